Background: an optimization exercise with open tools, aiming at small area, a short achievable clock period and few clock cycles per item. Do not read the settings as production practice.
Where RTL was checked, it was by simulation tests only, not by an equivalence proof against the original.
Order is by start time. A run may have started before the one above it ended, and the first run may already hold edits.
Some runs may be left out. An edit can pass the tests and still lose a function that they never use.
Only the layout flow was run in runs 1 to 3; the RTL was not checked for function there.
Power and IR drop assume default switching activity.

## design/flow/constraint.sdc

```tcl
create_clock -name core_clock -period 7.5 [get_ports {clk}]
set_input_delay 1.5000 -clock core_clock [delete_from_list [all_inputs] [get_ports {clk}]]
set_output_delay 1.5000 -clock core_clock [all_outputs]
set_load 0.01 [all_outputs]
```

## design/flow/config.mk

```make
export PLATFORM = sky130hd
export DESIGN_NAME = tlb_fifo_lru_replacement_unit
export DESIGN_NICKNAME = tlb_fifo_lru_replacement_unit
export VERILOG_FILES = /design/flow/design.v
export SDC_FILE = /design/flow/constraint.sdc
export NUM_CORES = 4
export LEC_CHECK = 0
export CAP_MARGIN = 20
export CORE_MARGIN = 2
export CORE_UTILIZATION = 40
export SLEW_MARGIN = 20
```

## design/flow/design.v

```verilog
package tlbfl_pkg;
  localparam int unsigned DEF_ENTRIES = 16;
  localparam int unsigned PID_W       = 16;
  localparam int unsigned PAGE_W      = 20;
  localparam int unsigned FRAME_W     = 20;
  localparam int unsigned CAP_W       = 5;
  localparam int unsigned CFG_ADDR_W  = 3;
  localparam int unsigned CFG_DATA_W  = 32;
  localparam logic MODE_FIFO  = 1'b0;
  localparam logic MODE_LRU   = 1'b1;
  localparam logic REQ_LOOKUP = 1'b0;
  localparam logic REQ_ADD    = 1'b1;
  localparam logic REG_MODE   = 1'b0;
  localparam logic REG_CAP    = 1'b1;
  typedef struct packed {
    logic [PID_W-1:0]   pid;
    logic [PAGE_W-1:0]  page;
    logic [FRAME_W-1:0] frame;
  } entry_t;
  typedef struct packed {
    logic              cmp_en;
    logic              upd_en;
    logic              mode;
    logic              dec_en;
    logic              evict;
    logic              promote;
    logic              append;
    logic [PID_W-1:0]  key_pid;
    logic [PAGE_W-1:0] key_page;
    entry_t            new_ent;
  } cell_ctrl_t;
  typedef struct packed {
    logic               found;
    logic [FRAME_W-1:0] frame;
  } hit_chain_t;
  typedef struct packed {
    logic              found;
    logic [PAGE_W-1:0] page;
  } vic_chain_t;
endpackage
module tlbfl_regs (
  input  logic                              clk,
  input  logic                              rst_n,
  input  logic                              cfg_psel,
  input  logic                              cfg_penable,
  input  logic                              cfg_pwrite,
  input  logic [tlbfl_pkg::CFG_ADDR_W-1:0]  cfg_paddr,
  input  logic [tlbfl_pkg::CFG_DATA_W-1:0]  cfg_pwdata,
  output logic [tlbfl_pkg::CFG_DATA_W-1:0]  cfg_prdata,
  output logic                              cfg_pready,
  output logic                              mode,
  output logic [tlbfl_pkg::CAP_W-1:0]       capacity
);
  logic             mode_r;
  logic [tlbfl_pkg::CAP_W-1:0] cap_r;
  logic             wr_en;
  logic             reg_idx;
  assign cfg_pready = 1'b1;
  assign wr_en      = cfg_psel && cfg_penable && cfg_pwrite && cfg_pready;
  assign reg_idx    = cfg_paddr[2];
  always_ff @(posedge clk) begin
    if (!rst_n) begin
      mode_r <= tlbfl_pkg::MODE_FIFO;
      cap_r  <= '0;
    end else if (wr_en) begin
      unique case (reg_idx)
        tlbfl_pkg::REG_MODE: mode_r <= cfg_pwdata[0];
        tlbfl_pkg::REG_CAP:  cap_r  <= cfg_pwdata[tlbfl_pkg::CAP_W-1:0];
        default: ;
      endcase
    end
  end
  always_comb begin
    cfg_prdata = '0;
    unique case (reg_idx)
      tlbfl_pkg::REG_MODE: cfg_prdata[0]       = mode_r;
      tlbfl_pkg::REG_CAP:  cfg_prdata[tlbfl_pkg::CAP_W-1:0] = cap_r;
      default: ;
    endcase
  end
  assign mode     = mode_r;
  assign capacity = cap_r;
endmodule
module tlbfl_cell (
  input  logic                         clk,
  input  logic                         wr_en,
  input  logic [tlbfl_pkg::PID_W-1:0]   wr_pid,
  input  logic [tlbfl_pkg::PAGE_W-1:0]  wr_page,
  input  logic [tlbfl_pkg::FRAME_W-1:0] wr_frame,
  input  logic [tlbfl_pkg::PID_W-1:0]   key_pid,
  input  logic [tlbfl_pkg::PAGE_W-1:0]  key_page,
  output logic                         eq,
  output logic [tlbfl_pkg::PAGE_W-1:0]  page,
  output logic [tlbfl_pkg::FRAME_W-1:0] frame
);
  logic [tlbfl_pkg::PID_W-1:0] pid_r;
  logic [tlbfl_pkg::PAGE_W-1:0] page_r;
  logic [tlbfl_pkg::FRAME_W-1:0] frame_r;
  always_ff @(posedge clk) begin
    if (wr_en) begin
      pid_r   <= wr_pid;
      page_r  <= wr_page;
      frame_r <= wr_frame;
    end
  end
  assign eq    = (pid_r == key_pid) && (page_r == key_page);
  assign page  = page_r;
  assign frame = frame_r;
endmodule
module tlb_fifo_lru_replacement_unit #(
  parameter int unsigned ENTRIES = tlbfl_pkg::DEF_ENTRIES
) (
  input  logic                              clk,
  input  logic                              rst_n,
  input  logic                              in_valid,
  output logic                              in_ready,
  input  logic                              in_req_type,
  input  logic [tlbfl_pkg::PID_W-1:0]       in_proc_id,
  input  logic [tlbfl_pkg::PAGE_W-1:0]      in_page_num,
  input  logic [tlbfl_pkg::FRAME_W-1:0]     in_frame_in,
  output logic                              out_valid,
  input  logic                              out_ready,
  output logic                              out_hit,
  output logic [tlbfl_pkg::FRAME_W-1:0]     out_frame_out,
  output logic                              out_evicted,
  output logic [tlbfl_pkg::PAGE_W-1:0]      out_evicted_page,
  input  logic                              cfg_psel,
  input  logic                              cfg_penable,
  input  logic                              cfg_pwrite,
  input  logic [tlbfl_pkg::CFG_ADDR_W-1:0]  cfg_paddr,
  input  logic [tlbfl_pkg::CFG_DATA_W-1:0]  cfg_pwdata,
  output logic [tlbfl_pkg::CFG_DATA_W-1:0]  cfg_prdata,
  output logic                              cfg_pready
);
  localparam int unsigned N  = 16;
  localparam int unsigned PW = tlbfl_pkg::PID_W;
  localparam int unsigned GW = tlbfl_pkg::PAGE_W;
  localparam int unsigned FW = tlbfl_pkg::FRAME_W;
  logic                        mode;
  logic [tlbfl_pkg::CAP_W-1:0] capacity;
  tlbfl_regs u_regs (
    .clk         (clk),
    .rst_n       (rst_n),
    .cfg_psel    (cfg_psel),
    .cfg_penable (cfg_penable),
    .cfg_pwrite  (cfg_pwrite),
    .cfg_paddr   (cfg_paddr),
    .cfg_pwdata  (cfg_pwdata),
    .cfg_prdata  (cfg_prdata),
    .cfg_pready  (cfg_pready),
    .mode        (mode),
    .capacity    (capacity)
  );
  logic          req_v, req_t;
  logic [PW-1:0] req_pid;
  logic [GW-1:0] req_page;
  logic [FW-1:0] req_frame;
  logic          out_valid_r;
  logic          fire;
  assign fire     = req_v && (!out_valid_r || out_ready);
  assign in_ready = !req_v || fire;
  always_ff @(posedge clk) begin
    if (!rst_n) req_v <= 1'b0;
    else if (in_ready) req_v <= in_valid;
  end
  always_ff @(posedge clk) begin
    if (in_ready) begin
      req_t     <= in_req_type;
      req_pid   <= in_proc_id;
      req_page  <= in_page_num;
      req_frame <= in_frame_in;
    end
  end
  logic [N-1:0]         valid_q, eq, match, wr;
  logic [N-1:0][GW-1:0] page_s;
  logic [N-1:0][FW-1:0] frame_s;
  for (genvar i = 0; i < N; i++) begin : g_slot
    tlbfl_cell u_cell (
      .clk      (clk),
      .wr_en    (wr[i]),
      .wr_pid   (req_pid),
      .wr_page  (req_page),
      .wr_frame (req_frame),
      .key_pid  (req_pid),
      .key_page (req_page),
      .eq       (eq[i]),
      .page     (page_s[i]),
      .frame    (frame_s[i])
    );
  end
  assign match = valid_q & eq;
  logic [N-1:0][N-1:0] old_q, rec_q;    
  logic [N-1:0][N-1:0] ins_bef, below;   
  for (genvar a = 0; a < N; a++) begin : g_ra
    for (genvar b = 0; b < N; b++) begin : g_rb
      if (a < b) begin : g_lt
        assign ins_bef[a][b] = old_q[a][b];
        assign below[a][b]  = !rec_q[a][b];
      end else if (a > b) begin : g_gt
        assign ins_bef[a][b] = !old_q[b][a];
        assign below[a][b]  = rec_q[b][a];
      end else begin : g_eq
        assign ins_bef[a][b] = 1'b0;
        assign below[a][b]  = 1'b0;
      end
    end
  end
  logic [N-1:0] first, fifo_vic, lru_vic, vic, free_s, ins, top;
  for (genvar i = 0; i < N; i++) begin : g_sel
    logic [N-1:0] older_match, not_after, not_above;
    for (genvar j = 0; j < N; j++) begin : g_j
      if (j == i) begin : g_self
        assign older_match[j] = 1'b0;
        assign not_after[j]   = 1'b1;
        assign not_above[j]   = 1'b1;
      end else begin : g_other
        assign older_match[j] = match[j] && ins_bef[j][i];
        assign not_after[j]   = !valid_q[j] || ins_bef[i][j];
        assign not_above[j]   = !valid_q[j] || below[i][j];
      end
    end
    assign first[i]    = match[i] && !(|older_match);
    assign fifo_vic[i] = valid_q[i] && (&not_after);
    assign lru_vic[i]  = valid_q[i] && (&not_above);
    if (i == 0) begin : g_f0
      assign free_s[i] = !valid_q[0];
    end else begin : g_fi
      assign free_s[i] = !valid_q[i] && (&valid_q[i-1:0]);
    end
  end
  assign vic = (mode == tlbfl_pkg::MODE_LRU) ? lru_vic : fifo_vic;
  logic [4:0] cnt_q;
  logic       en, full, is_add, hit, do_app, promote;
  logic       res_hit, res_ev;
  logic [FW-1:0] res_frame;
  logic [GW-1:0] res_epage;
  assign en      = (capacity != '0);
  assign full    = (cnt_q >= capacity) || cnt_q[4];
  assign is_add  = (req_t == tlbfl_pkg::REQ_ADD);
  assign hit     = |match;
  assign ins     = full ? vic : free_s;
  assign do_app  = fire && en && is_add;
  assign wr      = do_app ? ins : '0;
  assign promote = fire && en && !is_add && (mode == tlbfl_pkg::MODE_LRU);
  assign top     = wr | (promote ? first : '0);
  assign res_hit = en && !is_add && hit;
  assign res_ev  = en && is_add && full;
  always_comb begin
    res_frame = '0;
    res_epage = '0;
    for (int i = 0; i < N; i++) begin
      res_frame = res_frame | (frame_s[i] & {FW{first[i]}});
      res_epage = res_epage | (page_s[i] & {GW{vic[i]}});
    end
    if (!(en && !is_add)) res_frame = '0;
    if (!res_ev) res_epage = '0;
  end
  always_ff @(posedge clk) begin
    if (!rst_n) begin
      valid_q <= '0;
      cnt_q   <= '0;
    end else begin
      valid_q <= valid_q | wr;
      if (do_app && !full) cnt_q <= cnt_q + 5'd1;
    end
  end
  for (genvar a = 0; a < N; a++) begin : g_wa
    for (genvar b = a + 1; b < N; b++) begin : g_wb
      always_ff @(posedge clk) begin
        if (wr[a])      old_q[a][b] <= 1'b0;
        else if (wr[b]) old_q[a][b] <= 1'b1;
        if (top[a])      rec_q[a][b] <= 1'b1;
        else if (top[b]) rec_q[a][b] <= 1'b0;
      end
    end
  end
  logic          out_hit_r, out_ev_r;
  logic [FW-1:0] out_frame_r;
  logic [GW-1:0] out_epage_r;
  always_ff @(posedge clk) begin
    if (!rst_n) out_valid_r <= 1'b0;
    else        out_valid_r <= fire || (out_valid_r && !out_ready);
  end
  always_ff @(posedge clk) begin
    if (fire) begin
      out_hit_r   <= res_hit;
      out_frame_r <= res_frame;
      out_ev_r    <= res_ev;
      out_epage_r <= res_epage;
    end
  end
  assign out_valid        = out_valid_r;
  assign out_hit          = out_hit_r;
  assign out_frame_out    = out_frame_r;
  assign out_evicted      = out_ev_r;
  assign out_evicted_page = out_epage_r;
endmodule
```

## design/flow/run.sh

```bash
#!/bin/bash
# synth_recipe.tcl (not shown) runs the flow's synth.tcl, then flattens the netlist and writes it again
# the make line also repeats each setting of config.mk as NAME=value (left out here)
make -C /OpenROAD-flow-scripts/flow DESIGN_CONFIG=/design/flow/config.mk WORK_HOME=/design/flow/orfs CLKGATE_MAP_FILE= SYNTH_SCRIPT=/design/flow/synth_recipe.tcl finish
```

==> metrics.md, run 1 <==
| Metric | Value |
|---|---|
| Power per Cell Area | `239 mW/mm²` |
| IO Pins | `between 150 and 200` |
| Worst slew margin | `between 10% and 20%` |
| Setup violators final | `0` |
| Final hold vios | `0` |
| Fraction of layout cells with a size suffix above 1 | `11.4%` |
| Vias | `between 40,000 and 50,000` |
| Asr flop ratio synth | `0%` |
| Status | `timing/DRC/antenna clean` |
| Global route overflow | `0` |
| Residual DRC | `0` |
| Max H-tree Level | `4` |
| Synth cell count leaders | `995 x edfxtp_1, 464 x xnor2_1, 298 x nand2_1, 269 x dfxtp_1, 257 x nor2_1` |
| Xor/xnor cell area share of the yosys netlist | `a little over 8%` |
| Slew Limit Fails | `0` |
| Number of instances in the placed design | `6,058` |
| Worst-margin pin slew | `around 1.2 ns` |
| WL/cell | `~36 µm` |
| DR iter-0 viols | `~6,700` |
| Synth unique cells | `between 90 and 100` |
| Mux share of post-synthesis cell area | `less than 1%` |
| Simple-gate share of the synthesized area | `between 10 and 15%` |
| Post-CTS Resized | `0` |
| Post-Syn Instances | `approximately 4,200` |
| Final Skew | `between 0.03 and 0.04 ns` |
| Largest family of logic cells by synthesized area | `compound AO/OA/AOI/OAI gates` |
| Routed vias/inst | `roughly 6.4` |
| Share of the synthesized area in the top cell type | `between 50% and 60%` |
| Setup Buffers After CTS | `0` |
| Fin crit share | `72.8%` |
| Non-Filler Instances | `6,321` |
| Max VDD drop | `approximately 0.16 mV` |
| Setup total negative slack | `0 ns` |
| Final HPWL DP | `149,000 µm` |
| Seq/Total Area, Yosys | `64.1%` |
| Initial antenna violation count | `14` |
| Vias in the first global route | `about 38,000` |
| CP startpoint kind | `flip-flop` |
| Synth area leader | `edfxtp_1` |
| LEAKAGE | `between 20 and 25 nW` |
| Num CTS Buffers | `approximately 140` |
| Worst-path clk slew | `0.06 ns` |
| Crit. Startpoint | `req_page[16]` |
| Drt pass-1 iters | `8` |
| Core area | `0.137 mm²` |
| TritonCTS clock tree | `done` |
| Post-synthesis compound-gate area fraction | `about an eighth` |
| Die height | `~370 µm` |
| Filler cells | `between 10,000 and 15,000` |
| Syn. warnings | `3` |
| RR Startpoint | `req_page[16]` |
| R2r setup slk | `between 2 and 2.5 ns` |
| Worst-path fanout max | `16` |
| Initial Util | `around two fifths` |
| Area growth syn-to-layout | `15.1%` |
| Largest net degree at the start of global routing | `70` |
| Syn avg cell area | `approximately 13 µm²` |
| Die X | `between 300 and 400 µm` |
| Clock Tree Buf Depth | `3` |
| Die area | `around 0.14 mm²` |
| Gp weighted congestion | `approximately 1.1` |
| Synth area leaders | `edfxtp_1 54%, dfxtp_1 9.8%, xnor2_1 7.4%` |
| Clock sink total | `roughly 1,300` |
| First-pass GRT wire length | `~300,000 µm` |
| Worst Hold Class | `flip-flop to flip-flop` |
| Crit path required time | `8.00 ns` |
| Final ANT Viol Nets | `0` |
| Rows | `~140` |
| Max Cap Viol | `0` |
| Crit path time final | `roughly 5.5 ns` |
| FMAX | `between 0.15 and 0.2 GHz` |
| RSZ-0062 raised after global routing | `no` |
| Post-Syn Area | `0.0550 mm²` |
| Total Power | `~15 mW` |
| Top FF cell, synth | `edfxtp_1` |
| Synth Register Bits | `between 1,000 and 1,500` |
| CTS root buf | `clkbuf_16` |
| Number of I/O port buffers | `around 120` |
| Clock Latency Late Sink | `0.81 ns` |
| Crit end category | `flip-flop` |
| Final wirelength | `approximately 220,000 µm` |
| Cts hold-fix bufs | `0` |
| Critical Path AT | `between 5 and 6 ns` |
| HP Start | `below[245]` |
| WS Path Type | `flip-flop to flip-flop` |
| Post-synth EDFFs | `995` |
| GRT Overall Usage | `between 30% and 40%` |
| Adder-Cell Fraction of Synth Area | `0.136%` |
| # nets final | `4,512` |
| Library cell with the highest instance count after synthesis | `edfxtp_1` |
metal layers:
metal	vias up	global-route usage, %	part of all wire (%)
met2	3016	44.8	42
met1	20406	43.1	40
met3	664	10.1	13
met5	-	0.377	0.071
li1	16566	-	-
met4	16	14.8	5.3
cell type report:
cell class              instances  area (µm²)  share of cell area, %
diodes                          6        15.0                 0.0237
clock buffers                 183        3790                   5.99
clock inverters                71         800                   1.26
inverters                     105         405                  0.640
multi-input cells            2586       18100                   28.5
flip-flops and latches       1264       35300                   55.7
well taps                    1794        2240                   3.54
repair buffers                312        2730                   4.31
through the flow:
stage          util [%]  area, µm²  worst slack (ns)  hold WS [ns]
6_report           46.2      63300              2.04         0.458
5_1_grt            46.2      63300              1.95         0.473
4_1_cts            46.2      63300              2.19         0.457
3_5_place_dp       42.8      58700              2.22         0.448
3_3_place_gp       42.8      58700              2.16         0.433
2_1_floorplan         -      55100              2.57         0.422
path summary, 6_finish.rpt:
check / endpoint / depth (start not counted)
hold / removal: below[245] / 2
setup reg to reg: out_frame_r[8] / 9
hold reg to reg: below[245] / 2
setup / recovery: out_frame_r[8] / 9
worst max-delay path, cell delays in order (launching register included):
cell       delay (ns)
edfxtp_1         0.72
xnor2_1          0.98
o2111ai_1        0.29
nor4_2           0.50
nand2_1          0.70
o221ai_1         0.90
nor4_4           0.24
buf_4            0.29
a221oi_1         0.32
a31oi_1          0.19
cell families (layout without fill, tap and decap cells):
kind of cell    count (synthesis)  count (layout)
flops                        1264            1264
simple gates                 1130            1130
compound gates                907             907
xor+xnor                      509             509
buf+inv                       404             671
fa+ha+maj                       6               6
mux                             6               6
other cells                     2              34
registers in the layout, summed over array words and instances (netlist names), 5 cells and up:
name / cells
g_slot.u_cell.frame_r: 320
g_slot.u_cell.page_r: 320
g_slot.u_cell.pid_r: 256
below: 120
ins_bef: 120
out_epage_r: 20
out_frame_r: 20
req_frame: 20
req_page: 20
req_pid: 16
valid_q: 16
cnt_q: 5
u_regs.cap_r: 5
power by group:
part           internal (mW)  switching, mW
Combinational          0.202          0.351
Clock                   3.93           2.96
Sequential              7.60          0.101
Total                   11.7           3.41
placed cells by master (no fill, tap or decap), types with 28 or more instances in the layout:
cell,instances
clkbuf_1,29
nor3_1,37
nand2b_1,40
a31oi_1,41
nand4_1,199
nand3_1,82
clkdlybuf4s50_1,118
nand2_1,297
nor2_1,255
a21o_1,48
o2111ai_1,32
conb_1,28
dfxtp_1,269
buf_4,185
a22o_1,131
edfxtp_1,995
a221oi_1,169
and3_1,47
o22ai_1,96
xnor2_1,463
o21ai_0,58
a22oi_1,121
clkbuf_16,141
inv_1,89
xor2_1,43
==> run 2, diff against run 1 <==
--- a/design/flow/design.v
+++ b/design/flow/design.v
@@ -157,12 +157,19 @@
   logic [FW-1:0] req_frame;
-  logic          out_valid_r;
-  logic          fire;
-  assign fire     = req_v && (!out_valid_r || out_ready);
-  assign in_ready = !req_v || fire;
+  logic          out_valid_r, tail_v;
+  logic          fire, req_ld, req_ld_nxt, in_ready_q;
+  assign fire     = req_v && !tail_v;
+  assign in_ready = in_ready_q;
   always_ff @(posedge clk) begin
-    if (!rst_n) req_v <= 1'b0;
-    else if (in_ready) req_v <= in_valid;
+    if (!rst_n) begin
+      req_v      <= 1'b0;
+      req_ld     <= 1'b1;
+      in_ready_q <= 1'b1;
+    end else begin
+      if (req_ld) req_v <= in_valid;
+      req_ld     <= req_ld_nxt;
+      in_ready_q <= req_ld_nxt;
+    end
   end
   always_ff @(posedge clk) begin
-    if (in_ready) begin
+    if (req_ld) begin
       req_t     <= in_req_type;
@@ -183,4 +190,4 @@
       .wr_frame (req_frame),
-      .key_pid  (req_pid),
-      .key_page (req_page),
+      .key_pid  (in_proc_id),
+      .key_page (in_page_num),
       .eq       (eq[i]),
@@ -190,3 +197,9 @@
   end
-  assign match = valid_q & eq;
+  logic same_key;
+  logic [N-1:0] match_q;
+  assign same_key = (in_proc_id == req_pid) && (in_page_num == req_page);
+  always_ff @(posedge clk) begin
+    if (req_ld) match_q <= (valid_q & eq & ~wr) | (wr & {N{same_key}});
+  end
+  assign match = match_q;
   logic [N-1:0][N-1:0] old_q, rec_q;    
@@ -276,15 +289,31 @@
   end
-  logic          out_hit_r, out_ev_r;
-  logic [FW-1:0] out_frame_r;
-  logic [GW-1:0] out_epage_r;
-  always_ff @(posedge clk) begin
-    if (!rst_n) out_valid_r <= 1'b0;
-    else        out_valid_r <= fire || (out_valid_r && !out_ready);
+  logic          out_hit_r, out_ev_r, tail_hit, tail_ev, head_ld;
+  logic [FW-1:0] out_frame_r, tail_frame;
+  logic [GW-1:0] out_epage_r, tail_epage;
+  logic          req_v_nxt, tail_v_nxt;
+  assign head_ld    = !out_valid_r || out_ready;
+  assign req_v_nxt  = req_ld ? in_valid : req_v;
+  assign tail_v_nxt = tail_v ? !head_ld : (fire && !head_ld);
+  assign req_ld_nxt = !req_v_nxt || !tail_v_nxt;
+  always_ff @(posedge clk) begin
+    if (!rst_n) begin
+      out_valid_r <= 1'b0;
+      tail_v      <= 1'b0;
+    end else begin
+      if (head_ld) out_valid_r <= tail_v || fire;
+      tail_v <= tail_v_nxt;
+    end
   end
   always_ff @(posedge clk) begin
-    if (fire) begin
-      out_hit_r   <= res_hit;
-      out_frame_r <= res_frame;
-      out_ev_r    <= res_ev;
-      out_epage_r <= res_epage;
+    if (head_ld && (tail_v || fire)) begin
+      out_hit_r   <= tail_v ? tail_hit   : res_hit;
+      out_frame_r <= tail_v ? tail_frame : res_frame;
+      out_ev_r    <= tail_v ? tail_ev    : res_ev;
+      out_epage_r <= tail_v ? tail_epage : res_epage;
+    end
+    if (!tail_v) begin
+      tail_hit   <= res_hit;
+      tail_frame <= res_frame;
+      tail_ev    <= res_ev;
+      tail_epage <= res_epage;
     end
--- a/design/flow/config.mk
+++ b/design/flow/config.mk
@@ -10,2 +10,3 @@
 export CORE_UTILIZATION = 40
+export SETUP_SLACK_MARGIN = 4.0
 export SLEW_MARGIN = 20
==> run 2 against run 1 <==
  * Still clean on timing, DRC and antenna
  * Sequential share of layout area fell by 3.2 points
  * Clock power is 2% higher
  * Fmax increased by 52%
  * Sequential cell count increased by 60
  * Hold slack worse by 0.016 ns
  * Synthesized area rose by 6.2%
  * Register-to-register slack gained 1.9 ns
  * Clock skew increased by 0.021 ns
  * Worst setup slack better by 1.9 ns
  * First-iteration DRC count increased by 8.8%
  * Wire length grew 18%
  * Total power increased by 4.3%
  * Largest cell class unchanged
==> metrics.md, run 2 <==
| Metric | Value |
|---|---|
| Status | `timing/DRC/antenna clean (unchanged)` |
| FMAX | `0.278 GHz (was 0.183 GHz)` |
| Asr flop ratio synth | `0% (unchanged)` |
| CP startpoint kind | `primary input (was flip-flop)` |
| Setup total negative slack | `0 ns (unchanged)` |
| GR Util met1 | `46.4% (was 43.1%)` |
| RSZ-0062 raised after global routing | `yes (was no)` |
| Post-Syn Area | `0.0585 mm² (was 0.0550 mm²)` |
| Final HPWL DP | `166,000 µm (was 149,000 µm)` |
| Synth unique cells | `86 (was 93)` |
| Gp weighted congestion | `1.03 (was 1.06)` |
| M3 GR Usage | `13.5% (was 10.1%)` |
| Residual DRC | `0 (unchanged)` |
| Setup ws final | `3.90 ns (was 2.04 ns)` |
| Worst-path clk slew | `0.06 ns (about the same)` |
| Drt pass-1 iters | `8 (unchanged)` |
| IO Pins | `176 (unchanged)` |
| Clock Tree Buf Depth | `3 (unchanged)` |
| Routed vias/inst | `6.59 (was 6.43)` |
| Worst-path fanout max | `10 (was 16)` |
| WL/cell | `39.1 µm (was 35.5 µm)` |
| LEAKAGE | `23.8 nW (was 20.6 nW)` |
| Most common cell after layout, fill and taps aside | `edfxtp_1 (unchanged)` |
| Fin crit share | `48.0% (was 72.8%)` |
| Multi-input gate area | `0.0209 mm² (was 0.0181 mm²)` |
| Die area | `0.149 mm² (was 0.141 mm²)` |
| Synth Register Bits | `1,324 (was 1,264)` |
| Crit end category | `flip-flop (unchanged)` |
| Initial Util | `40.2% (about the same)` |
| Initial antenna violation count | `13 (was 14)` |
| Critical Path AT | `4.27 ns (was 5.96 ns)` |
| Post-Syn Instances | `4,457 (was 4,228)` |
| WS Path Type | `primary input to flip-flop (was flip-flop to flip-flop)` |
| Final hold vios | `0 (unchanged)` |
| Vias | `44,942 (was 40,668)` |
| Slew Limit Fails | `0 (unchanged)` |
| Fraction of layout cells with a size suffix above 1 | `16.7% (was 11.4%)` |
| Seq/Total Area, Yosys | `62.7% (was 64.1%)` |
| Die X | `386 µm (was 375 µm)` |
| Clock Latency Late Sink | `0.84 ns (was 0.81 ns)` |
| Largest net degree at the start of global routing | `48 (was 70)` |
| TritonCTS clock tree | `done (unchanged)` |
| Crit path time final | `3.60 ns (was 5.46 ns)` |
| Max H-tree Level | `4 (unchanged)` |
| Fin util | `48.0% (was 46.2%)` |
| Synth area leader | `edfxtp_1 (unchanged)` |
| Final ANT Viol Nets | `0 (unchanged)` |
| Clock sink total | `1,324 (was 1,264)` |
| Post-synth EDFFs | `1,011 (was 995)` |
| Worst Hold Class | `flip-flop to flip-flop (unchanged)` |
| Die height | `386 µm (was 375 µm)` |
| GRT Overall Usage | `35.0% (was 31.4%)` |
| Rows | `140 (was 136)` |
| Number of I/O port buffers | `118 (unchanged)` |
| Worst slew margin | `20.6% (was 18.1%)` |
| Power per Cell Area | `226 mW/mm² (was 239 mW/mm²)` |
| Worst-margin pin slew | `1.18 ns (was 1.23 ns)` |
| Library cell with the highest instance count after synthesis | `edfxtp_1 (unchanged)` |
| GR Util met2 | `48.8% (was 44.8%)` |
| Core area | `0.145 mm² (was 0.137 mm²)` |
| CTS root buf | `clkbuf_16 (unchanged)` |
| Share of the synthesized area in the top cell type | `51.9% (was 54.3%)` |
| Vias in the first global route | `42,395 (was 38,002)` |
| Num CTS Buffers | `143 (was 138)` |
| # nets final | `4,874 (was 4,512)` |
| Final Skew | `0.0568 ns (was 0.0357 ns)` |
| Max VDD drop | `0.252 mV (was 0.159 mV)` |
| Most frequent cells in the layout | `1,011 x edfxtp_1, 425 x xnor2_1, 296 x dfxtp_1 (was 995 x edfxtp_1, 463 x xnor2_1, 297 x nand2_1)` |
| Global route overflow | `0 (unchanged)` |
| DR iter-0 viols | `7,258 (was 6,673)` |
| Global routing's busiest layer | `met2 (unchanged)` |
| Max Cap Viol | `0 (unchanged)` |
| Setup violators final | `0 (unchanged)` |
| Synth cell count leaders | `1,011 x edfxtp_1, 445 x xnor2_1, 313 x dfxtp_1, 262 x o211ai_1, 257 x nand2_1 (was 995 x edfxtp_1, 464 x xnor2_1, 298 x nand2_1, 269 x dfxtp_1, 257 x nor2_1)` |
| Final wirelength | `266,000 µm (was 225,000 µm)` |
| Syn. warnings | `3 (unchanged)` |
| Filler cells | `12,841 (was 12,197)` |
| Crit path required time | `8.17 ns (was 8.00 ns)` |
| Area growth syn-to-layout | `19.5% (was 15.1%)` |
| Syn avg cell area | `13.1 µm² (was 13.0 µm²)` |
| Top FF cell, synth | `edfxtp_1 (unchanged)` |
| Synth area leaders | `edfxtp_1 52%, dfxtp_1 11%, xnor2_1 6.7% (was edfxtp_1 54%, dfxtp_1 9.8%, xnor2_1 7.4%)` |
| First-pass GRT wire length | `358,000 µm (was 308,000 µm)` |
| FF/Latch Area | `0.0367 mm² (was 0.0353 mm²)` |
| Largest regs | `g_slot.u_cell.frame_r x320, g_slot.u_cell.page_r x320, g_slot.u_cell.pid_r x256 (unchanged)` |
| Pre-CTS setup slack | `2.33 ns (was 2.22 ns)` |
[run 2: cell count changes after synthesis, moves of 86 or more]
cell       change
nand2b_1     +187
o2111ai_1    +144
a221oi_1     -133
nor4_1        +86
xor2_1       +118
nor2_1       -219
o211ai_1     +254
o22ai_1       -94
[run 2: kinds of logic (layout without fill, tap and decap cells)]
logic type	after synthesis	in the layout	synth area share, %
compound gates	1077	1078	14.4
mux	36	36	0.676
other cells	2	37	0.0128
buf+inv	453	855	3.75
fa+ha+maj	6	6	0.128
xor+xnor	606	606	9.08
flops	1324	1324	62.7
simple gates	953	956	9.31
[run 2: repair_timing]
item,4_1_cts,5_1_grt
gates cloned,11,4
hold buffers,0,0
pin swaps,22,31
setup buffers,66,37
gates resized for setup,331,80
endpoints found under the hold margin,0,0
setup endpoints to repair,1186,464
[run 2: area by class of cell]
cell class,instances,area share [%]
Timing Repair inverter,7,0.0842
Clock buffer,191,5.56
Multi-Input combinational cell,2710,29.9
Antenna cell,9,0.0323
Inverter,130,0.966
Sequential cell,1324,52.5
Timing Repair Buffer,453,6.43
Tap cell,1917,3.43
Clock inverter,74,1.08
[run 2: metal layers]
| layer | vias to the layer above | share of wire, % |
|---|---|---|
| met4 | 14 | 7.0 |
| met3 | 892 | 14 |
| met2 | 3749 | 41 |
| li1 | 17695 | - |
| met1 | 22592 | 38 |
| met5 | - | 0.038 |
[run 2: through the flow]
stage | cell area (µm²) | std cells | hold slack, ns | total power, mW
4_1_cts | 69100 | 6765 | 0.443 | 15.8
6_report | 69800 | 6815 | 0.442 | 15.8
3_5_place_dp | 62600 | 6423 | 0.428 | 8.81
2_1_floorplan | 58600 | 4483 | 0.412 | 8.45
5_1_grt | 69800 | 6806 | 0.482 | 16.1
3_3_place_gp | 62600 | 6422 | 0.431 | 8.80
[run 2: worst paths after layout]
| check | from | end | slack, ns | depth (start not counted) |
|---|---|---|---|---|
| setup / recovery | in_proc_id[0] | match_q[6] | 3.90 | 7 |
| setup reg to reg | valid_q[13] | out_epage_r[13] | 3.90 | 10 |
| hold / removal | tail_frame[2] | tail_frame[2] | 0.44 | 2 |
| hold reg to reg | tail_frame[2] | tail_frame[2] | 0.44 | 2 |
[run 2: power by group]
part / internal, mW / total [mW] / switching (mW)
Sequential: 7.92 / 7.99 / 0.0702
Combinational: 0.247 / 0.750 / 0.502
Clock: 3.88 / 7.06 / 3.18
[run 2: worst max-delay path, cell delays in order]
cell,delay [ns]
clkdlybuf4s15_2,0.45
xnor2_1,0.31
nand4_1,0.52
nor4_2,0.36
nand4_1,0.31
or4_4,0.65
mux2i_1,0.15
==> run 3, diff against run 2 <==
--- a/design/flow/design.v
+++ b/design/flow/design.v
@@ -157,19 +157,12 @@
   logic [FW-1:0] req_frame;
-  logic          out_valid_r, tail_v;
-  logic          fire, req_ld, req_ld_nxt, in_ready_q;
-  assign fire     = req_v && !tail_v;
-  assign in_ready = in_ready_q;
+  logic          out_valid_r;
+  logic          fire;
+  assign fire     = req_v && (!out_valid_r || out_ready);
+  assign in_ready = !req_v || fire;
   always_ff @(posedge clk) begin
-    if (!rst_n) begin
-      req_v      <= 1'b0;
-      req_ld     <= 1'b1;
-      in_ready_q <= 1'b1;
-    end else begin
-      if (req_ld) req_v <= in_valid;
-      req_ld     <= req_ld_nxt;
-      in_ready_q <= req_ld_nxt;
-    end
+    if (!rst_n) req_v <= 1'b0;
+    else if (in_ready) req_v <= in_valid;
   end
   always_ff @(posedge clk) begin
-    if (req_ld) begin
+    if (in_ready) begin
       req_t     <= in_req_type;
@@ -180,3 +173,3 @@
   end
-  logic [N-1:0]         valid_q, eq, match, wr;
+  logic [N-1:0]         valid_q, eq, wr, wr_v;
   logic [N-1:0][GW-1:0] page_s;
@@ -197,11 +190,4 @@
   end
-  logic same_key;
-  logic [N-1:0] match_q;
-  assign same_key = (in_proc_id == req_pid) && (in_page_num == req_page);
-  always_ff @(posedge clk) begin
-    if (req_ld) match_q <= (valid_q & eq & ~wr) | (wr & {N{same_key}});
-  end
-  assign match = match_q;
   logic [N-1:0][N-1:0] old_q, rec_q;    
-  logic [N-1:0][N-1:0] ins_bef, below;   
+  logic [N-1:0][N-1:0] ins_bef, below;  
   for (genvar a = 0; a < N; a++) begin : g_ra
@@ -210,9 +196,9 @@
         assign ins_bef[a][b] = old_q[a][b];
-        assign below[a][b]  = !rec_q[a][b];
+        assign below[a][b]   = !rec_q[a][b];
       end else if (a > b) begin : g_gt
         assign ins_bef[a][b] = !old_q[b][a];
-        assign below[a][b]  = rec_q[b][a];
+        assign below[a][b]   = rec_q[b][a];
       end else begin : g_eq
         assign ins_bef[a][b] = 1'b0;
-        assign below[a][b]  = 1'b0;
+        assign below[a][b]   = 1'b0;
       end
@@ -220,5 +206,10 @@
   end
-  logic [N-1:0] first, fifo_vic, lru_vic, vic, free_s, ins, top;
-  for (genvar i = 0; i < N; i++) begin : g_sel
-    logic [N-1:0] older_match, not_after, not_above;
+  logic         same_key, m_any, hit_n;
+  logic [N-1:0] m_raw, first_raw, first_n, first_q;
+  logic         hit_q;
+  assign same_key = (in_proc_id == req_pid) && (in_page_num == req_page);
+  assign m_raw    = valid_q & eq & ~wr_v;
+  assign m_any    = |m_raw;
+  for (genvar i = 0; i < N; i++) begin : g_first
+    logic [N-1:0] older_match;
     for (genvar j = 0; j < N; j++) begin : g_j
@@ -226,13 +217,35 @@
         assign older_match[j] = 1'b0;
-        assign not_after[j]   = 1'b1;
-        assign not_above[j]   = 1'b1;
       end else begin : g_other
-        assign older_match[j] = match[j] && ins_bef[j][i];
-        assign not_after[j]   = !valid_q[j] || ins_bef[i][j];
-        assign not_above[j]   = !valid_q[j] || below[i][j];
+        assign older_match[j] = m_raw[j] && ins_bef[j][i];
+      end
+    end
+    assign first_raw[i] = m_raw[i] && !(|older_match);
+  end
+  assign first_n = m_any ? first_raw : (wr_v & {N{same_key}});
+  assign hit_n   = m_any || (same_key && (|wr_v));
+  always_ff @(posedge clk) begin
+    if (in_ready) begin
+      first_q <= first_n;
+      hit_q   <= hit_n;
+    end
+  end
+  logic [N-1:0] fifo_vic_q, lru_vic_q, fifo_rest, lru_rest, fifo_2nd, lru_2nd;
+  logic [N-1:0] vic, free_s, ins, top;
+  logic         empty;
+  assign fifo_rest = valid_q & ~fifo_vic_q;
+  assign lru_rest  = valid_q & ~lru_vic_q;
+  assign empty     = !(|valid_q);
+  for (genvar i = 0; i < N; i++) begin : g_sel
+    logic [N-1:0] not_after, not_above;
+    for (genvar j = 0; j < N; j++) begin : g_j
+      if (j == i) begin : g_self
+        assign not_after[j] = 1'b1;
+        assign not_above[j] = 1'b1;
+      end else begin : g_other
+        assign not_after[j] = !fifo_rest[j] || ins_bef[i][j];
+        assign not_above[j] = !lru_rest[j] || below[i][j];
       end
     end
-    assign first[i]    = match[i] && !(|older_match);
-    assign fifo_vic[i] = valid_q[i] && (&not_after);
-    assign lru_vic[i]  = valid_q[i] && (&not_above);
+    assign fifo_2nd[i] = fifo_rest[i] && (&not_after);
+    assign lru_2nd[i]  = lru_rest[i] && (&not_above);
     if (i == 0) begin : g_f0
@@ -243,5 +256,5 @@
   end
-  assign vic = (mode == tlbfl_pkg::MODE_LRU) ? lru_vic : fifo_vic;
+  assign vic = (mode == tlbfl_pkg::MODE_LRU) ? lru_vic_q : fifo_vic_q;
   logic [4:0] cnt_q;
-  logic       en, full, is_add, hit, do_app, promote;
+  logic       en, full, is_add, app_v, do_app, promote;
   logic       res_hit, res_ev;
@@ -252,9 +265,10 @@
   assign is_add  = (req_t == tlbfl_pkg::REQ_ADD);
-  assign hit     = |match;
   assign ins     = full ? vic : free_s;
+  assign app_v   = req_v && en && is_add;
   assign do_app  = fire && en && is_add;
+  assign wr_v    = app_v ? ins : '0;
   assign wr      = do_app ? ins : '0;
   assign promote = fire && en && !is_add && (mode == tlbfl_pkg::MODE_LRU);
-  assign top     = wr | (promote ? first : '0);
-  assign res_hit = en && !is_add && hit;
+  assign top     = wr | (promote ? first_q : '0);
+  assign res_hit = en && !is_add && hit_q;
   assign res_ev  = en && is_add && full;
@@ -264,6 +278,6 @@
     for (int i = 0; i < N; i++) begin
-      res_frame = res_frame | (frame_s[i] & {FW{first[i]}});
+      res_frame = res_frame | (frame_s[i] & {FW{first_q[i]}});
       res_epage = res_epage | (page_s[i] & {GW{vic[i]}});
     end
-    if (!(en && !is_add)) res_frame = '0;
+    if (!res_hit) res_frame = '0;
     if (!res_ev) res_epage = '0;
@@ -279,2 +293,8 @@
   end
+  always_ff @(posedge clk) begin
+    if (|(wr & fifo_vic_q))     fifo_vic_q <= (|fifo_rest) ? fifo_2nd : wr;
+    else if (empty)             fifo_vic_q <= wr;
+    if (|(top & lru_vic_q))     lru_vic_q  <= (|lru_rest) ? lru_2nd : top;
+    else if (empty)             lru_vic_q  <= top;
+  end
   for (genvar a = 0; a < N; a++) begin : g_wa
@@ -289,31 +309,15 @@
   end
-  logic          out_hit_r, out_ev_r, tail_hit, tail_ev, head_ld;
-  logic [FW-1:0] out_frame_r, tail_frame;
-  logic [GW-1:0] out_epage_r, tail_epage;
-  logic          req_v_nxt, tail_v_nxt;
-  assign head_ld    = !out_valid_r || out_ready;
-  assign req_v_nxt  = req_ld ? in_valid : req_v;
-  assign tail_v_nxt = tail_v ? !head_ld : (fire && !head_ld);
-  assign req_ld_nxt = !req_v_nxt || !tail_v_nxt;
-  always_ff @(posedge clk) begin
-    if (!rst_n) begin
-      out_valid_r <= 1'b0;
-      tail_v      <= 1'b0;
-    end else begin
-      if (head_ld) out_valid_r <= tail_v || fire;
-      tail_v <= tail_v_nxt;
-    end
+  logic          out_hit_r, out_ev_r;
+  logic [FW-1:0] out_frame_r;
+  logic [GW-1:0] out_epage_r;
+  always_ff @(posedge clk) begin
+    if (!rst_n) out_valid_r <= 1'b0;
+    else        out_valid_r <= fire || (out_valid_r && !out_ready);
   end
   always_ff @(posedge clk) begin
-    if (head_ld && (tail_v || fire)) begin
-      out_hit_r   <= tail_v ? tail_hit   : res_hit;
-      out_frame_r <= tail_v ? tail_frame : res_frame;
-      out_ev_r    <= tail_v ? tail_ev    : res_ev;
-      out_epage_r <= tail_v ? tail_epage : res_epage;
-    end
-    if (!tail_v) begin
-      tail_hit   <= res_hit;
-      tail_frame <= res_frame;
-      tail_ev    <= res_ev;
-      tail_epage <= res_epage;
+    if (fire) begin
+      out_hit_r   <= res_hit;
+      out_frame_r <= res_frame;
+      out_ev_r    <= res_ev;
+      out_epage_r <= res_epage;
     end
==> run 3 against run 2 <==
  * Wire length shrank 7.5%
  * Total power increased by 4.6%
  * Final cell count grew 0.15%
  * Clock skew is 0.016 ns higher
  * Synthesized area decreased by 2.4%
  * Clock-buffer cell count down 20
  * Hold slack better by 0.020 ns
  * Register-to-register slack worse by 0.03 ns
  * Sequential power up 3.9%
  * Largest cell class unchanged
  * Highest routed layer unchanged
==> metrics.md, run 3 <==
| Metric | Value |
|---|---|
| Clock Latency Late Sink | `0.81 ns (was 0.84 ns)` |
| Asr flop ratio synth | `0% (unchanged)` |
| LEAKAGE | `24.2 nW (was 23.8 nW)` |
| Die height | `382 µm (was 386 µm)` |
| WL/cell | `36.1 µm (was 39.1 µm)` |
| Core area | `0.142 mm² (was 0.145 mm²)` |
| Max H-tree Level | `4 (unchanged)` |
| Final ANT Viol Nets | `0 (unchanged)` |
| Fin crit share | `51.5% (was 48.0%)` |
| Power per Cell Area | `238 mW/mm² (was 226 mW/mm²)` |
| Largest regs | `g_slot.u_cell.frame_r x320, g_slot.u_cell.page_r x320, g_slot.u_cell.pid_r x256 (unchanged)` |
| Max Cap Viol | `0 (unchanged)` |
| Final hold vios | `0 (unchanged)` |
| Drt pass-1 iters | `9 (was 8)` |
| Residual DRC | `0 (unchanged)` |
| IO Pins | `176 (unchanged)` |
| Clock Tree Buf Depth | `3 (unchanged)` |
| Library cell with the highest instance count after synthesis | `edfxtp_1 (unchanged)` |
| Die X | `382 µm (was 386 µm)` |
| Most frequent cells in the layout | `1,044 x edfxtp_1, 344 x nor2_1, 322 x nand2_1 (was 1,011 x edfxtp_1, 425 x xnor2_1, 296 x dfxtp_1)` |
| Crit path required time | `8.02 ns (was 8.17 ns)` |
| Vias in the first global route | `40,958 (was 42,395)` |
| Num CTS Buffers | `142 (was 143)` |
| # nets final | `4,916 (was 4,874)` |
| Area growth syn-to-layout | `21.8% (was 19.5%)` |
| First-pass GRT wire length | `337,000 µm (was 358,000 µm)` |
| Setup total negative slack | `0 ns (unchanged)` |
| Post-Syn Instances | `4,481 (was 4,457)` |
| Crit end category | `flip-flop (unchanged)` |
| Fraction of layout cells with a size suffix above 1 | `17.9% (was 16.7%)` |
| Critical Path AT | `4.38 ns (was 4.27 ns)` |
| Worst-path clk slew | `0.06 ns (about the same)` |
| Final HPWL DP | `155,000 µm (was 166,000 µm)` |
| Worst-margin pin slew | `1.13 ns (was 1.18 ns)` |
| Post-Syn Area | `0.0571 mm² (was 0.0585 mm²)` |
| FMAX | `0.259 GHz (was 0.278 GHz)` |
| Synth area leader | `edfxtp_1 (unchanged)` |
| Clock sink total | `1,313 (was 1,324)` |
| Syn avg cell area | `12.7 µm² (was 13.1 µm²)` |
| Final wirelength | `246,000 µm (was 266,000 µm)` |
| Max VDD drop | `0.211 mV (was 0.252 mV)` |
| Syn. warnings | `3 (unchanged)` |
| NetSw | `3.98 mW (was 3.75 mW)` |
| GRT Overall Usage | `33.0% (was 35.0%)` |
| Global route overflow | `0 (unchanged)` |
| Crit. Startpoint | `in_page_num[2] (was in_proc_id[0])` |
| Seq/Total Area, Yosys | `64.4% (was 62.7%)` |
| Initial Util | `40.3% (was 40.2%)` |
| Initial antenna violation count | `12 (was 13)` |
| Sw Share | `24.1% (was 23.7%)` |
| RSZ-0062 raised after global routing | `yes (unchanged)` |
| Top FF cell, synth | `edfxtp_1 (unchanged)` |
| WS Path Type | `primary input to flip-flop (unchanged)` |
| RR Startpoint | `u_regs.cap_r[4] (was valid_q[13])` |
| Vias | `43,964 (was 44,942)` |
| Synth area leaders | `edfxtp_1 55%, dfxtp_1 9.4%, xor2_1 4.6% (was edfxtp_1 52%, dfxtp_1 11%, xnor2_1 6.7%)` |
| Number of I/O port buffers | `118 (unchanged)` |
| Routed vias/inst | `6.44 (was 6.59)` |
| Total Power | `16.5 mW (was 15.8 mW)` |
| Slew Limit Fails | `0 (unchanged)` |
| Gp weighted congestion | `1.04 (was 1.03)` |
| CTS root buf | `clkbuf_16 (unchanged)` |
| Comb pwr share | `5.9% (was 4.7%)` |
| Rows | `138 (was 140)` |
| Synth Register Bits | `1,313 (was 1,324)` |
| Synth unique cells | `87 (was 86)` |
| Worst Hold Class | `flip-flop to flip-flop (unchanged)` |
| Largest net degree at the start of global routing | `60 (was 48)` |
| TritonCTS clock tree | `done (unchanged)` |
| Final Skew | `0.0726 ns (was 0.0568 ns)` |
| DR iter-0 viols | `7,328 (was 7,258)` |
| Die area | `0.146 mm² (was 0.149 mm²)` |
| Worst-path fanout max | `5 (was 10)` |
| Status | `timing/DRC/antenna clean (unchanged)` |
| CP startpoint kind | `primary input (unchanged)` |
| Crit path time final | `3.86 ns (was 3.60 ns)` |
| Worst slew margin | `22.9% (was 20.6%)` |
| Synth cell count leaders | `1,044 x edfxtp_1, 355 x nor2_1, 326 x nand2_1, 298 x xor2_1, 296 x xnor2_1 (was 1,011 x edfxtp_1, 445 x xnor2_1, 313 x dfxtp_1, 262 x o211ai_1, 257 x nand2_1)` |
| Most common cell after layout, fill and taps aside | `edfxtp_1 (unchanged)` |
| HP Start | `below[197] (was tail_frame[2])` |
| Clock power share | `43.9% (was 44.7%)` |
| Share of the synthesized area in the top cell type | `54.9% (was 51.9%)` |
| Int Pwr | `12.5 mW (was 12.0 mW)` |
| Post-synth EDFFs | `1,044 (was 1,011)` |
| Setup violators final | `0 (unchanged)` |
| Reg power frac | `50.2% (was 50.6%)` |
run 3: cell types whose count changed in the layout (fill, tap and decap cells not counted), sizes merged, moves of 137 or more:
cell	previous run	this run
xor2	161	298
xnor2	445	296
o211ai	262	9
nor2	40	358
o2111ai	176	14
nand2b	227	38
run 3: cell type report:
class	instances	area, µm²
Clock inverter	94	1020
Inverter	59	250
Sequential cell	1313	36800
Fill cell	12400	72100
Antenna cell	3	7.51
Timing Repair Buffer	462	4710
Multi-Input combinational cell	2833	20600
Tap cell	1890	2360
Clock buffer	171	3790
run 3: critical path, cell delays in order:
cell       delay, ns
buf_12          0.11
xor2_4          0.20
nor4_4          0.46
nand4_1         0.43
or4_4           0.69
buf_12          0.18
buf_8           0.13
nor3b_2         0.19
a2111oi_2       0.08
nand4_1         0.26
o32ai_2         0.12
run 3: cell families (layout without fill, tap and decap cells):
logic type | count (synthesis) | in the layout | share of synthesized area, %
simple gates | 1304 | 1309 | 11.1
compound gates | 828 | 829 | 11.1
buf+inv | 367 | 786 | 2.85
other cells | 2 | 31 | 0.0132
fa+ha+maj | 6 | 6 | 0.132
mux | 67 | 67 | 1.29
flops | 1313 | 1313 | 64.4
xor+xnor | 594 | 594 | 9.12
run 3: path summary, 6_finish.rpt:
check,end,slack (ns),cells past startpoint
setup / recovery,first_q[12],3.64,11
hold / removal,below[197],0.46,2
setup reg to reg,first_q[4],3.87,12
hold reg to reg,below[197],0.46,2
run 3: metrics by stage:
stage	hold slack (ns)	util, %	instances	cell area [µm²]	setup slack (ns)
global placement	0.441	43.3	6417	61300	1.35
CTS	0.459	48.8	6808	69100	3.81
detailed placement	0.449	43.3	6420	61300	1.55
finish	0.462	49.1	6825	69500	3.64
floorplan	0.430	-	4507	57900	3.52
global route	0.474	49.1	6823	69500	3.71
run 3: repair_timing:
action	4_1_cts	5_1_grt
gates cloned	13	2
endpoints found under the setup margin	839	288
pin swaps	86	39
resized for setup	533	71
hold buffers	0	0
setup buffers	110	12
run 3: routing by layer:
metal,part of all wire [%],vias up,global-route usage [%]
met3,13,653,8.82
met1,39,22161,46.6
met5,0.040,-,0
li1,-,17634,-
met4,4.9,14,13.2
met2,43,3502,48.2
run 3: power groups by stage:
stage | Clock, mW | Combinational (mW) | Sequential [mW]
2_1_floorplan | 0 | 0.480 | 8.33
3_3_place_gp | 0 | 0.826 | 8.44
3_5_place_dp | 0 | 0.830 | 8.44
4_1_cts | 7.29 | 0.935 | 8.29
5_1_grt | 7.57 | 1.01 | 8.31
6_report | 7.25 | 0.978 | 8.30
==> run 4, diff against run 3 <==
--- a/design/flow/design.v
+++ b/design/flow/design.v
@@ -158,5 +158,6 @@
   logic          out_valid_r;
-  logic          fire;
+  logic          fire, req_ld;
   assign fire     = req_v && (!out_valid_r || out_ready);
   assign in_ready = !req_v || fire;
+  assign req_ld   = in_ready;
   always_ff @(posedge clk) begin
@@ -166,3 +167,3 @@
   always_ff @(posedge clk) begin
-    if (in_ready) begin
+    if (req_ld) begin
       req_t     <= in_req_type;
@@ -208,3 +209,2 @@
   logic [N-1:0] m_raw, first_raw, first_n, first_q;
-  logic         hit_q;
   assign same_key = (in_proc_id == req_pid) && (in_page_num == req_page);
@@ -225,6 +225,12 @@
   assign hit_n   = m_any || (same_key && (|wr_v));
+  logic en, app_q, lkp_q, hitres_q, promo_q;
+  assign en = (capacity != '0);
   always_ff @(posedge clk) begin
-    if (in_ready) begin
-      first_q <= first_n;
-      hit_q   <= hit_n;
+    if (req_ld) begin
+      first_q  <= first_n;
+      app_q    <= en && (in_req_type == tlbfl_pkg::REQ_ADD);
+      lkp_q    <= en && (in_req_type == tlbfl_pkg::REQ_LOOKUP);
+      hitres_q <= en && (in_req_type == tlbfl_pkg::REQ_LOOKUP) && hit_n;
+      promo_q  <= en && (in_req_type == tlbfl_pkg::REQ_LOOKUP) && hit_n &&
+                  (mode == tlbfl_pkg::MODE_LRU);
     end
@@ -232,3 +238,3 @@
   logic [N-1:0] fifo_vic_q, lru_vic_q, fifo_rest, lru_rest, fifo_2nd, lru_2nd;
-  logic [N-1:0] vic, free_s, ins, top;
+  logic [N-1:0] fifo_vic_n, lru_vic_n, free_q, free_n, ins_q, ins_n, top;
   logic         empty;
@@ -236,3 +242,3 @@
   assign lru_rest  = valid_q & ~lru_vic_q;
-  assign empty     = !(|valid_q);
+  assign empty     = !valid_q[0];
   for (genvar i = 0; i < N; i++) begin : g_sel
@@ -250,11 +256,7 @@
     assign lru_2nd[i]  = lru_rest[i] && (&not_above);
-    if (i == 0) begin : g_f0
-      assign free_s[i] = !valid_q[0];
-    end else begin : g_fi
-      assign free_s[i] = !valid_q[i] && (&valid_q[i-1:0]);
-    end
   end
-  assign vic = (mode == tlbfl_pkg::MODE_LRU) ? lru_vic_q : fifo_vic_q;
-  logic [4:0] cnt_q;
-  logic       en, full, is_add, app_v, do_app, promote;
+  logic [4:0] cnt_q, cnt_n;
+  logic       full_q, full_n, do_app, grow;
+  logic [N-1:0] arm_q, arm_n;
+  logic         req_v_n, app_n;
   logic       res_hit, res_ev;
@@ -262,14 +264,9 @@
   logic [GW-1:0] res_epage;
-  assign en      = (capacity != '0);
-  assign full    = (cnt_q >= capacity) || cnt_q[4];
-  assign is_add  = (req_t == tlbfl_pkg::REQ_ADD);
-  assign ins     = full ? vic : free_s;
-  assign app_v   = req_v && en && is_add;
-  assign do_app  = fire && en && is_add;
-  assign wr_v    = app_v ? ins : '0;
-  assign wr      = do_app ? ins : '0;
-  assign promote = fire && en && !is_add && (mode == tlbfl_pkg::MODE_LRU);
-  assign top     = wr | (promote ? first_q : '0);
-  assign res_hit = en && !is_add && hit_q;
-  assign res_ev  = en && is_add && full;
+  assign do_app  = fire && app_q;
+  assign grow    = do_app && !full_q;
+  assign wr_v    = arm_q;
+  assign wr      = (!out_valid_r || out_ready) ? arm_q : '0;
+  assign top     = wr | ((fire && promo_q) ? first_q : '0);
+  assign res_hit = hitres_q;
+  assign res_ev  = app_q && full_q;
   always_comb begin
@@ -279,3 +276,3 @@
       res_frame = res_frame | (frame_s[i] & {FW{first_q[i]}});
-      res_epage = res_epage | (page_s[i] & {GW{vic[i]}});
+      res_epage = res_epage | (page_s[i] & {GW{ins_q[i]}});
     end
@@ -284,2 +281,15 @@
   end
+  always_comb begin
+    fifo_vic_n = fifo_vic_q;
+    lru_vic_n  = lru_vic_q;
+    if (|(wr & fifo_vic_q))  fifo_vic_n = (|fifo_rest) ? fifo_2nd : wr;
+    else if (empty)          fifo_vic_n = wr;
+    if (|(top & lru_vic_q))  lru_vic_n  = (|lru_rest) ? lru_2nd : top;
+    else if (empty)          lru_vic_n  = top;
+  end
+  assign cnt_n  = grow ? cnt_q + 5'd1 : cnt_q;
+  assign free_n = grow ? {free_q[N-2:0], 1'b0} : free_q;
+  assign full_n = (cnt_n >= capacity) || cnt_n[4];
+  assign ins_n  = !full_n ? free_n :
+                  (mode == tlbfl_pkg::MODE_LRU) ? lru_vic_n : fifo_vic_n;
   always_ff @(posedge clk) begin
@@ -288,12 +298,21 @@
       cnt_q   <= '0;
+      free_q  <= N'(1);
     end else begin
       valid_q <= valid_q | wr;
-      if (do_app && !full) cnt_q <= cnt_q + 5'd1;
+      cnt_q   <= cnt_n;
+      free_q  <= free_n;
     end
   end
+  assign req_v_n = in_ready ? in_valid : req_v;
+  assign app_n   = in_ready ? (en && (in_req_type == tlbfl_pkg::REQ_ADD)) : app_q;
+  assign arm_n   = (req_v_n && app_n) ? ins_n : '0;
+  always_ff @(posedge clk) begin
+    if (!rst_n) arm_q <= '0;
+    else        arm_q <= arm_n;
+  end
   always_ff @(posedge clk) begin
-    if (|(wr & fifo_vic_q))     fifo_vic_q <= (|fifo_rest) ? fifo_2nd : wr;
-    else if (empty)             fifo_vic_q <= wr;
-    if (|(top & lru_vic_q))     lru_vic_q  <= (|lru_rest) ? lru_2nd : top;
-    else if (empty)             lru_vic_q  <= top;
+    fifo_vic_q <= fifo_vic_n;
+    lru_vic_q  <= lru_vic_n;
+    ins_q      <= ins_n;
+    full_q     <= full_n;
   end
--- a/design/flow/config.mk
+++ b/design/flow/config.mk
@@ -10,3 +10,5 @@
 export CORE_UTILIZATION = 40
-export SETUP_SLACK_MARGIN = 4.0
+export CTS_CLUSTER_DIAMETER = 100
+export CTS_CLUSTER_SIZE = 20
+export SETUP_SLACK_MARGIN = 4.3
 export SLEW_MARGIN = 20
==> run 4 against run 3 <==
  * Sequential cell count rose by 50
  * Synthesized area up 1.5%
  * Cell area is 2.8% higher
  * Synthesized cell count decreased by 1.7%
  * Wire length increased by 3.8%
  * Still clean
  * Clock power is 34% lower
  * Hold slack better by 0.0024 ns
  * Critical path type is now primary input to output pin
==> metrics.md, run 4 <==
| Metric | Value |
|---|---|
| Status | `timing/DRC/antenna clean (unchanged)` |
| Library cell with the highest instance count after synthesis | `edfxtp_1 (unchanged)` |
| RSZ-0062 raised after global routing | `yes (unchanged)` |
| Slew Limit Fails | `0 (unchanged)` |
| Final wirelength | `256,000 µm (was 246,000 µm)` |
| Post-Syn Area | `0.0579 mm² (was 0.0571 mm²)` |
| Synth area leaders | `edfxtp_1 52%, dfxtp_1 12%, xor2_1 8.5% (was edfxtp_1 55%, dfxtp_1 9.4%, xor2_1 4.6%)` |
| Critical Path AT | `2.14 ns (was 4.38 ns)` |
| Crit path required time | `6.00 ns (was 8.02 ns)` |
| Max Cap Viol | `0 (unchanged)` |
| Most common cell after layout, fill and taps aside | `edfxtp_1 (unchanged)` |
| Synth cell count leaders | `1,012 x edfxtp_1, 565 x xor2_1, 351 x dfxtp_1, 225 x nand2_1, 209 x a22oi_1 (was 1,044 x edfxtp_1, 355 x nor2_1, 326 x nand2_1, 298 x xor2_1, 296 x xnor2_1)` |
| CP startpoint kind | `primary input (unchanged)` |
| Final HPWL DP | `161,000 µm (was 155,000 µm)` |
| Setup total negative slack | `0 ns (unchanged)` |
| Largest net degree at the start of global routing | `65 (was 60)` |
| WL/cell | `37.8 µm (was 36.1 µm)` |
| Share of the synthesized area in the top cell type | `52.5% (was 54.9%)` |
| Worst slew margin | `22.5% (was 22.9%)` |
| Power per Cell Area | `197 mW/mm² (was 238 mW/mm²)` |
| Initial Util | `40.3% (about the same)` |
| IO Pins | `176 (unchanged)` |
| Post-Syn Instances | `4,407 (was 4,481)` |
| Max H-tree Level | `3 (was 4)` |
| Most frequent cells in the layout | `1,012 x edfxtp_1, 452 x xor2_1, 337 x dfxtp_1 (was 1,044 x edfxtp_1, 344 x nor2_1, 322 x nand2_1)` |
| Worst-path clk slew | `0.09 ns (was 0.06 ns)` |
| Asr flop ratio synth | `0% (unchanged)` |
| Worst path max stage delay | `0.20 ns (was 0.69 ns)` |
| DR iter-0 viols | `6,735 (was 7,328)` |
| Clock sink total | `1,363 (was 1,313)` |
| CTS root buf | `clkbuf_16 (unchanged)` |
| Worst path slowest cell | `nand3b_1 (was or4_4)` |
| Post-synth EDFFs | `1,012 (was 1,044)` |
| Drt pass-1 iters | `18 (was 9)` |
| Seq/Total Area, Yosys | `64.6% (was 64.4%)` |
| Number of I/O port buffers | `118 (unchanged)` |
| Die area | `0.148 mm² (was 0.146 mm²)` |
| Core area | `0.144 mm² (was 0.142 mm²)` |
| Routed vias/inst | `6.49 (was 6.44)` |
| Fin util | `49.7% (was 49.1%)` |
| Setup violators final | `0 (unchanged)` |
| Initial antenna violation count | `4 (was 12)` |
| Final Skew | `0.0515 ns (was 0.0726 ns)` |
| Crit path time final | `3.64 ns (was 3.86 ns)` |
| Final hold vios | `0 (unchanged)` |
| Vias | `43,894 (was 43,964)` |
| Most common cell on crit path | `buf_6` |
| LEAKAGE | `25.2 nW (was 24.2 nW)` |
| Largest regs | `g_slot.u_cell.frame_r x320, g_slot.u_cell.page_r x320, g_slot.u_cell.pid_r x256 (unchanged)` |
| Clock Tree Buf Depth | `3 (unchanged)` |
| Final ANT Viol Nets | `0 (unchanged)` |
| Gp weighted congestion | `1.03 (was 1.04)` |
| Residual DRC | `0 (unchanged)` |
| Synth unique cells | `73 (was 87)` |
| FMAX | `0.275 GHz (was 0.259 GHz)` |
| Crit end category | `output pin (was flip-flop)` |
| Rows | `139 (was 138)` |
| Synth area leader | `edfxtp_1 (unchanged)` |
| Syn. warnings | `3 (unchanged)` |
| Global route overflow | `0 (unchanged)` |
| Clock Latency Late Sink | `0.76 ns (was 0.81 ns)` |
| Die X | `385 µm (was 382 µm)` |
| Vias in the first global route | `41,621 (was 40,958)` |
| Num CTS Buffers | `80 (was 142)` |
| TritonCTS clock tree | `done (unchanged)` |
| Fin crit share | `48.6% (was 51.5%)` |
| First-pass GRT wire length | `346,000 µm (was 337,000 µm)` |
| Cells along the critical path | `buf_6, nand3b_1, buf_12, buf_6 (was buf_12, xor2_4, nor4_4, nand4_1, or4_4, buf_12, buf_8, nor3b_2, a2111oi_2, nand4_1, o32ai_2)` |
| GRT Overall Usage | `33.9% (was 33.0%)` |
| # nets final | `4,904 (was 4,916)` |
| Worst-path fanout max | `3 (was 5)` |
| Max VDD drop | `0.212 mV (was 0.211 mV)` |
| Worst-margin pin slew | `1.16 ns (was 1.13 ns)` |
| Fraction of layout cells with a size suffix above 1 | `21.4% (was 17.9%)` |
| Synth Register Bits | `1,363 (was 1,313)` |
| Top FF cell, synth | `edfxtp_1 (unchanged)` |
| Area growth syn-to-layout | `23.3% (was 21.8%)` |
| WS Path Type | `primary input to output pin (was primary input to flip-flop)` |
| Total Power | `14.1 mW (was 16.5 mW)` |
| Die height | `385 µm (was 382 µm)` |
| Syn avg cell area | `13.1 µm² (was 12.7 µm²)` |
| Worst Hold Class | `flip-flop to flip-flop (unchanged)` |
==> run 4: cell count changes after synthesis, sizes merged, moves of 77 or more <==
cell,before,now
nor2,357,190
xor2,298,565
nor4,127,204
dfxtp,269,351
nand2,327,225
xnor2,296,48
==> run 4: per-layer routing <==
layer / GRT usage [%] / part of all wire (%)
met1: 44.6 / 38
met2: 51.0 / 44
met3: 6.80 / 11
met4: 21.9 / 7.9
met5: 0 / 0.0074
==> run 4: critical path: cells and delay by family <==
family / cells / cell delay [ns]
buffers and inverters: 3 / 0.43
and+or+nand+nor: 1 / 0.20
==> run 4: cells by family after synthesis <==
family | share of synthesized area [%]
flip-flops | 64.6
multiplexers | 0.402
XOR/XNOR | 9.27
buffers and inverters | 3.42
other | 0.0130
AO/OA/AOI/OAI | 13.1
adder cells (fa/ha/maj) | 0.130
AND/OR/NAND/NOR | 9.09
==> run 4: what timing repair did <==
item	CTS	global route
gates resized for setup	893	122
pin swaps	159	52
gates cloned	16	4
hold buffers	0	0
setup buffers	223	40
setup endpoints to repair	1132	225
==> run 4: power by group <==
part / switching, mW / internal [mW]
logic: 0.619 / 0.407
clock network: 2.70 / 2.06
registers: 0.170 / 8.13
==> run 4: final timing paths <==
check	from	end	slack (ns)	cells past startpoint
setup / recovery	out_ready	in_ready	3.86	4
hold / removal	below[147]	below[147]	0.46	2
setup reg to reg	valid_q[13]	ins_q[0]	4.18	7
hold reg to reg	below[147]	below[147]	0.46	2
==> run 4: layout make-up <==
cell class,count,area [µm²]
timing repair buffer,584,6410
inverter,121,636
sequential,1363,37400
tap,1903,2380
multi-input combinational,2648,22100
clock inverter,15,251
timing repair inverter,1,8.76
antenna,2,5.00
clock buffer,123,2160
fill,12512,72200
==> run 4: through the flow <==
step                      cell area, µm²  instances  setup slack [ns]  hold WS, ns
after CTS                          70300       6713              3.86        0.463
after global placement             61800       6335              1.21        0.444
final                              71400       6760              3.86        0.464
after global routing               71400       6758              3.82        0.487
after floorplan                    58800       4433              2.59        0.432
after detailed placement           61800       6336              1.26        0.450
Testbench counts for the RTL of run 4, summed over its fixed seeds: cycles 17,632, items 17,600.
==> run 5, diff against run 4 <==
--- a/design/flow/design.v
+++ b/design/flow/design.v
@@ -207,7 +207,6 @@
   end
-  logic         same_key, m_any, hit_n;
-  logic [N-1:0] m_raw, first_raw, first_n, first_q;
+  logic         same_key;
+  logic [N-1:0] match_q, first_q;
+  logic         hit;
   assign same_key = (in_proc_id == req_pid) && (in_page_num == req_page);
-  assign m_raw    = valid_q & eq & ~wr_v;
-  assign m_any    = |m_raw;
   for (genvar i = 0; i < N; i++) begin : g_first
@@ -218,10 +217,9 @@
       end else begin : g_other
-        assign older_match[j] = m_raw[j] && ins_bef[j][i];
+        assign older_match[j] = match_q[j] && ins_bef[j][i];
       end
     end
-    assign first_raw[i] = m_raw[i] && !(|older_match);
+    assign first_q[i] = match_q[i] && !(|older_match);
   end
-  assign first_n = m_any ? first_raw : (wr_v & {N{same_key}});
-  assign hit_n   = m_any || (same_key && (|wr_v));
-  logic en, app_q, lkp_q, hitres_q, promo_q;
+  assign hit = |match_q;
+  logic en, app_q, lkp_q, lru_q;
   assign en = (capacity != '0);
@@ -229,8 +227,7 @@
     if (req_ld) begin
-      first_q  <= first_n;
-      app_q    <= en && (in_req_type == tlbfl_pkg::REQ_ADD);
-      lkp_q    <= en && (in_req_type == tlbfl_pkg::REQ_LOOKUP);
-      hitres_q <= en && (in_req_type == tlbfl_pkg::REQ_LOOKUP) && hit_n;
-      promo_q  <= en && (in_req_type == tlbfl_pkg::REQ_LOOKUP) && hit_n &&
-                  (mode == tlbfl_pkg::MODE_LRU);
+      match_q <= (valid_q & eq & ~wr_v) | (wr_v & {N{same_key}});
+      app_q   <= en && (in_req_type == tlbfl_pkg::REQ_ADD);
+      lkp_q   <= en && (in_req_type == tlbfl_pkg::REQ_LOOKUP);
+      lru_q   <= en && (in_req_type == tlbfl_pkg::REQ_LOOKUP) &&
+                 (mode == tlbfl_pkg::MODE_LRU);
     end
@@ -268,4 +265,4 @@
   assign wr      = (!out_valid_r || out_ready) ? arm_q : '0;
-  assign top     = wr | ((fire && promo_q) ? first_q : '0);
-  assign res_hit = hitres_q;
+  assign top     = wr | ((fire && lru_q) ? first_q : '0);
+  assign res_hit = lkp_q && hit;
   assign res_ev  = app_q && full_q;
@@ -289,7 +286,14 @@
   end
-  assign cnt_n  = grow ? cnt_q + 5'd1 : cnt_q;
-  assign free_n = grow ? {free_q[N-2:0], 1'b0} : free_q;
-  assign full_n = (cnt_n >= capacity) || cnt_n[4];
-  assign ins_n  = !full_n ? free_n :
-                  (mode == tlbfl_pkg::MODE_LRU) ? lru_vic_n : fifo_vic_n;
+  logic [4:0]   cnt_inc;
+  logic         full_s, full_g;
+  logic [N-1:0] vic_n, free_inc;
+  assign cnt_inc  = cnt_q + 5'd1;
+  assign free_inc = {free_q[N-2:0], 1'b0};
+  assign full_s   = (cnt_q >= capacity) || cnt_q[4];
+  assign full_g   = (cnt_inc >= capacity) || cnt_inc[4];
+  assign vic_n    = (mode == tlbfl_pkg::MODE_LRU) ? lru_vic_n : fifo_vic_n;
+  assign cnt_n    = grow ? cnt_inc : cnt_q;
+  assign free_n   = grow ? free_inc : free_q;
+  assign full_n   = grow ? full_g : full_s;
+  assign ins_n    = grow ? (full_g ? vic_n : free_inc) : (full_s ? vic_n : free_q);
   always_ff @(posedge clk) begin
--- a/design/flow/config.mk
+++ b/design/flow/config.mk
@@ -12,3 +12,3 @@
 export CTS_CLUSTER_SIZE = 20
-export SETUP_SLACK_MARGIN = 4.3
+export SETUP_SLACK_MARGIN = 4.0
 export SLEW_MARGIN = 20
==> run 5 against run 4 <==
  * Still clean
  * Non-clock buffer count is 282 lower
  * Synthesized area is 0.73% higher
  * Synthesized cell count is 3.7% higher
  * Core utilization is 4.9 points lower
  * Global-route usage is 2.6 points lower
  * Wire length is 7.0% lower
  * Largest cell class unchanged
==> metrics.md, run 5 <==
| Metric | Value |
|---|---|
| Status | `timing/DRC/antenna clean (unchanged)` |
| Gp weighted congestion | `1.01 (was 1.03)` |
| Final hold vios | `0 (unchanged)` |
| FMAX | `0.266 GHz (was 0.275 GHz)` |
| Worst slew margin | `24.7% (was 22.5%)` |
| Max VDD drop | `0.176 mV (was 0.212 mV)` |
| Vias | `42,486 (was 43,894)` |
| Die height | `386 µm (was 385 µm)` |
| Total Power | `13.6 mW (was 14.1 mW)` |
| Vias in the first global route | `39,258 (was 41,621)` |
| Post-Syn Instances | `4,569 (was 4,407)` |
| Setup violators final | `0 (unchanged)` |
| Cts hold-fix bufs | `0 (unchanged)` |
| Crit path required time | `6.00 ns (about the same)` |
| Initial Util | `40.2% (was 40.3%)` |
| Crit end category | `output pin (unchanged)` |
| Met3 wire len | `27,900 µm (was 28,100 µm)` |
| Power per Cell Area | `208 mW/mm² (was 197 mW/mm²)` |
| Met1 WL | `94,000 µm (was 96,100 µm)` |
| Max H-tree Level | `3 (unchanged)` |
| Number of I/O port buffers | `118 (unchanged)` |
| Synth area leader | `edfxtp_1 (unchanged)` |
| Seq/Total Area, Yosys | `64.1% (was 64.6%)` |
| Initial antenna violation count | `11 (was 4)` |
| Worst-path clk slew | `0.08 ns (was 0.09 ns)` |
| Synth unique cells | `85 (was 73)` |
| RSZ-0062 raised after global routing | `yes (unchanged)` |
| Clock power share | `34.0% (was 33.8%)` |
| Residual DRC | `0 (unchanged)` |
| Worst Hold Class | `flip-flop to flip-flop (unchanged)` |
| Routed vias/inst | `6.41 (was 6.49)` |
| # nets final | `4,784 (was 4,904)` |
| NetSw | `3.16 mW (was 3.49 mW)` |
| Synth area leaders | `edfxtp_1 52%, dfxtp_1 12%, xnor2_1 7.8% (was edfxtp_1 52%, dfxtp_1 12%, xor2_1 8.5%)` |
| Most common cell on crit path | `buf_6 (unchanged)` |
| Largest net degree at the start of global routing | `57 (was 65)` |
| Pre-CTS setup slack | `2.41 ns (was 1.26 ns)` |
| WS Path Type | `primary input to output pin (unchanged)` |
| Area growth syn-to-layout | `11.6% (was 23.3%)` |
| Largest regs | `g_slot.u_cell.frame_r x320, g_slot.u_cell.page_r x320, g_slot.u_cell.pid_r x256 (unchanged)` |
| Worst path max stage delay | `0.19 ns (was 0.20 ns)` |
| Drt pass-1 iters | `8 (was 18)` |
| CP startpoint kind | `primary input (unchanged)` |
| Multi-input gate area | `0.0200 mm² (was 0.0221 mm²)` |
| Die X | `386 µm (was 385 µm)` |
| DR iter-0 viols | `6,760 (was 6,735)` |
| IO Pins | `176 (unchanged)` |
| Worst-path fanout max | `2 (was 3)` |
| Share of the synthesized area in the top cell type | `52.1% (was 52.5%)` |
| Synth cell count leaders | `1,012 x edfxtp_1, 521 x xnor2_1, 371 x nand2_1, 351 x dfxtp_1, 316 x nor2_1 (was 1,012 x edfxtp_1, 565 x xor2_1, 351 x dfxtp_1, 225 x nand2_1, 209 x a22oi_1)` |
| Final ANT Viol Nets | `0 (unchanged)` |
| Filler cells | `13,142 (was 12,512)` |
| Final Skew | `0.0398 ns (was 0.0515 ns)` |
| Asr flop ratio synth | `0% (unchanged)` |
| Cells along the critical path | `buf_6, nor2b_4, and2_4, clkinvlp_4, buf_6 (was buf_6, nand3b_1, buf_12, buf_6)` |
| Setup total negative slack | `0 ns (unchanged)` |
| Rows | `140 (was 139)` |
| WL/cell | `35.9 µm (was 37.8 µm)` |
| Comb pwr share | `5.1% (was 7.3%)` |
| Final HPWL DP | `152,000 µm (was 161,000 µm)` |
| Core area | `0.145 mm² (was 0.144 mm²)` |
| GRT Overall Usage | `31.3% (was 33.9%)` |
| Int Pwr | `10.4 mW (was 10.6 mW)` |
| Library cell with the highest instance count after synthesis | `edfxtp_1 (unchanged)` |
| Worst-margin pin slew | `1.13 ns (was 1.16 ns)` |
| TritonCTS clock tree | `done (unchanged)` |
| Worst path slowest cell | `clkinvlp_4 (was nand3b_1)` |
| Clock Latency Late Sink | `0.75 ns (was 0.76 ns)` |
| FF/Latch Area | `0.0374 mm² (about the same)` |
| Crit path time final | `3.76 ns (was 3.64 ns)` |
| Max Cap Viol | `0 (unchanged)` |
| Clock sink total | `1,363 (unchanged)` |
| Num CTS Buffers | `80 (unchanged)` |
| Most frequent cells in the layout | `1,012 x edfxtp_1, 516 x xnor2_1, 368 x nand2_1 (was 1,012 x edfxtp_1, 452 x xor2_1, 337 x dfxtp_1)` |
| Top cell family by delay on the critical path | `buffers and inverters (unchanged)` |
| Setup ws final | `3.74 ns (was 3.86 ns)` |
| Syn avg cell area | `12.8 µm² (was 13.1 µm²)` |
| Most common cell after layout, fill and taps aside | `edfxtp_1 (unchanged)` |
| Highest routed layer | `met5 (unchanged)` |
| CTS root buf | `clkbuf_16 (unchanged)` |
| Post-synth EDFFs | `1,012 (unchanged)` |
| Synth Register Bits | `1,363 (unchanged)` |
| Final wirelength | `238,000 µm (was 256,000 µm)` |
| Critical Path AT | `2.26 ns (was 2.14 ns)` |
| Syn. warnings | `3 (unchanged)` |
| Die area | `0.149 mm² (was 0.148 mm²)` |
| Fin util | `44.8% (was 49.7%)` |
| LEAKAGE | `21.5 nW (was 25.2 nW)` |
| Fraction of layout cells with a size suffix above 1 | `9.19% (was 21.4%)` |
| Fin crit share | `50.1% (was 48.6%)` |
| First-pass GRT wire length | `324,000 µm (was 346,000 µm)` |
| Post-Syn Area | `0.0583 mm² (was 0.0579 mm²)` |
| Global route overflow | `0 (unchanged)` |
| Top FF cell, synth | `edfxtp_1 (unchanged)` |
| Met2 wire length | `104,000 µm (was 111,000 µm)` |
| Slew Limit Fails | `0 (unchanged)` |
| Reg power frac | `60.9% (was 58.9%)` |
| Buf/Inv on CP | `3 (unchanged)` |
| Clock Tree Buf Depth | `3 (unchanged)` |
| Sw Share | `23.3% (was 24.8%)` |
| R2r setup slk | `4.00 ns (was 4.18 ns)` |
run 5: cell types whose count changed after synthesis, sizes merged, moves of 36 or more:
cell    previous run  this run
xor2             565        89
xnor2             48       521
nand2            225       373
nor2             190       318
nor4             204        90
inv              119        40
clkbuf           163       227
nand2b            35        97
buf              141        81
nand3             96        41
nand4            101       142
a22oi            209       171
a22o             106       142
run 5: worst paths after layout:
| kind | cells after the start | to | startpoint |
|---|---|---|---|
| max | 5 | in_ready | out_ready |
| min | 0 | g_slot[8].u_cell.pid_r[13] | req_pid[13] |
| max reg2reg | 9 | arm_q[7] | arm_q[2] |
| min reg2reg | 0 | g_slot[8].u_cell.pid_r[13] | req_pid[13] |
run 5: stage by stage:
step / area (µm²) / hold slack [ns] / cells
floorplan: 58500 / 0.432 / 4595
global placement: 62000 / 0.429 / 6469
detailed placement: 62000 / 0.439 / 6469
CTS: 64800 / 0.459 / 6619
global route: 65100 / 0.478 / 6629
finish: 65100 / 0.454 / 6632
run 5: logic make-up (layout without fill, tap and decap cells):
group / Yosys count / in the layout / share of synthesized area [%]
AO/OA/AOI/OAI: 984 / 984 / 13.1
XOR/XNOR: 610 / 610 / 9.16
adder cells (fa/ha/maj): 11 / 11 / 0.236
buffers and inverters: 357 / 471 / 2.62
flip-flops: 1363 / 1363 / 64.1
multiplexers: 16 / 16 / 0.281
other: 2 / 31 / 0.0129
AND/OR/NAND/NOR: 1226 / 1229 / 10.5
run 5: layout make-up:
cell class / count / share of cell area [%]
Inverter: 49 / 0.394
Timing Repair Buffer: 302 / 4.10
Sequential cell: 1363 / 57.5
Tap cell: 1917 / 3.69
Multi-Input combinational cell: 2878 / 30.7
Clock buffer: 108 / 3.25
Antenna cell: 3 / 0.0115
Clock inverter: 12 / 0.323
run 5: timing repair:
action	4_1_cts	5_1_grt
endpoints found under the hold margin	0	0
setup buffers	29	8
gates cloned	1	2
gates resized for setup	92	62
pin swaps	3	3
setup endpoints to repair	607	53
run 5: power by group through the flow:
stage / logic, mW / clock network [mW] / registers (mW)
final: 0.685 / 4.61 / 8.26
after global routing: 0.703 / 4.90 / 8.27
after CTS: 0.661 / 4.68 / 8.26
after detailed placement: 0.650 / 0 / 8.43
after global placement: 0.649 / 0 / 8.43
after floorplan: 0.343 / 0 / 8.39
run 5: layer usage:
layer,GRT usage (%),vias up
met5,0,-
met4,13.2,6
met2,47.3,2940
met1,43.7,21601
li1,-,17378
met3,6.32,561
Testbench counts for the RTL of run 5, summed over its fixed seeds: cycles 17,632, items 17,600.
==> run 6, diff against run 5 <==
--- a/design/flow/design.v
+++ b/design/flow/design.v
@@ -160,3 +160,4 @@
   assign fire     = req_v && (!out_valid_r || out_ready);
-  assign in_ready = !req_v || fire;
+  logic          idle_q;
+  assign in_ready = idle_q || out_ready;
   assign req_ld   = in_ready;
@@ -336,4 +337,9 @@
   always_ff @(posedge clk) begin
-    if (!rst_n) out_valid_r <= 1'b0;
-    else        out_valid_r <= fire || (out_valid_r && !out_ready);
+    if (!rst_n) begin
+      out_valid_r <= 1'b0;
+      idle_q      <= 1'b1;
+    end else begin
+      out_valid_r <= fire || (out_valid_r && !out_ready);
+      idle_q      <= !req_v_n || !(fire || (out_valid_r && !out_ready));
+    end
   end
==> run 6 against run 5 <==
  * Wire length up 0.90%
  * Critical path type is now primary input to flip-flop
  * First-iteration DRC count down 0.49%
  * Sequential cell count increased by 1
  * Largest cell class unchanged
  * Worst setup slack improved by 0.080 ns
==> metrics.md, run 6 <==
| Metric | Value |
|---|---|
| Synth cell count leaders | `1,012 x edfxtp_1, 480 x xnor2_1, 376 x nand2_1, 352 x dfxtp_1, 321 x nor2_1 (was 1,012 x edfxtp_1, 521 x xnor2_1, 371 x nand2_1, 351 x dfxtp_1, 316 x nor2_1)` |
| Post-Syn Area | `0.0581 mm² (was 0.0583 mm²)` |
| Filler cells | `13,067 (was 13,142)` |
| Most frequent cells in the layout | `1,012 x edfxtp_1, 478 x xnor2_1, 371 x nand2_1 (was 1,012 x edfxtp_1, 516 x xnor2_1, 368 x nand2_1)` |
| FMAX | `0.272 GHz (was 0.266 GHz)` |
| Synth area leader | `edfxtp_1 (unchanged)` |
| Vias in the first global route | `39,548 (was 39,258)` |
| Residual DRC | `0 (unchanged)` |
| Seq/Total Area, Yosys | `64.4% (was 64.1%)` |
| Largest regs | `g_slot.u_cell.frame_r x320, g_slot.u_cell.page_r x320, g_slot.u_cell.pid_r x256 (unchanged)` |
| Core area | `0.144 mm² (was 0.145 mm²)` |
| Fraction of layout cells with a size suffix above 1 | `9.34% (was 9.19%)` |
| Share of the synthesized area in the top cell type | `52.3% (was 52.1%)` |
| Die height | `385 µm (was 386 µm)` |
| Initial Util | `40.4% (was 40.2%)` |
| Status | `timing/DRC/antenna clean (unchanged)` |
| Worst-path clk slew | `0.08 ns (about the same)` |
| Int Pwr | `10.4 mW (about the same)` |
| # nets final | `4,811 (was 4,784)` |
| Syn. warnings | `3 (unchanged)` |
| Worst-margin pin slew | `1.18 ns (was 1.13 ns)` |
| Area growth syn-to-layout | `12.1% (was 11.6%)` |
| Routed vias/inst | `6.45 (was 6.41)` |
| Setup ws final | `3.82 ns (was 3.74 ns)` |
| Most common cell after layout, fill and taps aside | `edfxtp_1 (unchanged)` |
| WL/cell | `36.1 µm (was 35.9 µm)` |
| GRT Overall Usage | `31.4% (was 31.3%)` |
| Worst path max stage delay | `0.59 ns (was 0.19 ns)` |
| Worst-path fanout max | `16 (was 2)` |
| Comb pwr share | `5.6% (was 5.1%)` |
| Gp weighted congestion | `1.02 (was 1.01)` |
| Setup total negative slack | `0 ns (unchanged)` |
| Library cell with the highest instance count after synthesis | `edfxtp_1 (unchanged)` |
| WS Path Type | `primary input to flip-flop (was primary input to output pin)` |
| Worst slew margin | `21.6% (was 24.7%)` |
| Syn avg cell area | `12.7 µm² (was 12.8 µm²)` |
| Reg power frac | `60.5% (was 60.9%)` |
| Pre-CTS setup slack | `1.82 ns (was 2.41 ns)` |
| Synth Register Bits | `1,364 (was 1,363)` |
| Final HPWL DP | `150,000 µm (was 152,000 µm)` |
| Critical Path AT | `4.24 ns (was 2.26 ns)` |
| Setup violators final | `0 (unchanged)` |
| Cells along the critical path | `clkdlybuf4s50_1, xor2_1, nor4_1, nand4_1, nor4_2, buf_4, nand2_1, o21ai_0 (was buf_6, nor2b_4, and2_4, clkinvlp_4, buf_6)` |
| NetSw | `3.28 mW (was 3.16 mW)` |
| Post-synth EDFFs | `1,012 (unchanged)` |
| TritonCTS clock tree | `done (unchanged)` |
| Vias | `42,820 (was 42,486)` |
| Max H-tree Level | `3 (unchanged)` |
| Top FF cell, synth | `edfxtp_1 (unchanged)` |
| Drt pass-1 iters | `6 (was 8)` |
| Top cell family by delay on the critical path | `simple AND/OR/NAND/NOR gates (was buffers and inverters)` |
| Die area | `0.148 mm² (was 0.149 mm²)` |
| Max VDD drop | `0.213 mV (was 0.176 mV)` |
| Final wirelength | `240,000 µm (was 238,000 µm)` |
| First-pass GRT wire length | `325,000 µm (was 324,000 µm)` |
| Global route overflow | `0 (unchanged)` |
| Rows | `139 (was 140)` |
| Num CTS Buffers | `80 (unchanged)` |
| Crit path required time | `8.06 ns (was 6.00 ns)` |
| LEAKAGE | `21.6 nW (was 21.5 nW)` |
| Buf/Inv on CP | `2 (was 3)` |
| Max Cap Viol | `0 (unchanged)` |
| Multi-input gate area | `0.0199 mm² (was 0.0200 mm²)` |
| Final hold vios | `0 (unchanged)` |
| Synth area leaders | `edfxtp_1 52%, dfxtp_1 12%, xnor2_1 7.2% (was edfxtp_1 52%, dfxtp_1 12%, xnor2_1 7.8%)` |
| Fin util | `45.2% (was 44.8%)` |
| Slew Limit Fails | `0 (unchanged)` |
| CTS root buf | `clkbuf_16 (unchanged)` |
| Number of I/O port buffers | `118 (unchanged)` |
| Power per Cell Area | `211 mW/mm² (was 208 mW/mm²)` |
| Initial antenna violation count | `12 (was 11)` |
| Final Skew | `0.0627 ns (was 0.0398 ns)` |
| Synth unique cells | `81 (was 85)` |
| FF/Latch Area | `0.0375 mm² (was 0.0374 mm²)` |
| Clock sink total | `1,364 (was 1,363)` |
| Clock power share | `34.0% (about the same)` |
| Die X | `385 µm (was 386 µm)` |
| Largest net degree at the start of global routing | `62 (was 57)` |
| Worst Hold Class | `flip-flop to flip-flop (unchanged)` |
| Crit end category | `flip-flop (was output pin)` |
| Worst hold slack | `0.456 ns (was 0.454 ns)` |
| CP startpoint kind | `primary input (unchanged)` |
| RSZ-0062 raised after global routing | `yes (unchanged)` |
| Asr flop ratio synth | `0% (unchanged)` |
| Crit path time final | `3.68 ns (was 3.76 ns)` |
| Clock Latency Late Sink | `0.76 ns (was 0.75 ns)` |
| Final ANT Viol Nets | `0 (unchanged)` |
| Clock Tree Buf Depth | `3 (unchanged)` |
| Worst path slowest cell | `clkdlybuf4s50_1 (was clkinvlp_4)` |
| Post-Syn Instances | `4,575 (was 4,569)` |
| Total Power | `13.7 mW (was 13.6 mW)` |
| Fin crit share | `49.0% (was 50.1%)` |
| DR iter-0 viols | `6,727 (was 6,760)` |
| Sw Share | `23.9% (was 23.3%)` |
| IO Pins | `176 (unchanged)` |
## run 6: changes by cell type after synthesis, moves of 8 or more
| cell | delta |
|---|---|
| a211oi_1 | -8 |
| xor2_1 | +40 |
| nor4_1 | +14 |
| xnor2_1 | -41 |
| a21oi_1 | +13 |
| a22oi_1 | +13 |
## run 6: kinds of logic after synthesis
family	after synthesis	share of synthesized area, %
AO/OA/AOI/OAI	979	12.9
buffers and inverters	355	2.55
multiplexers	17	0.299
other	2	0.0129
adder cells (fa/ha/maj)	11	0.237
XOR/XNOR	609	9.18
AND/OR/NAND/NOR	1238	10.4
flip-flops	1364	64.4
## run 6: what timing repair did
item / CTS / global route
gates cloned: 2 / 3
setup buffers: 20 / 12
resized for setup: 97 / 31
endpoints found under the setup margin: 408 / 40
pin swaps: 8 / 10
hold buffers: 0 / 0
## run 6: worst paths after layout
path,start,endpoint,cells past startpoint,slack [ns]
max,in_page_num[14],match_q[4],8,3.82
min,req_pid[12],g_slot[11].u_cell.pid_r[12],0,0.46
max reg2reg,match_q[10],arm_q[12],11,3.91
min reg2reg,req_pid[12],g_slot[11].u_cell.pid_r[12],0,0.46
## run 6: power groups by stage
stage,clock network (mW),logic [mW],registers [mW]
final,4.66,0.763,8.30
after global routing,4.92,0.781,8.31
after CTS,4.68,0.727,8.29
after global placement,0,0.699,8.46
after floorplan,0,0.365,8.42
after detailed placement,0,0.703,8.47
## run 6: area by class of cell
cell class	count	share of cell area, %
Antenna cell	6	0.0230
Clock buffer	101	3.19
Clock inverter	14	0.350
Inverter	48	0.328
Multi-Input combinational cell	2886	30.6
Sequential cell	1364	57.5
Tap cell	1903	3.66
Timing Repair Buffer	321	4.36
## run 6: metal layers
layer / vias up / GRT usage (%) / part of all wire, %
met5: - / 0 / 0.023
met4: 8 / 12.5 / 5.3
met3: 609 / 8.41 / 12
met2: 3087 / 46.9 / 43
met1: 21680 / 43.5 / 39
li1: 17436 / - / -
## run 6: through the flow
step	instances	instance area (µm²)
after CTS	6622	64800
after global placement	6485	62100
after floorplan	4601	58500
final	6643	65100
after global routing	6637	65100
after detailed placement	6485	62100
Testbench counts for the RTL of run 6, summed over its fixed seeds: cycles 17,632, items 17,600.
==> run 7, diff against run 6 <==
--- a/design/flow/config.mk
+++ b/design/flow/config.mk
@@ -12,3 +12,3 @@
 export CTS_CLUSTER_SIZE = 20
-export SETUP_SLACK_MARGIN = 4.0
+export SETUP_SLACK_MARGIN = 3.8
 export SLEW_MARGIN = 20
==> run 7 against run 6 <==
  * Clock skew down 0.022 ns
  * Still clean on timing, DRC and antenna
  * Largest power group unchanged
  * Largest cell class unchanged
  * Final cell count down 0.24%
  * Global-route usage about the same
==> metrics.md, run 7 <==
| Metric | Value |
|---|---|
| Setup violators final | `0 (unchanged)` |
| Vias | `42,523 (was 42,820)` |
| FMAX | `0.263 GHz (was 0.272 GHz)` |
| Cts hold-fix bufs | `0 (unchanged)` |
| Die height | `385 µm (unchanged)` |
| Final wirelength | `237,000 µm (was 240,000 µm)` |
| Clock Latency Late Sink | `0.74 ns (was 0.76 ns)` |
| HP Start | `below[83] (was req_pid[12])` |
| Top cell family by delay on the critical path | `buffers and inverters (was simple AND/OR/NAND/NOR gates)` |
| Final HPWL DP | `153,000 µm (was 150,000 µm)` |
| CTS root buf | `clkbuf_16 (unchanged)` |
| Synth unique cells | `81 (unchanged)` |
| Number of I/O port buffers | `118 (unchanged)` |
| CP startpoint kind | `primary input (unchanged)` |
| Setup ws final | `3.70 ns (was 3.82 ns)` |
| Seq/Total Area, Yosys | `64.4% (unchanged)` |
| # nets final | `4,799 (was 4,811)` |
| Worst-case reg-to-reg path depth | `11 (unchanged)` |
| WHS Endpoint | `below[83] (was g_slot[11].u_cell.pid_r[12])` |
| Clock Tree Buf Depth | `3 (unchanged)` |
| Max VDD drop | `0.158 mV (was 0.213 mV)` |
| Crit end category | `flip-flop (unchanged)` |
| Final hold vios | `0 (unchanged)` |
| Post-synth EDFFs | `1,012 (unchanged)` |
| Worst slew margin | `24.9% (was 21.6%)` |
| Crit path time final | `3.80 ns (was 3.68 ns)` |
| Syn. warnings | `3 (unchanged)` |
| Post-Syn Area | `0.0581 mm² (unchanged)` |
| R2r setup slk | `3.79 ns (was 3.91 ns)` |
| Worst Hold Class | `flip-flop to flip-flop (unchanged)` |
| Final Skew | `0.0410 ns (was 0.0627 ns)` |
| Setup total negative slack | `0 ns (unchanged)` |
| Hold depth | `2 (was 0)` |
| Global route overflow | `0 (unchanged)` |
| Clock sink total | `1,364 (unchanged)` |
| Synth Register Bits | `1,364 (unchanged)` |
| Status | `timing/DRC/antenna clean (unchanged)` |
| Pre-CTS setup slack | `1.94 ns (was 1.82 ns)` |
| Most common cell after layout, fill and taps aside | `edfxtp_1 (unchanged)` |
| Crit path required time | `8.06 ns (about the same)` |
| DR iter-0 viols | `6,534 (was 6,727)` |
| Residual DRC | `0 (unchanged)` |
| Top FF cell, synth | `edfxtp_1 (unchanged)` |
| Share of the synthesized area in the top cell type | `52.3% (unchanged)` |
| Fin crit share | `50.7% (was 49.0%)` |
| Initial antenna violation count | `11 (was 12)` |
| Filler cells | `13,178 (was 13,067)` |
| Gp weighted congestion | `1.01 (was 1.02)` |
| First-pass GRT wire length | `326,000 µm (was 325,000 µm)` |
| Synth area leaders | `edfxtp_1 52%, dfxtp_1 12%, xnor2_1 7.2% (unchanged)` |
| Diode count | `0 (was 6)` |
| Max Cap Viol | `0 (unchanged)` |
| LEAKAGE | `21.4 nW (was 21.6 nW)` |
| Die X | `385 µm (unchanged)` |
| WL/cell | `35.8 µm (was 36.1 µm)` |
| RR Startpoint | `match_q[15] (was match_q[10])` |
| Cells along the critical path | `clkdlybuf4s50_1, buf_8, xor2_1, nor4_2, nand4_1, nor4_2, buf_4, a32o_1 (was clkdlybuf4s50_1, xor2_1, nor4_1, nand4_1, nor4_2, buf_4, nand2_1, o21ai_0)` |
| Syn avg cell area | `12.7 µm² (unchanged)` |
| Most common cell on crit path | `nor4_2` |
| Critical Path AT | `4.36 ns (was 4.24 ns)` |
| Buf/Inv on CP | `3 (was 2)` |
| Synth area leader | `edfxtp_1 (unchanged)` |
| Area growth syn-to-layout | `11.4% (was 12.1%)` |
| Post-Syn Instances | `4,575 (unchanged)` |
| Die area | `0.148 mm² (unchanged)` |
| Largest regs | `g_slot.u_cell.frame_r x320, g_slot.u_cell.page_r x320, g_slot.u_cell.pid_r x256 (unchanged)` |
| Worst path slowest cell | `clkdlybuf4s50_1 (unchanged)` |
| Library cell with the highest instance count after synthesis | `edfxtp_1 (unchanged)` |
| Largest net degree at the start of global routing | `58 (was 62)` |
| Synth cell count leaders | `1,012 x edfxtp_1, 480 x xnor2_1, 376 x nand2_1, 352 x dfxtp_1, 321 x nor2_1 (unchanged)` |
| Worst-margin pin slew | `1.13 ns (was 1.18 ns)` |
| Vias in the first global route | `39,127 (was 39,548)` |
| TritonCTS clock tree | `done (unchanged)` |
| Power per Cell Area | `213 mW/mm² (was 211 mW/mm²)` |
| GRT Overall Usage | `31.4% (about the same)` |
| Asr flop ratio synth | `0% (unchanged)` |
| Final ANT Viol Nets | `0 (unchanged)` |
| Initial Util | `40.4% (unchanged)` |
| Max H-tree Level | `3 (unchanged)` |
| Most frequent cells in the layout | `1,012 x edfxtp_1, 479 x xnor2_1, 374 x nand2_1 (was 1,012 x edfxtp_1, 478 x xnor2_1, 371 x nand2_1)` |
| Worst path max stage delay | `0.64 ns (was 0.59 ns)` |
| Worst-path fanout max | `17 (was 16)` |
| Num CTS Buffers | `80 (unchanged)` |
| Rows | `139 (unchanged)` |
| R2R Path End | `arm_q[14] (was arm_q[12])` |
| Worst-path clk slew | `0.09 ns (was 0.08 ns)` |
| Drt pass-1 iters | `6 (unchanged)` |
| Slew Limit Fails | `0 (unchanged)` |
| Core area | `0.144 mm² (unchanged)` |
| Fraction of layout cells with a size suffix above 1 | `8.36% (was 9.34%)` |
| WS Path Type | `primary input to flip-flop (unchanged)` |
| Routed vias/inst | `6.42 (was 6.45)` |
| RSZ-0062 raised after global routing | `yes (unchanged)` |
| IO Pins | `176 (unchanged)` |
## run 7: cell counts after synthesis
Identical to the previous run, type by type.
## run 7: through the flow
| step | hold WS, ns | utilization (%) | cells | total power [mW] | cell area, µm² |
|---|---|---|---|---|---|
| finish | 0.465 | 45.0 | 6627 | 13.8 | 64700 |
| global route | 0.485 | 45.0 | 6627 | 14.1 | 64700 |
| CTS | 0.462 | 44.9 | 6624 | 13.8 | 64600 |
| detailed placement | 0.450 | 43.1 | 6501 | 9.16 | 62100 |
| global placement | 0.444 | 43.1 | 6501 | 9.16 | 62100 |
| floorplan | 0.432 | - | 4601 | 8.78 | 58300 |
## run 7: kinds of logic after synthesis
logic type                 synth area share (%)
other                                    0.0129
adders and majority gates                 0.237
AOI/OAI and AO/OA                          12.9
xor gates and xnor gates                   9.18
and+or+nand+nor                            10.4
buffers and inverters                      2.55
DFF                                        64.4
muxes                                     0.299
## run 7: worst max-delay path by stage
| stage | slack (ns) | cells after the start | start | to |
|---|---|---|---|---|
| 3_5_place_dp | 1.94 | 11 | out_ready | ins_q[1] |
| 3_3_place_gp | 1.94 | 11 | out_ready | arm_q[4] |
| 6_report | 3.70 | 8 | in_proc_id[15] | match_q[3] |
| 4_1_cts | 3.81 | 7 | in_proc_id[1] | match_q[3] |
| 2_1_floorplan | 3.39 | 2 | out_ready | in_ready |
| 5_1_grt | 3.76 | 7 | in_page_num[19] | match_q[15] |
## run 7: metal layers
metal	vias up	global-route usage [%]	part of all wire (%)	routed length, µm
li1	17417	-	-	-
met4	12	11.3	4.4	10500
met1	21621	44.4	40	95100
met2	2952	47.4	44	104000
met5	-	0	0.033	78
met3	521	7.01	12	27700
## run 7: where the power goes
group	switching, mW	internal (mW)	leakage [nW]
logic	0.479	0.249	8.18
clock network	2.63	2.11	1.15
registers	0.128	8.17	12.1
total	3.24	10.5	21.4
## run 7: layout make-up
class | count | area [µm²] | area share [%]
clock buffer | 104 | 2130 | 3.30
clock inverter | 13 | 253 | 0.390
inverter | 48 | 209 | 0.323
multi-input combinational | 2882 | 19600 | 30.4
sequential | 1364 | 37500 | 57.9
tap | 1903 | 2380 | 3.68
timing repair buffer | 313 | 2650 | 4.10
## run 7: worst reg2reg max path, cell delays in order, from the launching register on
cell      delay (ns)
edfxtp_1        0.65
inv_2           0.38
o211ai_1        0.21
nor4_4          0.46
buf_4           0.52
a21oi_1         0.14
buf_4           0.27
o21ai_0         0.48
o211ai_1        0.16
o21ai_0         0.12
a2111o_1        0.14
and2_1          0.11
## run 7: what timing repair did
item | CTS | global route
setup buffers | 6 | 3
pin swaps | 5 | 1
gates resized for setup | 58 | 15
endpoints found under the setup margin | 59 | 32
==> run 8, diff against run 7 <==
--- a/design/flow/design.v
+++ b/design/flow/design.v
@@ -162,3 +162,3 @@
   assign in_ready = idle_q || out_ready;
-  assign req_ld   = in_ready;
+  assign req_ld   = in_ready && in_valid;
   always_ff @(posedge clk) begin
@@ -260,4 +260,3 @@
   logic       res_hit, res_ev;
-  logic [FW-1:0] res_frame;
-  logic [GW-1:0] res_epage;
+  logic [FW-1:0] res_val;
   assign do_app  = fire && app_q;
@@ -270,10 +269,7 @@
   always_comb begin
-    res_frame = '0;
-    res_epage = '0;
+    res_val = '0;
     for (int i = 0; i < N; i++) begin
-      res_frame = res_frame | (frame_s[i] & {FW{first_q[i]}});
-      res_epage = res_epage | (page_s[i] & {GW{ins_q[i]}});
+      res_val = res_val | (frame_s[i] & {FW{first_q[i] && lkp_q}})
+                        | (page_s[i]  & {GW{ins_q[i] && app_q}});
     end
-    if (!res_hit) res_frame = '0;
-    if (!res_ev) res_epage = '0;
   end
@@ -311,3 +307,3 @@
   assign req_v_n = in_ready ? in_valid : req_v;
-  assign app_n   = in_ready ? (en && (in_req_type == tlbfl_pkg::REQ_ADD)) : app_q;
+  assign app_n   = req_ld ? (en && (in_req_type == tlbfl_pkg::REQ_ADD)) : app_q;
   assign arm_n   = (req_v_n && app_n) ? ins_n : '0;
@@ -334,4 +330,3 @@
   logic          out_hit_r, out_ev_r;
-  logic [FW-1:0] out_frame_r;
-  logic [GW-1:0] out_epage_r;
+  logic [FW-1:0] out_val_r;
   always_ff @(posedge clk) begin
@@ -348,5 +343,4 @@
       out_hit_r   <= res_hit;
-      out_frame_r <= res_frame;
+      out_val_r   <= res_val;
       out_ev_r    <= res_ev;
-      out_epage_r <= res_epage;
     end
@@ -355,5 +349,5 @@
   assign out_hit          = out_hit_r;
-  assign out_frame_out    = out_frame_r;
+  assign out_frame_out    = out_val_r & {FW{out_hit_r}};
   assign out_evicted      = out_ev_r;
-  assign out_evicted_page = out_epage_r;
+  assign out_evicted_page = out_val_r & {GW{out_ev_r}};
 endmodule
--- a/design/flow/config.mk
+++ b/design/flow/config.mk
@@ -12,3 +12,3 @@
 export CTS_CLUSTER_SIZE = 20
-export SETUP_SLACK_MARGIN = 3.8
+export SETUP_SLACK_MARGIN = 4.0
 export SLEW_MARGIN = 20
==> run 8 against run 7 <==
  * Fmax grew 6.4%
  * Global-route usage is 0.78 points lower
  * Clock-buffer cell count up 1
  * Synthesized area shrank 1.2%
  * Core utilization rose by 0.11 points
  * Clock skew rose by 0.0062 ns
  * Wire length fell by 3.1%
  * Clock power decreased by 3%
  * Critical path depth shrank 1
  * Largest cell class unchanged
  * Largest power group unchanged
==> metrics.md, run 8 <==
| Metric | Value |
|---|---|
| Slew Limit Fails | `0 (unchanged)` |
| Syn avg cell area | `12.6 µm² (was 12.7 µm²)` |
| Vias | `41,758 (was 42,523)` |
| Worst Hold Class | `flip-flop to flip-flop (unchanged)` |
| Clock sink total | `1,344 (was 1,364)` |
| Fin crit share | `47.6% (was 50.7%)` |
| Final HPWL DP | `148,000 µm (was 153,000 µm)` |
| Global routing's busiest layer | `met2 (unchanged)` |
| CP startpoint kind | `primary input (unchanged)` |
| Setup violators final | `0 (unchanged)` |
| Crit path required time | `8.05 ns (was 8.06 ns)` |
| Number of I/O port buffers | `118 (unchanged)` |
| Post-synth EDFFs | `992 (was 1,012)` |
| FF/Latch Area | `0.0368 mm² (was 0.0375 mm²)` |
| Share of the synthesized area in the top cell type | `51.9% (was 52.3%)` |
| Crit path time final | `3.57 ns (was 3.80 ns)` |
| # nets final | `4,811 (was 4,799)` |
| GRT Overall Usage | `30.7% (was 31.4%)` |
| Post-Syn Instances | `4,562 (was 4,575)` |
| Routed vias/inst | `6.29 (was 6.42)` |
| Clock Latency Late Sink | `0.73 ns (was 0.74 ns)` |
| GR Util met1 | `41.6% (was 44.4%)` |
| Clock Tree Buf Depth | `3 (unchanged)` |
| Rows | `139 (unchanged)` |
| Largest regs | `g_slot.u_cell.frame_r x320, g_slot.u_cell.page_r x320, g_slot.u_cell.pid_r x256 (unchanged)` |
| Power per Cell Area | `210 mW/mm² (was 213 mW/mm²)` |
| Largest net degree at the start of global routing | `60 (was 58)` |
| Max H-tree Level | `3 (unchanged)` |
| Max Cap Viol | `0 (unchanged)` |
| TritonCTS clock tree | `done (unchanged)` |
| M3 GR Usage | `6.65% (was 7.01%)` |
| Synth cell count leaders | `992 x edfxtp_1, 473 x xnor2_1, 414 x nand2_1, 352 x dfxtp_1, 297 x nor2_1 (was 1,012 x edfxtp_1, 480 x xnor2_1, 376 x nand2_1, 352 x dfxtp_1, 321 x nor2_1)` |
| FMAX | `0.280 GHz (was 0.263 GHz)` |
| DR iter-0 viols | `5,899 (was 6,534)` |
| Crit end category | `flip-flop (unchanged)` |
| WL/cell | `34.6 µm (was 35.8 µm)` |
| Final Skew | `0.0472 ns (was 0.0410 ns)` |
| Residual DRC | `0 (unchanged)` |
| CTS root buf | `clkbuf_16 (unchanged)` |
| Critical Path AT | `4.12 ns (was 4.36 ns)` |
| Synth area leaders | `edfxtp_1 52%, dfxtp_1 12%, xnor2_1 7.2% (unchanged)` |
| Num CTS Buffers | `80 (unchanged)` |
| Final ANT Viol Nets | `0 (unchanged)` |
| Pre-CTS setup slack | `2.40 ns (was 1.94 ns)` |
| Library cell with the highest instance count after synthesis | `edfxtp_1 (unchanged)` |
| Worst-margin pin slew | `1.07 ns (was 1.13 ns)` |
| Filler cells | `13,040 (was 13,178)` |
| GR Util met2 | `46.4% (was 47.4%)` |
| Core area | `0.143 mm² (was 0.144 mm²)` |
| Seq/Total Area, Yosys | `64.1% (was 64.4%)` |
| First-pass GRT wire length | `316,000 µm (was 326,000 µm)` |
| IO Pins | `176 (unchanged)` |
| Synth Register Bits | `1,344 (was 1,364)` |
| Worst slew margin | `28.2% (was 24.9%)` |
| Status | `timing/DRC/antenna clean (unchanged)` |
| Worst-path fanout max | `19 (was 17)` |
| Synth unique cells | `74 (was 81)` |
| Multi-input gate area | `0.0196 mm² (about the same)` |
| Die height | `383 µm (was 385 µm)` |
| Top FF cell, synth | `edfxtp_1 (unchanged)` |
| Die area | `0.147 mm² (was 0.148 mm²)` |
| WS Path Type | `primary input to flip-flop (unchanged)` |
| Post-Syn Area | `0.0574 mm² (was 0.0581 mm²)` |
| LEAKAGE | `21.9 nW (was 21.4 nW)` |
| RSZ-0062 raised after global routing | `yes (unchanged)` |
| Vias in the first global route | `38,877 (was 39,127)` |
| Synth area leader | `edfxtp_1 (unchanged)` |
| Worst-path clk slew | `0.10 ns (was 0.09 ns)` |
| Syn. warnings | `3 (unchanged)` |
| Most common cell after layout, fill and taps aside | `edfxtp_1 (unchanged)` |
| Initial Util | `40.1% (was 40.4%)` |
| Fraction of layout cells with a size suffix above 1 | `9.21% (was 8.36%)` |
| Most frequent cells in the layout | `992 x edfxtp_1, 472 x xnor2_1, 414 x nand2_1 (was 1,012 x edfxtp_1, 479 x xnor2_1, 374 x nand2_1)` |
| Setup ws final | `3.93 ns (was 3.70 ns)` |
| Global route overflow | `0 (unchanged)` |
| Final hold vios | `0 (unchanged)` |
| Gp weighted congestion | `1.00 (was 1.01)` |
| Asr flop ratio synth | `0% (unchanged)` |
| Initial antenna violation count | `12 (was 11)` |
| Final wirelength | `230,000 µm (was 237,000 µm)` |
| Die X | `383 µm (was 385 µm)` |
| Max VDD drop | `0.175 mV (was 0.158 mV)` |
| Area growth syn-to-layout | `12.3% (was 11.4%)` |
| Drt pass-1 iters | `6 (unchanged)` |
| Setup total negative slack | `0 ns (unchanged)` |
[run 8: changes by cell type after synthesis, moves of 18 or more]
| cell | previous run | this run |
|---|---|---|
| inv_1 | 35 | 65 |
| nor2_1 | 321 | 297 |
| nand2_1 | 376 | 414 |
| a21oi_1 | 72 | 47 |
| and3_1 | 44 | 5 |
| and2_1 | 23 | 92 |
| nand3_1 | 41 | 62 |
| a31oi_1 | 40 | 4 |
| nor3_1 | 28 | 10 |
| a22o_1 | 137 | 115 |
| o22ai_1 | 72 | 93 |
| a222oi_1 | 5 | 33 |
| edfxtp_1 | 1012 | 992 |
[run 8: worst paths after layout]
path                        from      endpoint  slack (ns)  cells past startpoint
setup / recovery  in_page_num[0]    match_q[7]        3.93                      7
hold / removal        below[237]    below[237]        0.46                      2
hold reg to reg       below[237]    below[237]        0.46                      2
setup reg to reg           app_q  out_val_r[5]        4.03                      7
[run 8: critical path: stages]
cell and delay (ns):
clkdlybuf4s50_1 0.39, buf_4 0.25, xnor2_1 0.54, nand4_1 0.21
nor4_2 0.50, nand4_1 0.42, o21ai_0 0.31
[run 8: metal layers]
layer	part of all wire (%)	vias up	wire, µm
met5	0.022	-	51
met4	6.3	8	14600
met3	11	598	24900
met2	44	2790	101000
met1	39	21067	89900
li1	-	17295	-
[run 8: repair_timing]
action / 4_1_cts / 5_1_grt
endpoints found under the setup margin: 397 / 64
cloned: 2 / 0
pin swaps: 1 / 5
setup buffers: 34 / 9
hold buffers: 0 / 0
resized for setup: 117 / 48
[run 8: where the power goes]
part,internal [mW],total [mW],switching (mW)
clock,2.03,4.62,2.59
sequential,8.05,8.17,0.115
combinational,0.265,0.765,0.500
total,10.4,13.6,3.20
[run 8: final cells by class]
type	instances	share of cell area, %
multi-input cells	2867	30.4
flip-flops and latches	1344	57.1
clock inverters	12	0.343
diodes	4	0.0155
repair buffers	335	4.64
inverters	73	0.477
clock buffers	105	3.28
well taps	1903	3.69
[run 8: kinds of logic (layout without fill, tap and decap cells)]
family                   after synthesis  count (layout)  share of synthesized area, %
adder cells (fa/ha/maj)               11              11                         0.240
AND/OR/NAND/NOR                     1291            1291                          11.0
XOR/XNOR                             605             605                          9.23
flip-flops                          1344            1344                          64.1
buffers and inverters                377             525                          2.73
multiplexers                          37              37                         0.673
other                                  2              32                        0.0131
AO/OA/AOI/OAI                        895             895                          12.0
[run 8: per-stage QoR]
stage | hold slack, ns | total power, mW | instances | util [%] | instance area, µm²
global route | 0.488 | 13.9 | 6639 | 45.1 | 64500
CTS | 0.463 | 13.6 | 6630 | 44.9 | 64300
finish | 0.464 | 13.6 | 6643 | 45.1 | 64500
detailed placement | 0.449 | 9.04 | 6477 | 42.8 | 61300
global placement | 0.443 | 9.04 | 6477 | 42.8 | 61300
floorplan | 0.430 | 8.68 | 4588 | - | 57600
Testbench counts for the RTL of run 8, summed over its fixed seeds: cycles 17,632, items 17,600.
==> run 9, diff against run 8 <==
--- a/design/flow/config.mk
+++ b/design/flow/config.mk
@@ -12,3 +12,3 @@
 export CTS_CLUSTER_SIZE = 20
-export SETUP_SLACK_MARGIN = 4.0
+export SETUP_SLACK_MARGIN = 4.15
 export SLEW_MARGIN = 20
==> run 9 against run 8 <==
  * Combinational power is 2% higher
  * Core utilization is 0.16 points higher
  * Synthesized area stayed put
  * Clock power is 2% lower
  * Highest routed layer unchanged
  * Still clean on timing, DRC and antenna
  * Sequential cell count stayed put
  * Critical path depth is 4 lower
  * Clock skew is 0.012 ns lower
  * Die area stayed put
  * Via count is 0.82% higher
  * Worst setup slack better by 0.061 ns
  * Hold slack worse by 0.0031 ns
==> metrics.md, run 9 <==
| Metric | Value |
|---|---|
| Synth unique cells | `74 (unchanged)` |
| Critical Path AT | `2.01 ns (was 4.12 ns)` |
| Simple-gate share of the synthesized area | `11.0% (unchanged)` |
| Global route overflow | `0 (unchanged)` |
| Largest net degree at the start of global routing | `57 (was 60)` |
| Crit. Startpoint | `cfg_paddr[2] (was in_page_num[0])` |
| Crit end category | `output pin (was flip-flop)` |
| Slew Limit Fails | `0 (unchanged)` |
| Residual DRC | `0 (unchanged)` |
| CTS root buf | `clkbuf_16 (unchanged)` |
| Clock Latency Late Sink | `0.74 ns (was 0.73 ns)` |
| Num CTS Buffers | `78 (was 80)` |
| Final ANT Viol Nets | `0 (unchanged)` |
| Adder-Cell Fraction of Synth Area | `0.240% (unchanged)` |
| Mux share of post-synthesis cell area | `0.673% (unchanged)` |
| FMAX | `0.285 GHz (was 0.280 GHz)` |
| Status | `timing/DRC/antenna clean (unchanged)` |
| Asr flop ratio synth | `0% (unchanged)` |
| Final HPWL DP | `148,000 µm (about the same)` |
| GRT Overall Usage | `30.8% (was 30.7%)` |
| Cts hold-fix bufs | `0 (unchanged)` |
| Synth area leaders | `edfxtp_1 52%, dfxtp_1 12%, xnor2_1 7.2% (unchanged)` |
| R2R Path End | `out_val_r[18] (was out_val_r[5])` |
| Fraction of layout cells with a size suffix above 1 | `11.3% (was 9.21%)` |
| Met2 wire length | `101,000 µm (about the same)` |
| Worst-path fanout max | `2 (was 19)` |
| Max Cap Viol | `0 (unchanged)` |
| Non-Filler Instances | `6,648 (was 6,643)` |
| Final wirelength | `231,000 µm (was 230,000 µm)` |
| Most common cell after layout, fill and taps aside | `edfxtp_1 (unchanged)` |
| Top FF cell, synth | `edfxtp_1 (unchanged)` |
| Seq/Total Area, Yosys | `64.1% (unchanged)` |
| TritonCTS clock tree | `done (unchanged)` |
| Pre-CTS setup slack | `2.18 ns (was 2.40 ns)` |
| CP startpoint kind | `primary input (unchanged)` |
| Die area | `0.147 mm² (unchanged)` |
| Crit path required time | `6.00 ns (was 8.05 ns)` |
| Worst Hold Class | `flip-flop to flip-flop (unchanged)` |
| Synth Register Bits | `1,344 (unchanged)` |
| CP endpoint | `cfg_prdata[0] (was match_q[7])` |
| Total Power | `13.5 mW (was 13.6 mW)` |
| Synth area leader | `edfxtp_1 (unchanged)` |
| Area growth syn-to-layout | `12.7% (was 12.3%)` |
| Max VDD drop | `0.233 mV (was 0.175 mV)` |
| Final hold vios | `0 (unchanged)` |
| Crit path time final | `3.51 ns (was 3.57 ns)` |
| R2r setup slk | `4.10 ns (was 4.03 ns)` |
| Post-synth EDFFs | `992 (unchanged)` |
| DR iter-0 viols | `6,521 (was 5,899)` |
| Post-synthesis compound-gate area fraction | `12.0% (unchanged)` |
| Initial Util | `40.1% (unchanged)` |
| # nets final | `4,813 (was 4,811)` |
| Core area | `0.143 mm² (unchanged)` |
| Xor/xnor cell area share of the yosys netlist | `9.23% (unchanged)` |
| Largest family of logic cells by synthesized area | `compound AO/OA/AOI/OAI gates (unchanged)` |
| Largest regs | `g_slot.u_cell.frame_r x320, g_slot.u_cell.page_r x320, g_slot.u_cell.pid_r x256 (unchanged)` |
| First-pass GRT wire length | `317,000 µm (was 316,000 µm)` |
| Library cell with the highest instance count after synthesis | `edfxtp_1 (unchanged)` |
| Power per Cell Area | `209 mW/mm² (was 210 mW/mm²)` |
| Drt pass-1 iters | `9 (was 6)` |
| LEAKAGE | `21.9 nW (about the same)` |
| Clock Tree Buf Depth | `3 (unchanged)` |
| Post-Syn Area | `0.0574 mm² (unchanged)` |
| Worst-path clk slew | `0.08 ns (was 0.10 ns)` |
| Clock sink total | `1,344 (unchanged)` |
| RSZ-0062 raised after global routing | `yes (unchanged)` |
| Syn. warnings | `3 (unchanged)` |
| Met1 WL | `90,900 µm (was 89,900 µm)` |
| Worst hold slack | `0.461 ns (was 0.464 ns)` |
| RR Startpoint | `match_q[12] (was app_q)` |
| Highest routed layer | `met5 (unchanged)` |
| Number of I/O port buffers | `118 (unchanged)` |
| Routed vias/inst | `6.33 (was 6.29)` |
| Final Skew | `0.0356 ns (was 0.0472 ns)` |
| WL/cell | `34.7 µm (was 34.6 µm)` |
| IO Pins | `176 (unchanged)` |
| Post-Syn Instances | `4,562 (unchanged)` |
| Worst-margin pin slew | `1.16 ns (was 1.07 ns)` |
| Fin crit share | `46.8% (was 47.6%)` |
| Worst-case reg-to-reg path depth | `10 (was 7)` |
| Filler cells | `13,001 (was 13,040)` |
| Synth cell count leaders | `992 x edfxtp_1, 473 x xnor2_1, 414 x nand2_1, 352 x dfxtp_1, 297 x nor2_1 (unchanged)` |
| Number of instances in the placed design | `6,471 (was 6,477)` |
| Syn avg cell area | `12.6 µm² (unchanged)` |
| Vias | `42,102 (was 41,758)` |
| Die X | `383 µm (unchanged)` |
| Setup ws final | `3.99 ns (was 3.93 ns)` |
| Share of the synthesized area in the top cell type | `51.9% (unchanged)` |
| Die height | `383 µm (unchanged)` |
| Initial antenna violation count | `15 (was 12)` |
| Setup violators final | `0 (unchanged)` |
| Max H-tree Level | `3 (unchanged)` |
| Vias in the first global route | `38,834 (was 38,877)` |
| Rows | `139 (unchanged)` |
| Setup total negative slack | `0 ns (unchanged)` |
| Worst slew margin | `22.7% (was 28.2%)` |
| HP Start | `free_q[15] (was below[237])` |
| WS Path Type | `primary input to output pin (was primary input to flip-flop)` |
| Met3 wire len | `25,400 µm (was 24,900 µm)` |
| Gp weighted congestion | `0.985 (was 1.00)` |
| Most frequent cells in the layout | `992 x edfxtp_1, 468 x xnor2_1, 412 x nand2_1 (was 992 x edfxtp_1, 472 x xnor2_1, 414 x nand2_1)` |
-- run 9: per-layer routing --
metal / vias up / GRT usage [%]
met5: - / 0
met4: 10 / 15.2
met3: 590 / 6.39
met2: 2910 / 46.4
met1: 21268 / 42.2
li1: 17324 / -
-- run 9: cell families (layout without fill, tap and decap cells) --
logic type,after synthesis,after routing
simple gates,1291,1293
compound gates,895,895
mux,37,37
xor+xnor,605,605
other cells,2,36
flops,1344,1344
buf+inv,377,524
fa+ha+maj,11,11
-- run 9: cell type report --
type / count / area (µm²) / area share [%]
sequential: 1344 / 36800 / 56.9
multi-input combinational: 2869 / 19900 / 30.8
timing repair buffer: 337 / 3030 / 4.68
tap: 1903 / 2380 / 3.68
clock buffer: 105 / 2050 / 3.17
inverter: 73 / 315 / 0.487
clock inverter: 9 / 180 / 0.278
antenna: 8 / 20.0 / 0.0309
-- run 9: critical path: stages --
cell,delay [ns]
buf_8,0.10
mux2_4,0.29
buf_6,0.12
-- run 9: how the worst min path moves through the flow --
| stage | to | slack, ns | cells past startpoint |
|---|---|---|---|
| final | free_q[15] | 0.46 | 2 |
| after floorplan | below[219] | 0.43 | 2 |
| after detailed placement | below[83] | 0.45 | 2 |
| after global routing | below[230] | 0.49 | 2 |
| after global placement | below[246] | 0.44 | 2 |
| after CTS | free_q[15] | 0.46 | 2 |
-- run 9: through the flow --
stage | util [%] | instance area, µm²
after floorplan | - | 57700
after global placement | 42.8 | 61300
after detailed placement | 42.8 | 61300
after CTS | 44.9 | 64300
after global routing | 45.2 | 64700
final | 45.2 | 64700
-- run 9: where the power goes --
| group | leakage (nW) | internal [mW] | switching (mW) |
|---|---|---|---|
| registers | 11.8 | 8.05 | 0.124 |
| clock network | 1.07 | 1.96 | 2.58 |
| logic | 8.98 | 0.274 | 0.506 |
-- run 9: timing repair --
item,in CTS,in global routing
setup endpoints to repair,725,90
cloned,2,2
setup buffers,35,15
gates resized for setup,276,110
pin swaps,13,17
==> run 10, diff against run 9 <==
--- a/design/flow/config.mk
+++ b/design/flow/config.mk
@@ -10,4 +10,4 @@
 export CORE_UTILIZATION = 40
-export CTS_CLUSTER_DIAMETER = 100
-export CTS_CLUSTER_SIZE = 20
+export CTS_CLUSTER_DIAMETER = 110
+export CTS_CLUSTER_SIZE = 24
 export SETUP_SLACK_MARGIN = 4.15
==> run 10 against run 9 <==
  * Die area is the same
  * Via count is 0.21% lower
  * Highest routed layer unchanged
  * Hold slack better by 0.0059 ns
  * Register-to-register slack got worse by 0.04 ns
  * Synthesized area did not move
  * Global-route usage down 0.10 points
  * Still clean
  * Core utilization is 0.40 points lower
  * First-iteration DRC count grew 1.6%
==> metrics.md, run 10 <==
| Metric | Value |
|---|---|
| GR Util met1 | `41.8% (was 42.2%)` |
| Num CTS Buffers | `67 (was 78)` |
| Final Skew | `0.0277 ns (was 0.0356 ns)` |
| Area growth syn-to-layout | `11.7% (was 12.7%)` |
| Fin crit share | `46.8% (about the same)` |
| Post-Syn Instances | `4,562 (unchanged)` |
| Die X | `383 µm (unchanged)` |
| FMAX | `0.285 GHz (about the same)` |
| Fin util | `44.8% (was 45.2%)` |
| Seq/Total Area, Yosys | `64.1% (unchanged)` |
| First-pass GRT wire length | `316,000 µm (was 317,000 µm)` |
| Global route overflow | `0 (unchanged)` |
| HP Start | `below[83] (was free_q[15])` |
| Synth Register Bits | `1,344 (unchanged)` |
| M3 GR Usage | `6.53% (was 6.39%)` |
| Most frequent cells in the layout | `992 x edfxtp_1, 469 x xnor2_1, 412 x nand2_1 (was 992 x edfxtp_1, 468 x xnor2_1, 412 x nand2_1)` |
| Power per Cell Area | `205 mW/mm² (was 209 mW/mm²)` |
| Initial Util | `40.1% (unchanged)` |
| Filler cells | `13,044 (was 13,001)` |
| FF/Latch Area | `0.0368 mm² (unchanged)` |
| Worst-case reg-to-reg path depth | `8 (was 10)` |
| Final wirelength | `230,000 µm (was 231,000 µm)` |
| WS Path Type | `primary input to output pin (unchanged)` |
| Worst-path clk slew | `0.10 ns (was 0.08 ns)` |
| Slew Limit Fails | `0 (unchanged)` |
| TritonCTS clock tree | `done (unchanged)` |
| Global routing's busiest layer | `met2 (unchanged)` |
| Post-synth EDFFs | `992 (unchanged)` |
| Max Cap Viol | `0 (unchanged)` |
| Number of I/O port buffers | `118 (unchanged)` |
| Die area | `0.147 mm² (unchanged)` |
| Post-Syn Area | `0.0574 mm² (unchanged)` |
| Gp weighted congestion | `0.985 (unchanged)` |
| Crit path time final | `3.51 ns (about the same)` |
| Crit end category | `output pin (unchanged)` |
| CP startpoint kind | `primary input (unchanged)` |
| Final hold vios | `0 (unchanged)` |
| Final ANT Viol Nets | `0 (unchanged)` |
| Clock power share | `32.1% (was 33.6%)` |
| R2R Path End | `arm_q[2] (was out_val_r[18])` |
| Largest regs | `g_slot.u_cell.frame_r x320, g_slot.u_cell.page_r x320, g_slot.u_cell.pid_r x256 (unchanged)` |
| RR Startpoint | `valid_q[2] (was match_q[12])` |
| Worst Hold Class | `flip-flop to flip-flop (unchanged)` |
| Critical Path AT | `2.01 ns (about the same)` |
| Asr flop ratio synth | `0% (unchanged)` |
| Vias | `42,012 (was 42,102)` |
| RSZ-0062 raised after global routing | `yes (unchanged)` |
| Total Power | `13.2 mW (was 13.5 mW)` |
| Rows | `139 (unchanged)` |
| Die height | `383 µm (unchanged)` |
| Max VDD drop | `0.206 mV (was 0.233 mV)` |
| Crit path required time | `6.00 ns (about the same)` |
| LEAKAGE | `21.6 nW (was 21.9 nW)` |
| Int Pwr | `10.1 mW (was 10.3 mW)` |
| Syn. warnings | `3 (unchanged)` |
| Routed vias/inst | `6.35 (was 6.33)` |
| Library cell with the highest instance count after synthesis | `edfxtp_1 (unchanged)` |
| Synth unique cells | `74 (unchanged)` |
| CTS root buf | `clkbuf_16 (unchanged)` |
| Clock Latency Late Sink | `0.72 ns (was 0.74 ns)` |
| Sw Share | `23.7% (was 23.8%)` |
| Synth area leaders | `edfxtp_1 52%, dfxtp_1 12%, xnor2_1 7.2% (unchanged)` |
| Most common cell after layout, fill and taps aside | `edfxtp_1 (unchanged)` |
| Residual DRC | `0 (unchanged)` |
| Multi-input gate area | `0.0198 mm² (was 0.0199 mm²)` |
| Status | `timing/DRC/antenna clean (unchanged)` |
| Initial antenna violation count | `11 (was 15)` |
| GR Util met2 | `46.4% (about the same)` |
| Core area | `0.143 mm² (unchanged)` |
| Largest net degree at the start of global routing | `57 (unchanged)` |
| Setup total negative slack | `0 ns (unchanged)` |
| Top FF cell, synth | `edfxtp_1 (unchanged)` |
| Synth area leader | `edfxtp_1 (unchanged)` |
| Drt pass-1 iters | `6 (was 9)` |
| Share of the synthesized area in the top cell type | `51.9% (unchanged)` |
| Syn avg cell area | `12.6 µm² (unchanged)` |
| WL/cell | `34.7 µm (about the same)` |
| Worst-margin pin slew | `1.17 ns (was 1.16 ns)` |
| Vias in the first global route | `38,874 (was 38,834)` |
| IO Pins | `176 (unchanged)` |
| Cts hold-fix bufs | `0 (unchanged)` |
| Clock Tree Buf Depth | `3 (unchanged)` |
| R2r setup slk | `4.06 ns (was 4.10 ns)` |
| Fraction of layout cells with a size suffix above 1 | `10.5% (was 11.3%)` |
| DR iter-0 viols | `6,627 (was 6,521)` |
| Max H-tree Level | `3 (unchanged)` |
| Comb pwr share | `5.9% (was 5.8%)` |
| Clock sink total | `1,344 (unchanged)` |
| WHS Endpoint | `below[83] (was free_q[15])` |
| Worst slew margin | `21.3% (was 22.7%)` |
| Worst-path fanout max | `5 (was 2)` |
| GRT Overall Usage | `30.7% (was 30.8%)` |
| Synth cell count leaders | `992 x edfxtp_1, 473 x xnor2_1, 414 x nand2_1, 352 x dfxtp_1, 297 x nor2_1 (unchanged)` |
| Setup violators final | `0 (unchanged)` |
| Final HPWL DP | `148,000 µm (unchanged)` |
| # nets final | `4,786 (was 4,813)` |
| Hold depth | `2 (unchanged)` |
| Reg power frac | `62.1% (was 60.6%)` |
| NetSw | `3.12 mW (was 3.21 mW)` |
run 10: per-layer routing:
layer	up-vias	share of wire, %	wire, µm
li1	17242	-	-
met1	21213	39	89500
met2	2963	44	100000
met3	592	11	26100
met4	2	6.1	14000
met5	-	0.0044	10
run 10: final cells by class:
type,instances,area share (%)
antenna,3,0.0117
timing repair buffer,323,4.45
inverter,73,0.486
multi-input combinational,2867,30.9
tap,1903,3.71
clock inverter,13,0.312
clock buffer,86,2.72
sequential,1344,57.4
run 10: cells by family (layout without fill, tap and decap cells):
logic type / Yosys count / count (layout) / synth area share [%]
AO/OA/AOI/OAI: 895 / 895 / 12.0
XOR/XNOR: 605 / 605 / 9.23
adder cells (fa/ha/maj): 11 / 11 / 0.240
buffers and inverters: 377 / 495 / 2.73
flip-flops: 1344 / 1344 / 64.1
multiplexers: 37 / 37 / 0.673
other: 2 / 31 / 0.0131
AND/OR/NAND/NOR: 1291 / 1291 / 11.0
run 10: repair_timing:
item                                    in CTS  in global routing
gates resized for setup                    219                109
endpoints found under the setup margin     731                 98
pin swaps                                   11                 11
gates cloned                                 2                  0
setup buffers                               28                  9
run 10: critical path: stages:
cell and delay [ns]:
buf_8 0.10, mux2_4 0.29, buf_6 0.12
run 10: stage by stage:
stage | cell area (µm²) | hold slack, ns | setup slack [ns] | cells
detailed placement | 61300 | 0.450 | 2.18 | 6471
global route | 64100 | 0.487 | 3.98 | 6609
CTS | 64000 | 0.464 | 3.98 | 6600
finish | 64200 | 0.467 | 3.99 | 6612
floorplan | 57700 | 0.430 | 3.93 | 4588
global placement | 61300 | 0.444 | 2.13 | 6471
run 10: how the worst max path moves through the flow:
stage	startpoint	end	depth (start not counted)
after CTS	cfg_paddr[2]	cfg_prdata[0]	3
after floorplan	out_ready	ins_q[14]	9
after detailed placement	out_ready	ins_q[14]	9
after global routing	cfg_paddr[2]	cfg_prdata[0]	3
after global placement	out_ready	ins_q[14]	9
final	cfg_paddr[2]	cfg_prdata[0]	3
run 10: power groups by stage:
stage / logic, mW / registers, mW / clock network (mW)
6_report: 0.771 / 8.18 / 4.22
5_1_grt: 0.790 / 8.19 / 4.49
4_1_cts: 0.743 / 8.17 / 4.26
3_5_place_dp: 0.697 / 8.35 / 0
3_3_place_gp: 0.695 / 8.35 / 0
2_1_floorplan: 0.374 / 8.30 / 0
==> run 11, diff against run 10 <==
--- a/design/flow/config.mk
+++ b/design/flow/config.mk
@@ -9,5 +9,5 @@
 export CORE_MARGIN = 2
-export CORE_UTILIZATION = 40
-export CTS_CLUSTER_DIAMETER = 110
-export CTS_CLUSTER_SIZE = 24
+export CORE_UTILIZATION = 50
+export CTS_CLUSTER_DIAMETER = 100
+export CTS_CLUSTER_SIZE = 20
 export SETUP_SLACK_MARGIN = 4.15
==> run 11 against run 10 <==
  * Total power grew 1.5%
  * Synthesized area is the same
  * Non-clock buffer count grew 6
  * Die area shrank 20%
  * Wire length grew 0.34%
  * Largest power group unchanged
  * Critical path type unchanged
  * Sequential power is essentially flat
  * Register-to-register slack gained 0.09 ns
==> metrics.md, run 11 <==
| Metric | Value |
|---|---|
| Post-synth EDFFs | `992 (unchanged)` |
| Worst-margin pin slew | `1.08 ns (was 1.17 ns)` |
| Final hold vios | `0 (unchanged)` |
| Syn. warnings | `3 (unchanged)` |
| IO Pins | `176 (unchanged)` |
| Synth unique cells | `74 (unchanged)` |
| Fin crit share | `46.9% (was 46.8%)` |
| Crit path time final | `3.51 ns (about the same)` |
| Synth area leaders | `edfxtp_1 52%, dfxtp_1 12%, xnor2_1 7.2% (unchanged)` |
| CP startpoint kind | `primary input (unchanged)` |
| # nets final | `4,802 (was 4,786)` |
| Vias in the first global route | `38,953 (was 38,874)` |
| Power per Cell Area | `209 mW/mm² (was 205 mW/mm²)` |
| Num CTS Buffers | `77 (was 67)` |
| Met3 wire len | `25,400 µm (was 26,100 µm)` |
| Worst Hold Class | `flip-flop to flip-flop (unchanged)` |
| Highest routed layer | `met5 (unchanged)` |
| FF/Latch Area | `0.0368 mm² (about the same)` |
| Seq/Total Area, Yosys | `64.1% (unchanged)` |
| Synth cell count leaders | `992 x edfxtp_1, 473 x xnor2_1, 414 x nand2_1, 352 x dfxtp_1, 297 x nor2_1 (unchanged)` |
| Setup violators final | `0 (unchanged)` |
| Library cell with the highest instance count after synthesis | `edfxtp_1 (unchanged)` |
| Die area | `0.118 mm² (was 0.147 mm²)` |
| Initial antenna violation count | `11 (unchanged)` |
| Max H-tree Level | `3 (unchanged)` |
| RSZ-0062 raised after global routing | `yes (unchanged)` |
| Worst-path clk slew | `0.08 ns (was 0.10 ns)` |
| Largest net degree at the start of global routing | `52 (was 57)` |
| Synth Register Bits | `1,344 (unchanged)` |
| DR iter-0 viols | `6,398 (was 6,627)` |
| Cell area after placement | `0.0607 mm² (was 0.0613 mm²)` |
| Final ANT Viol Nets | `0 (unchanged)` |
| Routed vias/inst | `6.75 (was 6.35)` |
| Final wirelength | `231,000 µm (was 230,000 µm)` |
| RR Startpoint | `app_q (was valid_q[2])` |
| Filler cells | `9,688 (was 13,044)` |
| Pre-CTS setup slack | `2.48 ns (was 2.18 ns)` |
| Post-Syn Area | `0.0574 mm² (unchanged)` |
| Met1 WL | `88,700 µm (was 89,500 µm)` |
| Worst slew margin | `28.3% (was 21.3%)` |
| WS Path Type | `primary input to output pin (unchanged)` |
| Initial Util | `50.3% (was 40.1%)` |
| TritonCTS clock tree | `done (unchanged)` |
| Hold depth | `2 (unchanged)` |
| Crit. Startpoint | `cfg_paddr[2] (unchanged)` |
| Post-Syn Instances | `4,562 (unchanged)` |
| Crit path required time | `6.00 ns (about the same)` |
| Top FF cell, synth | `edfxtp_1 (unchanged)` |
| GRT Overall Usage | `38.6% (was 30.7%)` |
| Most common cell after layout, fill and taps aside | `edfxtp_1 (unchanged)` |
| Setup total negative slack | `0 ns (unchanged)` |
| Setup ws final | `3.99 ns (about the same)` |
| Die height | `343 µm (was 383 µm)` |
| Number of I/O port buffers | `118 (unchanged)` |
| Worst hold slack | `0.466 ns (was 0.467 ns)` |
| Asr flop ratio synth | `0% (unchanged)` |
| Clock Latency Late Sink | `0.72 ns (about the same)` |
| Max Cap Viol | `0 (unchanged)` |
| Met2 wire length | `101,000 µm (was 100,000 µm)` |
| Synth area leader | `edfxtp_1 (unchanged)` |
| Total Power | `13.4 mW (was 13.2 mW)` |
| Final HPWL DP | `148,000 µm (about the same)` |
| Fraction of layout cells with a size suffix above 1 | `9.58% (was 10.5%)` |
| CTS root buf | `clkbuf_16 (unchanged)` |
| Core area | `0.114 mm² (was 0.143 mm²)` |
| Residual DRC | `0 (unchanged)` |
| Critical Path AT | `2.01 ns (about the same)` |
| Rows | `124 (was 139)` |
| Multi-input gate area | `0.0198 mm² (about the same)` |
| Largest regs | `g_slot.u_cell.frame_r x320, g_slot.u_cell.page_r x320, g_slot.u_cell.pid_r x256 (unchanged)` |
| Die X | `343 µm (was 383 µm)` |
| Non-Filler Instances | `6,230 (was 6,612)` |
| Share of the synthesized area in the top cell type | `51.9% (unchanged)` |
| First-pass GRT wire length | `315,000 µm (was 316,000 µm)` |
| HP Start | `below[203] (was below[83])` |
| Cts hold-fix bufs | `0 (unchanged)` |
| Status | `timing/DRC/antenna clean (unchanged)` |
| FMAX | `0.285 GHz (about the same)` |
| Most frequent cells in the layout | `992 x edfxtp_1, 470 x xnor2_1, 413 x nand2_1 (was 992 x edfxtp_1, 469 x xnor2_1, 412 x nand2_1)` |
| Max VDD drop | `0.202 mV (was 0.206 mV)` |
| WL/cell | `37.0 µm (was 34.7 µm)` |
| Worst-case reg-to-reg path depth | `6 (was 8)` |
| Number of instances in the placed design | `6,068 (was 6,471)` |
| Fin util | `56.0% (was 44.8%)` |
| Clock sink total | `1,344 (unchanged)` |
| Area growth syn-to-layout | `11.3% (was 11.7%)` |
| Vias | `42,040 (was 42,012)` |
| Syn avg cell area | `12.6 µm² (unchanged)` |
| LEAKAGE | `21.9 nW (was 21.6 nW)` |
| Gp weighted congestion | `1.03 (was 0.985)` |
| Global route overflow | `0 (unchanged)` |
| Final Skew | `0.0264 ns (was 0.0277 ns)` |
| Drt pass-1 iters | `7 (was 6)` |
| Worst-path fanout max | `6 (was 5)` |
| Crit end category | `output pin (unchanged)` |
| Slew Limit Fails | `0 (unchanged)` |
| Clock Tree Buf Depth | `3 (unchanged)` |
| Cell area after layout | `0.0639 mm² (was 0.0642 mm²)` |
## run 11: worst max-delay path, cell delays in order
cell and delay, ns:
buf_8 0.10, mux2_4 0.29, buf_6 0.12
## run 11: power by group
| part | switching (mW) | internal (mW) | total (mW) |
|---|---|---|---|
| clock | 2.52 | 1.91 | 4.43 |
| combinational | 0.503 | 0.268 | 0.771 |
| sequential | 0.121 | 8.05 | 8.17 |
| total | 3.15 | 10.2 | 13.4 |
## run 11: path summary, 6_finish.rpt
check	to	slack [ns]
worst max-delay path	cfg_prdata[0]	3.99
worst min-delay path	below[203]	0.47
worst max register to register	out_val_r[8]	4.15
worst min register to register	below[203]	0.47
## run 11: layout make-up
type	instances	area share (%)
well taps	1512	2.96
clock inverters	11	0.253
flip-flops and latches	1344	57.6
repair buffers	329	4.62
inverters	73	0.488
clock buffers	92	3.10
multi-input cells	2867	30.9
diodes	2	0.00783
## run 11: per-layer routing
layer	track usage [%]	vias to the layer above
li1	-	17273
met1	52.3	21180
met2	58.7	2914
met3	8.28	663
met4	20.3	10
met5	0	-
## run 11: timing repair
item / CTS / global route
endpoints found under the setup margin: 545 / 112
gates cloned: 0 / 2
resized for setup: 167 / 64
hold endpoints to repair: 0 / 0
setup buffers: 49 / 6
pin swaps: 6 / 8
## run 11: cells by family (layout without fill, tap and decap cells)
logic type                 after synthesis  in the layout  share of synthesized area [%]
adders and majority gates               11             11                          0.240
xor gates and xnor gates               605            605                           9.23
DFF                                   1344           1344                           64.1
and+or+nand+nor                       1291           1291                           11.0
other                                    2             30                         0.0131
muxes                                   37             37                          0.673
AOI/OAI and AO/OA                      895            895                           12.0
buffers and inverters                  377            505                           2.73
==> run 12, diff against run 11 <==
--- a/design/flow/config.mk
+++ b/design/flow/config.mk
@@ -10,4 +10,4 @@
 export CORE_UTILIZATION = 50
-export CTS_CLUSTER_DIAMETER = 100
-export CTS_CLUSTER_SIZE = 20
+export CTS_CLUSTER_DIAMETER = 110
+export CTS_CLUSTER_SIZE = 24
 export SETUP_SLACK_MARGIN = 4.15
==> run 12 against run 11 <==
  * First-iteration DRC count grew 7.7%
  * Clock skew grew 0.013 ns
  * Cell area shrank 0.48%
  * Non-clock buffer count is the same
==> metrics.md, run 12 <==
| Metric | Value |
|---|---|
| HP Start | `below[203] (unchanged)` |
| Number of I/O port buffers | `118 (unchanged)` |
| Crit path required time | `8.04 ns (was 6.00 ns)` |
| Crit path time final | `3.56 ns (was 3.51 ns)` |
| WHS Endpoint | `below[203] (unchanged)` |
| Worst slew margin | `27.0% (was 28.3%)` |
| Final hold vios | `0 (unchanged)` |
| Largest regs | `g_slot.u_cell.frame_r x320, g_slot.u_cell.page_r x320, g_slot.u_cell.pid_r x256 (unchanged)` |
| Synth area leaders | `edfxtp_1 52%, dfxtp_1 12%, xnor2_1 7.2% (unchanged)` |
| Syn. warnings | `3 (unchanged)` |
| Cell area after layout | `0.0636 mm² (was 0.0639 mm²)` |
| Final ANT Viol Nets | `0 (unchanged)` |
| Most common cell after layout, fill and taps aside | `edfxtp_1 (unchanged)` |
| Fraction of layout cells with a size suffix above 1 | `9.55% (was 9.58%)` |
| Worst-case reg-to-reg path depth | `7 (was 6)` |
| CP startpoint kind | `primary input (unchanged)` |
| Synth cell count leaders | `992 x edfxtp_1, 473 x xnor2_1, 414 x nand2_1, 352 x dfxtp_1, 297 x nor2_1 (unchanged)` |
| Critical Path AT | `4.10 ns (was 2.01 ns)` |
| Setup violators final | `0 (unchanged)` |
| Residual DRC | `0 (unchanged)` |
| Die height | `343 µm (unchanged)` |
| Core area | `0.114 mm² (unchanged)` |
| Num CTS Buffers | `66 (was 77)` |
| Initial antenna violation count | `8 (was 11)` |
| Gp weighted congestion | `1.03 (unchanged)` |
| Top FF cell, synth | `edfxtp_1 (unchanged)` |
| Clock Tree Buf Depth | `3 (unchanged)` |
| Buf/Inv on CP | `2 (unchanged)` |
| WL/cell | `37.1 µm (was 37.0 µm)` |
| Hold depth | `2 (unchanged)` |
| # nets final | `4,792 (was 4,802)` |
| LEAKAGE | `21.7 nW (was 21.9 nW)` |
| Max H-tree Level | `3 (unchanged)` |
| Max Cap Viol | `0 (unchanged)` |
| Final wirelength | `230,000 µm (was 231,000 µm)` |
| R2R Path End | `arm_q[2] (was out_val_r[8])` |
| Fin crit share | `47.5% (was 46.9%)` |
| Post-synthesis compound-gate area fraction | `12.0% (unchanged)` |
| Clock Latency Late Sink | `0.72 ns (about the same)` |
| Power per Cell Area | `206 mW/mm² (was 209 mW/mm²)` |
| Final HPWL DP | `148,000 µm (unchanged)` |
| IO Pins | `176 (unchanged)` |
| Cell area after placement | `0.0607 mm² (unchanged)` |
| Largest family of logic cells by synthesized area | `compound AO/OA/AOI/OAI gates (unchanged)` |
| Initial Util | `50.3% (unchanged)` |
| Syn avg cell area | `12.6 µm² (unchanged)` |
| Fin util | `55.7% (was 56.0%)` |
| CTS root buf | `clkbuf_16 (unchanged)` |
| Multi-input gate area | `0.0197 mm² (was 0.0198 mm²)` |
| Most frequent cells in the layout | `992 x edfxtp_1, 470 x xnor2_1, 413 x nand2_1 (unchanged)` |
| Drt pass-1 iters | `8 (was 7)` |
| RSZ-0062 raised after global routing | `yes (unchanged)` |
| DR iter-0 viols | `6,892 (was 6,398)` |
| Status | `timing/DRC/antenna clean (unchanged)` |
| Vias | `41,881 (was 42,040)` |
| Share of the synthesized area in the top cell type | `51.9% (unchanged)` |
| FMAX | `0.281 GHz (was 0.285 GHz)` |
| R2r setup slk | `4.16 ns (was 4.15 ns)` |
| Synth unique cells | `74 (unchanged)` |
| Library cell with the highest instance count after synthesis | `edfxtp_1 (unchanged)` |
| Top cell family by delay on the critical path | `simple AND/OR/NAND/NOR gates (was multiplexers)` |
| Rows | `124 (unchanged)` |
| Cts hold-fix bufs | `0 (unchanged)` |
| Largest net degree at the start of global routing | `52 (unchanged)` |
| Post-Syn Instances | `4,562 (unchanged)` |
| Die area | `0.118 mm² (unchanged)` |
| Post-Syn Area | `0.0574 mm² (unchanged)` |
| Worst path max stage delay | `0.81 ns (was 0.29 ns)` |
| Cells along the critical path | `clkdlybuf4s50_1, buf_4, xor2_1, nor4_1, nand4_1, o21ai_0 (was buf_8, mux2_4, buf_6)` |
| Max VDD drop | `0.232 mV (was 0.202 mV)` |
| Vias in the first global route | `38,781 (was 38,953)` |
| FF/Latch Area | `0.0368 mm² (unchanged)` |
| Crit end category | `flip-flop (was output pin)` |
| Worst-path clk slew | `0.11 ns (was 0.08 ns)` |
| Worst-margin pin slew | `1.10 ns (was 1.08 ns)` |
| TritonCTS clock tree | `done (unchanged)` |
| Non-Filler Instances | `6,215 (was 6,230)` |
| RR Startpoint | `valid_q[2] (was app_q)` |
| First-pass GRT wire length | `315,000 µm (about the same)` |
| Worst Hold Class | `flip-flop to flip-flop (unchanged)` |
| Area growth syn-to-layout | `10.7% (was 11.3%)` |
| Synth Register Bits | `1,344 (unchanged)` |
| Synth area leader | `edfxtp_1 (unchanged)` |
| Simple-gate share of the synthesized area | `11.0% (unchanged)` |
| Global route overflow | `0 (unchanged)` |
| Mux share of post-synthesis cell area | `0.673% (unchanged)` |
| Seq/Total Area, Yosys | `64.1% (unchanged)` |
| Slew Limit Fails | `0 (unchanged)` |
| WS Path Type | `primary input to flip-flop (was primary input to output pin)` |
| Asr flop ratio synth | `0% (unchanged)` |
| Final Skew | `0.0396 ns (was 0.0264 ns)` |
| Filler cells | `9,717 (was 9,688)` |
| Post-synth EDFFs | `992 (unchanged)` |
| Number of instances in the placed design | `6,068 (unchanged)` |
| Xor/xnor cell area share of the yosys netlist | `9.23% (unchanged)` |
| Die X | `343 µm (unchanged)` |
| GRT Overall Usage | `38.6% (about the same)` |
| Worst-path fanout max | `18 (was 6)` |
| Clock sink total | `1,344 (unchanged)` |
| Adder-Cell Fraction of Synth Area | `0.240% (unchanged)` |
| Worst path slowest cell | `nor4_1 (was mux2_4)` |
| Total Power | `13.1 mW (was 13.4 mW)` |
| Setup total negative slack | `0 ns (unchanged)` |
| Routed vias/inst | `6.74 (was 6.75)` |
==> run 12: per-stage QoR <==
step           hold slack [ns]  setup WS (ns)
5_1_grt                  0.482           3.98
3_3_place_gp             0.445           2.48
3_5_place_dp             0.452           2.48
2_1_floorplan            0.430           3.93
6_report                 0.469           3.94
4_1_cts                  0.468           3.98
==> run 12: worst register-to-register path, delay by kind of cell, from the launching register on <==
family,cells,cell delay (ns)
AOI/OAI and AO/OA,4,1.28
DFF,1,0.54
and+or+nand+nor,3,1.45
==> run 12: how the worst max path moves through the flow <==
stage	startpoint	endpoint	slack, ns	cells past startpoint
final	in_page_num[9]	match_q[14]	3.94	6
after global routing	cfg_paddr[2]	cfg_prdata[0]	3.98	3
after CTS	cfg_paddr[2]	cfg_prdata[0]	3.98	3
after detailed placement	in_proc_id[0]	match_q[3]	2.48	8
after global placement	in_proc_id[0]	match_q[3]	2.48	8
after floorplan	out_ready	ins_q[14]	3.93	9
==> run 12: power breakdown <==
| part | switching (mW) | internal [mW] |
|---|---|---|
| clock network | 2.45 | 1.68 |
| registers | 0.121 | 8.05 |
| logic | 0.503 | 0.269 |
==> run 12: metal layers <==
metal | part of all wire (%) | track usage [%] | vias to the layer above
met5 | 0.020 | 0 | -
met4 | 6.5 | 19.9 | 6
met3 | 11 | 7.69 | 590
met2 | 44 | 58.7 | 2907
met1 | 38 | 52.9 | 21146
li1 | - | - | 17232
==> run 12: kinds of logic (layout without fill, tap and decap cells) <==
logic type / Yosys count / count (layout)
xor+xnor: 605 / 605
flops: 1344 / 1344
other cells: 2 / 29
simple gates: 1291 / 1292
compound gates: 895 / 895
buf+inv: 377 / 490
fa+ha+maj: 11 / 11
mux: 37 / 37
==> run 12: cell type report <==
cell class / instances / share of cell area, %
antenna: 1 / 0.00393
clock buffer: 79 / 2.72
tap: 1512 / 2.97
clock inverter: 9 / 0.224
inverter: 73 / 0.492
multi-input combinational: 2868 / 31.0
sequential: 1344 / 57.9
timing repair buffer: 329 / 4.62
==> run 12: repair_timing <==
| action | CTS | global route |
|---|---|---|
| pin swaps | 9 | 10 |
| gates cloned | 1 | 2 |
| gates resized for setup | 178 | 78 |
| setup buffers | 48 | 7 |
| setup endpoints to repair | 595 | 119 |

-- static timing again, ports no longer ideal --
No port has a modelled driver above. Below, the same layouts with a new extraction and two added sets of constraints.
Step 1 (the two cells are an assumption about what drives the block):
set clk [get_ports {clk}]
set_driving_cell -lib_cell sky130_fd_sc_hd__clkbuf_16 $clk
set_driving_cell -lib_cell sky130_fd_sc_hd__buf_2 [delete_from_list [all_inputs] $clk]
Step 2 times the ports against the registers' clock, not the clock port: input delays grow and output delays shrink by t, the midpoint of the rising clock arrivals with the driver on.
a / b / c = ideal ports / drivers / drivers and shift; a / b = the first two.
run	t (ns)	setup slack, ns	worst hold slack (ns)	worst setup path at the end	pins driven straight from the clock port
run 1	0.869	2.041 / 2.041 / 2.041	0.458 / 0.458 / 0.458	register to register	1
run 2	0.893	3.898 / 3.903 / 3.062	0.442 / 0.442 / 0.442	input to register	1
run 3	0.859	3.637 / 3.637 / 2.777	0.462 / 0.462 / 0.462	input to register	1
run 4	0.829	3.859 / 3.813 / 3.177	0.464 / 0.464 / 0.464	input to register	1
run 5	0.807	3.742 / 3.689 / 3.122	0.454 / 0.454 / 0.454	input to register	1
run 6	0.810	3.822 / 3.826 / 3.073	0.456 / 0.456 / 0.456	input to register	1
run 7	0.800	3.697 / 3.751 / 2.951	0.465 / 0.465 / 0.465	input to register	1
run 8	0.794	3.927 / 3.938 / 3.193	0.464 / 0.464 / 0.464	input to register	1
run 9	0.812	3.988 / 3.949 / 3.282	0.461 / 0.461 / 0.461	input to register	1
run 10	0.788	3.988 / 3.949 / 3.352	0.467 / 0.467 / 0.467	input to register	1
run 11	0.786	3.985 / 3.946 / 3.326	0.466 / 0.466 / 0.466	input to register	1
run 12	0.786	3.939 / 3.947 / 3.212	0.469 / 0.469 / 0.469	input to register	1
After both steps every run listed still meets setup and hold. The setup slack of run 3, which loses most, moves by 0.000 ns with the drivers and by -0.860 ns with both steps.
